Source: an optimization exercise on an open RTL-to-GDS flow (aim: small area, a short achievable clock period and few clock cycles per item). Production flows keep margins and buffers that such runs may drop. RTL that was checked went through simulation tests only; none was proved equivalent to the original. Order is by start time. A run may have started before the one above it ended, and the first run may already hold edits. The series may have gaps, and a smaller design here may also do less where the tests do not look. For runs 1, 4, 14 and 16, only the layout was checked, not whether the RTL still works. Power and IR drop assume default switching activity.

==> flow/design.v <==
module fc_sequencer (
    input  logic                   clk,
    input  logic                   rst_n,
    input  logic                   start,
    output logic                   weight_rd_en,
    output logic [16-1:0]  weight_rd_addr0,
    output logic [16-1:0]  weight_rd_addr1,
    output logic                   act_rd_en,
    output logic [16-1:0]  act_rd_addr0,
    output logic [16-1:0]  act_rd_addr1,
    output logic                   tag_valid,
    output logic                   tag_first,
    output logic                   tag_last
);
    localparam logic [13:0] w_first = 14'(1020);
    localparam logic [13:0] w_last  = 14'(1020 + 120 * 400 / 4 - 2);
    localparam logic [9:0]  a_first = 10'(592);
    localparam logic [9:0]  a_last  = 10'(592 + 400 / 4 - 2);
    logic        issue;
    logic [13:0] waddr;    
    logic [9:0]  aaddr;    
    assign weight_rd_en    = issue;
    assign act_rd_en       = issue;
    assign weight_rd_addr0 = {2'b00, waddr[13:1], 1'b0};
    assign weight_rd_addr1 = {2'b00, waddr[13:1], 1'b1};
    assign act_rd_addr0    = {6'b000000, aaddr[9:1], 1'b0};
    assign act_rd_addr1    = {6'b000000, aaddr[9:1], 1'b1};
    always_ff @(posedge clk) begin
        if (!rst_n) begin
            issue <= 1'b0;
            waddr <= w_first;
            aaddr <= a_first;
        end else if (issue) begin
            if (waddr == w_last) begin
                issue <= 1'b0;
            end
            waddr <= waddr + 14'd2;
            aaddr <= (aaddr == a_last) ? a_first : aaddr + 10'd2;
        end else begin
            issue <= start;
            waddr <= w_first;
            aaddr <= a_first;
        end
    end
    always_ff @(posedge clk) begin
        if (!rst_n) begin
            tag_valid <= 1'b0;
        end else begin
            tag_valid <= issue;
        end
        tag_first <= aaddr == a_first;
        tag_last  <= aaddr == a_last;
    end
endmodule
module dot_product8 (
    input  logic               clk,
    input  logic               rst_n,
    input  logic [63:0]        weights,
    input  logic [63:0]        acts,
    input  logic               tag_in_valid,
    input  logic               tag_in_first,
    input  logic               tag_in_last,
    output logic signed [23:0] psum,
    output logic               sum_valid
);
    logic [63:0] w_q;
    logic [63:0] a_q;
    logic        v_q;
    logic        f_q;
    logic        l_q;
    logic signed [23:0] lane_sum;
    always_ff @(posedge clk) begin
        w_q <= weights;
        a_q <= acts;
        f_q <= tag_in_first;
        l_q <= tag_in_last;
        if (!rst_n) begin
            v_q <= 1'b0;
        end else begin
            v_q <= tag_in_valid;
        end
    end
    always_comb begin
        lane_sum = f_q ? 24'sd0 : psum;
        for (int i = 0; i < 8; i++) begin
            lane_sum = lane_sum + 24'($signed(w_q[8*i +: 8]) * $signed(a_q[8*i +: 8]));
        end
    end
    always_ff @(posedge clk) begin
        if (v_q) begin
            psum <= lane_sum;
        end
        if (!rst_n) begin
            sum_valid <= 1'b0;
        end else begin
            sum_valid <= v_q && l_q;
        end
    end
endmodule
module relu_quantizer (
    input  logic                   clk,
    input  logic                   rst_n,
    input  logic [31:0]            scale,
    input  logic signed [23:0]     psum,
    input  logic                   sum_valid,
    output logic [3:0]             act_wr_we,
    output logic [16-1:0]  act_wr_addr,
    output logic [31:0]            act_wr_data,
    output logic                   finish
);
    localparam logic [9:0] o_first = 10'(692);
    localparam logic [9:0] o_last  = 10'(692 + 120 / 4 - 1);
    logic [22:0] r;
    logic [22:0] q;
    logic        sat;
    logic        busy;
    logic [4:0]  k;        
    logic        sbit;     
    logic        last_step;
    logic [24:0] q_next;
    logic [7:0]  q_byte;
    logic [1:0]  lane;
    logic [9:0]  oaddr;
    assign act_wr_addr = {6'b000000, oaddr};
    assign q_next = {1'b0, q, 1'b0} + (sbit ? {2'b00, r} : 25'd0);
    assign q_byte = sat ? 8'd127 : {1'b0, q[22:16]};
    always_ff @(posedge clk) begin
        if (sum_valid) begin
            r <= psum[23] ? 23'd0 : psum[22:0];
            q <= '0;
            sat <= 1'b0;
        end else if (busy) begin
            q <= q_next[22:0];
            sat <= sat | (q_next[24:23] != 2'b00);
        end
        sbit <= sum_valid ? scale[31] : scale[k];
        k <= sum_valid ? 5'd30 : k - 5'd1;
    end
    always_ff @(posedge clk) begin
        if (!rst_n) begin
            busy <= 1'b0;
            last_step <= 1'b0;
            act_wr_we <= 4'b0000;
            lane <= 2'd0;
            oaddr <= o_first;
            finish <= 1'b0;
        end else begin
            if (sum_valid) begin
                busy <= 1'b1;
            end else if (last_step) begin
                busy <= 1'b0;
            end
            last_step <= busy && k == 5'd31;
            act_wr_we <= last_step ? 4'b0001 << lane : 4'b0000;
            finish <= act_wr_we != 4'b0000 && lane == 2'd3 && oaddr == o_last;
            if (act_wr_we != 4'b0000) begin
                lane <= lane + 2'd1;
                if (lane == 2'd3) begin
                    oaddr <= (oaddr == o_last) ? o_first : oaddr + 10'd1;
                end
            end
        end
    end
    always_ff @(posedge clk) begin
        if (last_step) begin
            act_wr_data <= {4{q_byte}};
        end
    end
endmodule
module fc_layer_top (
    input  logic                  clk,
    input  logic                  rst_n,
    input  logic                  start,
    output logic                  finish,
    input  logic [31:0]           scale,
    output logic                  weight_rd_en,
    output logic [16-1:0] weight_rd_addr0,
    output logic [16-1:0] weight_rd_addr1,
    input  logic [63:0]           weight_rdata,
    output logic                  act_rd_en,
    output logic [16-1:0] act_rd_addr0,
    output logic [16-1:0] act_rd_addr1,
    input  logic [63:0]           act_rdata,
    output logic [3:0]            act_wr_we,
    output logic [16-1:0] act_wr_addr,
    output logic [31:0]           act_wr_data
);
    logic               rd_valid;
    logic               rd_first;
    logic               rd_last;
    logic signed [23:0] psum;
    logic               sum_valid;
    fc_sequencer i_fc_sequencer (
        .clk             (clk),
        .rst_n           (rst_n),
        .start           (start),
        .weight_rd_en    (weight_rd_en),
        .weight_rd_addr0 (weight_rd_addr0),
        .weight_rd_addr1 (weight_rd_addr1),
        .act_rd_en       (act_rd_en),
        .act_rd_addr0    (act_rd_addr0),
        .act_rd_addr1    (act_rd_addr1),
        .tag_valid       (rd_valid),
        .tag_first       (rd_first),
        .tag_last        (rd_last)
    );
    dot_product8 i_dot_product8 (
        .clk          (clk),
        .rst_n        (rst_n),
        .weights      (weight_rdata),
        .acts         (act_rdata),
        .tag_in_valid (rd_valid),
        .tag_in_first (rd_first),
        .tag_in_last  (rd_last),
        .psum         (psum),
        .sum_valid    (sum_valid)
    );
    relu_quantizer i_relu_quantizer (
        .clk         (clk),
        .rst_n       (rst_n),
        .scale       (scale),
        .psum        (psum),
        .sum_valid   (sum_valid),
        .act_wr_we   (act_wr_we),
        .act_wr_addr (act_wr_addr),
        .act_wr_data (act_wr_data),
        .finish      (finish)
    );
endmodule
==> flow/run.sh <==
#!/bin/bash
# synth_recipe.tcl (not shown) runs the flow's synth.tcl, then flattens the netlist and writes it again
# the make line also repeats each setting of config.mk as NAME=value (left out here)
make -C /OpenROAD-flow-scripts/flow DESIGN_CONFIG=/design/flow/config.mk WORK_HOME=/design/flow/orfs CLKGATE_MAP_FILE= SYNTH_SCRIPT=/design/flow/synth_recipe.tcl finish
==> flow/config.mk <==
export PLATFORM = sky130hd
export DESIGN_NAME = fc_layer_top
export DESIGN_NICKNAME = fc_layer_top
export VERILOG_FILES = /design/flow/design.v
export SDC_FILE = /design/flow/constraint.sdc
export NUM_CORES = 4
export LEC_CHECK = 0
export CAP_MARGIN = 20
export CORE_MARGIN = 2
export CORE_UTILIZATION = 40
export SLEW_MARGIN = 20
==> flow/constraint.sdc <==
create_clock -name core_clock -period 14.5 [get_ports {clk}]
set_input_delay 2.9000 -clock core_clock [delete_from_list [all_inputs] [get_ports {clk}]]
set_output_delay 2.9000 -clock core_clock [all_outputs]
set_load 0.01 [all_outputs]
==> summary.txt, run 1 <==
- Maximum clock insertion buffer count: 3
- Post-synth top area share: 34.9%
- Async SR Flop Fraction: 0%
- Uppermost routed layer: met4
- WL per Instance: 15.2 um
- Status: finished clean
- Hold Path Depth: 0
- Area contributors post-synth: fa_1 35%, dfxtp_1 13%, ha_1 11%
- Fin Hold WS: 0.418 ns
- # nets final: 4628
- Starting Density: between 40% and 50%
- Metal3 WL: 2570 um
- Unrepaired setup endpoints after global routing: no
- Worst-path clk slew: 0.06 ns
- Routed vias/inst: 4.63
- Post-synthesis register bit count: 261
- CP most frequent cell: fa_1
- Crit-path max FO: 9
- Synth Warn #: 3
- IO Count: 282
- Vias: 21700
- # DRC: 0
- Pins Over Slew Limit: 0
- Setup_tns: 0 ns
- GRT Total Usage: about 18%
- First-pass GRT wire length: between 100000 and 150000 um
- Hpwl dp: 61500 um
- Critical path arrival: ~8.9 ns
- Syn Inst Count: 3371
- Fin Clk Skew: ~0.028 ns
- Die Wd: 291 um
- Core region area: 81800 sq um
- Worst path max stage delay: roughly 0.54 ns
- Setup crit end kind: flip-flop
- Fin. Hold Viols: 0
- Area leader, netlist: fa_1
- Reg2reg start: i_dot_product8.a_q[2]$_DFF_P_
- First drt pass iteration count: 5
- Die Y: 291 um
- Fmax: between 100 and 150 MHz
- GPL Wtd Cong: 0.884
- Post-Route WL: just over 70000 um
- Root Driver: clkbuf_16
- Most common cell in the netlist: inv_1
- Max Cap Violations: 0
- CTS resizes: 0
- Worst slew margin: 51.8%
- Reg2reg path depth: 29
- Hold path startpoint: i_fc_sequencer.tag_first$_DFF_P_
- Crit Reg-Reg Endpoint: i_dot_product8.psum[22]$_DFFE_PP_
- Post-synth EDFFs: 54
- Slew at the pin closest to its max-slew limit: roughly 0.72 ns
- DRT iter0 DRCs: 806
- Register area share after synthesis: 17.5%
- Largest net degree at the start of global routing: 52
- Num CTS Buffers: 34
- Sequential Area: roughly 5800 sq um
- # diodes: 0
- Full die area: 84700 sq um
- Fraction of layout cells with a size suffix above 1: under 10%
- CTS H-tree lvls: 2
- Initial antenna violation count: 1
- Footprint of the multi-input gates: 23800 sq um
- Row Count: around 110
- Final Cycle Share: about three fifths
- Sinks on Clock Net: 261
- Reg2reg setup slack: 5.89 ns
- Number of post-CTS setup repair buffers: 0
- Critical Path Source Type: flip-flop
- Post-layout min period: about 8.6 ns
- I/O Buffers: 251
- Primary FF master, synth: dfxtp_1
- CTS tree: done
- Routed Antenna Nets: 0
- Met2 wire length: 35200 um
- Hold WC Path Type: flip-flop to flip-flop
- Hold Path End: i_dot_product8.f_q$_DFF_P_
- P&R area growth vs syn: 13.7%
- Synth cell types: 68
- Post-CTS Hold Buffers: 0
- Slowest-stage cell, CP: fa_1
- Layout fillers: 7876
- Commonest cells post-synth: 767 x inv_1, 574 x fa_1, 318 x and2_1
- Synthesized area: between 30000 and 40000 sq um
- Syn_area_per_cell: 9.78 sq um
- Worst path required time: 14.80 ns
- Total gr overflow: 0
- Dpl ws: roughly 6 ns
- Vias in the first global route: 23400
- Critical path class: flip-flop to flip-flop
- Metal-1 WL: 31900 um
- Final setup vio count: 0
- Clk Latency, worst-skew pair: 0.56 ns
- Setup slack after layout: 5.89 ns
registers in the layout, indices dropped and copies added (netlist names), 2 cells and up:
signal	cells
i_dot_product8.a_q	64
i_dot_product8.w_q	64
i_dot_product8.psum	24
i_relu_quantizer.q	23
i_relu_quantizer.r	23
i_fc_sequencer.waddr	13
i_relu_quantizer.oaddr	10
i_fc_sequencer.aaddr	9
i_relu_quantizer.act_wr_data	7
i_relu_quantizer.k	5
i_relu_quantizer.act_wr_we	4
i_relu_quantizer.lane	2
per-stage QoR:
| stage | cell area [sq um] | std cells | utilization [%] |
|---|---|---|---|
| after detailed placement | 36300 | 4634 | 44.4 |
| after global placement | 36300 | 4634 | 44.4 |
| after floorplan | 33100 | 3399 | - |
| final | 37500 | 4695 | 45.8 |
| after global routing | 37500 | 4695 | 45.8 |
| after CTS | 37500 | 4695 | 45.8 |
cells by family after synthesis:
group           synth area share [%]
buf+inv                         10.6
flops                           17.5
simple gates                    14.1
fa+ha+maj                       45.9
compound gates                  5.27
other cells                   0.0228
mux                             1.15
xor+xnor                        5.42
worst max-delay path: cells and delay by family, from the launching register on:
kind / cells / cell delay [ns]
and+or+nand+nor: 2 / 0.47
adders and majority gates: 10 / 4.45
DFF: 1 / 0.45
AOI/OAI and AO/OA: 11 / 2.33
xor gates and xnor gates: 2 / 0.25
buffers and inverters: 4 / 0.41
worst max path at each step:
stage,slack [ns],from,cells after the start,end
2_1_floorplan,6.17,i_dot_product8.a_q[1]$_DFF_P_,29,i_dot_product8.psum[22]$_DFFE_PP_
3_3_place_gp,6.03,i_dot_product8.a_q[24]$_DFF_P_,29,i_dot_product8.psum[22]$_DFFE_PP_
3_5_place_dp,5.93,i_dot_product8.w_q[3]$_DFF_P_,29,i_dot_product8.psum[22]$_DFFE_PP_
4_1_cts,5.90,i_dot_product8.a_q[2]$_DFF_P_,29,i_dot_product8.psum[22]$_DFFE_PP_
5_1_grt,5.36,i_dot_product8.a_q[2]$_DFF_P_,29,i_dot_product8.psum[22]$_DFFE_PP_
6_report,5.89,i_dot_product8.a_q[2]$_DFF_P_,29,i_dot_product8.psum[22]$_DFFE_PP_
cell usage in the layout (no fill, tap or decap), types with 39 or more instances in the layout:
master | netlist | routed
xnor2_1 | 151 | 151
o21ai_0 | 39 | 39
edfxtp_1 | 54 | 54
nor2_1 | 92 | 92
dfxtp_1 | 207 | 206
a21oi_1 | 101 | 101
nand2b_1 | 56 | 56
ha_1 | 291 | 291
inv_1 | 767 | 767
xor2_1 | 53 | 53
nand2_1 | 241 | 241
fa_1 | 574 | 574
nor2b_1 | 71 | 71
clkdlybuf4s50_1 | 0 | 251
and2_1 | 318 | 318
per-layer routing:
metal | up-vias | track usage [%]
met4 | 0 | 4.31
met2 | 349 | 31.1
met3 | 86 | 2.51
li1 | 10600 | -
met5 | - | 0
met1 | 10700 | 23.1
layout make-up:
cell class | count | area share (%)
Timing Repair Buffer | 258 | 6.84
Clock inverter | 19 | 0.588
Clock buffer | 42 | 2.43
Inverter | 768 | 7.69
Tap cell | 1070 | 3.57
Sequential cell | 261 | 15.4
Multi-Input combinational cell | 2277 | 63.5
Power of run 1 is left out: the tool's default activity adds up to more than one toggle a clock period on the data nets, which glitch-free logic cannot reach.
## Run 2: large edit since run 1, in outline
flow/design.v: 229 -> 3412 lines; modules unchanged: 1
  dot_product8: edited, 45 -> 3222 lines, shown in part
  relu_quantizer: edited, 70 -> 73 lines
  fc_layer_top: edited, 60 -> 63 lines
==> module dot_product8, changes in run 2, first 75 of 3234 lines <==
@@ -1,20 +1,1612 @@
 module dot_product8 (
-    input  logic               clk,
-    input  logic               rst_n,
-    input  logic [63:0]        weights,
-    input  logic [63:0]        acts,
-    input  logic               tag_in_valid,
-    input  logic               tag_in_first,
-    input  logic               tag_in_last,
-    output logic signed [23:0] psum,
-    output logic               sum_valid
+    input  logic        clk,
+    input  logic        rst_n,
+    input  logic [63:0] weights,
+    input  logic [63:0] acts,
+    input  logic        tag_in_valid,
+    input  logic        tag_in_first,
+    input  logic        tag_in_last,
+    output logic [23:0] acc_s,
+    output logic [23:0] acc_c,
+    output logic        sum_valid
 );
     logic [63:0] w_q;
     logic [63:0] a_q;
     logic        v_q;
     logic        f_q;
     logic        l_q;
-    logic signed [23:0] lane_sum;
+    logic [23:0] acc_s_in;
+    logic [23:0] acc_c_in;
+    logic [23:0] row0;
+    logic [23:0] row1;
+    logic c10;
+    logic c100;
+    logic c1000;
+    logic c1002;
+    logic c1004;
+    logic c1006;
+    logic c1008;
+    logic c1010;
+    logic c1012;
+    logic c1014;
+    logic c1016;
+    logic c1018;
+    logic c102;
+    logic c1020;
+    logic c1022;
+    logic c1024;
+    logic c1026;
+    logic c1028;
+    logic c1030;
+    logic c1032;
+    logic c1034;
+    logic c1036;
+    logic c1038;
+    logic c104;
+    logic c1040;
+    logic c1042;
+    logic c1044;
+    logic c1046;
+    logic c1048;
+    logic c1050;
+    logic c1052;
+    logic c1054;
+    logic c1056;
+    logic c1058;
+    logic c106;
+    logic c1060;
+    logic c1062;
+    logic c1064;
+    logic c1066;
+    logic c1068;
+    logic c1070;
+    logic c1072;
+    logic c1074;
==> module relu_quantizer, changes in run 2 <==
@@ -2,7 +2,8 @@
     input  logic                   clk,
     input  logic                   rst_n,
     input  logic [31:0]            scale,
-    input  logic signed [23:0]     psum,
+    input  logic [23:0]            acc_s,
+    input  logic [23:0]            acc_c,
     input  logic                   sum_valid,
     output logic [3:0]             act_wr_we,
     output logic [16-1:0]  act_wr_addr,
@@ -11,6 +12,7 @@
 );
     localparam logic [9:0] o_first = 10'(692);
     localparam logic [9:0] o_last  = 10'(692 + 120 / 4 - 1);
+    logic [23:0] v;        
     logic [22:0] r;
     logic [22:0] q;
     logic        sat;
@@ -22,12 +24,13 @@
     logic [7:0]  q_byte;
     logic [1:0]  lane;
     logic [9:0]  oaddr;
+    assign v = acc_s + acc_c;
     assign act_wr_addr = {6'b000000, oaddr};
     assign q_next = {1'b0, q, 1'b0} + (sbit ? {2'b00, r} : 25'd0);
     assign q_byte = sat ? 8'd127 : {1'b0, q[22:16]};
     always_ff @(posedge clk) begin
         if (sum_valid) begin
-            r <= psum[23] ? 23'd0 : psum[22:0];
+            r <= v[23] ? ~v[22:0] : 23'd0;
             q <= '0;
             sat <= 1'b0;
         end else if (busy) begin
==> module fc_layer_top, changes in run 2 <==
@@ -19,7 +19,8 @@
     logic               rd_valid;
     logic               rd_first;
     logic               rd_last;
-    logic signed [23:0] psum;
+    logic [23:0]        acc_s;
+    logic [23:0]        acc_c;
     logic               sum_valid;
     fc_sequencer i_fc_sequencer (
         .clk             (clk),
@@ -43,14 +44,16 @@
         .tag_in_valid (rd_valid),
         .tag_in_first (rd_first),
         .tag_in_last  (rd_last),
-        .psum         (psum),
+        .acc_s        (acc_s),
+        .acc_c        (acc_c),
         .sum_valid    (sum_valid)
     );
     relu_quantizer i_relu_quantizer (
         .clk         (clk),
         .rst_n       (rst_n),
         .scale       (scale),
-        .psum        (psum),
+        .acc_s       (acc_s),
+        .acc_c       (acc_c),
         .sum_valid   (sum_valid),
         .act_wr_we   (act_wr_we),
         .act_wr_addr (act_wr_addr),
==> run 2 against run 1 <==
Compared with the run above:
- die area down 23%
- worst hold slack worse by 0.089 ns
- critical path depth fell by 18
- critical path type unchanged
==> summary.txt, run 2 <==
- Routed Antenna Nets: 0
- Critical path class: flip-flop to flip-flop
- Synthesized area: approximately 25000 sq um
- Status: finished clean
- CTS H-tree lvls: 2
- Setup_tns: 0 ns
- Synth cell types: a little under 70
- Vias: 16800
- WL per Instance: 22.2 um
- Async SR Flop Fraction: 0%
- Crit-path max FO: 8
- Primary FF master, synth: dfxtp_1
- IO Count: between 200 and 300
- Starting Density: 40.2%
- Post-Route WL: 74600 um
- Final setup vio count: 0
- Max Cap Violations: 0
- Sequential Area: 6010 sq um
- Footprint of the multi-input gates: about 18000 sq um
- Syn_area_per_cell: 11.1 sq um
- Clk Latency, worst-skew pair: 0.58 ns
- Crit-path cells: nand2_1 -> fa_1 -> fa_1 -> fa_1 -> fa_1 -> fa_1 -> fa_1 -> fa_1 -> fa_1 -> inv_1 -> fa_1
- Slowest-stage cell, CP: dfxtp_1
- Syn Inst Count: roughly 2300
- Fraction of layout cells with a size suffix above 1: 4.01%
- Register area share after synthesis: between 20% and 30%
- Vias in the first global route: ~19000
- # DRC: 0
- CTS resizes: 0
- Num CTS Buffers: 37
- Setup crit end kind: flip-flop
- Post-synth top area share: 40.7%
- Commonest non-fill, non-tap cell in the layout: fa_1
- First-pass GRT wire length: about 110000 um
- Number of post-CTS setup repair buffers: 0
- GRT Total Usage: 23.9%
- Worst path max stage delay: 0.59 ns
- Worst slew margin: 33.7%
- Worst-path clk slew: 0.07 ns
- Critical Path Source Type: flip-flop
- Commonest cells post-synth: 513 x fa_1, 414 x and2_1, 255 x dfxtp_1
- Post-CTS Hold Buffers: 0
- CTS tree: done
- Hold WC Path Type: flip-flop to flip-flop
- Maximum clock insertion buffer count: 3
- Crit path buf inv count: 1
- Final Cycle Share: a little under two fifths
- Core region area: 62700 sq um
- Row Count: 92
- Post-layout min period: 5.44 ns
- Kind of cell adding the most delay to the critical path: adder cells
- Pins Over Slew Limit: 0
- Fmax: around 180 MHz
- Most common cell in the netlist: fa_1
- Total gr overflow: 0
- Initial antenna violation count: 3
- Synth Warn #: 3
- First drt pass iteration count: 5
- Unrepaired setup endpoints after global routing: no
- Area leader, netlist: fa_1
- DRT iter0 DRCs: 991
- # diodes: 0
- CP most frequent cell: fa_1
- Hpwl dp: 64200 um
- Commonest non-fill, non-tap cells in the layout: 513 x fa_1, 414 x and2_1, 254 x dfxtp_1, 251 x clkdlybuf4s50_1, 200 x inv_1
- Worst path required time: 14.92 ns
- # nets final: approximately 3200
- P&R area growth vs syn: 16.9%
- Post-synthesis register bit count: 285
- Die Wd: approximately 260 um
- Largest net degree at the start of global routing: 54
- Die Y: 255 um
- Layout fillers: roughly 5800
- Critical path arrival: between 5 and 6 ns
- Fin Clk Skew: 0.0438 ns
- Post-synth EDFFs: 30
- I/O Buffers: 251
- Sinks on Clock Net: 285
- Routed vias/inst: 5.00
- Area contributors post-synth: fa_1 41%, dfxtp_1 20%, and2_1 10%
- Full die area: 65100 sq um
- Slew at the pin closest to its max-slew limit: 0.991 ns
- GPL Wtd Cong: 0.986
- Fin. Hold Viols: 0
- Root Driver: clkbuf_16
- Biggest regs: i_dot_product8.a_q: 64 flops, i_dot_product8.w_q: 64 flops
-- run 2: changes by cell type in the layout (fill, tap and decap cells not counted), sizes merged, moves of 61 or more --
cell / previous run / this run
inv: 774 / 206
xnor2: 151 / 28
nand2: 241 / 174
fa: 574 / 513
ha: 291 / 81
and2: 318 / 414
-- run 2: final timing paths --
check / from / to / slack [ns] / cells after the start
setup / recovery: i_dot_product8.w_q[10]$_DFF_P_ / i_dot_product8.acc_s[11]$_DFF_P_ / 9.06 / 11
hold / removal: i_fc_sequencer.tag_first$_DFF_P_ / i_dot_product8.f_q$_DFF_P_ / 0.33 / 0
setup reg to reg: i_dot_product8.w_q[10]$_DFF_P_ / i_dot_product8.acc_s[11]$_DFF_P_ / 9.06 / 11
hold reg to reg: i_fc_sequencer.tag_first$_DFF_P_ / i_dot_product8.f_q$_DFF_P_ / 0.33 / 0
-- run 2: per-layer routing --
layer / global-route usage (%) / vias up / wire (um)
met5: 0 / - / 0
met4: 9.42 / 0 / 3060
li1: - / 7504 / -
met2: 39.5 / 594 / 36400
met3: 3.04 / 118 / 3970
met1: 31.9 / 8615 / 31200
-- run 2: cells by family after synthesis --
family,share of synthesized area (%)
buf+inv,5.69
other cells,0.0298
simple gates,17.9
mux,1.22
xor+xnor,1.77
fa+ha+maj,44.7
compound gates,4.85
flops,23.8
-- run 2: worst reg2reg max path, delay by kind of cell (launching register included) --
kind	cells	cell delay, ns
buf+inv	1	0.05
flops	1	0.59
simple gates	1	0.16
fa+ha+maj	9	4.48
-- run 2: layout make-up --
class / count / share of cell area (%)
clock buffer: 49 / 3.53
timing repair buffer: 254 / 8.60
multi-input combinational: 1712 / 60.7
clock inverter: 19 / 0.666
sequential: 285 / 20.4
inverter: 201 / 2.56
tap: 846 / 3.59
-- run 2: through the flow --
stage | instances | area, sq um | setup slack [ns] | utilization (%) | hold WS (ns)
2_1_floorplan | 2300 | 25300 | 9.44 | - | 0.310
3_3_place_gp | 3298 | 28200 | 9.09 | 45.0 | 0.316
3_5_place_dp | 3298 | 28200 | 9.08 | 45.0 | 0.318
4_1_cts | 3366 | 29500 | 9.05 | 47.0 | 0.331
5_1_grt | 3366 | 29500 | 8.88 | 47.0 | 0.342
6_report | 3366 | 29500 | 9.06 | 47.0 | 0.329
Testbench counts for the RTL of run 2, summed over its fixed seeds: cycles 144,936, layers 24.
Power of run 2 is not shown: the default activity estimate is doubtful for this run.
## Run 3: large edit since run 2, in outline
flow/design.v: 3412 -> 3141 lines; modules unchanged: 2
  dot_product8: edited, 3222 -> 2899 lines, shown in part
  fa_cell: new, 10 lines
  ha_cell: new, 9 lines
  relu_quantizer: edited, 73 -> 106 lines
==> module dot_product8 as of run 3, first 88 of 2899 lines <==
module dot_product8 (
    input  logic        clk,
    input  logic        rst_n,
    input  logic [63:0] weights,
    input  logic [63:0] acts,
    input  logic        tag_in_valid,
    input  logic        tag_in_first,
    input  logic        tag_in_last,
    output logic [23:0] acc_s,
    output logic [23:0] acc_c,
    output logic        sum_valid
);
    logic [63:0] w_q;
    logic [63:0] a_q;
    logic        v_q;
    logic        f_q;
    logic        l_q;
    logic [23:0] acc_s_in;
    logic [23:0] acc_c_in;
    logic [23:0] row0;
    logic [23:0] row1;
    logic        v_r;
    logic        f_r;
    logic        l_r;
    logic p0_0_0;
    logic p0_0_1;
    logic p0_0_2;
    logic p0_0_3;
    logic p0_0_4;
    logic p0_0_5;
    logic p0_0_6;
    logic p0_0_7;
    logic p0_1_0;
    logic p0_1_1;
    logic p0_1_2;
    logic p0_1_3;
    logic p0_1_4;
    logic p0_1_5;
    logic p0_1_6;
    logic p0_1_7;
    logic p0_2_0;
    logic p0_2_1;
    logic p0_2_2;
    logic p0_2_3;
    logic p0_2_4;
    logic p0_2_5;
    logic p0_2_6;
    logic p0_2_7;
    logic p0_3_0;
    logic p0_3_1;
    logic p0_3_2;
    logic p0_3_3;
    logic p0_3_4;
    logic p0_3_5;
    logic p0_3_6;
    logic p0_3_7;
    logic p0_4_0;
    logic p0_4_1;
    logic p0_4_2;
    logic p0_4_3;
    logic p0_4_4;
    logic p0_4_5;
    logic p0_4_6;
    logic p0_4_7;
    logic p0_5_0;
    logic p0_5_1;
    logic p0_5_2;
    logic p0_5_3;
    logic p0_5_4;
    logic p0_5_5;
    logic p0_5_6;
    logic p0_5_7;
    logic p0_6_0;
    logic p0_6_1;
    logic p0_6_2;
    logic p0_6_3;
    logic p0_6_4;
    logic p0_6_5;
    logic p0_6_6;
    logic p0_6_7;
    logic p0_7_0;
    logic p0_7_1;
    logic p0_7_2;
    logic p0_7_3;
    logic p0_7_4;
    logic p0_7_5;
    logic p0_7_6;
    logic p0_7_7;
==> module fa_cell as of run 3 <==
module fa_cell (
    input  logic a,
    input  logic b,
    input  logic c,
    output logic s,
    output logic co
);
    assign s = a ^ b ^ c;
    assign co = (a & b) | (c & (a ^ b));
endmodule
==> module ha_cell as of run 3 <==
module ha_cell (
    input  logic a,
    input  logic b,
    output logic s,
    output logic co
);
    assign s = a ^ b;
    assign co = a & b;
endmodule
==> module relu_quantizer as of run 3 <==
module relu_quantizer (
    input  logic                   clk,
    input  logic                   rst_n,
    input  logic [31:0]            scale,
    input  logic [23:0]            acc_s,
    input  logic [23:0]            acc_c,
    input  logic                   sum_valid,
    output logic [3:0]             act_wr_we,
    output logic [16-1:0]  act_wr_addr,
    output logic [31:0]            act_wr_data,
    output logic                   finish
);
    localparam logic [9:0] o_first = 10'(692);
    localparam logic [9:0] o_last  = 10'(692 + 120 / 4 - 1);
    logic [23:0] sum_s;
    logic [23:0] sum_c;
    logic [23:0] v;        
    logic [22:0] r;        
    logic [22:0] hs;       
    logic [22:0] hc;       
    logic [22:0] x;
    logic [22:0] fs;
    logic [22:0] fc;
    logic        p;        
    logic        sbit;     
    logic [4:0]  k;        
    logic        busy;
    logic        fin;
    logic        sat;
    logic [6:0]  q;        
    logic [1:0]  lane;
    logic [9:0]  oaddr;
    assign sum_s = acc_s ^ 24'h00fffe;
    assign sum_c = acc_c ^ 24'h01fffc;
    always_comb begin
        logic [23:0] g;
        logic [23:0] t;
        g = sum_s & sum_c;
        t = sum_s ^ sum_c;
        for (int d = 1; d < 24; d = d * 2) begin
            for (int i = 2 * d - 1; i < 24; i = i + 2 * d) begin
                g[i] = g[i] | (t[i] & g[i - d]);
                t[i] = t[i] & t[i - d];
            end
        end
        for (int d = 8; d >= 1; d = d / 2) begin
            for (int i = 3 * d - 1; i < 24; i = i + 2 * d) begin
                g[i] = g[i] | (t[i] & g[i - d]);
                t[i] = t[i] & t[i - d];
            end
        end
        v = (sum_s ^ sum_c) ^ {g[22:0], 1'b0};
    end
    assign x  = sbit ? r : 23'd0;
    assign fs = hs ^ hc ^ x;
    assign fc = (hs & hc) | (x & (hs ^ hc));
    assign p  = fs[0];
    assign act_wr_addr = {6'b000000, oaddr};
    assign act_wr_data = {4{1'b0, q}};
    always_ff @(posedge clk) begin
        if (sum_valid) begin
            r <= v[23] ? 23'd0 : v[22:0];
            hs <= '0;
            hc <= '0;
            sat <= 1'b0;
        end else begin
            hs <= {1'b0, fs[22:1]};
            hc <= fc;
            if (busy && (k[4:3] == 2'b11 || k == 5'd0)) begin
                sat <= sat | p;
            end
        end
        sbit <= scale[sum_valid ? 5'd0 : k];
        k <= sum_valid ? 5'd1 : k + 5'd1;
        if (busy && k >= 5'd17 && k <= 5'd23) begin
            q <= {p, q[6:1]};
        end else if (fin && (sat || hs != '0 || hc != '0)) begin
            q <= 7'd127;
        end
    end
    always_ff @(posedge clk) begin
        if (!rst_n) begin
            busy <= 1'b0;
            fin <= 1'b0;
            act_wr_we <= 4'b0000;
            lane <= 2'd0;
            oaddr <= o_first;
            finish <= 1'b0;
        end else begin
            if (sum_valid) begin
                busy <= 1'b1;
            end else if (k == 5'd0) begin
                busy <= 1'b0;
            end
            fin <= busy && k == 5'd0;
            act_wr_we <= fin ? 4'b0001 << lane : 4'b0000;
            finish <= act_wr_we != 4'b0000 && lane == 2'd3 && oaddr == o_last;
            if (act_wr_we != 4'b0000) begin
                lane <= lane + 2'd1;
                if (lane == 2'd3) begin
                    oaddr <= (oaddr == o_last) ? o_first : oaddr + 10'd1;
                end
            end
        end
    end
endmodule
--- a/flow/config.mk
+++ b/flow/config.mk
@@ -9,3 +9,4 @@
 export CORE_MARGIN = 2
 export CORE_UTILIZATION = 40
 export SLEW_MARGIN = 20
+export SYNTH_HIERARCHICAL = 1
==> run 3 against run 2 <==
Compared with the run above:
- clock skew shrank 0.023 ns
- synthesized cell count grew 0.31%
- critical path type is now flip-flop to output pin
- setup slack gained 0.74 ns
- global-route usage shrank 1.7 points
- via count shrank 2.9%
- still clean
- utilization shrank 0.40 points
- critical path depth shrank 10
==> summary.txt, run 3 <==
- Status: finished clean
- Slew at the pin closest to its max-slew limit: 0.808 ns
- Commonest non-fill, non-tap cells in the layout: 545 x fa_1, 525 x nand2_1, 377 x dfxtp_1, 251 x clkdlybuf4s50_1, 133 x inv_1
- Die Y: 261 um
- Setup_tns: 0 ns
- Synth Warn #: 9
- Register area share after synthesis: 32.2%
- # nets final: between 3000 and 4000
- CTS resizes: 0
- Post-CTS Hold Buffers: 0
- Setup crit end kind: output pin
- Post-synth top area share: 41.5%
- Total gr overflow: 0
- PnR Total Power: about 5600 uW
- Clk network pwr share: 21.1%
- GRT Total Usage: ~22%
- Critical Path Source Type: flip-flop
- Synthesized area: 26300 sq um
- Leakage Power: 0.0116 uW
- Post-Route WL: 72500 um
- Hpwl dp: 59400 um
- Combinational Power Share: 48.4%
- CTS tree: done
- Row Count: 94
- Sinks on Clock Net: 408
- Final Cycle Share: 32.4%
- Most common cell in the netlist: fa_1
- Post-layout min period: 4.70 ns
- DRT iter0 DRCs: 1163
- Full die area: about 68000 sq um
- I/O Buffers: 251
- Peak VDD IR: 0.119 mV
- CTS H-tree lvls: 2
- Post-synth EDFFs: 30
- Unrepaired setup endpoints after global routing: no
- Area leader, netlist: fa_1
- IO Count: between 200 and 300
- Commonest non-fill, non-tap cell in the layout: fa_1
- Starting Density: 40.2%
- Biggest regs: i_dot_product8.a_q: 64 flops, i_dot_product8.w_q: 64 flops
- Fin. Hold Viols: 0
- Die Wd: 261 um
- Fin Hold WS: approximately 0.32 ns
- Worst path max stage delay: 0.62 ns
- Synth cell types: 75
- Worst path required time: roughly 12 ns
- Commonest cells post-synth: 545 x fa_1, 525 x nand2_1, 378 x dfxtp_1
- # DRC: 0
- Core region area: 65400 sq um
- # diodes: 0
- Pins Over Slew Limit: 0
- P&R area growth vs syn: 15.8%
- Kind of cell adding the most delay to the critical path: buffers and inverters
- Worst-path clk slew: roughly 0.06 ns
- Hold WC Path Type: flip-flop to flip-flop
- Switching portion of total power: 38.3%
- Fin Clk Skew: about 0.02 ns
- Routed Antenna Nets: 0
- Area contributors post-synth: fa_1 41%, dfxtp_1 29%, nand2_1 7.5%
- Switching power: roughly 2100 uW
- Crit-path cells: clkdlybuf4s50_1
- Num CTS Buffers: 45
- First-pass GRT wire length: 111000 um
- WL per Instance: between 20 and 25 um
- Worst slew margin: between 40% and 50%
- Final setup vio count: 0
- Max Cap Violations: 0
- Clk Latency, worst-skew pair: 0.61 ns
- Fmax: 213 MHz
- Primary FF master, synth: dfxtp_1
- Syn_area_per_cell: ~12 sq um
- Pwr Density: 183 nW/um^2
- Critical path class: flip-flop to output pin
- Root Driver: clkbuf_16
- Syn Inst Count: roughly 2300
- Crit-path max FO: 10
- Fraction of layout cells with a size suffix above 1: 4.23%
- Reg2reg setup slack: 10.40 ns
- Number of post-CTS setup repair buffers: 0
- Slowest-stage cell, CP: clkdlybuf4s50_1
- Maximum clock insertion buffer count: 3
- Reg power frac: 30.5%
- Initial antenna violation count: 3
- Critical path arrival: 1.80 ns
- Vias in the first global route: 18400
- Largest net degree at the start of global routing: 75
- Crit path buf inv count: 1
- Post-synthesis register bit count: 408
- First drt pass iteration count: 7
- Routed vias/inst: 4.95
- Async SR Flop Fraction: 0%
- GPL Wtd Cong: between 0.9 and 1
- Vias: 16300
- Internal Pwr Total: 3450 uW
==> run 3: path summary, 6_finish.rpt <==
kind,start,end,depth (start not counted)
max reg2reg,i_dot_product8.a_q[6]$_DFF_P_,i_dot_product8.r915$_DFF_P_,8
min reg2reg,i_fc_sequencer.tag_first$_DFF_P_,i_dot_product8.f_q$_DFF_P_,0
min,i_fc_sequencer.tag_first$_DFF_P_,i_dot_product8.f_q$_DFF_P_,0
max,i_fc_sequencer.waddr[3]$_SDFF_PN1_,weight_rd_addr1[3],1
==> run 3: metrics by stage <==
step | setup WS, ns | utilization, % | std cells | cell area, sq um
2_1_floorplan | 10.60 | - | 2306 | 26400
3_3_place_gp | 9.87 | 44.2 | 3218 | 28900
3_5_place_dp | 9.77 | 44.2 | 3218 | 28900
4_1_cts | 9.78 | 46.6 | 3299 | 30500
5_1_grt | 9.74 | 46.6 | 3299 | 30500
6_report | 9.80 | 46.6 | 3299 | 30500
==> run 3: cell type report <==
cell class,instances,area [sq um]
Clock buffer,67,1330
Clock inverter,14,215
Fill cell,5923,34900
Inverter,133,499
Multi-Input combinational cell,1559,16300
Sequential cell,408,8470
Tap cell,864,1080
Timing Repair Buffer,254,2530
==> run 3: routing by layer <==
metal	wire length, um	track usage (%)	vias up
met5	16	0	-
met2	34900	36.7	689
met4	2870	8.78	2
met1	29000	28.2	8357
li1	-	-	7122
met3	5720	4.99	176
==> run 3: cell families (layout without fill, tap and decap cells) <==
group	count (synthesis)	in the layout	synth area share, %
AND/OR/NAND/NOR	816	816	14.0
AO/OA/AOI/OAI	72	72	2.04
XOR/XNOR	30	30	0.998
buffers and inverters	339	468	6.10
adder cells (fa/ha/maj)	602	602	44.2
flip-flops	408	408	32.2
multiplexers	9	9	0.447
other	3	30	0.0428
==> run 3: worst register-to-register path, stage by stage (launching register included) <==
cell	delay, ns
dfxtp_1	0.74
nand2_1	0.19
fa_1	0.49
fa_1	0.60
fa_1	0.45
fa_1	0.51
fa_1	0.51
inv_1	0.05
fa_1	0.43
==> run 3: power groups by stage <==
stage | Clock [uW] | Combinational, uW | Sequential (uW)
final | 1180 | 2700 | 1700
after global routing | 1260 | 3120 | 1740
after CTS | 1210 | 2750 | 1710
after detailed placement | 0 | 2750 | 1730
after global placement | 0 | 2620 | 1720
after floorplan | 0 | 1880 | 1630
==> run 3: per-module statistics from Yosys, one instance, submodules excluded, excerpt <==
module	times used	cells	cell area [sq um]
relu_quantizer	1	538	5680
ha_cell	8	1	12.5
fa_cell	511	1	20.0
fc_sequencer	1	166	1460
dot_product8	1	1056	8850
Testbench counts for the RTL of run 3, summed over its fixed seeds: cycles 144,960, layers 24.
==> run 4, diff against run 3 <==
--- a/flow/design.v
+++ b/flow/design.v
@@ -614,74 +614,12 @@
     logic c682;
     logic s781;
     logic c782;
-    logic s961;
-    logic c962;
-    logic s1023;
-    logic c1024;
-    logic s1085;
-    logic c1086;
-    logic r859;
-    logic r860;
-    logic r861;
-    logic r862;
-    logic r863;
-    logic r864;
-    logic r865;
-    logic r866;
-    logic r867;
-    logic r868;
-    logic r869;
-    logic r870;
-    logic r871;
-    logic r872;
-    logic r873;
-    logic r874;
-    logic r875;
-    logic r876;
-    logic r877;
-    logic r878;
-    logic r879;
-    logic r880;
-    logic r881;
-    logic r882;
-    logic r883;
-    logic r884;
-    logic r885;
-    logic r886;
-    logic r887;
-    logic r888;
-    logic r889;
-    logic r890;
-    logic r891;
-    logic r892;
-    logic r893;
-    logic r894;
-    logic r895;
-    logic r896;
-    logic r897;
-    logic r898;
-    logic r899;
-    logic r900;
-    logic r901;
-    logic r902;
-    logic r903;
-    logic r904;
-    logic r905;
-    logic r906;
-    logic r907;
-    logic r908;
-    logic r909;
-    logic r910;
-    logic r911;
-    logic r912;
-    logic r913;
-    logic r914;
-    logic r915;
-    logic r916;
-    logic r917;
-    logic r918;
-    logic r919;
-    logic r920;
+    logic s863;
+    logic c864;
+    logic s993;
+    logic c994;
+    logic s1055;
+    logic c1056;
     logic r921;
     logic r922;
     logic r923;
@@ -718,6 +656,38 @@
     logic r954;
     logic r955;
     logic r956;
+    logic r957;
+    logic r958;
+    logic r959;
+    logic r960;
+    logic r961;
+    logic r962;
+    logic r963;
+    logic r964;
+    logic r965;
+    logic r966;
+    logic r967;
+    logic r968;
+    logic r969;
+    logic r970;
+    logic r971;
+    logic r972;
+    logic r973;
+    logic r974;
+    logic r975;
+    logic r976;
+    logic r977;
+    logic r978;
+    logic r979;
+    logic r980;
+    logic r981;
+    logic r982;
+    logic r983;
+    logic r984;
+    logic r985;
+    logic r986;
+    logic r987;
+    logic r988;
     always_ff @(posedge clk) begin
         w_q <= weights;
         a_q <= acts;
@@ -737,107 +707,77 @@
         end else begin
             v_r <= v_q;
         end
-        r859 <= s771;
-        r860 <= p3_0_0;
-        r861 <= p4_0_0;
-        r862 <= p5_0_0;
-        r863 <= p6_0_0;
-        r864 <= p7_0_0;
-        r865 <= s773;
-        r866 <= s775;
-        r867 <= s519;
-        r868 <= s667;
-        r869 <= s517;
-        r870 <= c772;
-        r871 <= s777;
-        r872 <= s779;
-        r873 <= s781;
-        r874 <= s673;
-        r875 <= c774;
-        r876 <= c776;
-        r877 <= s783;
-        r878 <= s785;
-        r879 <= s787;
-        r880 <= c778;
-        r881 <= c780;
-        r882 <= c782;
-        r883 <= s789;
-        r884 <= s791;
-        r885 <= s793;
-        r886 <= c784;
-        r887 <= c786;
-        r888 <= c788;
-        r889 <= s795;
-        r890 <= s797;
-        r891 <= s799;
-        r892 <= c790;
-        r893 <= c792;
-        r894 <= c794;
-        r895 <= s801;
-        r896 <= s803;
-        r897 <= s805;
-        r898 <= c796;
-        r899 <= c798;
-        r900 <= c800;
-        r901 <= s807;
-        r902 <= s809;
-        r903 <= s811;
-        r904 <= c802;
-        r905 <= c804;
-        r906 <= c806;
-        r907 <= s813;
-        r908 <= s815;
-        r909 <= s817;
-        r910 <= c808;
-        r911 <= c810;
-        r912 <= c812;
-        r913 <= s819;
-        r914 <= s821;
-        r915 <= s823;
-        r916 <= c814;
-        r917 <= c816;
-        r918 <= c818;
-        r919 <= s825;
-        r920 <= s827;
-        r921 <= s829;
-        r922 <= c820;
-        r923 <= c822;
-        r924 <= c824;
-        r925 <= s831;
-        r926 <= s833;
-        r927 <= s835;
-        r928 <= c826;
-        r929 <= c828;
-        r930 <= c830;
-        r931 <= s837;
-        r932 <= s839;
-        r933 <= s841;
-        r934 <= c832;
-        r935 <= c834;
-        r936 <= c836;
-        r937 <= s843;
-        r938 <= s845;
-        r939 <= s847;
-        r940 <= c838;
-        r941 <= c840;
-        r942 <= c842;
-        r943 <= s849;
-        r944 <= s851;
-        r945 <= s853;
-        r946 <= c844;
-        r947 <= c846;
-        r948 <= c848;
-        r949 <= s855;
-        r950 <= s857;
-        r951 <= c770;
-        r952 <= c850;
-        r953 <= c852;
-        r954 <= c854;
-        r955 <= c856;
-        r956 <= c858;
+        r921 <= s859;
+        r922 <= p6_0_0;
+        r923 <= p7_0_0;
+        r924 <= s771;
+        r925 <= s861;
+        r926 <= s863;
+        r927 <= s775;
+        r928 <= c860;
+        r929 <= s865;
+        r930 <= s867;
+        r931 <= c862;
+        r932 <= c864;
+        r933 <= s869;
+        r934 <= s871;
+        r935 <= c866;
+        r936 <= c868;
+        r937 <= s873;
+        r938 <= s875;
+        r939 <= c870;
+        r940 <= c872;
+        r941 <= s877;
+        r942 <= s879;
+        r943 <= c874;
+        r944 <= c876;
+        r945 <= s881;
+        r946 <= s883;
+        r947 <= c878;
+        r948 <= c880;
+        r949 <= s885;
+        r950 <= s887;
+        r951 <= c882;
+        r952 <= c884;
+        r953 <= s889;
+        r954 <= s891;
+        r955 <= c886;
+        r956 <= c888;
+        r957 <= s893;
+        r958 <= s895;
+        r959 <= c890;
+        r960 <= c892;
+        r961 <= s897;
+        r962 <= s899;
+        r963 <= c894;
+        r964 <= c896;
+        r965 <= s901;
+        r966 <= s903;
+        r967 <= c898;
+        r968 <= c900;
+        r969 <= s905;
+        r970 <= s907;
+        r971 <= c902;
+        r972 <= c904;
+        r973 <= s909;
+        r974 <= s911;
+        r975 <= c906;
+        r976 <= c908;
+        r977 <= s913;
+        r978 <= s915;
+        r979 <= c910;
+        r980 <= c912;
+        r981 <= s917;
+        r982 <= s919;
+        r983 <= c914;
+        r984 <= c916;
+        r985 <= c856;
+        r986 <= c858;
+        r987 <= c918;
+        r988 <= c920;
     end
-    assign acc_s_in = f_r ? 24'h396ffe : acc_s;
-    assign acc_c_in = f_r ? 24'h01fffc : acc_c;
+    assign acc_s_in = f_r ? 24'h386ffe : acc_s;
+    assign acc_c_in = f_r ? 24'h03fffc : acc_c;
     assign p0_0_0 = ~(w_q[0] & a_q[0]);
     assign p0_0_1 = ~(w_q[0] & a_q[1]);
     assign p0_0_2 = ~(w_q[0] & a_q[2]);
@@ -2624,323 +2564,323 @@
     logic s857;
     logic c858;
     fa_cell u_s857 (.a(c664), .b(c766), .c(c768), .s(s857), .co(c858));
-    logic s957;
-    logic c958;
-    fa_cell u_s957 (.a(r859), .b(r860), .c(r861), .s(s957), .co(c958));
-    logic s959;
-    logic c960;
-    fa_cell u_s959 (.a(r865), .b(r866), .c(r868), .s(s959), .co(c960));
-    assign s961 = r867 ^ r869;
-    assign c962 = r867 & ~r869;
-    logic s963;
-    logic c964;
-    fa_cell u_s963 (.a(r871), .b(r872), .c(r873), .s(s963), .co(c964));
-    logic s965;
-    logic c966;
-    fa_cell u_s965 (.a(r874), .b(r875), .c(r876), .s(s965), .co(c966));
-    logic s967;
-    logic c968;
-    fa_cell u_s967 (.a(r877), .b(r878), .c(r879), .s(s967), .co(c968));
-    logic s969;
-    logic c970;
-    fa_cell u_s969 (.a(r880), .b(r881), .c(~r882), .s(s969), .co(c970));
-    logic s971;
-    logic c972;
-    fa_cell u_s971 (.a(r883), .b(r884), .c(r885), .s(s971), .co(c972));
-    logic s973;
-    logic c974;
-    fa_cell u_s973 (.a(r886), .b(r887), .c(r888), .s(s973), .co(c974));
-    logic s975;
-    logic c976;
-    fa_cell u_s975 (.a(r889), .b(r890), .c(r891), .s(s975), .co(c976));
-    logic s977;
-    logic c978;
-    fa_cell u_s977 (.a(r892), .b(r893), .c(r894), .s(s977), .co(c978));
-    logic s979;
-    logic c980;
-    fa_cell u_s979 (.a(r895), .b(r896), .c(r897), .s(s979), .co(c980));
-    logic s981;
-    logic c982;
-    fa_cell u_s981 (.a(r898), .b(r899), .c(r900), .s(s981), .co(c982));
-    logic s983;
-    logic c984;
-    fa_cell u_s983 (.a(r901), .b(r902), .c(r903), .s(s983), .co(c984));
-    logic s985;
-    logic c986;
-    fa_cell u_s985 (.a(r904), .b(r905), .c(r906), .s(s985), .co(c986));
-    logic s987;
-    logic c988;
-    fa_cell u_s987 (.a(r907), .b(r908), .c(r909), .s(s987), .co(c988));
+    logic s859;
+    logic c860;
+    fa_cell u_s859 (.a(p3_0_0), .b(p4_0_0), .c(p5_0_0), .s(s859), .co(c860));
+    logic s861;
+    logic c862;
+    fa_cell u_s861 (.a(c772), .b(s773), .c(s667), .s(s861), .co(c862));
+    assign s863 = s519 ^ s517;
+    assign c864 = s519 & ~s517;
+    logic s865;
+    logic c866;
+    fa_cell u_s865 (.a(c774), .b(c776), .c(s777), .s(s865), .co(c866));
+    logic s867;
+    logic c868;
+    fa_cell u_s867 (.a(s779), .b(s673), .c(s781), .s(s867), .co(c868));
+    logic s869;
+    logic c870;
+    fa_cell u_s869 (.a(c778), .b(c780), .c(s783), .s(s869), .co(c870));
+    logic s871;
+    logic c872;
+    fa_cell u_s871 (.a(~c782), .b(s785), .c(s787), .s(s871), .co(c872));
+    logic s873;
+    logic c874;
+    fa_cell u_s873 (.a(c784), .b(s789), .c(c786), .s(s873), .co(c874));
+    logic s875;
+    logic c876;
+    fa_cell u_s875 (.a(c788), .b(s791), .c(s793), .s(s875), .co(c876));
+    logic s877;
+    logic c878;
+    fa_cell u_s877 (.a(c790), .b(c792), .c(s795), .s(s877), .co(c878));
+    logic s879;
+    logic c880;
+    fa_cell u_s879 (.a(c794), .b(s797), .c(s799), .s(s879), .co(c880));
+    logic s881;
+    logic c882;
+    fa_cell u_s881 (.a(c796), .b(s801), .c(c798), .s(s881), .co(c882));
+    logic s883;
+    logic c884;
+    fa_cell u_s883 (.a(s803), .b(c800), .c(s805), .s(s883), .co(c884));
+    logic s885;
+    logic c886;
+    fa_cell u_s885 (.a(c802), .b(c804), .c(s807), .s(s885), .co(c886));
+    logic s887;
+    logic c888;
+    fa_cell u_s887 (.a(s809), .b(c806), .c(s811), .s(s887), .co(c888));
+    logic s889;
+    logic c890;
+    fa_cell u_s889 (.a(c808), .b(s813), .c(c810), .s(s889), .co(c890));
+    logic s891;
+    logic c892;
+    fa_cell u_s891 (.a(s815), .b(s817), .c(c812), .s(s891), .co(c892));
+    logic s893;
+    logic c894;
+    fa_cell u_s893 (.a(c814), .b(c816), .c(s819), .s(s893), .co(c894));
+    logic s895;
+    logic c896;
+    fa_cell u_s895 (.a(s821), .b(c818), .c(~s823), .s(s895), .co(c896));
+    logic s897;
+    logic c898;
+    fa_cell u_s897 (.a(c820), .b(s825), .c(c822), .s(s897), .co(c898));
+    logic s899;
+    logic c900;
+    fa_cell u_s899 (.a(~s827), .b(c824), .c(s829), .s(s899), .co(c900));
+    logic s901;
+    logic c902;
+    fa_cell u_s901 (.a(c826), .b(s831), .c(c828), .s(s901), .co(c902));
+    logic s903;
+    logic c904;
+    fa_cell u_s903 (.a(s833), .b(~s835), .c(c830), .s(s903), .co(c904));
+    logic s905;
+    logic c906;
+    fa_cell u_s905 (.a(s837), .b(c832), .c(c836), .s(s905), .co(c906));
+    logic s907;
+    logic c908;
+    fa_cell u_s907 (.a(s839), .b(c834), .c(~s841), .s(s907), .co(c908));
+    logic s909;
+    logic c910;
+    fa_cell u_s909 (.a(~s843), .b(s845), .c(c838), .s(s909), .co(c910));
+    logic s911;
+    logic c912;
+    fa_cell u_s911 (.a(c840), .b(s847), .c(~c842), .s(s911), .co(c912));
+    logic s913;
+    logic c914;
+    fa_cell u_s913 (.a(s849), .b(c844), .c(s853), .s(s913), .co(c914));
+    logic s915;
+    logic c916;
+    fa_cell u_s915 (.a(s851), .b(c846), .c(~c848), .s(s915), .co(c916));
+    logic s917;
+    logic c918;
+    fa_cell u_s917 (.a(c770), .b(s857), .c(c850), .s(s917), .co(c918));
+    logic s919;
+    logic c920;
+    fa_cell u_s919 (.a(s855), .b(c852), .c(~c854), .s(s919), .co(c920));
     logic s989;
     logic c990;
-    fa_cell u_s989 (.a(r910), .b(r911), .c(r912), .s(s989), .co(c990));
+    fa_cell u_s989 (.a(r921), .b(r922), .c(r923), .s(s989), .co(c990));
     logic s991;
     logic c992;
-    fa_cell u_s991 (.a(r913), .b(r914), .c(r916), .s(s991), .co(c992));
-    logic s993;
-    logic c994;
-    fa_cell u_s993 (.a(~r915), .b(r917), .c(r918), .s(s993), .co(c994));
+    fa_cell u_s991 (.a(r925), .b(r926), .c(r927), .s(s991), .co(c992));
+    assign s993 = r928 ^ acc_s_in[1];
+    assign c994 = r928 | acc_s_in[1];
     logic s995;
     logic c996;
-    fa_cell u_s995 (.a(r919), .b(r920), .c(r922), .s(s995), .co(c996));
+    fa_cell u_s995 (.a(r929), .b(r930), .c(r931), .s(s995), .co(c996));
     logic s997;
     logic c998;
-    fa_cell u_s997 (.a(r921), .b(~r923), .c(r924), .s(s997), .co(c998));
+    fa_cell u_s997 (.a(~r932), .b(acc_s_in[2]), .c(acc_c_in[2]), .s(s997), .co(c998));
     logic s999;
     logic c1000;
-    fa_cell u_s999 (.a(r925), .b(r927), .c(r928), .s(s999), .co(c1000));
+    fa_cell u_s999 (.a(r933), .b(r934), .c(r935), .s(s999), .co(c1000));
     logic s1001;
     logic c1002;
-    fa_cell u_s1001 (.a(r926), .b(~r929), .c(r930), .s(s1001), .co(c1002));
+    fa_cell u_s1001 (.a(r936), .b(acc_s_in[3]), .c(acc_c_in[3]), .s(s1001), .co(c1002));
     logic s1003;
     logic c1004;
-    fa_cell u_s1003 (.a(r931), .b(r933), .c(r934), .s(s1003), .co(c1004));
+    fa_cell u_s1003 (.a(r937), .b(r938), .c(r939), .s(s1003), .co(c1004));
     logic s1005;
     logic c1006;
-    fa_cell u_s1005 (.a(r932), .b(r935), .c(~r936), .s(s1005), .co(c1006));
+    fa_cell u_s1005 (.a(r940), .b(acc_s_in[4]), .c(acc_c_in[4]), .s(s1005), .co(c1006));
     logic s1007;
     logic c1008;
-    fa_cell u_s1007 (.a(r937), .b(r939), .c(r941), .s(s1007), .co(c1008));
+    fa_cell u_s1007 (.a(r941), .b(r942), .c(r943), .s(s1007), .co(c1008));
     logic s1009;
     logic c1010;
-    fa_cell u_s1009 (.a(r938), .b(r940), .c(r942), .s(s1009), .co(c1010));
+    fa_cell u_s1009 (.a(r944), .b(acc_s_in[5]), .c(acc_c_in[5]), .s(s1009), .co(c1010));
     logic s1011;
     logic c1012;
-    fa_cell u_s1011 (.a(r943), .b(r945), .c(r946), .s(s1011), .co(c1012));
+    fa_cell u_s1011 (.a(r945), .b(r946), .c(r947), .s(s1011), .co(c1012));
     logic s1013;
     logic c1014;
-    fa_cell u_s1013 (.a(r944), .b(r947), .c(~r948), .s(s1013), .co(c1014));
+    fa_cell u_s1013 (.a(r948), .b(acc_s_in[6]), .c(acc_c_in[6]), .s(s1013), .co(c1014));
     logic s1015;
     logic c1016;
-    fa_cell u_s1015 (.a(r950), .b(r951), .c(r952), .s(s1015), .co(c1016));
+    fa_cell u_s1015 (.a(r949), .b(r950), .c(r951), .s(s1015), .co(c1016));
     logic s1017;
     logic c1018;
-    fa_cell u_s1017 (.a(r949), .b(r953), .c(~r954), .s(s1017), .co(c1018));
+    fa_cell u_s1017 (.a(r952), .b(acc_s_in[7]), .c(acc_c_in[7]), .s(s1017), .co(c1018));
     logic s1019;
     logic c1020;
-    fa_cell u_s1019 (.a(r862), .b(r863), .c(r864), .s(s1019), .co(c1020));
+    fa_cell u_s1019 (.a(r953), .b(r954), .c(r955), .s(s1019), .co(c1020));
     logic s1021;
     logic c1022;
-    fa_cell u_s1021 (.a(r870), .b(s961), .c(c958), .s(s1021), .co(c1022));
-    assign s1023 = s959 ^ acc_s_in[1];
-    assign c1024 = s959 | acc_s_in[1];
+    fa_cell u_s1021 (.a(r956), .b(acc_s_in[8]), .c(acc_c_in[8]), .s(s1021), .co(c1022));
+    logic s1023;
+    logic c1024;
+    fa_cell u_s1023 (.a(r957), .b(r958), .c(r959), .s(s1023), .co(c1024));
     logic s1025;
     logic c1026;
-    fa_cell u_s1025 (.a(c960), .b(s963), .c(s965), .s(s1025), .co(c1026));
+    fa_cell u_s1025 (.a(r960), .b(acc_s_in[9]), .c(acc_c_in[9]), .s(s1025), .co(c1026));
     logic s1027;
     logic c1028;
-    fa_cell u_s1027 (.a(~c962), .b(acc_s_in[2]), .c(acc_c_in[2]), .s(s1027), .co(c1028));
+    fa_cell u_s1027 (.a(r961), .b(r963), .c(r964), .s(s1027), .co(c1028));
     logic s1029;
     logic c1030;
-    fa_cell u_s1029 (.a(c964), .b(c966), .c(s967), .s(s1029), .co(c1030));
+    fa_cell u_s1029 (.a(~r962), .b(acc_s_in[10]), .c(acc_c_in[10]), .s(s1029), .co(c1030));
     logic s1031;
     logic c1032;
-    fa_cell u_s1031 (.a(s969), .b(acc_s_in[3]), .c(acc_c_in[3]), .s(s1031), .co(c1032));
+    fa_cell u_s1031 (.a(r965), .b(~r966), .c(r967), .s(s1031), .co(c1032));
     logic s1033;
     logic c1034;
-    fa_cell u_s1033 (.a(c968), .b(c970), .c(s971), .s(s1033), .co(c1034));
+    fa_cell u_s1033 (.a(~r968), .b(acc_s_in[11]), .c(acc_c_in[11]), .s(s1033), .co(c1034));
     logic s1035;
     logic c1036;
-    fa_cell u_s1035 (.a(s973), .b(acc_s_in[4]), .c(acc_c_in[4]), .s(s1035), .co(c1036));
+    fa_cell u_s1035 (.a(r969), .b(~r970), .c(r971), .s(s1035), .co(c1036));
     logic s1037;
     logic c1038;
-    fa_cell u_s1037 (.a(c972), .b(c974), .c(s975), .s(s1037), .co(c1038));
+    fa_cell u_s1037 (.a(~r972), .b(acc_s_in[12]), .c(acc_c_in[12]), .s(s1037), .co(c1038));
     logic s1039;
     logic c1040;
-    fa_cell u_s1039 (.a(s977), .b(acc_s_in[5]), .c(acc_c_in[5]), .s(s1039), .co(c1040));
+    fa_cell u_s1039 (.a(r973), .b(~r974), .c(r975), .s(s1039), .co(c1040));
     logic s1041;
     logic c1042;
-    fa_cell u_s1041 (.a(c976), .b(c978), .c(s979), .s(s1041), .co(c1042));
+    fa_cell u_s1041 (.a(~r976), .b(acc_s_in[13]), .c(acc_c_in[13]), .s(s1041), .co(c1042));
     logic s1043;
     logic c1044;
-    fa_cell u_s1043 (.a(s981), .b(acc_s_in[6]), .c(acc_c_in[6]), .s(s1043), .co(c1044));
+    fa_cell u_s1043 (.a(~r977), .b(r978), .c(r979), .s(s1043), .co(c1044));
     logic s1045;
     logic c1046;
-    fa_cell u_s1045 (.a(c980), .b(c982), .c(s983), .s(s1045), .co(c1046));
+    fa_cell u_s1045 (.a(~r980), .b(acc_s_in[14]), .c(acc_c_in[14]), .s(s1045), .co(c1046));
     logic s1047;
     logic c1048;
-    fa_cell u_s1047 (.a(s985), .b(acc_s_in[7]), .c(acc_c_in[7]), .s(s1047), .co(c1048));
+    fa_cell u_s1047 (.a(r981), .b(~r982), .c(r983), .s(s1047), .co(c1048));
     logic s1049;
     logic c1050;
-    fa_cell u_s1049 (.a(c984), .b(c986), .c(s987), .s(s1049), .co(c1050));
+    fa_cell u_s1049 (.a(r984), .b(acc_s_in[15]), .c(acc_c_in[15]), .s(s1049), .co(c1050));
     logic s1051;
     logic c1052;
-    fa_cell u_s1051 (.a(s989), .b(acc_s_in[8]), .c(acc_c_in[8]), .s(s1051), .co(c1052));
+    fa_cell u_s1051 (.a(~r985), .b(r986), .c(r987), .s(s1051), .co(c1052));
     logic s1053;
     logic c1054;
-    fa_cell u_s1053 (.a(c988), .b(c990), .c(s991), .s(s1053), .co(c1054));
-    logic s1055;
-    logic c1056;
-    fa_cell u_s1055 (.a(s993), .b(acc_s_in[9]), .c(acc_c_in[9]), .s(s1055), .co(c1056));
+    fa_cell u_s1053 (.a(r988), .b(acc_s_in[16]), .c(acc_c_in[16]), .s(s1053), .co(c1054));
+    assign s1055 = r924 ^ s989;
+    assign c1056 = r924 | s989;
     logic s1057;
     logic c1058;
-    fa_cell u_s1057 (.a(c992), .b(c994), .c(s995), .s(s1057), .co(c1058));
+    fa_cell u_s1057 (.a(c990), .b(s991), .c(~acc_c_in[1]), .s(s1057), .co(c1058));
     logic s1059;
     logic c1060;
-    fa_cell u_s1059 (.a(~s997), .b(acc_s_in[10]), .c(acc_c_in[10]), .s(s1059), .co(c1060));
+    fa_cell u_s1059 (.a(c992), .b(s995), .c(c994), .s(s1059), .co(c1060));
     logic s1061;
     logic c1062;
-    fa_cell u_s1061 (.a(c996), .b(s999), .c(acc_s_in[11]), .s(s1061), .co(c1062));
+    fa_cell u_s1061 (.a(c996), .b(s999), .c(c998), .s(s1061), .co(c1062));
     logic s1063;
     logic c1064;
-    fa_cell u_s1063 (.a(c998), .b(s1001), .c(~acc_c_in[11]), .s(s1063), .co(c1064));
+    fa_cell u_s1063 (.a(c1000), .b(s1003), .c(c1002), .s(s1063), .co(c1064));
     logic s1065;
     logic c1066;
-    fa_cell u_s1065 (.a(c1000), .b(s1003), .c(acc_s_in[12]), .s(s1065), .co(c1066));
+    fa_cell u_s1065 (.a(c1004), .b(s1007), .c(c1006), .s(s1065), .co(c1066));
     logic s1067;
     logic c1068;
-    fa_cell u_s1067 (.a(c1002), .b(s1005), .c(~acc_c_in[12]), .s(s1067), .co(c1068));
+    fa_cell u_s1067 (.a(c1008), .b(s1011), .c(c1010), .s(s1067), .co(c1068));
     logic s1069;
     logic c1070;
-    fa_cell u_s1069 (.a(c1004), .b(s1009), .c(acc_s_in[13]), .s(s1069), .co(c1070));
+    fa_cell u_s1069 (.a(c1012), .b(s1015), .c(c1014), .s(s1069), .co(c1070));
     logic s1071;
     logic c1072;
-    fa_cell u_s1071 (.a(c1006), .b(s1007), .c(~acc_c_in[13]), .s(s1071), .co(c1072));
+    fa_cell u_s1071 (.a(c1016), .b(s1019), .c(c1018), .s(s1071), .co(c1072));
     logic s1073;
     logic c1074;
-    fa_cell u_s1073 (.a(c1010), .b(s1013), .c(acc_s_in[14]), .s(s1073), .co(c1074));
+    fa_cell u_s1073 (.a(c1020), .b(s1023), .c(c1022), .s(s1073), .co(c1074));
     logic s1075;
     logic c1076;
-    fa_cell u_s1075 (.a(c1008), .b(s1011), .c(~acc_c_in[14]), .s(s1075), .co(c1076));
+    fa_cell u_s1075 (.a(c1024), .b(s1027), .c(c1026), .s(s1075), .co(c1076));
     logic s1077;
     logic c1078;
-    fa_cell u_s1077 (.a(c1014), .b(s1017), .c(acc_s_in[15]), .s(s1077), .co(c1078));
+    fa_cell u_s1077 (.a(c1028), .b(s1031), .c(c1030), .s(s1077), .co(c1078));
     logic s1079;
     logic c1080;
-    fa_cell u_s1079 (.a(c1012), .b(s1015), .c(~acc_c_in[15]), .s(s1079), .co(c1080));
+    fa_cell u_s1079 (.a(c1032), .b(s1035), .c(c1034), .s(s1079), .co(c1080));
     logic s1081;
     logic c1082;
-    fa_cell u_s1081 (.a(r956), .b(c1016), .c(acc_s_in[16]), .s(s1081), .co(c1082));
+    fa_cell u_s1081 (.a(c1036), .b(s1039), .c(c1038), .s(s1081), .co(c1082));
     logic s1083;
     logic c1084;
-    fa_cell u_s1083 (.a(r955), .b(c1018), .c(acc_c_in[16]), .s(s1083), .co(c1084));
-    assign s1085 = s1019 ^ s957;
-    assign c1086 = s1019 | s957;
+    fa_cell u_s1083 (.a(c1040), .b(s1043), .c(c1042), .s(s1083), .co(c1084));
+    logic s1085;
+    logic c1086;
+    fa_cell u_s1085 (.a(c1044), .b(c1046), .c(s1049), .s(s1085), .co(c1086));
     logic s1087;
     logic c1088;
-    fa_cell u_s1087 (.a(~c1020), .b(acc_c_in[1]), .c(s1023), .s(s1087), .co(c1088));
+    fa_cell u_s1087 (.a(c1048), .b(s1051), .c(~c1050), .s(s1087), .co(c1088));
     logic s1089;
     logic c1090;
-    fa_cell u_s1089 (.a(c1024), .b(c1022), .c(s1025), .s(s1089), .co(c1090));
+    fa_cell u_s1089 (.a(c1052), .b(acc_s_in[17]), .c(~acc_c_in[17]), .s(s1089), .co(c1090));
     logic s1091;
     logic c1092;
-    fa_cell u_s1091 (.a(c1026), .b(s1029), .c(c1028), .s(s1091), .co(c1092));
+    ha_cell u_s1091 (.a(acc_s_in[0]), .b(acc_c_in[0]), .s(s1091), .co(c1092));
     logic s1093;
     logic c1094;
-    fa_cell u_s1093 (.a(c1030), .b(s1033), .c(c1032), .s(s1093), .co(c1094));
+    fa_cell u_s1093 (.a(c1056), .b(~s993), .c(s1057), .s(s1093), .co(c1094));
     logic s1095;
     logic c1096;
-    fa_cell u_s1095 (.a(c1034), .b(s1037), .c(c1036), .s(s1095), .co(c1096));
+    fa_cell u_s1095 (.a(c1058), .b(s997), .c(s1059), .s(s1095), .co(c1096));
     logic s1097;
     logic c1098;
-    fa_cell u_s1097 (.a(c1038), .b(s1041), .c(c1040), .s(s1097), .co(c1098));
+    fa_cell u_s1097 (.a(s1001), .b(c1060), .c(s1061), .s(s1097), .co(c1098));
     logic s1099;
     logic c1100;
-    fa_cell u_s1099 (.a(c1042), .b(s1045), .c(c1044), .s(s1099), .co(c1100));
+    fa_cell u_s1099 (.a(s1005), .b(c1062), .c(s1063), .s(s1099), .co(c1100));
     logic s1101;
     logic c1102;
-    fa_cell u_s1101 (.a(c1046), .b(s1049), .c(c1048), .s(s1101), .co(c1102));
+    fa_cell u_s1101 (.a(s1009), .b(c1064), .c(s1065), .s(s1101), .co(c1102));
     logic s1103;
     logic c1104;
-    fa_cell u_s1103 (.a(c1050), .b(s1053), .c(c1052), .s(s1103), .co(c1104));
+    fa_cell u_s1103 (.a(s1013), .b(c1066), .c(s1067), .s(s1103), .co(c1104));
     logic s1105;
     logic c1106;
-    fa_cell u_s1105 (.a(c1054), .b(s1057), .c(c1056), .s(s1105), .co(c1106));
+    fa_cell u_s1105 (.a(s1017), .b(c1068), .c(s1069), .s(s1105), .co(c1106));
     logic s1107;
     logic c1108;
-    fa_cell u_s1107 (.a(c1058), .b(c1060), .c(s1061), .s(s1107), .co(c1108));
+    fa_cell u_s1107 (.a(s1021), .b(c1070), .c(s1071), .s(s1107), .co(c1108));
     logic s1109;
     logic c1110;
-    fa_cell u_s1109 (.a(c1062), .b(~c1064), .c(s1065), .s(s1109), .co(c1110));
+    fa_cell u_s1109 (.a(s1025), .b(c1072), .c(s1073), .s(s1109), .co(c1110));
     logic s1111;
     logic c1112;
-    fa_cell u_s1111 (.a(c1066), .b(~c1068), .c(s1069), .s(s1111), .co(c1112));
+    fa_cell u_s1111 (.a(s1029), .b(c1074), .c(s1075), .s(s1111), .co(c1112));
     logic s1113;
     logic c1114;
-    fa_cell u_s1113 (.a(c1070), .b(~c1072), .c(s1073), .s(s1113), .co(c1114));
+    fa_cell u_s1113 (.a(s1033), .b(c1076), .c(s1077), .s(s1113), .co(c1114));
     logic s1115;
     logic c1116;
-    fa_cell u_s1115 (.a(c1074), .b(~c1076), .c(s1077), .s(s1115), .co(c1116));
+    fa_cell u_s1115 (.a(s1037), .b(c1078), .c(s1079), .s(s1115), .co(c1116));
     logic s1117;
     logic c1118;
-    fa_cell u_s1117 (.a(~c1078), .b(c1080), .c(s1081), .s(s1117), .co(c1118));
+    fa_cell u_s1117 (.a(s1041), .b(c1080), .c(s1081), .s(s1117), .co(c1118));
     logic s1119;
     logic c1120;
-    fa_cell u_s1119 (.a(acc_s_in[17]), .b(acc_c_in[17]), .c(c1082), .s(s1119), .co(c1120));
+    fa_cell u_s1119 (.a(s1045), .b(c1082), .c(s1083), .s(s1119), .co(c1120));
     logic s1121;
     logic c1122;
-    ha_cell u_s1121 (.a(acc_s_in[0]), .b(acc_c_in[0]), .s(s1121), .co(c1122));
+    fa_cell u_s1121 (.a(~s1047), .b(c1084), .c(s1085), .s(s1121), .co(c1122));
     logic s1123;
     logic c1124;
-    fa_cell u_s1123 (.a(c1086), .b(s1021), .c(~s1087), .s(s1123), .co(c1124));
+    fa_cell u_s1123 (.a(s1053), .b(~s1087), .c(c1086), .s(s1123), .co(c1124));
     logic s1125;
     logic c1126;
-    fa_cell u_s1125 (.a(s1027), .b(~c1088), .c(s1089), .s(s1125), .co(c1126));
+    fa_cell u_s1125 (.a(~c1054), .b(s1089), .c(c1088), .s(s1125), .co(c1126));
     logic s1127;
     logic c1128;
-    fa_cell u_s1127 (.a(s1031), .b(c1090), .c(s1091), .s(s1127), .co(c1128));
+    fa_cell u_s1127 (.a(acc_s_in[18]), .b(acc_c_in[18]), .c(c1090), .s(s1127), .co(c1128));
     logic s1129;
     logic c1130;
-    fa_cell u_s1129 (.a(s1035), .b(c1092), .c(s1093), .s(s1129), .co(c1130));
+    ha_cell u_s1129 (.a(acc_s_in[19]), .b(acc_c_in[19]), .s(s1129), .co(c1130));
     logic s1131;
     logic c1132;
-    fa_cell u_s1131 (.a(s1039), .b(c1094), .c(s1095), .s(s1131), .co(c1132));
+    ha_cell u_s1131 (.a(acc_s_in[20]), .b(acc_c_in[20]), .s(s1131), .co(c1132));
     logic s1133;
     logic c1134;
-    fa_cell u_s1133 (.a(s1043), .b(c1096), .c(s1097), .s(s1133), .co(c1134));
+    ha_cell u_s1133 (.a(acc_s_in[21]), .b(acc_c_in[21]), .s(s1133), .co(c1134));
     logic s1135;
     logic c1136;
-    fa_cell u_s1135 (.a(s1047), .b(c1098), .c(s1099), .s(s1135), .co(c1136));
+    ha_cell u_s1135 (.a(acc_s_in[22]), .b(acc_c_in[22]), .s(s1135), .co(c1136));
     logic s1137;
     logic c1138;
-    fa_cell u_s1137 (.a(s1051), .b(c1100), .c(s1101), .s(s1137), .co(c1138));
-    logic s1139;
-    logic c1140;
-    fa_cell u_s1139 (.a(s1055), .b(c1102), .c(s1103), .s(s1139), .co(c1140));
-    logic s1141;
-    logic c1142;
-    fa_cell u_s1141 (.a(s1059), .b(c1104), .c(s1105), .s(s1141), .co(c1142));
-    logic s1143;
-    logic c1144;
-    fa_cell u_s1143 (.a(~s1063), .b(c1106), .c(s1107), .s(s1143), .co(c1144));
-    logic s1145;
-    logic c1146;
-    fa_cell u_s1145 (.a(~s1067), .b(c1108), .c(s1109), .s(s1145), .co(c1146));
-    logic s1147;
-    logic c1148;
-    fa_cell u_s1147 (.a(~s1071), .b(c1110), .c(s1111), .s(s1147), .co(c1148));
-    logic s1149;
-    logic c1150;
-    fa_cell u_s1149 (.a(~s1075), .b(c1112), .c(s1113), .s(s1149), .co(c1150));
-    logic s1151;
-    logic c1152;
-    fa_cell u_s1151 (.a(~s1079), .b(c1114), .c(s1115), .s(s1151), .co(c1152));
-    logic s1153;
-    logic c1154;
-    fa_cell u_s1153 (.a(s1083), .b(c1116), .c(~s1117), .s(s1153), .co(c1154));
-    logic s1155;
-    logic c1156;
-    fa_cell u_s1155 (.a(~c1084), .b(s1119), .c(c1118), .s(s1155), .co(c1156));
-    logic s1157;
-    logic c1158;
-    fa_cell u_s1157 (.a(acc_s_in[18]), .b(acc_c_in[18]), .c(c1120), .s(s1157), .co(c1158));
-    logic s1159;
-    logic c1160;
-    ha_cell u_s1159 (.a(acc_s_in[19]), .b(acc_c_in[19]), .s(s1159), .co(c1160));
-    logic s1161;
-    logic c1162;
-    ha_cell u_s1161 (.a(acc_s_in[20]), .b(acc_c_in[20]), .s(s1161), .co(c1162));
-    logic s1163;
-    logic c1164;
-    ha_cell u_s1163 (.a(acc_s_in[21]), .b(acc_c_in[21]), .s(s1163), .co(c1164));
-    logic s1165;
-    logic c1166;
-    ha_cell u_s1165 (.a(acc_s_in[22]), .b(acc_c_in[22]), .s(s1165), .co(c1166));
-    logic s1167;
-    logic c1168;
-    ha_cell u_s1167 (.a(acc_s_in[23]), .b(acc_c_in[23]), .s(s1167), .co(c1168));
-    assign row0 = {s1167, s1165, s1163, s1161, s1159, s1157, s1155, ~s1153, s1151, s1149, s1147, s1145, s1143, s1141, s1139, s1137, s1135, s1133, s1131, s1129, s1127, s1125, s1123, s1121};
-    assign row1 = {c1166, c1164, c1162, c1160, c1158, c1156, ~c1154, c1152, c1150, c1148, c1146, c1144, c1142, c1140, c1138, c1136, c1134, c1132, c1130, c1128, c1126, c1124, c1122, s1085};
+    ha_cell u_s1137 (.a(acc_s_in[23]), .b(acc_c_in[23]), .s(s1137), .co(c1138));
+    assign row0 = {s1137, s1135, s1133, s1131, s1129, s1127, s1125, s1123, s1121, s1119, s1117, s1115, s1113, s1111, s1109, s1107, s1105, s1103, s1101, s1099, s1097, s1095, s1093, s1091};
+    assign row1 = {c1136, c1134, c1132, c1130, c1128, c1126, c1124, c1122, c1120, c1118, c1116, c1114, c1112, c1110, c1108, c1106, c1104, c1102, c1100, c1098, c1096, c1094, c1092, s1055};
     always_ff @(posedge clk) begin
         acc_s <= row0;
         acc_c <= row1;
@@ -3002,8 +2942,8 @@
     logic [6:0]  q;        
     logic [1:0]  lane;
     logic [9:0]  oaddr;
-    assign sum_s = acc_s ^ 24'h00fffe;
-    assign sum_c = acc_c ^ 24'h01fffc;
+    assign sum_s = acc_s ^ 24'h01fffe;
+    assign sum_c = acc_c ^ 24'h03fffc;
     always_comb begin
         logic [23:0] g;
         logic [23:0] t;
==> flow/flow/run.sh (new file) <==
#!/bin/bash
# The standard layout, except that the port buffers are the platform's
# smallest plain buffer instead of a delay buffer.
set -euo pipefail
export BUFFER_PORTS_ARGS="-buffer_cell sky130_fd_sc_hd__buf_1"
bash standard.sh > standard.log 2>&1
==> flow/standard.sh (new file) <==
#!/bin/bash
# synth_recipe.tcl (not shown) runs the flow's synth.tcl, then flattens the netlist and writes it again
# the make line also repeats each setting of config.mk as NAME=value (left out here)
make -C /OpenROAD-flow-scripts/flow DESIGN_CONFIG=/design/flow/config.mk WORK_HOME=/design/flow/orfs CLKGATE_MAP_FILE= SYNTH_SCRIPT=/design/flow/synth_recipe.tcl "${@:-finish}"
removed: flow/run.sh
==> run 4 against run 3 <==
Compared with the run above:
- global-route usage is 0.91 points higher
- largest cell class unchanged
- power is 1.4% lower
- first-iteration DRC count is 3.1% higher
- critical path type is now flip-flop to flip-flop
- still clean
- register-to-register slack worse by 0.54 ns
- die area is 2.2% lower
- routed wire length is 3.7% higher
- utilization is 1.9 points lower
==> summary.txt, run 4 <==
- Routed Antenna Nets: 0
- First-pass GRT wire length: 113000 um
- Fmax: approximately 220 MHz
- Most common cell in the netlist: fa_1
- Post-synth top area share: 42.4%
- GPL Wtd Cong: 0.962
- Peak VDD IR: 0.105 mV
- Fraction of layout cells with a size suffix above 1: 4.10%
- Reg2reg path depth: 10
- Area contributors post-synth: fa_1 42%, dfxtp_1 27%, nand2_1 7.8%
- I/O Buffers: 251
- Syn_area_per_cell: 11.4 sq um
- Hold Path End: i_dot_product8.f_q$_DFF_P_
- Uppermost routed layer: met4
- Fin. Hold Viols: 0
- Commonest non-fill, non-tap cell in the layout: fa_1
- Synthesized area: 25700 sq um
- Register area share after synthesis: 30.6%
- Layout fillers: approximately 6000
- Initial antenna violation count: 0
- DRT iter0 DRCs: 1199
- Max Cap Violations: 0
- Leakage Power: 0.0107 uW
- # nets final: 3147
- Critical Path Source Type: flip-flop
- Metal3 WL: 4690 um
- Total gr overflow: 0
- Hold path startpoint: i_fc_sequencer.tag_first$_DFF_P_
- Post-Route WL: 75200 um
- Starting Density: 40.6%
- Async SR Flop Fraction: 0%
- Crit Reg-Reg Endpoint: i_dot_product8.r958$_DFF_P_
- Core region area: 63300 sq um
- P&R area growth vs syn: 10.1%
- CTS resizes: 0
- Sinks on Clock Net: 378
- Pwr Density: 194 nW/um^2
- Final setup vio count: 0
- Biggest regs: i_dot_product8.a_q: 64 flops, i_dot_product8.w_q: 64 flops
- Root Driver: clkbuf_16
- Hold Path Depth: 0
- Placed Instances: 3182
- Fin Clk Skew: 0.0255 ns
- # DRC: 0
- PnR Total Power: about 5500 uW
- Critical path arrival: 5.12 ns
- # diodes: 0
- Hpwl dp: about 63000 um
- Pins Over Slew Limit: 0
- Syn Inst Count: around 2300
- Util after Layout: 44.7%
- Commonest cells post-synth: 545 x fa_1, 538 x nand2_1, 348 x dfxtp_1
- Finished Layout Cells: 3262
- Worst-path clk slew: about 0.060 ns
- Synth cell types: 66
- Full die area: 66400 sq um
- Clk Latency, worst-skew pair: about 0.60 ns
- Critical path class: flip-flop to flip-flop
- Final Cycle Share: a little under a third
- Post-layout min period: about 4.6 ns
- Met2 wire length: around 37000 um
- First drt pass iteration count: 5
- Post-synth EDFFs: 30
- CTS tree: done
- Worst slew margin: between 40% and 50%
- Reg2reg start: i_dot_product8.w_q[36]$_DFF_P_
- Die Y: roughly 260 um
- Vias: 16300
- Unrepaired setup endpoints after global routing: no
- WL per Instance: between 20 and 25 um
- GRT Total Usage: 23.0%
- Area leader, netlist: fa_1
- Setup crit end kind: flip-flop
- Num CTS Buffers: 44
- Die Wd: between 200 and 300 um
- Routed vias/inst: between 4 and 5
- Number of post-CTS setup repair buffers: 0
- Primary FF master, synth: dfxtp_1
- Post-CTS Hold Buffers: 0
- Post-synthesis register bit count: 378
- Reg2reg setup slack: slightly below 10 ns
- Fin Hold WS: 0.326 ns
- Row Count: 92
- IO Count: 282
- Maximum clock insertion buffer count: 3
- Setup_tns: 0 ns
- Commonest non-fill, non-tap cells in the layout: 545 x fa_1, 538 x nand2_1, 347 x dfxtp_1, 251 x buf_1, 133 x inv_1
- Synth Warn #: 9
- Status: finished clean
- Worst path required time: 14.98 ns
- Largest net degree at the start of global routing: 82
- Vias in the first global route: 18400
- Crit-path max FO: 8
- Hold WC Path Type: flip-flop to flip-flop
- Slew at the pin closest to its max-slew limit: 0.895 ns
- Metal-1 WL: 30500 um
- CTS H-tree lvls: 2
==> run 4: layer usage <==
layer  GRT usage [%]  vias to the layer above
met5               0                        -
met4            8.64                        0
met3            4.30                      171
met2            39.6                      651
met1            29.0                     8431
li1                -                     7030
==> run 4: layout make-up <==
cell class / instances / area, sq um / area share, %
Clock buffer: 58 / 1270 / 4.48
Clock inverter: 22 / 293 / 1.03
Inverter: 133 / 499 / 1.76
Multi-Input combinational cell: 1570 / 16400 / 57.8
Sequential cell: 378 / 7870 / 27.8
Tap cell: 846 / 1060 / 3.74
Timing Repair Buffer: 255 / 972 / 3.43
==> run 4: worst max-delay path by stage <==
stage                                    from                           to  slack, ns
6_report       i_dot_product8.w_q[36]$_DFF_P_  i_dot_product8.r958$_DFF_P_       9.86
5_1_grt        i_dot_product8.w_q[38]$_DFF_P_  i_dot_product8.r958$_DFF_P_       9.76
4_1_cts        i_dot_product8.w_q[38]$_DFF_P_  i_dot_product8.r958$_DFF_P_       9.91
3_5_place_dp   i_dot_product8.w_q[38]$_DFF_P_  i_dot_product8.r958$_DFF_P_       9.91
3_3_place_gp   i_dot_product8.w_q[38]$_DFF_P_  i_dot_product8.r958$_DFF_P_       9.90
2_1_floorplan  i_dot_product8.w_q[13]$_DFF_P_  i_dot_product8.r954$_DFF_P_      10.34
==> run 4: modules after synthesis, one instance, submodules excluded, excerpt <==
module          area, sq um  times used
dot_product8           8250           1
fc_sequencer           1460           1
ha_cell                12.5           8
fa_cell                20.0         511
relu_quantizer         5680           1
==> run 4: cells by family after synthesis <==
kind of cell	count (synthesis)	share of synthesized area [%]
buffers and inverters	339	6.21
AOI/OAI and AO/OA	66	1.68
adders and majority gates	602	45.2
muxes	11	0.671
xor gates and xnor gates	31	1.06
DFF	378	30.6
and+or+nand+nor	830	14.6
other	3	0.0438
==> run 4: critical path, cell delays in order (launching register included) <==
cell	delay, ns
dfxtp_1	0.78
nand2_1	0.18
fa_1	0.46
fa_1	0.53
fa_1	0.57
fa_1	0.44
fa_1	0.54
inv_1	0.06
fa_1	0.50
inv_1	0.06
fa_1	0.42
==> run 4: power breakdown <==
group          internal [uW]  leakage (uW)  switching (uW)
logic                   1280       0.00675            1470
registers               1380       0.00320             201
clock network            696      0.000759             475
==> run 4: through the flow <==
stage | cell area, sq um | worst slack, ns
2_1_floorplan | 25800 | 10.34
3_3_place_gp | 26800 | 9.90
3_5_place_dp | 26800 | 9.91
4_1_cts | 28300 | 9.91
5_1_grt | 28300 | 9.76
6_report | 28300 | 9.86
==> run 5, diff against run 4 <==
==> flow/design.v: back to that of run 3 <==
==> flow/flow/run.sh (replaced) <==
#!/bin/bash
# The standard layout, except that:
# - the port buffers are the platform's smallest plain buffer instead of a
#   delay buffer;
# - timing repair aims for setup slack well above zero, so that the layout
#   runs faster than the 14.5 ns it has to meet.
set -euo pipefail
export BUFFER_PORTS_ARGS="-buffer_cell sky130_fd_sc_hd__buf_1"
export SETUP_SLACK_MARGIN=10.5
export SKIP_GATE_CLONING=1
bash standard.sh > standard.log 2>&1
==> run 5 against run 4 <==
Compared with the run above:
- largest cell class unchanged
- critical endpoint is now act_wr_data[25]
- routed wire length grew 1.1%
- count of clock-buffer cells in the layout is 3 higher
- combinational power is 3% lower
- die area increased by 2.3%
- synthesized cell count increased by 0.84%
==> summary.txt, run 5 <==
- Worst path required time: 11.60 ns
- Hold WC Path Type: flip-flop to flip-flop
- Crit-path max FO: 5
- Unrepaired setup endpoints after global routing: yes
- Syn_area_per_cell: around 12 sq um
- Pwr Density: roughly 190 nW/um^2
- Crit path buf inv count: 1
- Synth Warn #: 9
- Critical path arrival: ~1.2 ns
- Design area: 30100 sq um
- Vias: approximately 17000
- Die Wd: 261 um
- Critical path class: flip-flop to output pin
- Sinks on Clock Net: 408
- Setup_tns: 0 ns
- Final Cycle Share: 28.2%
- First-pass GRT wire length: 115000 um
- Largest net degree at the start of global routing: 75
- Post-Route WL: roughly 76000 um
- Status: finished clean
- Row Count: 94
- Full die area: 67900 sq um
- Fin Clk Skew: 0.0257 ns
- Synthesized area: 26300 sq um
- Synth cell types: 75
- Biggest regs: i_dot_product8.a_q: 64 flops, i_dot_product8.w_q: 64 flops
- # diodes: 0
- Peak VDD IR: just over 0.1 mV
- Dpl cell area: 27400 sq um
- Worst path max stage delay: about 0.44 ns
- GPL Wtd Cong: approximately 0.96
- WL per Instance: 22.6 um
- Footprint of the multi-input gates: 16300 sq um
- # DRC: 0
- Setup crit end kind: output pin
- Fin. Hold Viols: 0
- Total gr overflow: 0
- Routed vias/inst: 5.03
- Syn Inst Count: 2279
- Clk Latency, worst-skew pair: 0.61 ns
- Post-synthesis register bit count: 408
- Sequential Area: 8630 sq um
- Final setup vio count: 0
- Fraction of layout cells with a size suffix above 1: around 13%
- Num CTS Buffers: 48
- Post-synth EDFFs: 30
- Starting Density: 40.2%
- # nets final: 3220
- Worst-path clk slew: 0.06 ns
- First drt pass iteration count: 5
- Area leader, netlist: fa_1
- Vias in the first global route: between 15000 and 20000
- Initial antenna violation count: 1
- Post-layout min period: 4.10 ns
- Routed Antenna Nets: 0
- Root Driver: clkbuf_16
- Commonest cells post-synth: 545 x fa_1, 525 x nand2_1, 378 x dfxtp_1
- Async SR Flop Fraction: 0%
- Reg2reg setup slack: 10.55 ns
- Kind of cell adding the most delay to the critical path: flip-flops
- Slowest-stage cell, CP: edfxtp_1
- Crit-path cells: clkbuf_2
- CTS H-tree lvls: 2
- GRT Total Usage: 23.0%
- Commonest non-fill, non-tap cell in the layout: fa_1
- I/O Buffers: 251
- Die Y: 261 um
- Hpwl dp: 61100 um
- DRT iter0 DRCs: 1193
- Util after Layout: around 46%
- Commonest non-fill, non-tap cells in the layout: 545 x fa_1, 525 x nand2_1, 309 x dfxtp_1, 169 x buf_1, 133 x inv_1
- Critical Path Source Type: flip-flop
- Slew at the pin closest to its max-slew limit: 0.808 ns
- Max Cap Violations: 0
- Finished Layout Cells: around 3400
- Most common cell in the netlist: fa_1
- Layout fillers: 5953
- Pins Over Slew Limit: 0
- Area contributors post-synth: fa_1 41%, dfxtp_1 29%, nand2_1 7.5%
- Worst slew margin: 46.1%
- CTS tree: done
- P&R area growth vs syn: 14.3%
- Leakage Power: ~0.012 uW
- Core region area: around 65000 sq um
- Maximum clock insertion buffer count: 3
- Post-synth top area share: 41.5%
- Register area share after synthesis: 32.2%
- IO Count: 282
- Placed Instances: 3219
- Fmax: 244 MHz
- Primary FF master, synth: dfxtp_1
[run 5: cell types whose count changed in the layout (fill, tap and decap cells not counted), moves of 7 or more]
cell	change
o21ai_0	-8
dfxtp_2	+36
clkbuf_2	+22
dfxtp_4	+32
dfxtp_1	-38
buf_6	+60
buf_1	-82
nand2_1	-13
buf_4	+50
nand2b_1	+7
[run 5: layer usage]
metal	global-route usage (%)	share of wire [%]	vias to the layer above
met5	0	0.016	-
met1	28.3	39	8701
li1	-	-	7234
met3	5.26	7.8	216
met4	9.46	4.2	2
met2	39.2	49	748
[run 5: layout make-up]
type / instances / area share (%)
Multi-Input combinational cell: 1559 / 54.3
Timing Repair Buffer: 305 / 6.07
Inverter: 133 / 1.66
Tap cell: 864 / 3.59
Clock buffer: 61 / 4.46
Clock inverter: 29 / 1.18
Sequential cell: 408 / 28.7
[run 5: stage by stage]
stage	hold slack, ns	total power (uW)	worst slack, ns
finish	0.326	5650	10.40
global route	0.334	6190	10.33
global placement	0.313	4330	10.46
floorplan	0.310	3510	10.60
CTS	0.330	5740	10.36
detailed placement	0.316	4450	10.40
[run 5: final timing paths]
| path | start | to | cells after the start |
|---|---|---|---|
| setup / recovery | i_relu_quantizer.q[1]$_SDFFCE_PN1P_ | act_wr_data[25] | 1 |
| hold / removal | i_dot_product8.f_q$_DFF_P_ | i_dot_product8.f_r$_DFF_P_ | 0 |
| setup reg to reg | i_dot_product8.a_q[45]$_DFF_P_ | i_dot_product8.r909$_DFF_P_ | 7 |
| hold reg to reg | i_dot_product8.f_q$_DFF_P_ | i_dot_product8.f_r$_DFF_P_ | 0 |
[run 5: modules after synthesis, one instance, submodules excluded, a selection]
module | copies in the design | flops+latches | cells
fa_cell | 511 | 0 | 1
ha_cell | 8 | 0 | 1
relu_quantizer | 1 | 101 | 538
dot_product8 | 1 | 281 | 1056
fc_sequencer | 1 | 26 | 166
[run 5: logic make-up (layout without fill, tap and decap cells)]
group / Yosys count / in the layout / synth area share [%]
fa+ha+maj: 602 / 602 / 44.2
xor+xnor: 30 / 30 / 0.998
other cells: 3 / 30 / 0.0428
buf+inv: 339 / 528 / 6.10
flops: 408 / 408 / 32.2
mux: 9 / 9 / 0.447
compound gates: 72 / 72 / 2.04
simple gates: 816 / 816 / 14.0
[run 5: where the power goes]
group,internal (uW),leakage [uW],switching [uW]
combinational,1230,0.00739,1440
clock,756,0.000820,522
sequential,1480,0.00346,223
[run 5: timing repair]
item                       in CTS  in global routing
setup buffers                  44                  6
hold endpoints to repair        0                  0
gates resized for setup       196                 47
hold buffers                    0                  0
setup endpoints to repair      93                 90
Testbench counts for the RTL of run 5, summed over its fixed seeds: cycles 144,960, layers 24.
==> run 6, diff against run 5 <==
==> flow/flow/run.sh (replaced) <==
#!/bin/bash
# The standard layout, except that the port buffers are the platform's
# smallest plain buffer instead of a delay buffer.
set -euo pipefail
export BUFFER_PORTS_ARGS="-buffer_cell sky130_fd_sc_hd__buf_1"
bash standard.sh > standard.log 2>&1
--- a/flow/config.mk
+++ b/flow/config.mk
@@ -8,5 +8,6 @@
 export CAP_MARGIN = 20
 export CORE_MARGIN = 2
 export CORE_UTILIZATION = 40
+export CTS_BUF_LIST = sky130_fd_sc_hd__clkbuf_8
 export SLEW_MARGIN = 20
 export SYNTH_HIERARCHICAL = 1
==> run 6 against run 5 <==
Compared with the run above:
- largest cell class unchanged
- highest routed layer unchanged
- sequential power about the same
- global-route usage down 0.20 points
- critical path depth unchanged
==> summary.txt, run 6 <==
- Status: finished clean
- I/O Buffers: 251
- Critical Path Source Type: flip-flop
- Die Wd: 261 um
- Num CTS Buffers: 76
- Hpwl dp: roughly 61000 um
- Post-synth top area share: 41.5%
- Worst path max stage delay: 0.55 ns
- Kind of cell adding the most delay to the critical path: flip-flops
- Vias: 16800
- Synth cell types: 75
- Max Cap Violations: 0
- Crit Reg-Reg Endpoint: i_dot_product8.r909$_DFF_P_
- Clk network pwr share: 20.8%
- GRT Total Usage: 22.8%
- Reg2reg path depth: 9
- Number of post-CTS setup repair buffers: 0
- Post-layout min period: 4.34 ns
- Crit path buf inv count: 1
- Critical path arrival: 1.44 ns
- CTS H-tree lvls: 3
- Pwr Density: roughly 190 nW/um^2
- Reg2reg start: i_dot_product8.a_q[10]$_DFF_P_
- Setup_tns: 0 ns
- Switching portion of total power: between 30% and 40%
- Commonest non-fill, non-tap cell in the layout: fa_1
- Synth Warn #: 9
- Leakage Power: 0.0111 uW
- First drt pass iteration count: 5
- Worst path required time: about 12 ns
- Worst slew margin: approximately 46%
- P&R area growth vs syn: 10.0%
- Fin Hold WS: 0.324 ns
- Reg2reg setup slack: 10.38 ns
- Pins Over Slew Limit: 0
- Util after Layout: 44.3%
- Area leader, netlist: fa_1
- CTS tree: done
- Slew at the pin closest to its max-slew limit: 0.806 ns
- Fin Clk Skew: 0.0464 ns
- Unrepaired setup endpoints after global routing: no
- Fmax: 231 MHz
- First-pass GRT wire length: approximately 110000 um
- Post-Route WL: 75000 um
- Biggest regs: i_dot_product8.a_q: 64 flops, i_dot_product8.w_q: 64 flops
- DRT iter0 DRCs: 1127
- Row Count: between 90 and 100
- Slowest-stage cell, CP: dfxtp_1
- Layout fillers: 6105
- Final Cycle Share: 29.9%
- Syn Inst Count: roughly 2300
- CTS resizes: 0
- Crit-path cells: buf_1
- Combinational Power Share: between 40 and 50%
- # DRC: 0
- Register area share after synthesis: 32.2%
- Core region area: 65400 sq um
- Routed vias/inst: 4.99
- Crit-path max FO: 10
- Async SR Flop Fraction: 0%
- Post-synthesis register bit count: 408
- Fin. Hold Viols: 0
- Total gr overflow: 0
- GPL Wtd Cong: 0.956
- Post-CTS Hold Buffers: 0
- Vias in the first global route: 18600
- Peak VDD IR: approximately 0.09 mV
- Synthesized area: 26300 sq um
- Primary FF master, synth: dfxtp_1
- Hold Path Depth: 0
- Worst-path clk slew: 0.06 ns
- Initial antenna violation count: 3
- Area contributors post-synth: fa_1 41%, dfxtp_1 29%, nand2_1 7.5%
- Post-synth EDFFs: 30
- Hold path startpoint: i_fc_sequencer.tag_last$_DFF_P_
- Commonest cells post-synth: 545 x fa_1, 525 x nand2_1, 378 x dfxtp_1
- Finished Layout Cells: roughly 3400
- Largest net degree at the start of global routing: 75
- Internal Pwr Total: between 3000 and 4000 uW
- Final setup vio count: 0
- Sinks on Clock Net: around 410
- Setup crit end kind: output pin
- Switching power: 2190 uW
- Maximum clock insertion buffer count: 3
- Most common cell in the netlist: fa_1
- Clk Latency, worst-skew pair: around 0.7 ns
- # nets final: 3198
- Routed Antenna Nets: 0
- Critical path class: flip-flop to output pin
- Hold Path End: i_dot_product8.l_q$_DFF_P_
- Root Driver: clkbuf_8
- Fraction of layout cells with a size suffix above 1: 6.18%
- Syn_area_per_cell: 11.5 sq um
- Hold WC Path Type: flip-flop to flip-flop
- Die Y: between 200 and 300 um
- Placed Instances: 3219
- Commonest non-fill, non-tap cells in the layout: 545 x fa_1, 525 x nand2_1, 377 x dfxtp_1, 251 x buf_1, 147 x inv_1
- Starting Density: 40.2%
- IO Count: 282
- Full die area: 67900 sq um
- WL per Instance: between 20 and 25 um
- Reg power frac: 30.9%
-- run 6: cell types whose count changed in the layout (fill, tap and decap cells not counted), moves of 22 or more --
cell | previous run | this run
clkbuf_8 | 5 | 96
buf_1 | 169 | 251
dfxtp_1 | 309 | 377
buf_6 | 60 | 0
buf_4 | 54 | 4
clkbuf_16 | 50 | 0
dfxtp_2 | 37 | 1
dfxtp_4 | 32 | 0
clkbuf_2 | 22 | 0
-- run 6: per-module statistics from Yosys, one instance, submodules excluded, excerpt --
module | times used | cells inside
relu_quantizer | 1 | 538
ha_cell | 8 | 1
fc_sequencer | 1 | 166
dot_product8 | 1 | 1056
fa_cell | 511 | 1
-- run 6: power groups by stage --
stage | sequential, uW | clock [uW] | combinational (uW)
after floorplan | 1630 | 0 | 1880
after global placement | 1730 | 0 | 2610
after detailed placement | 1730 | 0 | 2710
after CTS | 1710 | 1190 | 2720
after global routing | 1740 | 1230 | 3090
final | 1710 | 1150 | 2670
-- run 6: logic make-up (layout without fill, tap and decap cells) --
logic type | count (synthesis) | in the layout | synth area share [%]
DFF | 408 | 408 | 32.2
adders and majority gates | 602 | 602 | 44.2
muxes | 9 | 9 | 0.447
other | 3 | 31 | 0.0428
and+or+nand+nor | 816 | 816 | 14.0
AOI/OAI and AO/OA | 72 | 72 | 2.04
xor gates and xnor gates | 30 | 30 | 0.998
buffers and inverters | 339 | 523 | 6.10
-- run 6: metrics by stage --
step | power, uW | cell area, sq um | setup slack, ns
finish | 5530 | 29000 | 10.16
global route | 6060 | 29000 | 10.10
CTS | 5620 | 29000 | 10.13
detailed placement | 4450 | 27400 | 10.40
global placement | 4330 | 27400 | 10.46
floorplan | 3510 | 26400 | 10.60
-- run 6: worst max path at each step --
stage	start	endpoint	slack, ns	cells after the start
2_1_floorplan	scale[7]	i_relu_quantizer.sbit$_DFF_P_	10.60	5
3_3_place_gp	scale[7]	i_relu_quantizer.sbit$_DFF_P_	10.46	6
3_5_place_dp	rst_n	i_fc_sequencer.aaddr[7]$_SDFF_PP0_	10.40	5
4_1_cts	i_fc_sequencer.waddr[3]$_SDFF_PN1_	weight_rd_addr1[3]	10.13	1
5_1_grt	i_fc_sequencer.waddr[3]$_SDFF_PN1_	weight_rd_addr0[3]	10.10	1
6_report	i_fc_sequencer.waddr[3]$_SDFF_PN1_	weight_rd_addr1[3]	10.16	1
-- run 6: layer usage --
metal  part of all wire (%)  global-route usage, %
met3                    7.4                   5.08
met4                    4.5                   10.4
met5                  0.040                      0
met2                     49                   38.2
met1                     39                   28.3
-- run 6: area by class of cell --
type | instances | area [sq um] | area share [%]
Tap cell | 864 | 1080 | 3.73
Sequential cell | 408 | 8470 | 29.2
Clock inverter | 39 | 264 | 0.912
Antenna cell | 1 | 2.50 | 0.00864
Clock buffer | 96 | 1320 | 4.56
Inverter | 133 | 499 | 1.72
Multi-Input combinational cell | 1559 | 16300 | 56.5
Timing Repair Buffer | 255 | 972 | 3.36
==> run 7, diff against run 6 <==
--- a/flow/config.mk
+++ b/flow/config.mk
@@ -8,6 +8,6 @@
 export CAP_MARGIN = 20
 export CORE_MARGIN = 2
 export CORE_UTILIZATION = 40
-export CTS_BUF_LIST = sky130_fd_sc_hd__clkbuf_8
+export CTS_BUF_LIST = sky130_fd_sc_hd__clkbuf_4
 export SLEW_MARGIN = 20
 export SYNTH_HIERARCHICAL = 1
==> run 7 against run 6 <==
Compared with the run above:
- synthesized area unchanged
- synthesized cell count unchanged
- global-route usage about the same
- critical path depth unchanged
- count of clock-buffer cells in the layout up 63
- maximum frequency down 4.4%
- first-iteration DRC count down 0.53%
- power down 2.1%
- sequential share of layout area up 0.16 points
- worst hold slack better by 0.0026 ns
- flip-flop and latch count unchanged
- largest power group unchanged
==> summary.txt, run 7 <==
- Unrepaired setup endpoints after global routing: no
- Number of post-CTS setup repair buffers: 0
- Die Y: 261 um
- Peak VDD IR: roughly 0.09 mV
- Slew at the pin closest to its max-slew limit: just over 0.8 ns
- Combinational Power Share: 49.0%
- I/O Buffers: 251
- Num CTS Buffers: 110
- Post-synth EDFFs: 30
- P&R area growth vs syn: 9.44%
- DRT iter0 DRCs: roughly 1100
- Biggest regs: i_dot_product8.a_q: 64 flops, i_dot_product8.w_q: 64 flops
- Fin. Hold Viols: 0
- Reg2reg path depth: 9
- Clk Latency, worst-skew pair: a little over 0.9 ns
- Post-synth top area share: 41.5%
- Setup crit end kind: output pin
- Dpl ws: 10.40 ns
- Register area share after synthesis: approximately a third
- Commonest non-fill, non-tap cell in the layout: fa_1
- Slowest-stage cell, CP: dfxtp_1
- Worst slew margin: 46.3%
- Leakage Power: 0.0111 uW
- Critical Path Source Type: flip-flop
- Pwr Density: approximately 190 nW/um^2
- CTS H-tree lvls: 3
- Hold Path Depth: 0
- Switching power: 2150 uW
- Worst-path clk slew: 0.06 ns
- Crit-path cells: buf_1
- Status: finished clean
- Internal Pwr Total: 3260 uW
- Fin Clk Skew: 0.0786 ns
- Pins Over Slew Limit: 0
- Hold WC Path Type: flip-flop to flip-flop
- Final setup vio count: 0
- GRT Total Usage: 22.9%
- IO Count: between 200 and 300
- Total gr overflow: 0
- Reg power frac: 31.5%
- Post-synthesis register bit count: 408
- Post-layout min period: 4.54 ns
- Worst path max stage delay: 0.54 ns
- Final Cycle Share: between 30% and 40%
- Async SR Flop Fraction: 0%
- Largest net degree at the start of global routing: 75
- Crit-path max FO: 10
- Area leader, netlist: fa_1
- Row Count: 94
- Kind of cell adding the most delay to the critical path: flip-flops
- # DRC: 0
- Hpwl dp: 61100 um
- Die Wd: 261 um
- Synthesized area: 26300 sq um
- Crit path buf inv count: 1
- Vias in the first global route: ~19000
- Commonest non-fill, non-tap cells in the layout: 545 x fa_1, 525 x nand2_1, 377 x dfxtp_1, 251 x buf_1, 159 x clkbuf_4
- Vias: about 17000
- First-pass GRT wire length: around 110000 um
- Area contributors post-synth: fa_1 41%, dfxtp_1 29%, nand2_1 7.5%
- Post-CTS Hold Buffers: 0
- Syn Inst Count: ~2300
- Fmax: ~220 MHz
- Synth Warn #: 9
- Most common cell in the netlist: fa_1
- Core region area: 65400 sq um
- Fraction of layout cells with a size suffix above 1: 8.05%
- Initial antenna violation count: 3
- Switching portion of total power: just under 40%
- Setup_tns: 0 ns
- Commonest cells post-synth: 545 x fa_1, 525 x nand2_1, 378 x dfxtp_1
- Critical path arrival: 1.64 ns
- WL per Instance: 21.9 um
- Maximum clock insertion buffer count: 3
- Routed Antenna Nets: 0
- Primary FF master, synth: dfxtp_1
- First drt pass iteration count: 5
- Crit. path cell count: 1
- Full die area: 67900 sq um
- CTS resizes: 0
- Clk network pwr share: between 10% and 20%
- # nets final: between 3000 and 4000
- Setup slack after layout: 9.96 ns
- GPL Wtd Cong: between 0.9 and 1
- Synth cell types: 75
- Sinks on Clock Net: 408
- Syn_area_per_cell: 11.5 sq um
- Routed vias/inst: 4.99
- Post-Route WL: 74800 um
- Root Driver: clkbuf_4
- Starting Density: a little over 40%
- CTS tree: done
- Critical path class: flip-flop to output pin
- Worst path required time: 11.60 ns
- Max Cap Violations: 0
run 7: cell count changes in the layout (fill, tap and decap cells not counted), sizes merged:
cell / previous run / this run
clkbuf: 96 / 159
bufinv: 1 / 3
clkinvlp: 4 / 1
inv: 153 / 136
diode: 1 / 2
clkinv: 14 / 25
run 7: per-stage QoR:
stage / utilization, % / hold WS (ns) / std cells / area (sq um) / total power, uW
floorplan: - / 0.310 / 2306 / 26400 / 3510
global placement: 41.9 / 0.313 / 3219 / 27400 / 4330
detailed placement: 41.9 / 0.316 / 3219 / 27400 / 4450
CTS: 44.0 / 0.331 / 3410 / 28800 / 5520
global route: 44.0 / 0.336 / 3412 / 28800 / 5980
finish: 44.0 / 0.327 / 3412 / 28800 / 5420
run 7: final timing paths:
check / from / end / slack [ns]
worst max register to register: i_dot_product8.w_q[14]$_DFF_P_ / i_dot_product8.r909$_DFF_P_ / 10.35
worst max-delay path: i_fc_sequencer.waddr[3]$_SDFF_PN1_ / weight_rd_addr1[3] / 9.96
worst min-delay path: i_dot_product8.f_q$_DFF_P_ / i_dot_product8.f_r$_DFF_P_ / 0.33
worst min register to register: i_dot_product8.f_q$_DFF_P_ / i_dot_product8.f_r$_DFF_P_ / 0.33
run 7: area by class of cell:
| type | count | area, sq um |
|---|---|---|
| multi-input combinational | 1559 | 16300 |
| antenna | 2 | 5.00 |
| timing repair buffer | 255 | 972 |
| clock inverter | 32 | 236 |
| sequential | 408 | 8470 |
| inverter | 133 | 499 |
| tap | 864 | 1080 |
| fill | 6179 | 36600 |
| clock buffer | 159 | 1190 |
run 7: kinds of logic after synthesis:
group	synth area share [%]
AND/OR/NAND/NOR	14.0
buffers and inverters	6.10
multiplexers	0.447
adder cells (fa/ha/maj)	44.2
AO/OA/AOI/OAI	2.04
XOR/XNOR	0.998
flip-flops	32.2
other	0.0428
run 7: power by group through the flow:
stage                     combinational (uW)  sequential [uW]  clock [uW]
after floorplan                         1880             1630           0
after global placement                  2610             1730           0
after detailed placement                2710             1730           0
after CTS                               2710             1710        1100
after global routing                    3080             1740        1160
final                                   2660             1710        1050
run 7: metal layers:
metal  track usage [%]  up-vias  wire length, um
met5                 0        -               12
met4              9.95        2             2970
met3              5.48      190             6220
met2              38.3      823            36700
met1              28.2     8691            28900
li1                  -     7317                -
run 7: Yosys stat by module, one instance, submodules excluded, excerpt:
module / area [sq um] / cells / times used / flip-flops and latches
relu_quantizer: 5680 / 538 / 1 / 101
fa_cell: 20.0 / 1 / 511 / 0
dot_product8: 8850 / 1056 / 1 / 281
ha_cell: 12.5 / 1 / 8 / 0
fc_sequencer: 1460 / 166 / 1 / 26
==> run 8, diff against run 7 <==
--- a/flow/config.mk
+++ b/flow/config.mk
@@ -8,6 +8,7 @@
 export CAP_MARGIN = 20
 export CORE_MARGIN = 2
 export CORE_UTILIZATION = 40
-export CTS_BUF_LIST = sky130_fd_sc_hd__clkbuf_4
+export CTS_CLUSTER_DIAMETER = 100
+export CTS_CLUSTER_SIZE = 30
 export SLEW_MARGIN = 20
 export SYNTH_HIERARCHICAL = 1
==> run 8 against run 7 <==
Compared with the run above:
- sequential share of layout area rose by 0.68 points
- utilization is 1.0 points lower
- critical path depth stayed put
- global-route usage down 0.65 points
- count of clock-buffer cells in the layout fell by 129
- sequential power about the same
- clock skew shrank 0.043 ns
- via count fell by 4.2%
- power decreased by 5.5%
- routed wire length is 2.2% lower
- combinational power hardly changed
- critical endpoint unchanged
- largest power group unchanged
- highest routed layer unchanged
==> summary.txt, run 8 <==
- CTS H-tree lvls: 1
- # nets final: 3145
- Dpl cell area: 27400 sq um
- Commonest non-fill, non-tap cell in the layout: fa_1
- PnR Total Power: 5120 uW
- Peak VDD IR: between 0.1 and 0.15 mV
- Die Y: between 200 and 300 um
- Setup crit end kind: output pin
- Area leader, netlist: fa_1
- Placed Instances: between 3000 and 4000
- Synth cell types: 75
- Vias in the first global route: 18000
- Slew at the pin closest to its max-slew limit: 0.802 ns
- Core region area: about 65000 sq um
- Leakage Power: 0.0106 uW
- Primary FF master, synth: dfxtp_1
- Crit path buf inv count: 1
- CTS tree: done
- First drt pass iteration count: 7
- Register area share after synthesis: 32.2%
- GPL Wtd Cong: 0.956
- P&R area growth vs syn: 6.96%
- Worst path max stage delay: 0.55 ns
- Maximum clock insertion buffer count: 3
- Finished Layout Cells: 3259
- Fmax: 236 MHz
- Hpwl dp: 61100 um
- CTS resizes: 0
- IO Count: 282
- Final Cycle Share: 29.2%
- I/O Buffers: around 250
- Root Driver: clkbuf_16
- Synth Warn #: 9
- First-pass GRT wire length: between 100000 and 150000 um
- Die Wd: between 200 and 300 um
- Max Cap Violations: 0
- Worst path required time: 11.60 ns
- GRT Total Usage: between 20 and 25%
- Kind of cell adding the most delay to the critical path: flip-flops
- Pwr Density: 182 nW/um^2
- Unrepaired setup endpoints after global routing: no
- Largest net degree at the start of global routing: 75
- Fraction of layout cells with a size suffix above 1: 2.92%
- Post-synth top area share: 41.5%
- Post-layout min period: 4.23 ns
- Routed vias/inst: approximately 5
- Syn_area_per_cell: 11.5 sq um
- Dpl ws: about 10 ns
- Num CTS Buffers: 23
- Fin Clk Skew: about 0.036 ns
- Critical path arrival: ~1.3 ns
- Worst slew margin: 46.5%
- Clk Latency, worst-skew pair: 0.59 ns
- Hold WC Path Type: flip-flop to flip-flop
- Commonest non-fill, non-tap cells in the layout: 545 x fa_1, 525 x nand2_1, 377 x dfxtp_1, 251 x buf_1, 133 x inv_1
- Fin. Hold Viols: 0
- Crit-path cells: buf_1
- Sinks on Clock Net: 408
- Async SR Flop Fraction: 0%
- Area contributors post-synth: fa_1 41%, dfxtp_1 29%, nand2_1 7.5%
- Slowest-stage cell, CP: dfxtp_1
- Worst-path clk slew: 0.09 ns
- Total gr overflow: 0
- Post-Route WL: 73200 um
- Routed Antenna Nets: 0
- Critical path class: flip-flop to output pin
- Row Count: 94
- Commonest cells post-synth: 545 x fa_1, 525 x nand2_1, 378 x dfxtp_1
- Post-synth EDFFs: 30
- Syn Inst Count: around 2300
- WL per Instance: 22.5 um
- # diodes: 0
- Number of post-CTS setup repair buffers: 0
- Pins Over Slew Limit: 0
- Final setup vio count: 0
- Setup_tns: 0 ns
- Status: finished clean
- Full die area: 67900 sq um
- Crit-path max FO: 10
- Initial antenna violation count: 2
- Post-synthesis register bit count: between 400 and 500
- Setup slack after layout: 10.27 ns
- # DRC: 0
- Starting Density: 40.2%
- DRT iter0 DRCs: about 1100
- Most common cell in the netlist: fa_1
- Biggest regs: i_dot_product8.a_q: 64 flops, i_dot_product8.w_q: 64 flops
- Post-CTS Hold Buffers: 0
- Design area: 28200 sq um
- Critical Path Source Type: flip-flop
- Synthesized area: 26300 sq um
- Vias: 16300
==> run 8: per-module statistics from Yosys, one instance, submodules excluded, excerpt <==
module,flip-flops and latches,cells inside
relu_quantizer,101,538
ha_cell,0,1
fc_sequencer,26,166
dot_product8,281,1056
fa_cell,0,1
==> run 8: per-stage QoR <==
| step | hold slack (ns) | utilization [%] |
|---|---|---|
| after global placement | 0.313 | 41.9 |
| after detailed placement | 0.316 | 41.9 |
| after CTS | 0.333 | 43.1 |
| after floorplan | 0.310 | - |
| final | 0.333 | 43.1 |
| after global routing | 0.338 | 43.1 |
==> run 8: path summary, 6_finish.rpt <==
kind	slack (ns)	end	depth (start not counted)	start
hold reg to reg	0.33	i_dot_product8.f_q$_DFF_P_	0	i_fc_sequencer.tag_first$_DFF_P_
setup / recovery	10.27	weight_rd_addr1[3]	1	i_fc_sequencer.waddr[3]$_SDFF_PN1_
hold / removal	0.33	i_dot_product8.f_q$_DFF_P_	0	i_fc_sequencer.tag_first$_DFF_P_
setup reg to reg	10.41	i_dot_product8.r909$_DFF_P_	9	i_dot_product8.a_q[9]$_DFF_P_
==> run 8: layer usage <==
| metal | vias to the layer above | wire length, um | GRT usage [%] |
|---|---|---|---|
| met5 | - | 26 | 0 |
| met4 | 4 | 2800 | 7.76 |
| met3 | 166 | 5520 | 4.46 |
| met2 | 664 | 35900 | 38.0 |
| met1 | 8434 | 29000 | 28.0 |
| li1 | 7048 | - | - |
==> run 8: cell families after synthesis <==
family,Yosys count,share of synthesized area [%]
AOI/OAI and AO/OA,72,2.04
xor gates and xnor gates,30,0.998
adders and majority gates,602,44.2
buffers and inverters,339,6.10
DFF,408,32.2
muxes,9,0.447
other,3,0.0428
and+or+nand+nor,816,14.0
==> run 8: power by group <==
part	leakage [uW]	total, uW	internal [uW]	switching, uW
clock	0.000377	748	332	417
sequential	0.00345	1710	1480	223
combinational	0.00677	2670	1230	1440
==> run 8: area by class of cell <==
class                   instances  area (sq um)
well taps                     864          1080
clock inverters                10           140
flip-flops and latches        408          8470
multi-input cells            1559         16300
inverters                     133           499
clock buffers                  30           642
repair buffers                255           972
fillers                      6141         37200
==> run 9, diff against run 8 <==
--- a/flow/config.mk
+++ b/flow/config.mk
@@ -8,7 +8,5 @@
 export CAP_MARGIN = 20
 export CORE_MARGIN = 2
 export CORE_UTILIZATION = 40
-export CTS_CLUSTER_DIAMETER = 100
-export CTS_CLUSTER_SIZE = 30
 export SLEW_MARGIN = 20
 export SYNTH_HIERARCHICAL = 1
==> run 9 against run 8 <==
Compared with the run above:
- critical path type unchanged
- non-clock buffer count unchanged
- synthesized area unchanged
- routed wire length up 1.7%
==> summary.txt, run 9 <==
- Synthesized area: 26300 sq um
- Reg2reg start: i_dot_product8.a_q[10]$_DFF_P_
- First drt pass iteration count: 7
- Placed Instances: 3219
- Peak VDD IR: around 0.1 mV
- Maximum clock insertion buffer count: 3
- WL per Instance: 22.5 um
- Most common cell in the netlist: fa_1
- Reg2reg setup slack: roughly 10 ns
- # nets final: 3170
- Slew at the pin closest to its max-slew limit: 0.815 ns
- Row Count: 94
- Number of post-CTS setup repair buffers: 0
- Leakage Power: 0.0110 uW
- Sequential Area: 8470 sq um
- Synth Warn #: 9
- Max Cap Violations: 0
- CTS resizes: 0
- Fmax: 235 MHz
- P&R area growth vs syn: 10.4%
- Worst slew margin: between 40% and 50%
- CTS tree: done
- Commonest non-fill, non-tap cells in the layout: 545 x fa_1, 525 x nand2_1, 377 x dfxtp_1, 251 x buf_1, 133 x inv_1
- Initial antenna violation count: 1
- Critical path arrival: ~1.4 ns
- Async SR Flop Fraction: 0%
- Area contributors post-synth: fa_1 41%, dfxtp_1 29%, nand2_1 7.5%
- Slowest-stage cell, CP: dfxtp_1
- Final setup vio count: 0
- GPL Wtd Cong: 0.956
- Hold Path End: i_dot_product8.f_r$_DFF_P_
- Crit Reg-Reg Endpoint: i_dot_product8.r909$_DFF_P_
- Crit-path max FO: 10
- Largest net degree at the start of global routing: 75
- Num CTS Buffers: 48
- Critical path class: flip-flop to output pin
- # DRC: 0
- Primary FF master, synth: dfxtp_1
- Hold Path Depth: 0
- Layout fillers: 6079
- Worst path max stage delay: 0.54 ns
- Status: finished clean
- Hpwl dp: 61100 um
- Post-synthesis register bit count: 408
- IO Count: approximately 280
- Routed vias/inst: 5.01
- DRT iter0 DRCs: 1110
- Reg power frac: between 30 and 40%
- Kind of cell adding the most delay to the critical path: flip-flops
- First-pass GRT wire length: 113000 um
- CTS H-tree lvls: 2
- Setup_tns: 0 ns
- # diodes: 0
- Post-layout min period: 4.26 ns
- Core region area: 65400 sq um
- Die Y: about 260 um
- Switching portion of total power: between 30 and 40%
- GRT Total Usage: 22.6%
- Pins Over Slew Limit: 0
- Routed Antenna Nets: 0
- Total gr overflow: 0
- Root Driver: clkbuf_16
- Finished Layout Cells: 3309
- Die Wd: 261 um
- Commonest cells post-synth: 545 x fa_1, 525 x nand2_1, 378 x dfxtp_1
- Post-synth top area share: 41.5%
- Post-synth EDFFs: 30
- Worst path required time: 11.60 ns
- Critical Path Source Type: flip-flop
- Fin Hold WS: 0.326 ns
- Synth cell types: 75
- I/O Buffers: 251
- Util after Layout: 44.5%
- Register area share after synthesis: 32.2%
- Reg2reg path depth: 9
- Clk Latency, worst-skew pair: 0.61 ns
- Pwr Density: approximately 190 nW/um^2
- Crit path buf inv count: 1
- Worst-path clk slew: 0.06 ns
- Internal Pwr Total: 3470 uW
- Hold WC Path Type: flip-flop to flip-flop
- Footprint of the multi-input gates: roughly 16000 sq um
- Sinks on Clock Net: 408
- Unrepaired setup endpoints after global routing: no
- Setup crit end kind: output pin
- Vias in the first global route: between 15000 and 20000
- Crit-path cells: buf_1
- Post-CTS Hold Buffers: 0
- Syn Inst Count: 2279
- Switching power: 2180 uW
- Final Cycle Share: 29.4%
- PnR Total Power: 5650 uW
- Starting Density: 40.2%
- Full die area: roughly 68000 sq um
- Hold path startpoint: i_dot_product8.f_q$_DFF_P_
- Fin. Hold Viols: 0
- Vias: between 15000 and 20000
- Biggest regs: i_dot_product8.a_q: 64 flops, i_dot_product8.w_q: 64 flops
- Syn_area_per_cell: 11.5 sq um
- Commonest non-fill, non-tap cell in the layout: fa_1
- Combinational Power Share: 47.2%
- Area leader, netlist: fa_1
- Fin Clk Skew: approximately 0.026 ns
- Fraction of layout cells with a size suffix above 1: 4.79%
- Post-Route WL: 74400 um
- Clk network pwr share: 22.6%
run 9: cell counts after synthesis:
Identical to the previous run, type by type.
run 9: cell families (layout without fill, tap and decap cells):
logic type / Yosys count / after routing / share of synthesized area (%)
adders and majority gates: 602 / 602 / 44.2
and+or+nand+nor: 816 / 816 / 14.0
xor gates and xnor gates: 30 / 30 / 0.998
muxes: 9 / 9 / 0.447
buffers and inverters: 339 / 478 / 6.10
DFF: 408 / 408 / 32.2
AOI/OAI and AO/OA: 72 / 72 / 2.04
other: 3 / 30 / 0.0428
run 9: per-layer routing:
layer  part of all wire [%]  routed length [um]  GRT usage, %  up-vias
met2                     49               36300          38.2      703
li1                       -                   -             -     7128
met3                    7.5                5590          5.26      207
met4                    4.5                3330          9.63        2
met5                  0.016                  12             0        -
met1                     39               29200          28.0     8530
run 9: worst register-to-register path, cell delays in order (launching register included):
cell and delay, ns:
dfxtp_1 0.72, nand2_1 0.17, fa_1 0.55, fa_1 0.55, inv_1 0.05, fa_1 0.42
fa_1 0.50, fa_1 0.53, inv_1 0.05, fa_1 0.45
run 9: per-module statistics from Yosys, one instance, submodules excluded, a selection:
module,area (sq um),times used,cells
dot_product8,8850,1,1056
fa_cell,20.0,511,1
fc_sequencer,1460,1,166
ha_cell,12.5,8,1
relu_quantizer,5680,1,538
run 9: cell type report:
| type | count | share of cell area, % |
|---|---|---|
| clock buffers | 61 | 4.62 |
| clock inverters | 29 | 1.22 |
| inverters | 133 | 1.72 |
| multi-input cells | 1559 | 56.2 |
| flip-flops and latches | 408 | 29.1 |
| well taps | 864 | 3.72 |
| repair buffers | 255 | 3.34 |
run 9: worst max path at each step:
| stage | start | to | slack, ns | cells after the start |
|---|---|---|---|---|
| 2_1_floorplan | scale[7] | i_relu_quantizer.sbit$_DFF_P_ | 10.60 | 5 |
| 3_5_place_dp | rst_n | i_fc_sequencer.aaddr[7]$_SDFF_PP0_ | 10.40 | 5 |
| 4_1_cts | i_fc_sequencer.waddr[3]$_SDFF_PN1_ | weight_rd_addr1[3] | 10.21 | 1 |
| 3_3_place_gp | scale[7] | i_relu_quantizer.sbit$_DFF_P_ | 10.46 | 6 |
| 6_report | i_fc_sequencer.waddr[3]$_SDFF_PN1_ | weight_rd_addr1[3] | 10.24 | 1 |
| 5_1_grt | i_fc_sequencer.waddr[3]$_SDFF_PN1_ | weight_rd_addr0[3] | 10.17 | 1 |
run 9: stage by stage:
stage | cell area [sq um] | setup WS (ns)
after floorplan | 26400 | 10.60
after global placement | 27400 | 10.46
after detailed placement | 27400 | 10.40
after CTS | 29100 | 10.21
after global routing | 29100 | 10.17
final | 29100 | 10.24
run 9: power groups by stage:
stage | clock, uW | sequential [uW] | combinational, uW
global placement | 0 | 1730 | 2610
finish | 1280 | 1710 | 2670
floorplan | 0 | 1630 | 1880
CTS | 1310 | 1710 | 2710
global route | 1360 | 1740 | 3090
detailed placement | 0 | 1730 | 2710
==> run 10, diff against run 9 <==
--- a/flow/design.v
+++ b/flow/design.v
@@ -16,30 +16,32 @@
     localparam logic [13:0] w_last  = 14'(1020 + 120 * 400 / 4 - 2);
     localparam logic [9:0]  a_first = 10'(592);
     localparam logic [9:0]  a_last  = 10'(592 + 400 / 4 - 2);
+    localparam logic [7:0] a_first8 = a_first[7:0];
+    localparam logic [7:0] a_last8  = a_last[7:0];
     logic        issue;
     logic [13:0] waddr;    
-    logic [9:0]  aaddr;    
+    logic [7:0]  aaddr;    
     assign weight_rd_en    = issue;
     assign act_rd_en       = issue;
     assign weight_rd_addr0 = {2'b00, waddr[13:1], 1'b0};
     assign weight_rd_addr1 = {2'b00, waddr[13:1], 1'b1};
-    assign act_rd_addr0    = {6'b000000, aaddr[9:1], 1'b0};
-    assign act_rd_addr1    = {6'b000000, aaddr[9:1], 1'b1};
+    assign act_rd_addr0    = {6'b000000, 2'b10, aaddr[7:1], 1'b0};
+    assign act_rd_addr1    = {6'b000000, 2'b10, aaddr[7:1], 1'b1};
     always_ff @(posedge clk) begin
         if (!rst_n) begin
             issue <= 1'b0;
             waddr <= w_first;
-            aaddr <= a_first;
+            aaddr <= a_first8;
         end else if (issue) begin
-            if (waddr == w_last) begin
+            if ((waddr & w_last) == w_last) begin
                 issue <= 1'b0;
             end
             waddr <= waddr + 14'd2;
-            aaddr <= (aaddr == a_last) ? a_first : aaddr + 10'd2;
+            aaddr <= ((aaddr & a_last8) == a_last8) ? a_first8 : aaddr + 8'd2;
         end else begin
             issue <= start;
             waddr <= w_first;
-            aaddr <= a_first;
+            aaddr <= a_first8;
         end
     end
     always_ff @(posedge clk) begin
@@ -48,8 +50,8 @@
         end else begin
             tag_valid <= issue;
         end
-        tag_first <= aaddr == a_first;
-        tag_last  <= aaddr == a_last;
+        tag_first <= (aaddr & ~a_first8) == 8'd0;
+        tag_last  <= (aaddr & a_last8) == a_last8;
     end
 endmodule
 module dot_product8 (
@@ -2982,8 +2984,8 @@
     output logic [31:0]            act_wr_data,
     output logic                   finish
 );
-    localparam logic [9:0] o_first = 10'(692);
-    localparam logic [9:0] o_last  = 10'(692 + 120 / 4 - 1);
+    localparam logic [7:0] o_first = 8'(692);
+    localparam logic [7:0] o_last  = 8'(692 + 120 / 4 - 1);
     logic [23:0] sum_s;
     logic [23:0] sum_c;
     logic [23:0] v;        
@@ -3001,7 +3003,7 @@
     logic        sat;
     logic [6:0]  q;        
     logic [1:0]  lane;
-    logic [9:0]  oaddr;
+    logic [7:0]  oaddr;
     assign sum_s = acc_s ^ 24'h00fffe;
     assign sum_c = acc_c ^ 24'h01fffc;
     always_comb begin
@@ -3027,7 +3029,7 @@
     assign fs = hs ^ hc ^ x;
     assign fc = (hs & hc) | (x & (hs ^ hc));
     assign p  = fs[0];
-    assign act_wr_addr = {6'b000000, oaddr};
+    assign act_wr_addr = {6'b000000, 2'b10, oaddr};
     assign act_wr_data = {4{1'b0, q}};
     always_ff @(posedge clk) begin
         if (sum_valid) begin
@@ -3070,7 +3072,7 @@
             if (act_wr_we != 4'b0000) begin
                 lane <= lane + 2'd1;
                 if (lane == 2'd3) begin
-                    oaddr <= (oaddr == o_last) ? o_first : oaddr + 10'd1;
+                    oaddr <= (oaddr == o_last) ? o_first : oaddr + 8'd1;
                 end
             end
         end
--- a/flow/config.mk
+++ b/flow/config.mk
@@ -8,5 +8,7 @@
 export CAP_MARGIN = 20
 export CORE_MARGIN = 2
 export CORE_UTILIZATION = 40
+export CTS_CLUSTER_DIAMETER = 100
+export CTS_CLUSTER_SIZE = 30
 export SLEW_MARGIN = 20
 export SYNTH_HIERARCHICAL = 1
==> run 10 against run 9 <==
Compared with the run above:
- count of clock-buffer cells in the layout fell by 36
- worst hold slack improved by 0.012 ns
- critical endpoint unchanged
- power fell by 9.8%
- combinational power barely moved
- largest cell class unchanged
- flip-flop and latch count fell by 4
- critical path type unchanged
- sequential power barely moved
- still clean on timing, DRC and antenna
- clock power fell by 41%
- routed wire length fell by 1.9%
==> summary.txt, run 10 <==
- Synthesized area: 26100 sq um
- Pins Over Slew Limit: 0
- # diodes: 0
- Switching power: 2060 uW
- Footprint of the multi-input gates: 16200 sq um
- Slew at the pin closest to its max-slew limit: 0.908 ns
- Worst path required time: 11.60 ns
- # nets final: 3123
- Hold WC Path Type: flip-flop to flip-flop
- Clk Latency, worst-skew pair: 0.59 ns
- I/O Buffers: 245
- Vias: 16200
- Setup crit end kind: output pin
- Fin Hold WS: 0.338 ns
- Number of post-CTS setup repair buffers: 0
- Routed Antenna Nets: 0
- Sinks on Clock Net: 404
- Clk network pwr share: about 15%
- WL per Instance: 22.6 um
- Commonest cells post-synth: 545 x fa_1, 522 x nand2_1, 374 x dfxtp_1
- Final setup vio count: 0
- Syn_area_per_cell: 11.5 sq um
- Slowest-stage cell, CP: dfxtp_1
- Fraction of layout cells with a size suffix above 1: between 3 and 4%
- Critical path arrival: ~1.3 ns
- Primary FF master, synth: dfxtp_1
- Status: finished clean
- Post-CTS Hold Buffers: 0
- Unrepaired setup endpoints after global routing: no
- Final Cycle Share: 29.2%
- Synth Warn #: 9
- Biggest regs: i_dot_product8.a_q: 64 flops, i_dot_product8.w_q: 64 flops
- CTS H-tree lvls: 1
- Reg power frac: 33.4%
- Routed vias/inst: 5.01
- CTS tree: done
- Post-synthesis register bit count: 404
- Initial antenna violation count: 0
- Core region area: around 65000 sq um
- Crit-path cells: buf_1
- Row Count: 93
- GRT Total Usage: 22.4%
- First-pass GRT wire length: 111000 um
- Post-Route WL: around 73000 um
- Die Wd: 260 um
- Root Driver: clkbuf_16
- Leakage Power: between 0.01 and 0.015 uW
- Post-synth top area share: 41.7%
- Vias in the first global route: roughly 18000
- Commonest non-fill, non-tap cells in the layout: 545 x fa_1, 522 x nand2_1, 373 x dfxtp_1, 245 x buf_1, 131 x inv_1
- Worst slew margin: 39.5%
- Combinational Power Share: around half
- Critical Path Source Type: flip-flop
- Total gr overflow: 0
- Most common cell in the netlist: fa_1
- IO Count: 282
- Num CTS Buffers: 22
- Fin Clk Skew: 0.0357 ns
- Hpwl dp: 60000 um
- GPL Wtd Cong: 0.943
- Peak VDD IR: 0.150 mV
- Max Cap Violations: 0
- Switching portion of total power: slightly above 40%
- Largest net degree at the start of global routing: 81
- P&R area growth vs syn: 6.89%
- Crit path buf inv count: 1
- PnR Total Power: 5100 uW
- Worst path max stage delay: 0.56 ns
- Async SR Flop Fraction: 0%
- Post-synth EDFFs: 30
- Maximum clock insertion buffer count: 3
- Area contributors post-synth: fa_1 42%, dfxtp_1 29%, nand2_1 7.5%
- Fmax: 236 MHz
- Die Y: 260 um
- Commonest non-fill, non-tap cell in the layout: fa_1
- First drt pass iteration count: 5
- DRT iter0 DRCs: 1238
- Post-layout min period: 4.24 ns
- Synth cell types: between 60 and 70
- Sequential Area: roughly 8400 sq um
- CTS resizes: 0
- Crit-path max FO: 9
- Starting Density: 40.5%
- Setup_tns: 0 ns
- Internal Pwr Total: 3040 uW
- Fin. Hold Viols: 0
- Full die area: 67400 sq um
- Pwr Density: 183 nW/um^2
- # DRC: 0
- Critical path class: flip-flop to output pin
- Area leader, netlist: fa_1
- Syn Inst Count: 2264
- Layout fillers: 6179
- Register area share after synthesis: 32.1%
- Worst-path clk slew: 0.11 ns
- Kind of cell adding the most delay to the critical path: flip-flops
==> run 10: cell count changes after synthesis, sizes merged, moves of 4 or more <==
cell    before  now
a21oi        8   16
buf         85   93
or3         10    3
a21boi       5    0
nand2b      13   18
nand3       22   17
clkbuf     121  117
dfxtp      378  374
nand2      526  522
nand4       14   10
o21ai       13   17
==> run 10: final cells by class <==
| type | instances | area share, % |
|---|---|---|
| clock inverter | 12 | 0.770 |
| inverter | 132 | 1.77 |
| clock buffer | 25 | 2.09 |
| timing repair buffer | 250 | 3.43 |
| tap | 855 | 3.83 |
| multi-input combinational | 1550 | 58.1 |
| sequential | 404 | 30.0 |
==> run 10: Yosys stat by module (local to each module, per instance), excerpt <==
module	area [sq um]	flip-flops and latches	cells inside	times used
dot_product8	8850	281	1056	1
fa_cell	20.0	0	1	511
fc_sequencer	1330	24	153	1
ha_cell	12.5	0	1	8
relu_quantizer	5630	99	536	1
==> run 10: final timing paths <==
check	from	to	slack (ns)	cells after the start
hold / removal	i_dot_product8.l_q$_DFF_P_	i_dot_product8.l_r$_DFF_P_	0.34	0
hold reg to reg	i_dot_product8.l_q$_DFF_P_	i_dot_product8.l_r$_DFF_P_	0.34	0
setup / recovery	i_fc_sequencer.waddr[3]$_SDFF_PN1_	weight_rd_addr1[3]	10.26	1
setup reg to reg	i_dot_product8.w_q[52]$_DFF_P_	i_dot_product8.r921$_DFF_P_	10.48	8
==> run 10: per-stage QoR <==
step	worst slack, ns	cell area (sq um)	std cells	utilization, %
after floorplan	10.65	26300	2296	-
after detailed placement	10.21	27100	3191	42.0
final	10.26	27900	3228	43.3
after global routing	10.19	27900	3228	43.3
after global placement	10.28	27100	3191	42.0
after CTS	10.21	27900	3228	43.3
==> run 10: logic make-up (layout without fill, tap and decap cells) <==
| logic type | Yosys count | after routing | share of synthesized area (%) |
|---|---|---|---|
| compound gates | 75 | 75 | 2.02 |
| xor+xnor | 27 | 27 | 0.905 |
| fa+ha+maj | 600 | 600 | 44.4 |
| buf+inv | 342 | 419 | 6.27 |
| flops | 404 | 404 | 32.1 |
| mux | 10 | 10 | 0.493 |
| other cells | 4 | 36 | 0.0574 |
| simple gates | 802 | 802 | 13.8 |
==> run 10: power by group through the flow <==
stage                     Clock [uW]  Combinational (uW)  Sequential (uW)
final                            759                2640             1700
after global routing             827                3080             1730
after CTS                        788                2700             1700
after detailed placement           0                2690             1730
after global placement             0                2570             1720
after floorplan                    0                1890             1610
==> run 10: per-layer routing <==
metal / global-route usage [%] / wire length (um)
met4: 11.1 / 4220
met3: 2.36 / 3890
met5: 0 / 0
met2: 39.6 / 37100
met1: 27.1 / 27800
Testbench counts for the RTL of run 10, summed over its fixed seeds: cycles 144,960, layers 24.
==> run 11, diff against run 10 <==
--- a/flow/config.mk
+++ b/flow/config.mk
@@ -7,7 +7,7 @@
 export LEC_CHECK = 0
 export CAP_MARGIN = 20
 export CORE_MARGIN = 2
-export CORE_UTILIZATION = 40
+export CORE_UTILIZATION = 85
 export CTS_CLUSTER_DIAMETER = 100
 export CTS_CLUSTER_SIZE = 30
 export SLEW_MARGIN = 20
==> run 11 against run 10 <==
Compared with the run above:
- count of clock-buffer cells in the layout decreased by 1
- synthesized cell count unchanged
- synthesized area unchanged
- sequential share of layout area increased by 1.0 points
- largest cell class unchanged
- largest power group unchanged
- clock power decreased by 23%
- highest routed layer unchanged
- clock skew decreased by 0.016 ns
- die area decreased by 52%
==> summary.txt, run 11 <==
- Primary FF master, synth: dfxtp_1
- P&R area growth vs syn: 3.43%
- Root Driver: clkbuf_16
- Row Count: 64
- Async SR Flop Fraction: 0%
- Worst slew margin: 40.5%
- Crit path buf inv count: 1
- Initial antenna violation count: 1
- Reg power frac: 31.9%
- Pins Over Slew Limit: 0
- DRT iter0 DRCs: ~2600
- Crit-path max FO: 7
- Die Wd: 179 um
- Fin Hold WS: between 0.3 and 0.4 ns
- Area leader, netlist: fa_1
- Critical Path Source Type: flip-flop
- Hold WC Path Type: flip-flop to flip-flop
- Fmax: ~240 MHz
- Commonest non-fill, non-tap cells in the layout: 545 x fa_1, 522 x nand2_1, 373 x dfxtp_1, 245 x buf_1, 131 x inv_1
- Unrepaired setup endpoints after global routing: no
- CTS resizes: 0
- Routed vias/inst: 6.81
- Post-synthesis register bit count: 404
- Vias: 18800
- Worst path required time: 11.60 ns
- Vias in the first global route: 21100
- Switching power: 2350 uW
- Hold path startpoint: i_fc_sequencer.tag_first$_DFF_P_
- Clk network pwr share: between 10% and 20%
- Largest family of logic cells by synthesized area: adder cells
- Fin. Hold Viols: 0
- Number of post-CTS setup repair buffers: 0
- Post-Route WL: between 80000 and 90000 um
- Full die area: between 30000 and 40000 sq um
- Final setup vio count: 0
- Largest net degree at the start of global routing: approximately 80
- Commonest non-fill, non-tap cell in the layout: fa_1
- Syn Inst Count: 2264
- Syn_area_per_cell: 11.5 sq um
- CTS H-tree lvls: 1
- WL per Instance: roughly 30 um
- Area contributors post-synth: fa_1 42%, dfxtp_1 29%, nand2_1 7.5%
- First-pass GRT wire length: 123000 um
- GRT Total Usage: 54.4%
- Num CTS Buffers: 17
- Biggest regs: i_dot_product8.a_q: 64 flops, i_dot_product8.w_q: 64 flops
- Fraction of layout cells with a size suffix above 1: 2.37%
- Peak VDD IR: 0.196 mV
- Slowest-stage cell, CP: dfxtp_1
- CTS tree: done
- Final Cycle Share: 29.1%
- Mux share of post-synthesis cell area: less than 1%
- Simple-gate area share of the yosys netlist: 13.8%
- # diodes: 0
- Maximum clock insertion buffer count: 3
- Post-CTS Hold Buffers: 0
- Sinks on Clock Net: ~400
- Util after Layout: 88.9%
- IO Count: 282
- Clk Latency, worst-skew pair: 0.55 ns
- Most common cell in the netlist: fa_1
- Worst-path clk slew: 0.11 ns
- Max Cap Violations: 0
- Synth Warn #: 9
- Fin Clk Skew: 0.0198 ns
- Post-layout min period: between 4 and 5 ns
- Starting Density: 85.9%
- Hpwl dp: 59400 um
- Register area share after synthesis: 32.1%
- Setup crit end kind: output pin
- Post-synth top area share: 41.7%
- Synthesized area: 26100 sq um
- Setup_tns: 0 ns
- XOR/XNOR Fraction of Synth Area: 0.905%
- Kind of cell adding the most delay to the critical path: flip-flops
- Worst path max stage delay: 0.54 ns
- Internal Pwr Total: ~3100 uW
- Critical path class: flip-flop to output pin
- I/O Buffers: around 250
- Area fraction in compound gates after synthesis: 2.01%
- Crit-path cells: buf_1
- Switching portion of total power: 43.5%
- First drt pass iteration count: 6
- Critical path arrival: 1.32 ns
- Routed Antenna Nets: 0
- # nets final: 3116
- Layout fillers: 1187
- Commonest cells post-synth: 545 x fa_1, 522 x nand2_1, 374 x dfxtp_1
- Synth cell types: 63
- # DRC: 0
- Pwr Density: approximately 200 nW/um^2
- Critical path origin: i_fc_sequencer.aaddr[1]$_SDFF_PP0_
- Core region area: 30400 sq um
- Total gr overflow: 0
- Reg2reg start: i_dot_product8.a_q[26]$_DFF_P_
- Die Y: 179 um
- Status: finished clean
- Combinational Power Share: 57.3%
- GPL Wtd Cong: 1.02
- Slew at the pin closest to its max-slew limit: 0.881 ns
- Leakage Power: 0.0103 uW
- Post-synth EDFFs: 30
- Adder-Cell Fraction of Synth Area: ~44%
[run 11: changes by cell type in the layout (fill, tap and decap cells not counted), sizes merged]
cell	before	now
clkinv	4	0
clkbuf	25	24
buf	250	248
bufinv	1	0
inv	139	133
[run 11: cells by family (layout without fill, tap and decap cells)]
| group | after synthesis | in the layout |
|---|---|---|
| flip-flops | 404 | 404 |
| XOR/XNOR | 27 | 27 |
| AO/OA/AOI/OAI | 75 | 75 |
| other | 4 | 36 |
| buffers and inverters | 342 | 405 |
| AND/OR/NAND/NOR | 802 | 802 |
| adder cells (fa/ha/maj) | 600 | 600 |
| multiplexers | 10 | 10 |
[run 11: layout make-up]
| type | instances | area [sq um] | share of cell area, % |
|---|---|---|---|
| multi-input combinational | 1550 | 16200 | 60.1 |
| sequential | 404 | 8390 | 31.0 |
| timing repair buffer | 248 | 942 | 3.48 |
| inverter | 132 | 495 | 1.83 |
| tap | 396 | 495 | 1.83 |
| clock buffer | 24 | 462 | 1.71 |
| clock inverter | 1 | 16.3 | 0.0602 |
[run 11: modules after synthesis (local to each module, per instance), excerpt]
| module | cells | cell area, sq um | times used |
|---|---|---|---|
| relu_quantizer | 536 | 5630 | 1 |
| dot_product8 | 1056 | 8850 | 1 |
| fc_sequencer | 153 | 1330 | 1 |
| fa_cell | 1 | 20.0 | 511 |
| ha_cell | 1 | 12.5 | 8 |
[run 11: layer usage]
metal | vias up | wire length, um | track usage, %
met2 | 2019 | 38000 | 83.3
met4 | 0 | 10300 | 50.1
li1 | 6942 | - | -
met1 | 9025 | 23100 | 57.7
met5 | - | 0 | 0.463
met3 | 778 | 11700 | 21.9
[run 11: worst paths after layout]
path	endpoint	slack, ns	cells past startpoint
setup / recovery	act_rd_addr1[1]	10.28	1
hold / removal	i_dot_product8.f_q$_DFF_P_	0.34	0
setup reg to reg	i_dot_product8.r915$_DFF_P_	10.36	8
hold reg to reg	i_dot_product8.f_q$_DFF_P_	0.34	0
[run 11: power groups by stage]
stage	logic (uW)	clock network [uW]	registers [uW]
final	3100	585	1720
after global routing	3380	608	1740
after CTS	2960	577	1710
after detailed placement	2870	0	1720
after global placement	2580	0	1700
after floorplan	1890	0	1610
[run 11: metrics by stage]
stage | area, sq um | cells | worst slack [ns] | total power (uW)
after CTS | 27000 | 2755 | 10.31 | 5240
after global placement | 26600 | 2730 | 10.36 | 4280
after detailed placement | 26600 | 2730 | 10.18 | 4590
after global routing | 27000 | 2755 | 10.23 | 5730
after floorplan | 26300 | 2296 | 10.65 | 3500
final | 27000 | 2755 | 10.28 | 5410
==> run 12, diff against run 11 <==
--- a/flow/config.mk
+++ b/flow/config.mk
@@ -7,7 +7,7 @@
 export LEC_CHECK = 0
 export CAP_MARGIN = 20
 export CORE_MARGIN = 2
-export CORE_UTILIZATION = 85
+export CORE_UTILIZATION = 75
 export CTS_CLUSTER_DIAMETER = 100
 export CTS_CLUSTER_SIZE = 30
 export SLEW_MARGIN = 20
==> run 12 against run 11 <==
Compared with the run above:
- routed wire length is 19% lower
- worst hold slack lost 0.0087 ns
- utilization decreased by 10 points
- flip-flop and latch count is the same
- critical endpoint is now weight_rd_addr1[3]
==> summary.txt, run 12 <==
- # DRC: 0
- Biggest regs: i_dot_product8.a_q: 64 flops, i_dot_product8.w_q: 64 flops
- Simple-gate area share of the yosys netlist: 13.8%
- GRT Total Usage: 39.4%
- Commonest non-fill, non-tap cells in the layout: 545 x fa_1, 522 x nand2_1, 373 x dfxtp_1, 245 x buf_1, 131 x inv_1
- Critical path class: flip-flop to output pin
- Critical path arrival: 1.29 ns
- Row Count: 68
- Initial antenna violation count: 0
- Setup_tns: 0 ns
- First-pass GRT wire length: ~100000 um
- Fin. Hold Viols: 0
- Critical Path Source Type: flip-flop
- Status: finished clean
- Post-synth top area share: 41.7%
- Hold path startpoint: i_dot_product8.f_q$_DFF_P_
- Setup slack after layout: 10.31 ns
- DRT iter0 DRCs: 1703
- Die Y: 191 um
- Worst path required time: 11.60 ns
- Metal3 WL: 6720 um
- Primary FF master, synth: dfxtp_1
- I/O Buffers: 245
- Largest family of logic cells by synthesized area: adder cells
- Dpl cell area: approximately 27000 sq um
- CTS H-tree lvls: 1
- Async SR Flop Fraction: 0%
- Synth cell types: 63
- Core region area: 34500 sq um
- Reg2reg path depth: 9
- Hold Path End: i_dot_product8.f_r$_DFF_P_
- Max Cap Violations: 0
- Fin Hold WS: ~0.33 ns
- Setup crit end kind: output pin
- Vias: 16900
- Area leader, netlist: fa_1
- Crit-path cells: buf_1
- Post-CTS Hold Buffers: 0
- Worst path max stage delay: 0.55 ns
- Pins Over Slew Limit: 0
- Crit path buf inv count: 1
- Kind of cell adding the most delay to the critical path: flip-flops
- Hpwl dp: approximately 54000 um
- Dpl ws: 10.28 ns
- Routed Antenna Nets: 0
- Slowest-stage cell, CP: dfxtp_1
- Crit-path max FO: 9
- Num CTS Buffers: 18
- Commonest non-fill, non-tap cell in the layout: fa_1
- Synth Warn #: 9
- Fraction of layout cells with a size suffix above 1: between 2 and 2.5%
- Worst-path clk slew: about 0.11 ns
- Hold WC Path Type: flip-flop to flip-flop
- Crit Reg-Reg Endpoint: i_dot_product8.r909$_DFF_P_
- Synthesized area: 26100 sq um
- Fin Clk Skew: 0.0301 ns
- Vias in the first global route: ~18000
- Register area share after synthesis: 32.1%
- Post-synth EDFFs: 30
- WL per Instance: ~24 um
- Mux share of post-synthesis cell area: less than 1%
- Root Driver: clkbuf_16
- Uppermost routed layer: met4
- Full die area: 36400 sq um
- Peak VDD IR: 0.167 mV
- Post-layout min period: 4.19 ns
- # nets final: 3117
- Final setup vio count: 0
- Sinks on Clock Net: 404
- IO Count: roughly 280
- Commonest cells post-synth: 545 x fa_1, 522 x nand2_1, 374 x dfxtp_1
- Leakage Power: 0.0104 uW
- CTS resizes: 0
- GPL Wtd Cong: 1.01
- Syn Inst Count: approximately 2300
- Design area: 27200 sq um
- Routed vias/inst: between 5 and 6
- Area fraction in compound gates after synthesis: under 10%
- Post-Route WL: 67300 um
- Layout fillers: about 2100
- Maximum clock insertion buffer count: 3
- PnR Total Power: 5050 uW
- Total gr overflow: 0
- Pwr Density: 186 nW/um^2
- Die Wd: around 190 um
- Adder-Cell Fraction of Synth Area: around 44%
- Unrepaired setup endpoints after global routing: no
- Final Cycle Share: 28.9%
- Clk Latency, worst-skew pair: approximately 0.55 ns
- XOR/XNOR Fraction of Synth Area: less than 1%
- Hold Path Depth: 0
- Number of post-CTS setup repair buffers: 0
- CTS tree: done
- Post-synthesis register bit count: 404
- Slew at the pin closest to its max-slew limit: 0.877 ns
- Reg2reg setup slack: 10.50 ns
- Syn_area_per_cell: 11.5 sq um
- P&R area growth vs syn: 3.98%
- Largest net degree at the start of global routing: slightly above 80
- Starting Density: 75.9%
- First drt pass iteration count: 6
- Reg2reg start: i_dot_product8.w_q[18]$_DFF_P_
- Most common cell in the netlist: fa_1
- Fmax: 239 MHz
- Metal-1 WL: 21800 um
- Area contributors post-synth: fa_1 42%, dfxtp_1 29%, nand2_1 7.5%
- Worst slew margin: 41.6%
- Met2 wire length: 32600 um
==> run 12: cell counts after synthesis <==
No cell type changed its count.
==> run 12: through the flow <==
stage,util (%),cells
floorplan,-,2296
global placement,77.3,2789
detailed placement,77.3,2789
CTS,78.9,2816
global route,78.9,2816
finish,78.9,2817
==> run 12: cell type report <==
type	count	area [sq um]	share of cell area [%]
multi-input cells	1550	16200	59.7
flip-flops and latches	404	8390	30.9
repair buffers	248	942	3.47
well taps	455	569	2.09
inverters	132	495	1.82
clock buffers	24	473	1.74
clock inverters	3	76.3	0.281
diodes	1	2.50	0.00921
==> run 12: worst max path at each step <==
stage | endpoint | startpoint | slack [ns] | cells past startpoint
2_1_floorplan | i_relu_quantizer.sbit$_DFF_P_ | scale[7] | 10.65 | 5
3_3_place_gp | i_fc_sequencer.aaddr[7]$_SDFF_PP0_ | rst_n | 10.33 | 5
3_5_place_dp | i_fc_sequencer.aaddr[7]$_SDFF_PP0_ | rst_n | 10.28 | 5
4_1_cts | weight_rd_addr1[3] | i_fc_sequencer.waddr[3]$_SDFF_PN1_ | 10.30 | 1
5_1_grt | weight_rd_addr0[3] | i_fc_sequencer.waddr[3]$_SDFF_PN1_ | 10.23 | 1
6_report | weight_rd_addr1[3] | i_fc_sequencer.waddr[3]$_SDFF_PN1_ | 10.31 | 1
==> run 12: cell families after synthesis <==
kind of cell               Yosys count
AOI/OAI and AO/OA                   75
other                                4
DFF                                404
muxes                               10
adders and majority gates          600
xor gates and xnor gates            27
and+or+nand+nor                    802
buffers and inverters              342
==> run 12: per-module statistics from Yosys, one instance, submodules excluded, a selection <==
module,cells inside,flip-flops and latches,area [sq um]
fa_cell,1,0,20.0
ha_cell,1,0,12.5
dot_product8,1056,281,8850
fc_sequencer,153,24,1330
relu_quantizer,536,99,5630
==> run 12: where the power goes <==
group	total (uW)	switching (uW)	internal, uW	leakage (uW)
combinational	2740	1490	1250	0.00668
sequential	1700	228	1470	0.00342
clock	611	369	242	0.000259
==> run 12: worst reg2reg max path, delay by kind of cell, from the launching register on <==
kind,cells,cell delay (ns)
adder cells (fa/ha/maj),6,2.89
buffers and inverters,2,0.13
flip-flops,1,0.68
AND/OR/NAND/NOR,1,0.18
==> run 12: metal layers <==
layer / vias to the layer above / track usage, %
li1: 6945 / -
met5: - / 0.137
met2: 1263 / 65.4
met1: 8335 / 47.1
met3: 325 / 7.01
met4: 0 / 27.9
==> run 13, diff against run 12 <==
--- a/flow/config.mk
+++ b/flow/config.mk
@@ -7,7 +7,7 @@
 export LEC_CHECK = 0
 export CAP_MARGIN = 20
 export CORE_MARGIN = 2
-export CORE_UTILIZATION = 75
+export CORE_UTILIZATION = 60
 export CTS_CLUSTER_DIAMETER = 100
 export CTS_CLUSTER_SIZE = 30
 export SLEW_MARGIN = 20
==> run 13 against run 12 <==
Compared with the run above:
- still clean on timing, DRC and antenna
- first-iteration DRC count shrank 25%
- cell count grew 4.5%
- register-to-register slack gained 0.07 ns
- non-clock buffer count shrank 1
- routed wire length shrank 2.7%
- utilization shrank 15 points
- worst hold slack gained 0.0060 ns
- setup slack gained 0.011 ns
- sequential power is essentially flat
- combinational power shrank 2%
- critical path type unchanged
- largest cell class unchanged
- largest power group unchanged
- highest routed layer unchanged
==> summary.txt, run 13 <==
- Final Cycle Share: 28.8%
- Synth Warn #: 9
- GR Layer Usage met2: 52.3%
- Post-synth top area share: 41.7%
- Starting Density: 60.7%
- Num CTS Buffers: 18
- Initial antenna violation count: 0
- Vias in the first global route: 17500
- First-pass GRT wire length: 101000 um
- Post-synthesis register bit count: 404
- Fin Hold WS: about 0.34 ns
- Crit Reg-Reg Endpoint: i_dot_product8.r915$_DFF_P_
- Unrepaired setup endpoints after global routing: no
- Syn_area_per_cell: 11.5 sq um
- Die Y: 213 um
- GRT Total Usage: 31.0%
- Crit-path cells: buf_1
- PnR Total Power: 4980 uW
- Post-Route WL: approximately 65000 um
- Number of post-CTS setup repair buffers: 0
- Vias: 16000
- Kind of cell adding the most delay to the critical path: flip-flops
- Commonest cells post-synth: 545 x fa_1, 522 x nand2_1, 374 x dfxtp_1
- # nets final: ~3100
- Reg2reg setup slack: 10.57 ns
- Syn Inst Count: 2264
- Setup slack after layout: 10.32 ns
- Slowest-stage cell, CP: dfxtp_1
- Peak VDD IR: 0.142 mV
- GR Layer Usage met3: 4.47%
- Primary FF master, synth: dfxtp_1
- Crit path buf inv count: 1
- Dpl ws: slightly above 10 ns
- WL per Instance: 22.2 um
- Maximum clock insertion buffer count: 3
- Fraction of layout cells with a size suffix above 1: 2.54%
- Sinks on Clock Net: 404
- Routed vias/inst: 5.44
- Reg2reg path depth: 8
- Worst slew margin: 41.7%
- Fin. Hold Viols: 0
- Register area share after synthesis: between 30% and 40%
- Clk Latency, worst-skew pair: 0.55 ns
- Routed Antenna Nets: 0
- Root Driver: clkbuf_16
- Async SR Flop Fraction: 0%
- Die Wd: 213 um
- Synth cell types: 63
- Dpl cell area: 26800 sq um
- Core region area: 43100 sq um
- Critical path origin: i_fc_sequencer.waddr[3]$_SDFF_PN1_
- Slew at the pin closest to its max-slew limit: between 0.8 and 0.9 ns
- Fmax: 239 MHz
- Setup crit end kind: output pin
- Critical path class: flip-flop to output pin
- Reg2reg start: i_dot_product8.w_q[29]$_DFF_P_
- Commonest non-fill, non-tap cell in the layout: fa_1
- CP endpoint: weight_rd_addr0[3]
- Status: finished clean
- # diodes: 0
- Area leader, netlist: fa_1
- P&R area growth vs syn: 4.64%
- Worst path max stage delay: 0.55 ns
- Synthesized area: roughly 26000 sq um
- Leakage Power: approximately 0.010 uW
- Row Count: 76
- CTS resizes: 0
- Critical path arrival: 1.28 ns
- Full die area: approximately 45000 sq um
- Met1 Use GR: 39.6%
- Largest net degree at the start of global routing: 81
- Critical Path Source Type: flip-flop
- # DRC: 0
- Crit. path cell count: 1
- GPL Wtd Cong: about 0.9
- CTS tree: done
- IO Count: 282
- Biggest regs: i_dot_product8.a_q: 64 flops, i_dot_product8.w_q: 64 flops
- Hold WC Path Type: flip-flop to flip-flop
- Pwr Density: 182 nW/um^2
- Hpwl dp: 55100 um
- First drt pass iteration count: 5
- Post-synth EDFFs: 30
- Pins Over Slew Limit: 0
- Setup_tns: 0 ns
- Area contributors post-synth: fa_1 42%, dfxtp_1 29%, nand2_1 7.5%
- Most used routing layer: met2
- Max Cap Violations: 0
- Commonest non-fill, non-tap cells in the layout: 545 x fa_1, 522 x nand2_1, 373 x dfxtp_1, 245 x buf_1, 131 x inv_1
- Worst-path clk slew: 0.11 ns
- Total gr overflow: 0
- Post-layout min period: 4.18 ns
- CTS H-tree lvls: 1
- Worst path required time: 11.60 ns
- Final setup vio count: 0
- Post-CTS Hold Buffers: 0
- Most common cell in the netlist: fa_1
- Fin Clk Skew: 0.0328 ns
- I/O Buffers: 245
- Design area: 27400 sq um
- DRT iter0 DRCs: 1281
- Crit-path max FO: 9
run 13: cell types whose count changed in the layout (fill, tap and decap cells not counted), sizes merged:
cell	change
clkbuf	-1
buf	-1
clkinv	-3
diode	-1
inv	+3
clkinvlp	+1
run 13: cells by family (layout without fill, tap and decap cells):
kind of cell / Yosys count / in the layout / share of synthesized area, %
buffers and inverters: 342 / 406 / 6.27
DFF: 404 / 404 / 32.1
muxes: 10 / 10 / 0.493
xor gates and xnor gates: 27 / 27 / 0.905
other: 4 / 36 / 0.0574
and+or+nand+nor: 802 / 802 / 13.8
AOI/OAI and AO/OA: 75 / 75 / 2.02
adders and majority gates: 600 / 600 / 44.4
run 13: modules after synthesis (local to each module, per instance), a selection:
module,cells,times used,flops+latches,cell area [sq um]
fc_sequencer,153,1,24,1330
relu_quantizer,536,1,99,5630
dot_product8,1056,1,281,8850
ha_cell,1,8,0,12.5
fa_cell,1,511,0,20.0
run 13: final cells by class:
type	instances	area, sq um
sequential	404	8390
tap	585	732
timing repair buffer	247	935
inverter	132	495
fill	3534	15700
multi-input combinational	1550	16300
clock inverter	4	50.0
clock buffer	23	500
run 13: worst min path at each step:
stage                                                 from                    endpoint  slack (ns)  depth (start not counted)
after detailed placement        i_dot_product8.l_q$_DFF_P_  i_dot_product8.l_r$_DFF_P_        0.31                          0
final                           i_dot_product8.l_q$_DFF_P_  i_dot_product8.l_r$_DFF_P_        0.34                          0
after floorplan           i_fc_sequencer.tag_first$_DFF_P_  i_dot_product8.f_q$_DFF_P_        0.31                          0
after global placement          i_dot_product8.l_q$_DFF_P_  i_dot_product8.l_r$_DFF_P_        0.31                          0
after global routing            i_dot_product8.l_q$_DFF_P_  i_dot_product8.l_r$_DFF_P_        0.34                          0
after CTS                       i_dot_product8.l_q$_DFF_P_  i_dot_product8.l_r$_DFF_P_        0.34                          0
run 13: layer usage:
layer  wire (um)  vias to the layer above
li1            -                     6941
met1       24800                     8212
met2       32300                      732
met3        4500                      140
met4        3900                        0
met5           0                        -
run 13: stage by stage:
step                      instances  util [%]
after global placement         2918      62.2
final                          2945      63.5
after detailed placement       2918      62.2
after floorplan                2296         -
after CTS                      2945      63.5
after global routing           2945      63.5
run 13: report_power, final:
group / total [uW] / internal, uW / leakage, uW / switching [uW]
Combinational: 2680 / 1240 / 0.00668 / 1440
Clock: 607 / 254 / 0.000267 / 353
Sequential: 1690 / 1470 / 0.00342 / 223
Total: 4980 / 2970 / 0.0104 / 2010
## Run 14: large edit since run 13, in outline
flow/design.v: 3143 -> 3046 lines; modules unchanged: 4
  dot_product8: edited, 2899 -> 2802 lines, shown in part
  relu_quantizer: edited, 106 -> 106 lines
==> module dot_product8, changes in run 14, first 104 of 2502 lines <==
@@ -534,80 +534,30 @@
     logic p7_7_5;
     logic p7_7_6;
     logic p7_7_7;
-    logic s1;
-    logic c2;
-    logic s25;
-    logic c26;
-    logic s117;
-    logic c118;
-    logic s157;
-    logic c158;
-    logic s183;
-    logic c184;
-    logic s211;
-    logic c212;
-    logic s333;
-    logic c334;
-    logic s361;
-    logic c362;
-    logic s379;
-    logic c380;
-    logic s519;
-    logic c520;
-    logic s549;
-    logic c550;
-    logic s681;
-    logic c682;
-    logic s781;
-    logic c782;
-    logic s961;
-    logic c962;
-    logic s1023;
-    logic c1024;
-    logic s1085;
-    logic c1086;
-    logic r859;
-    logic r860;
-    logic r861;
-    logic r862;
-    logic r863;
-    logic r864;
-    logic r865;
-    logic r866;
-    logic r867;
-    logic r868;
-    logic r869;
-    logic r870;
-    logic r871;
-    logic r872;
-    logic r873;
-    logic r874;
-    logic r875;
-    logic r876;
-    logic r877;
-    logic r878;
-    logic r879;
-    logic r880;
-    logic r881;
-    logic r882;
-    logic r883;
-    logic r884;
-    logic r885;
-    logic r886;
-    logic r887;
-    logic r888;
-    logic r889;
-    logic r890;
-    logic r891;
-    logic r892;
-    logic r893;
-    logic r894;
-    logic r895;
-    logic r896;
-    logic r897;
-    logic r898;
-    logic r899;
-    logic r900;
+    logic s963;
+    logic c964;
+    logic s967;
+    logic c968;
+    logic s971;
+    logic c972;
+    logic s975;
+    logic c976;
+    logic s981;
+    logic c982;
+    logic s991;
+    logic c992;
+    logic s995;
+    logic c996;
+    logic s1035;
+    logic c1036;
+    logic s1037;
+    logic c1038;
+    logic s1039;
+    logic c1040;
+    logic s1043;
+    logic c1044;
+    logic s1109;
+    logic c1110;
     logic r901;
     logic r902;
==> module relu_quantizer, changes in run 14 <==
@@ -30,8 +30,8 @@
     logic [6:0]  q;        
     logic [1:0]  lane;
     logic [7:0]  oaddr;
-    assign sum_s = acc_s ^ 24'h00fffe;
-    assign sum_c = acc_c ^ 24'h01fffc;
+    assign sum_s = acc_s ^ 24'h07ffb4;
+    assign sum_c = acc_c ^ 24'h0fff68;
     always_comb begin
         logic [23:0] g;
         logic [23:0] t;
==> run 14 against run 13 <==
Compared with the run above:
- die area is 3.4% lower
- largest cell class unchanged
- clock skew decreased by 0.011 ns
- cell count down 4.3%
- combinational power down 2%
- flip-flop and latch count is 37 lower
- utilization decreased by 0.41 points
- non-clock buffer count unchanged
- critical path depth did not move
- synthesized area is 3.5% lower
- largest power group unchanged
- synthesized cell count down 2.9%
- global-route usage grew 0.34 points
==> summary.txt, run 14 <==
- Post-layout min period: 4.20 ns
- Post-Route WL: approximately 64000 um
- Worst slew margin: 39.3%
- Most common cell in the netlist: fa_1
- Crit-path cells: buf_1
- Crit path buf inv count: 1
- Vias in the first global route: 17500
- # nets final: 3026
- CTS resizes: 0
- Crit. path cell count: 1
- Root Driver: clkbuf_16
- I/O Buffers: 245
- Design area: 26300 sq um
- Crit Reg-Reg Endpoint: i_dot_product8.r916$_DFF_P_
- Commonest non-fill, non-tap cell in the layout: fa_1
- IO Count: 282
- Status: finished clean
- Full die area: 43700 sq um
- Routed vias/inst: 5.57
- Routed Antenna Nets: 0
- # diodes: 0
- Vias: 15700
- Critical path origin: i_fc_sequencer.waddr[3]$_SDFF_PN1_
- Post-CTS Hold Buffers: 0
- Clk Latency, worst-skew pair: 0.55 ns
- Async SR Flop Fraction: 0%
- Leakage Power: approximately 0.0099 uW
- # DRC: 0
- Peak VDD IR: between 0.1 and 0.15 mV
- Synth Warn #: 9
- Syn_area_per_cell: 11.5 sq um
- Total gr overflow: 0
- Die Y: between 200 and 250 um
- Core region area: approximately 42000 sq um
- Worst path max stage delay: 0.56 ns
- GPL Wtd Cong: 0.924
- First drt pass iteration count: 6
- CTS tree: done
- Pins Over Slew Limit: 0
- CP endpoint: weight_rd_addr0[3]
- Area leader, netlist: fa_1
- Critical path arrival: 1.30 ns
- Slew at the pin closest to its max-slew limit: roughly 0.91 ns
- Syn Inst Count: 2198
- Largest net degree at the start of global routing: 84
- Hpwl dp: 53200 um
- CTS H-tree lvls: 1
- Final setup vio count: 0
- Row Count: 75
- Reg2reg path depth: 8
- Slowest-stage cell, CP: dfxtp_1
- GRT Total Usage: 31.4%
- Biggest regs: i_dot_product8.a_q: 64 flops, i_dot_product8.w_q: 64 flops, i_dot_product8.acc_s: 24 flops
- Crit-path max FO: 9
- P&R area growth vs syn: 4.39%
- Critical path class: flip-flop to output pin
- Hold WC Path Type: flip-flop to flip-flop
- Starting Density: between 60 and 70%
- Post-synthesis register bit count: 367
- Synthesized area: 25200 sq um
- Final Cycle Share: 29.0%
- DRT iter0 DRCs: approximately 1100
- Fraction of layout cells with a size suffix above 1: roughly 1.9%
- Post-synth top area share: 43.2%
- First-pass GRT wire length: approximately 100000 um
- Fmax: 238 MHz
- Setup crit end kind: output pin
- WL per Instance: 22.8 um
- Unrepaired setup endpoints after global routing: no
- Synth cell types: 67
- Commonest cells post-synth: 545 x fa_1, 535 x nand2_1, 337 x dfxtp_1
- Critical Path Source Type: flip-flop
- Area contributors post-synth: fa_1 43%, dfxtp_1 27%, nand2_1 8.0%
- Fin Hold WS: 0.340 ns
- Max Cap Violations: 0
- Primary FF master, synth: dfxtp_1
- Fin Clk Skew: 0.0215 ns
- Number of post-CTS setup repair buffers: 0
- Worst path required time: 11.60 ns
- Commonest non-fill, non-tap cells in the layout: 545 x fa_1, 535 x nand2_1, 336 x dfxtp_1, 245 x buf_1, 108 x inv_1
- Kind of cell adding the most delay to the critical path: flip-flops
- Pwr Density: 180 nW/um^2
- Register area share after synthesis: 30.3%
- Die Wd: 209 um
- Maximum clock insertion buffer count: 3
- Fin. Hold Viols: 0
- Util after Layout: between 60% and 70%
- Initial antenna violation count: 0
- Worst-path clk slew: 0.10 ns
- Reg2reg setup slack: 10.42 ns
- Setup_tns: 0 ns
- Dpl cell area: 25800 sq um
- Sinks on Clock Net: 367
- Num CTS Buffers: 17
- Post-synth EDFFs: 30
- Reg2reg start: i_dot_product8.w_q[43]$_DFF_P_
==> run 14: power by group <==
| part | switching, uW | internal, uW | total, uW |
|---|---|---|---|
| Sequential | 192 | 1340 | 1530 |
| Clock | 333 | 249 | 582 |
| Combinational | 1400 | 1230 | 2630 |
| Total | 1920 | 2810 | 4730 |
==> run 14: area by class of cell <==
class | count | area, sq um
flip-flops and latches | 367 | 7650
fillers | 3389 | 15400
inverters | 108 | 405
repair buffers | 247 | 935
multi-input cells | 1529 | 16100
well taps | 539 | 674
clock inverters | 4 | 98.8
clock buffers | 25 | 455
==> run 14: worst min-delay path by stage <==
stage	end	cells past startpoint	slack, ns	startpoint
2_1_floorplan	i_dot_product8.f_q$_DFF_P_	0	0.31	i_fc_sequencer.tag_first$_DFF_P_
3_3_place_gp	i_dot_product8.l_r$_DFF_P_	0	0.31	i_dot_product8.l_q$_DFF_P_
3_5_place_dp	i_dot_product8.l_q$_DFF_P_	0	0.32	i_fc_sequencer.tag_last$_DFF_P_
4_1_cts	i_dot_product8.l_q$_DFF_P_	0	0.34	i_fc_sequencer.tag_last$_DFF_P_
5_1_grt	i_dot_product8.l_r$_DFF_P_	0	0.35	i_dot_product8.l_q$_DFF_P_
6_report	i_dot_product8.l_q$_DFF_P_	0	0.34	i_fc_sequencer.tag_last$_DFF_P_
==> run 14: metrics by stage <==
stage,std cells,worst slack (ns),total power [uW]
detailed placement,2790,10.03,4220
floorplan,2230,10.42,3290
finish,2819,10.30,4730
global route,2819,10.24,5240
CTS,2819,10.27,4810
global placement,2790,10.11,4150
==> run 14: modules after synthesis, one instance, submodules excluded, excerpt <==
module	flip-flops and latches	area [sq um]	times used
relu_quantizer	99	5580	1
fa_cell	0	20.0	511
ha_cell	0	12.5	5
dot_product8	244	8040	1
fc_sequencer	24	1330	1
==> run 14: cells by family after synthesis <==
kind of cell	after synthesis	share of synthesized area (%)
buffers and inverters	334	6.30
and+or+nand+nor	796	14.2
xor gates and xnor gates	28	0.972
AOI/OAI and AO/OA	61	1.73
adders and majority gates	593	45.6
DFF	367	30.3
other	5	0.0744
muxes	14	0.818
==> run 14: per-layer routing <==
layer	up-vias	track usage, %	wire (um)
li1	6690	-	-
met1	8047	39.1	23800
met2	785	53.3	31700
met3	186	5.03	4880
met4	0	16.5	4020
met5	-	0	0
==> run 15, diff against run 14 <==
--- a/flow/design.v
+++ b/flow/design.v
@@ -62,17 +62,15 @@
     input  logic        tag_in_valid,
     input  logic        tag_in_first,
     input  logic        tag_in_last,
-    output logic [23:0] acc_s,
-    output logic [23:0] acc_c,
+    output logic [23:0] acc,
     output logic        sum_valid
 );
+    logic [23:0] acc_in;
     logic [63:0] w_q;
     logic [63:0] a_q;
     logic        v_q;
     logic        f_q;
     logic        l_q;
-    logic [23:0] acc_s_in;
-    logic [23:0] acc_c_in;
     logic [23:0] row0;
     logic [23:0] row1;
     logic        v_r;
@@ -592,18 +590,18 @@
     logic p7_7_7;
     logic s963;
     logic c964;
+    logic s965;
+    logic c966;
     logic s967;
     logic c968;
     logic s971;
     logic c972;
     logic s975;
     logic c976;
-    logic s981;
-    logic c982;
-    logic s991;
-    logic c992;
-    logic s995;
-    logic c996;
+    logic s979;
+    logic c980;
+    logic s1011;
+    logic c1012;
     logic s1035;
     logic c1036;
     logic s1037;
@@ -612,8 +610,6 @@
     logic c1040;
     logic s1043;
     logic c1044;
-    logic s1109;
-    logic c1110;
     logic r901;
     logic r902;
     logic r903;
@@ -758,8 +754,7 @@
         r961 <= c898;
         r962 <= c900;
     end
-    assign acc_s_in = f_r ? 24'h3e6fb4 : acc_s;
-    assign acc_c_in = f_r ? 24'h0fff68 : acc_c;
+    assign acc_in = f_r ? 24'h399000 : acc;
     assign p0_0_0 = ~(w_q[0] & a_q[0]);
     assign p0_0_1 = ~(w_q[0] & a_q[1]);
     assign p0_0_2 = ~(w_q[0] & a_q[2]);
@@ -2622,233 +2617,161 @@
     logic s899;
     logic c900;
     fa_cell u_s899 (.a(~c696), .b(c794), .c(c854), .s(s899), .co(c900));
-    assign s963 = r915 ^ r916;
-    assign c964 = r916 & ~r915;
-    logic s965;
-    logic c966;
-    fa_cell u_s965 (.a(r920), .b(r921), .c(r923), .s(s965), .co(c966));
-    assign s967 = r922 ^ r924;
-    assign c968 = r922 & ~r924;
+    assign s963 = r920 ^ r921;
+    assign c964 = r920 | r921;
+    assign s965 = r926 ^ r927;
+    assign c966 = r926 | r927;
+    assign s967 = r931 ^ r932;
+    assign c968 = r931 | r932;
     logic s969;
     logic c970;
-    fa_cell u_s969 (.a(r926), .b(r927), .c(r929), .s(s969), .co(c970));
-    assign s971 = r928 ^ r930;
-    assign c972 = r928 & ~r930;
+    fa_cell u_s969 (.a(r937), .b(r938), .c(r939), .s(s969), .co(c970));
+    assign s971 = r936 ^ r940;
+    assign c972 = r936 & ~r940;
     logic s973;
     logic c974;
-    fa_cell u_s973 (.a(r931), .b(r932), .c(r934), .s(s973), .co(c974));
-    assign s975 = r933 ^ r935;
-    assign c976 = r933 & ~r935;
+    fa_cell u_s973 (.a(r943), .b(r944), .c(r947), .s(s973), .co(c974));
+    assign s975 = r911 ^ r912;
+    assign c976 = r911 | r912;
     logic s977;
     logic c978;
-    fa_cell u_s977 (.a(r937), .b(r938), .c(r939), .s(s977), .co(c978));
-    logic s979;
-    logic c980;
-    fa_cell u_s979 (.a(~r936), .b(r940), .c(r941), .s(s979), .co(c980));
-    assign s981 = r942 ^ acc_s_in[11];
-    assign c982 = r942 & ~acc_s_in[11];
+    fa_cell u_s977 (.a(r915), .b(r917), .c(r918), .s(s977), .co(c978));
+    assign s979 = r916 ^ r919;
+    assign c980 = r916 & ~r919;
+    logic s981;
+    logic c982;
+    fa_cell u_s981 (.a(~r922), .b(r923), .c(r924), .s(s981), .co(c982));
     logic s983;
     logic c984;
-    fa_cell u_s983 (.a(r943), .b(r944), .c(r947), .s(s983), .co(c984));
+    fa_cell u_s983 (.a(r925), .b(s963), .c(acc_in[8]), .s(s983), .co(c984));
     logic s985;
     logic c986;
-    fa_cell u_s985 (.a(r945), .b(r946), .c(~acc_s_in[12]), .s(s985), .co(c986));
+    fa_cell u_s985 (.a(r929), .b(r930), .c(c964), .s(s985), .co(c986));
     logic s987;
     logic c988;
-    fa_cell u_s987 (.a(r949), .b(r950), .c(r951), .s(s987), .co(c988));
+    fa_cell u_s987 (.a(r928), .b(s965), .c(acc_in[9]), .s(s987), .co(c988));
     logic s989;
     logic c990;
-    fa_cell u_s989 (.a(r953), .b(r954), .c(r955), .s(s989), .co(c990));
-    assign s991 = r908 ^ r909;
-    assign c992 = r908 | r909;
+    fa_cell u_s989 (.a(r934), .b(r935), .c(c966), .s(s989), .co(c990));
+    logic s991;
+    logic c992;
+    fa_cell u_s991 (.a(r933), .b(s967), .c(acc_in[10]), .s(s991), .co(c992));
     logic s993;
     logic c994;
-    fa_cell u_s993 (.a(r911), .b(r912), .c(r913), .s(s993), .co(c994));
-    assign s995 = r914 ^ acc_s_in[6];
-    assign c996 = acc_s_in[6] & ~r914;
+    fa_cell u_s993 (.a(r941), .b(c968), .c(s971), .s(s993), .co(c994));
+    logic s995;
+    logic c996;
+    fa_cell u_s995 (.a(r942), .b(~s969), .c(acc_in[11]), .s(s995), .co(c996));
     logic s997;
     logic c998;
-    fa_cell u_s997 (.a(r917), .b(r918), .c(r919), .s(s997), .co(c998));
+    fa_cell u_s997 (.a(r945), .b(r946), .c(c972), .s(s997), .co(c998));
     logic s999;
     logic c1000;
-    fa_cell u_s999 (.a(s963), .b(acc_s_in[7]), .c(~acc_c_in[7]), .s(s999), .co(c1000));
+    fa_cell u_s999 (.a(c970), .b(s973), .c(~acc_in[12]), .s(s999), .co(c1000));
     logic s1001;
     logic c1002;
-    fa_cell u_s1001 (.a(r925), .b(c964), .c(~s967), .s(s1001), .co(c1002));
+    fa_cell u_s1001 (.a(r949), .b(r950), .c(r951), .s(s1001), .co(c1002));
     logic s1003;
     logic c1004;
-    fa_cell u_s1003 (.a(s965), .b(acc_s_in[8]), .c(acc_c_in[8]), .s(s1003), .co(c1004));
+    fa_cell u_s1003 (.a(r948), .b(~c974), .c(acc_in[13]), .s(s1003), .co(c1004));
     logic s1005;
     logic c1006;
-    fa_cell u_s1005 (.a(s971), .b(c966), .c(s969), .s(s1005), .co(c1006));
+    fa_cell u_s1005 (.a(r953), .b(r954), .c(r955), .s(s1005), .co(c1006));
     logic s1007;
     logic c1008;
-    fa_cell u_s1007 (.a(~c968), .b(acc_s_in[9]), .c(acc_c_in[9]), .s(s1007), .co(c1008));
+    fa_cell u_s1007 (.a(r952), .b(r956), .c(~acc_in[14]), .s(s1007), .co(c1008));
     logic s1009;
     logic c1010;
-    fa_cell u_s1009 (.a(s975), .b(c970), .c(s973), .s(s1009), .co(c1010));
-    logic s1011;
-    logic c1012;
-    fa_cell u_s1011 (.a(~c972), .b(acc_s_in[10]), .c(acc_c_in[10]), .s(s1011), .co(c1012));
+    fa_cell u_s1009 (.a(r957), .b(~r958), .c(r959), .s(s1009), .co(c1010));
+    assign s1011 = r908 ^ r909;
+    assign c1012 = r908 | r909;
     logic s1013;
     logic c1014;
-    fa_cell u_s1013 (.a(c974), .b(s977), .c(s979), .s(s1013), .co(c1014));
+    fa_cell u_s1013 (.a(r913), .b(r914), .c(~s975), .s(s1013), .co(c1014));
     logic s1015;
     logic c1016;
-    fa_cell u_s1015 (.a(~c976), .b(acc_c_in[11]), .c(s981), .s(s1015), .co(c1016));
+    fa_cell u_s1015 (.a(c976), .b(s979), .c(s977), .s(s1015), .co(c1016));
     logic s1017;
     logic c1018;
-    fa_cell u_s1017 (.a(c978), .b(c980), .c(s983), .s(s1017), .co(c1018));
+    fa_cell u_s1017 (.a(~c980), .b(c978), .c(s981), .s(s1017), .co(c1018));
     logic s1019;
     logic c1020;
-    fa_cell u_s1019 (.a(~acc_c_in[12]), .b(c982), .c(s985), .s(s1019), .co(c1020));
+    fa_cell u_s1019 (.a(c982), .b(s985), .c(~c984), .s(s1019), .co(c1020));
     logic s1021;
     logic c1022;
-    fa_cell u_s1021 (.a(c984), .b(s987), .c(acc_s_in[13]), .s(s1021), .co(c1022));
+    fa_cell u_s1021 (.a(c986), .b(s989), .c(~c988), .s(s1021), .co(c1022));
     logic s1023;
     logic c1024;
-    fa_cell u_s1023 (.a(r948), .b(~acc_c_in[13]), .c(c986), .s(s1023), .co(c1024));
+    fa_cell u_s1023 (.a(c990), .b(s993), .c(~c992), .s(s1023), .co(c1024));
     logic s1025;
     logic c1026;
-    fa_cell u_s1025 (.a(r952), .b(r956), .c(c988), .s(s1025), .co(c1026));
+    fa_cell u_s1025 (.a(s997), .b(~c994), .c(c996), .s(s1025), .co(c1026));
     logic s1027;
     logic c1028;
-    fa_cell u_s1027 (.a(~s989), .b(acc_s_in[14]), .c(acc_c_in[14]), .s(s1027), .co(c1028));
+    fa_cell u_s1027 (.a(s1001), .b(~c998), .c(c1000), .s(s1027), .co(c1028));
     logic s1029;
     logic c1030;
-    fa_cell u_s1029 (.a(r957), .b(~r958), .c(r959), .s(s1029), .co(c1030));
+    fa_cell u_s1029 (.a(~c1002), .b(s1005), .c(c1004), .s(s1029), .co(c1030));
     logic s1031;
     logic c1032;
-    fa_cell u_s1031 (.a(~c990), .b(acc_s_in[15]), .c(acc_c_in[15]), .s(s1031), .co(c1032));
+    fa_cell u_s1031 (.a(c1006), .b(~s1009), .c(acc_in[15]), .s(s1031), .co(c1032));
     logic s1033;
     logic c1034;
-    fa_cell u_s1033 (.a(r961), .b(acc_s_in[16]), .c(acc_c_in[16]), .s(s1033), .co(c1034));
+    fa_cell u_s1033 (.a(~r960), .b(r961), .c(c1010), .s(s1033), .co(c1034));
     assign s1035 = r901 ^ r902;
     assign c1036 = r901 | r902;
-    assign s1037 = r903 ^ acc_s_in[1];
-    assign c1038 = acc_s_in[1] & ~r903;
-    assign s1039 = r904 ^ acc_s_in[2];
-    assign c1040 = r904 | acc_s_in[2];
+    assign s1037 = r903 ^ acc_in[1];
+    assign c1038 = acc_in[1] & ~r903;
+    assign s1039 = r904 ^ acc_in[2];
+    assign c1040 = acc_in[2] & ~r904;
     logic s1041;
     logic c1042;
-    fa_cell u_s1041 (.a(r905), .b(r906), .c(acc_c_in[3]), .s(s1041), .co(c1042));
-    assign s1043 = r907 ^ acc_s_in[4];
-    assign c1044 = r907 | acc_s_in[4];
+    fa_cell u_s1041 (.a(r905), .b(r906), .c(~acc_in[3]), .s(s1041), .co(c1042));
+    assign s1043 = r907 ^ acc_in[4];
+    assign c1044 = acc_in[4] & ~r907;
     logic s1045;
     logic c1046;
-    fa_cell u_s1045 (.a(r910), .b(acc_s_in[5]), .c(acc_c_in[5]), .s(s1045), .co(c1046));
+    fa_cell u_s1045 (.a(~r910), .b(s1011), .c(acc_in[5]), .s(s1045), .co(c1046));
     logic s1047;
     logic c1048;
-    fa_cell u_s1047 (.a(c992), .b(s993), .c(acc_c_in[6]), .s(s1047), .co(c1048));
+    fa_cell u_s1047 (.a(c1012), .b(~acc_in[6]), .c(s1013), .s(s1047), .co(c1048));
     logic s1049;
     logic c1050;
-    fa_cell u_s1049 (.a(c994), .b(s997), .c(s999), .s(s1049), .co(c1050));
+    fa_cell u_s1049 (.a(~acc_in[7]), .b(c1014), .c(s1015), .s(s1049), .co(c1050));
     logic s1051;
     logic c1052;
-    fa_cell u_s1051 (.a(c998), .b(c1000), .c(s1003), .s(s1051), .co(c1052));
+    fa_cell u_s1051 (.a(c1016), .b(s1017), .c(~s983), .s(s1051), .co(c1052));
     logic s1053;
     logic c1054;
-    fa_cell u_s1053 (.a(s1005), .b(c1004), .c(s1007), .s(s1053), .co(c1054));
+    fa_cell u_s1053 (.a(c1018), .b(~s987), .c(s1019), .s(s1053), .co(c1054));
     logic s1055;
     logic c1056;
-    fa_cell u_s1055 (.a(c1006), .b(s1009), .c(c1008), .s(s1055), .co(c1056));
+    fa_cell u_s1055 (.a(~s991), .b(c1020), .c(s1021), .s(s1055), .co(c1056));
     logic s1057;
     logic c1058;
-    fa_cell u_s1057 (.a(c1010), .b(s1013), .c(c1012), .s(s1057), .co(c1058));
+    fa_cell u_s1057 (.a(~s995), .b(c1022), .c(s1023), .s(s1057), .co(c1058));
     logic s1059;
     logic c1060;
-    fa_cell u_s1059 (.a(c1014), .b(s1017), .c(c1016), .s(s1059), .co(c1060));
+    fa_cell u_s1059 (.a(s999), .b(c1024), .c(~s1025), .s(s1059), .co(c1060));
     logic s1061;
     logic c1062;
-    fa_cell u_s1061 (.a(c1018), .b(s1021), .c(~s1023), .s(s1061), .co(c1062));
+    fa_cell u_s1061 (.a(s1003), .b(c1026), .c(~s1027), .s(s1061), .co(c1062));
     logic s1063;
     logic c1064;
-    fa_cell u_s1063 (.a(s1025), .b(c1022), .c(s1027), .s(s1063), .co(c1064));
+    fa_cell u_s1063 (.a(s1007), .b(c1028), .c(~s1029), .s(s1063), .co(c1064));
     logic s1065;
     logic c1066;
-    fa_cell u_s1065 (.a(s1029), .b(c1026), .c(c1028), .s(s1065), .co(c1066));
+    fa_cell u_s1065 (.a(~c1008), .b(s1031), .c(c1030), .s(s1065), .co(c1066));
     logic s1067;
     logic c1068;
-    fa_cell u_s1067 (.a(c1030), .b(c1032), .c(s1033), .s(s1067), .co(c1068));
+    fa_cell u_s1067 (.a(acc_in[16]), .b(~s1033), .c(c1032), .s(s1067), .co(c1068));
     logic s1069;
     logic c1070;
-    fa_cell u_s1069 (.a(~r962), .b(acc_s_in[17]), .c(acc_c_in[17]), .s(s1069), .co(c1070));
-    logic s1071;
-    logic c1072;
-    ha_cell u_s1071 (.a(s1035), .b(acc_s_in[0]), .s(s1071), .co(c1072));
-    logic s1073;
-    logic c1074;
-    fa_cell u_s1073 (.a(c1036), .b(~acc_c_in[1]), .c(s1037), .s(s1073), .co(c1074));
-    logic s1075;
-    logic c1076;
-    fa_cell u_s1075 (.a(acc_c_in[2]), .b(c1038), .c(s1039), .s(s1075), .co(c1076));
-    logic s1077;
-    logic c1078;
-    fa_cell u_s1077 (.a(~acc_s_in[3]), .b(c1040), .c(s1041), .s(s1077), .co(c1078));
-    logic s1079;
-    logic c1080;
-    fa_cell u_s1079 (.a(acc_c_in[4]), .b(s1043), .c(~c1042), .s(s1079), .co(c1080));
-    logic s1081;
-    logic c1082;
-    fa_cell u_s1081 (.a(~s991), .b(c1044), .c(s1045), .s(s1081), .co(c1082));
-    logic s1083;
-    logic c1084;
-    fa_cell u_s1083 (.a(s995), .b(c1046), .c(s1047), .s(s1083), .co(c1084));
-    logic s1085;
-    logic c1086;
-    fa_cell u_s1085 (.a(~c996), .b(c1048), .c(s1049), .s(s1085), .co(c1086));
-    logic s1087;
-    logic c1088;
-    fa_cell u_s1087 (.a(~s1001), .b(c1050), .c(s1051), .s(s1087), .co(c1088));
-    logic s1089;
-    logic c1090;
-    fa_cell u_s1089 (.a(~c1002), .b(c1052), .c(s1053), .s(s1089), .co(c1090));
-    logic s1091;
-    logic c1092;
-    fa_cell u_s1091 (.a(s1011), .b(s1055), .c(c1054), .s(s1091), .co(c1092));
-    logic s1093;
-    logic c1094;
-    fa_cell u_s1093 (.a(s1015), .b(c1056), .c(s1057), .s(s1093), .co(c1094));
-    logic s1095;
-    logic c1096;
-    fa_cell u_s1095 (.a(c1058), .b(~s1019), .c(s1059), .s(s1095), .co(c1096));
-    logic s1097;
-    logic c1098;
-    fa_cell u_s1097 (.a(~c1020), .b(c1060), .c(s1061), .s(s1097), .co(c1098));
-    logic s1099;
-    logic c1100;
-    fa_cell u_s1099 (.a(~c1024), .b(s1063), .c(c1062), .s(s1099), .co(c1100));
-    logic s1101;
-    logic c1102;
-    fa_cell u_s1101 (.a(s1031), .b(s1065), .c(c1064), .s(s1101), .co(c1102));
-    logic s1103;
-    logic c1104;
-    fa_cell u_s1103 (.a(~r960), .b(c1066), .c(s1067), .s(s1103), .co(c1104));
-    logic s1105;
-    logic c1106;
-    fa_cell u_s1105 (.a(c1034), .b(s1069), .c(c1068), .s(s1105), .co(c1106));
-    logic s1107;
-    logic c1108;
-    fa_cell u_s1107 (.a(acc_s_in[18]), .b(acc_c_in[18]), .c(c1070), .s(s1107), .co(c1108));
-    assign s1109 = acc_s_in[19] ^ acc_c_in[19];
-    assign c1110 = acc_s_in[19] & ~acc_c_in[19];
-    logic s1111;
-    logic c1112;
-    ha_cell u_s1111 (.a(acc_s_in[20]), .b(acc_c_in[20]), .s(s1111), .co(c1112));
-    logic s1113;
-    logic c1114;
-    ha_cell u_s1113 (.a(acc_s_in[21]), .b(acc_c_in[21]), .s(s1113), .co(c1114));
-    logic s1115;
-    logic c1116;
-    ha_cell u_s1115 (.a(acc_s_in[22]), .b(acc_c_in[22]), .s(s1115), .co(c1116));
-    logic s1117;
-    logic c1118;
-    ha_cell u_s1117 (.a(acc_s_in[23]), .b(acc_c_in[23]), .s(s1117), .co(c1118));
-    assign row0 = {s1117, s1115, s1113, s1111, ~s1109, s1107, s1105, s1103, s1101, s1099, s1097, s1095, s1093, s1091, s1089, s1087, s1085, ~s1083, s1081, ~s1079, ~s1077, ~s1075, ~s1073, s1071};
-    assign row1 = {c1116, c1114, c1112, c1110, c1108, c1106, c1104, c1102, c1100, c1098, c1096, c1094, c1092, c1090, c1088, c1086, ~c1084, c1082, ~c1080, ~c1078, ~c1076, ~c1074, c1072, acc_c_in[0]};
+    fa_cell u_s1069 (.a(r962), .b(acc_in[17]), .c(~c1034), .s(s1069), .co(c1070));
+    assign row0 = {acc_in[23], acc_in[22], acc_in[21], acc_in[20], acc_in[19], acc_in[18], s1069, s1067, s1065, s1063, s1061, s1059, s1057, s1055, s1053, s1051, s1049, s1047, s1045, s1043, s1041, s1039, s1037, s1035} ^ 24'h005fde;
+    assign row1 = {1'b0, 1'b0, 1'b0, 1'b0, 1'b0, c1070, c1068, c1066, c1064, c1062, c1060, c1058, c1056, c1054, c1052, c1050, c1048, c1046, c1044, c1042, c1040, c1038, c1036, acc_in[0]} ^ 24'h00bf92;
     always_ff @(posedge clk) begin
-        acc_s <= row0;
-        acc_c <= row1;
+        acc <= row0 + row1;
         if (!rst_n) begin
             sum_valid <= 1'b0;
         end else begin
@@ -2879,8 +2802,7 @@
     input  logic                   clk,
     input  logic                   rst_n,
     input  logic [31:0]            scale,
-    input  logic [23:0]            acc_s,
-    input  logic [23:0]            acc_c,
+    input  logic [23:0]            acc,
     input  logic                   sum_valid,
     output logic [3:0]             act_wr_we,
     output logic [16-1:0]  act_wr_addr,
@@ -2889,9 +2811,6 @@
 );
     localparam logic [7:0] o_first = 8'(692);
     localparam logic [7:0] o_last  = 8'(692 + 120 / 4 - 1);
-    logic [23:0] sum_s;
-    logic [23:0] sum_c;
-    logic [23:0] v;        
     logic [22:0] r;        
     logic [22:0] hs;       
     logic [22:0] hc;       
@@ -2907,27 +2826,6 @@
     logic [6:0]  q;        
     logic [1:0]  lane;
     logic [7:0]  oaddr;
-    assign sum_s = acc_s ^ 24'h07ffb4;
-    assign sum_c = acc_c ^ 24'h0fff68;
-    always_comb begin
-        logic [23:0] g;
-        logic [23:0] t;
-        g = sum_s & sum_c;
-        t = sum_s ^ sum_c;
-        for (int d = 1; d < 24; d = d * 2) begin
-            for (int i = 2 * d - 1; i < 24; i = i + 2 * d) begin
-                g[i] = g[i] | (t[i] & g[i - d]);
-                t[i] = t[i] & t[i - d];
-            end
-        end
-        for (int d = 8; d >= 1; d = d / 2) begin
-            for (int i = 3 * d - 1; i < 24; i = i + 2 * d) begin
-                g[i] = g[i] | (t[i] & g[i - d]);
-                t[i] = t[i] & t[i - d];
-            end
-        end
-        v = (sum_s ^ sum_c) ^ {g[22:0], 1'b0};
-    end
     assign x  = sbit ? r : 23'd0;
     assign fs = hs ^ hc ^ x;
     assign fc = (hs & hc) | (x & (hs ^ hc));
@@ -2936,7 +2834,7 @@
     assign act_wr_data = {4{1'b0, q}};
     always_ff @(posedge clk) begin
         if (sum_valid) begin
-            r <= v[23] ? 23'd0 : v[22:0];
+            r <= acc[23] ? 23'd0 : acc[22:0];
             hs <= '0;
             hc <= '0;
             sat <= 1'b0;
@@ -3002,8 +2900,7 @@
     logic               rd_valid;
     logic               rd_first;
     logic               rd_last;
-    logic [23:0]        acc_s;
-    logic [23:0]        acc_c;
+    logic [23:0]        acc;
     logic               sum_valid;
     fc_sequencer i_fc_sequencer (
         .clk             (clk),
@@ -3027,16 +2924,14 @@
         .tag_in_valid (rd_valid),
         .tag_in_first (rd_first),
         .tag_in_last  (rd_last),
-        .acc_s        (acc_s),
-        .acc_c        (acc_c),
+        .acc          (acc),
         .sum_valid    (sum_valid)
     );
     relu_quantizer i_relu_quantizer (
         .clk         (clk),
         .rst_n       (rst_n),
         .scale       (scale),
-        .acc_s       (acc_s),
-        .acc_c       (acc_c),
+        .acc         (acc),
         .sum_valid   (sum_valid),
         .act_wr_we   (act_wr_we),
         .act_wr_addr (act_wr_addr),
==> run 15 against run 14 <==
Compared with the run above:
- still clean
- via count grew 0.13%
- clock skew grew 0.0043 ns
- non-clock buffer count grew 1
- register-to-register slack lost 0.10 ns
- setup slack gained 0.0068 ns
- routed wire length grew 1.4%
- cell area shrank 3.6%
- worst hold slack is essentially flat
- largest cell class unchanged
==> summary.txt, run 15 <==
- Status: finished clean
- Critical path arrival: 1.30 ns
- Clk Latency, worst-skew pair: 0.55 ns
- Post-synth EDFFs: 30
- Worst path required time: 11.60 ns
- Design area: roughly 25000 sq um
- P&R area growth vs syn: 4.30%
- Commonest non-fill, non-tap cells in the layout: 539 x nand2_1, 516 x fa_1, 313 x dfxtp_1, 245 x buf_1, 96 x inv_1
- Kind of cell adding the most delay to the critical path: flip-flops
- Full die area: around 42000 sq um
- Crit-path max FO: 9
- Final setup vio count: 0
- Biggest regs: i_dot_product8.a_q: 64 flops, i_dot_product8.w_q: 64 flops, i_dot_product8.acc: 24 flops
- Worst-path clk slew: 0.11 ns
- GRT Total Usage: 32.8%
- Setup crit end kind: output pin
- Fin. Hold Viols: 0
- Async SR Flop Fraction: 0%
- Root Driver: clkbuf_16
- Slowest-stage cell, CP: dfxtp_1
- Post-CTS Hold Buffers: 0
- WL per Instance: 23.4 um
- Pins Over Slew Limit: 0
- GPL Wtd Cong: between 0.9 and 1
- Number of post-CTS setup repair buffers: 0
- Critical Path Source Type: flip-flop
- Slew at the pin closest to its max-slew limit: 0.969 ns
- Syn Inst Count: between 2000 and 2500
- Starting Density: between 60% and 70%
- Reg2reg setup slack: ~10 ns
- Final Cycle Share: 28.9%
- I/O Buffers: 245
- CTS H-tree lvls: 1
- Maximum clock insertion buffer count: 3
- Worst path max stage delay: about 0.55 ns
- Synth cell types: 71
- First-pass GRT wire length: 100000 um
- Routed Antenna Nets: 0
- DRT iter0 DRCs: 1338
- Area leader, netlist: fa_1
- Setup_tns: 0 ns
- Unrepaired setup endpoints after global routing: no
- Core region area: ~40000 sq um
- Sinks on Clock Net: 344
- Area contributors post-synth: fa_1 42%, dfxtp_1 26%, nand2_1 8.3%
- Syn_area_per_cell: 11.1 sq um
- # diodes: 0
- Hold WC Path Type: flip-flop to flip-flop
- Largest net degree at the start of global routing: 82
- Initial antenna violation count: 2
- CTS tree: done
- Die Y: 205 um
- Synthesized area: 24300 sq um
- Max Cap Violations: 0
- Total gr overflow: 0
- Routed vias/inst: approximately 5.6
- # DRC: 0
- IO Count: 282
- Synth Warn #: 9
- Num CTS Buffers: 16
- First drt pass iteration count: 8
- CTS resizes: 0
- Vias in the first global route: 17000
- Post-layout min period: 4.20 ns
- Primary FF master, synth: dfxtp_1
- Fmax: about 240 MHz
- Crit-path cells: buf_1
- Util after Layout: 63.6%
- Post-synthesis register bit count: 344
- Die Wd: 205 um
- Commonest cells post-synth: 539 x nand2_1, 516 x fa_1, 314 x dfxtp_1
- Crit path buf inv count: 1
- Register area share after synthesis: between 20 and 30%
- Post-Route WL: 65300 um
- Post-synth top area share: a little over two fifths
- Vias: 15700
- Commonest non-fill, non-tap cell in the layout: nand2_1
- Most common cell in the netlist: nand2_1
- Row Count: between 70 and 80
- Worst slew margin: between 30% and 40%
- Dpl cell area: between 20000 and 25000 sq um
- Hpwl dp: ~54000 um
- Fraction of layout cells with a size suffix above 1: 1.99%
- Fin Clk Skew: 0.0259 ns
- # nets final: 2969
- Critical path class: flip-flop to output pin
## run 15: cell types whose count changed after synthesis, moves of 9 or more
cell	previous run	this run
a21o_1	4	13
and2_1	41	30
dfxtp_1	337	314
fa_1	545	516
inv_1	108	96
nor2b_1	67	90
or2_1	24	0
## run 15: per-stage QoR
| step | setup slack [ns] | std cells | hold slack (ns) |
|---|---|---|---|
| after floorplan | 10.66 | 2215 | 0.310 |
| after global placement | 10.42 | 2757 | 0.315 |
| after detailed placement | 10.34 | 2757 | 0.319 |
| after CTS | 10.29 | 2784 | 0.344 |
| after global routing | 10.08 | 2784 | 0.353 |
| final | 10.30 | 2784 | 0.340 |
## run 15: area by class of cell
cell class,instances,area (sq um)
Clock buffer,25,465
Inverter,97,364
Multi-Input combinational cell,1543,15700
Fill cell,3316,14500
Sequential cell,344,7190
Timing Repair Buffer,248,942
Clock inverter,2,50.0
Tap cell,525,657
## run 15: worst paths after layout
check                           depth (start not counted)                                from                             end
worst min-delay path                                    0     i_fc_sequencer.tag_last$_DFF_P_      i_dot_product8.l_q$_DFF_P_
worst max-delay path                                    1  i_fc_sequencer.waddr[3]$_SDFF_PN1_              weight_rd_addr0[3]
worst max register to register                         13         i_dot_product8.r937$_DFF_P_  i_dot_product8.acc[23]$_DFF_P_
worst min register to register                          0     i_fc_sequencer.tag_last$_DFF_P_      i_dot_product8.l_q$_DFF_P_
## run 15: layer usage
metal  global-route usage (%)  up-vias  wire (um)
li1                         -     6715          -
met1                     40.9     7962      23500
met2                     55.8      877      32100
met3                     5.40      172       5650
met4                     16.6        2       4000
met5                        0        -         17
## run 15: logic make-up (layout without fill, tap and decap cells)
| kind of cell | Yosys count | count (layout) | synth area share, % |
|---|---|---|---|
| AND/OR/NAND/NOR | 801 | 801 | 14.7 |
| XOR/XNOR | 33 | 33 | 1.19 |
| AO/OA/AOI/OAI | 105 | 105 | 3.08 |
| other | 4 | 36 | 0.0617 |
| adder cells (fa/ha/maj) | 556 | 556 | 44.5 |
| multiplexers | 12 | 12 | 0.524 |
| buffers and inverters | 328 | 372 | 6.38 |
| flip-flops | 344 | 344 | 29.5 |
## run 15: per-module statistics from Yosys, one instance, submodules excluded, a selection
| module | flops+latches | area, sq um |
|---|---|---|
| dot_product8 | 221 | 8530 |
| fa_cell | 0 | 20.0 |
| fc_sequencer | 24 | 1330 |
| relu_quantizer | 99 | 4610 |
Testbench counts for the RTL of run 15, summed over its fixed seeds: cycles 144,960, layers 24.
Power of run 15 is not shown: the default activity estimate is doubtful for this run.
==> run 16, diff against run 15 <==
--- a/flow/design.v
+++ b/flow/design.v
@@ -2802,7 +2802,7 @@
     input  logic                   clk,
     input  logic                   rst_n,
     input  logic [31:0]            scale,
-    input  logic [23:0]            acc,
+    input  logic [23:0]            acc,      
     input  logic                   sum_valid,
     output logic [3:0]             act_wr_we,
     output logic [16-1:0]  act_wr_addr,
@@ -2812,6 +2812,7 @@
     localparam logic [7:0] o_first = 8'(692);
     localparam logic [7:0] o_last  = 8'(692 + 120 / 4 - 1);
     logic [22:0] r;        
+    logic        pos;      
     logic [22:0] hs;       
     logic [22:0] hc;       
     logic [22:0] x;
@@ -2826,7 +2827,7 @@
     logic [6:0]  q;        
     logic [1:0]  lane;
     logic [7:0]  oaddr;
-    assign x  = sbit ? r : 23'd0;
+    assign x  = (sbit && pos) ? r : 23'd0;
     assign fs = hs ^ hc ^ x;
     assign fc = (hs & hc) | (x & (hs ^ hc));
     assign p  = fs[0];
@@ -2834,7 +2835,8 @@
     assign act_wr_data = {4{1'b0, q}};
     always_ff @(posedge clk) begin
         if (sum_valid) begin
-            r <= acc[23] ? 23'd0 : acc[22:0];
+            r <= acc[22:0];
+            pos <= !acc[23];
             hs <= '0;
             hc <= '0;
             sat <= 1'b0;
==> run 16 against run 15 <==
Compared with the run above:
- still clean
- utilization shrank 0.12 points
- highest routed layer is now met4
- worst hold slack lost 0.0033 ns
- synthesized area down 0.43%
- setup slack lost 0.10 ns
- via count up 0.10%
- critical path depth up 12
- critical endpoint is now i_dot_product8.acc[23]$_DFF_P_
==> summary.txt, run 16 <==
- Fraction of layout cells with a size suffix above 1: 1.97%
- Post-Route WL: 67100 um
- Final setup vio count: 0
- GRT Total Usage: 33.4%
- # nets final: 2945
- Hpwl dp: about 56000 um
- GPL Wtd Cong: 0.992
- Setup crit end kind: flip-flop
- Synthesized area: 24200 sq um
- Post-synthesis register bit count: 345
- Area leader, netlist: fa_1
- Reg2reg setup slack: 10.20 ns
- Synth cell types: 72
- Setup_tns: 0 ns
- Unrepaired setup endpoints after global routing: no
- Die Y: 205 um
- Slew at the pin closest to its max-slew limit: 0.917 ns
- Final Cycle Share: 29.7%
- Footprint of the multi-input gates: 15600 sq um
- # DRC: 0
- Area contributors post-synth: fa_1 43%, dfxtp_1 26%, nand2_1 8.4%
- Starting Density: 60.9%
- Placed Instances: 2733
- Critical path arrival: about 4.7 ns
- Syn_area_per_cell: 11.2 sq um
- Commonest non-fill, non-tap cells in the layout: 541 x nand2_1, 516 x fa_1, 313 x dfxtp_1, 245 x buf_1, 100 x inv_1
- P&R area growth vs syn: 4.30%
- Max Cap Violations: 0
- Primary FF master, synth: dfxtp_1
- Row Count: 73
- Post-CTS Hold Buffers: 0
- Fin. Hold Viols: 0
- Register area share after synthesis: 29.8%
- Fin Hold WS: roughly 0.34 ns
- Pins Over Slew Limit: 0
- Core region area: approximately 40000 sq um
- Biggest regs: i_dot_product8.a_q: 64 flops, i_dot_product8.w_q: 64 flops, i_dot_product8.acc: 24 flops
- Routed vias/inst: approximately 5.7
- Sequential Area: 7220 sq um
- WL per Instance: about 24 um
- Root Driver: clkbuf_16
- Initial antenna violation count: 1
- CTS tree: done
- I/O Buffers: 245
- CTS H-tree lvls: 1
- IO Count: around 280
- Largest net degree at the start of global routing: 87
- Die Wd: 205 um
- Sinks on Clock Net: about 350
- Number of post-CTS setup repair buffers: 0
- Worst path required time: 14.94 ns
- Layout fillers: 3291
- Clk Latency, worst-skew pair: 0.56 ns
- Commonest non-fill, non-tap cell in the layout: nand2_1
- Hold WC Path Type: flip-flop to flip-flop
- Async SR Flop Fraction: 0%
- Post-layout min period: around 4.3 ns
- Total gr overflow: 0
- Num CTS Buffers: 16
- First-pass GRT wire length: 101000 um
- Most common cell in the netlist: nand2_1
- Commonest cells post-synth: 541 x nand2_1, 516 x fa_1, 314 x dfxtp_1
- Fin Clk Skew: about 0.034 ns
- Status: finished clean
- First drt pass iteration count: 6
- Post-synth top area share: 42.6%
- Syn Inst Count: roughly 2200
- Routed Antenna Nets: 0
- Vias in the first global route: 16800
- Post-synth EDFFs: 31
- CTS resizes: 0
- Finished Layout Cells: between 2000 and 3000
- Crit-path max FO: 18
- Synth Warn #: 9
- Worst-path clk slew: approximately 0.11 ns
- Critical Path Source Type: flip-flop
- Critical path class: flip-flop to flip-flop
- DRT iter0 DRCs: approximately 1200
- Worst slew margin: 38.9%
- Maximum clock insertion buffer count: 3
- Full die area: 42000 sq um
- Fmax: 233 MHz
- Vias: 15700
==> run 16: cells by family (layout without fill, tap and decap cells) <==
family          after synthesis  after routing  synth area share (%)
flops                       345            345                  29.8
mux                          14             14                 0.599
fa+ha+maj                   556            556                  44.7
compound gates              103            103                  3.09
other cells                   4             37                0.0619
buf+inv                     329            373                  6.46
xor+xnor                     33             33                  1.19
simple gates                773            773                  14.1
==> run 16: worst paths after layout <==
kind | endpoint | cells after the start | from
hold / removal | i_dot_product8.l_q$_DFF_P_ | 0 | i_fc_sequencer.tag_last$_DFF_P_
setup reg to reg | i_dot_product8.acc[23]$_DFF_P_ | 13 | i_dot_product8.f_r$_DFF_P_
setup / recovery | i_dot_product8.acc[23]$_DFF_P_ | 13 | i_dot_product8.f_r$_DFF_P_
hold reg to reg | i_dot_product8.l_q$_DFF_P_ | 0 | i_fc_sequencer.tag_last$_DFF_P_
==> run 16: layout make-up <==
cell class                 instances  area share, %
tap                              525           2.60
multi-input combinational       1515           61.6
antenna                            1        0.00990
inverter                         100           1.49
timing repair buffer             248           3.73
clock inverter                     3          0.173
sequential                       345           28.6
clock buffer                      22           1.84
==> run 16: per-layer routing <==
metal / routed length [um] / global-route usage, % / part of all wire [%]
met5: 0 / 0 / 0
met4: 3430 / 13.6 / 5.1
met3: 6370 / 8.26 / 9.5
met2: 32200 / 55.8 / 48
met1: 25100 / 41.9 / 37
==> run 16: per-stage QoR <==
stage	util [%]	area [sq um]	setup WS (ns)
6_report	63.5	25300	10.20
5_1_grt	63.5	25300	10.01
4_1_cts	63.5	25300	10.16
3_5_place_dp	62.2	24800	10.24
3_3_place_gp	62.2	24800	10.25
2_1_floorplan	-	24400	10.66
==> run 16: critical path: stages, from the launching register on <==
cell     delay (ns)
dfxtp_1        0.68
buf_4          0.34
nor2b_1        0.09
fa_1           0.36
inv_1          0.07
fa_1           0.43
fa_1           0.49
inv_1          0.04
ha_1           0.41
nand3_1        0.20
a31oi_2        0.30
o21ai_2        0.11
a211o_1        0.33
mux2_4         0.30
==> run 16: modules after synthesis, one instance, submodules excluded, a selection <==
| module | flops+latches | area [sq um] | copies in the design | cells inside |
|---|---|---|---|---|
| fa_cell | 0 | 20.0 | 493 | 1 |
| fc_sequencer | 24 | 1330 | 1 | 153 |
| dot_product8 | 221 | 8530 | 1 | 1128 |
| relu_quantizer | 100 | 4500 | 1 | 383 |
Power of run 16 is not shown: the default activity estimate is doubtful for this run.
==> run 17, diff against run 16 <==
--- a/flow/design.v
+++ b/flow/design.v
@@ -76,6 +76,7 @@
     logic        v_r;
     logic        f_r;
     logic        l_r;
+    logic        f_r2;     
     logic p0_0_0;
     logic p0_0_1;
     logic p0_0_2;
@@ -685,6 +686,7 @@
     end
     always_ff @(posedge clk) begin
         f_r <= f_q;
+        f_r2 <= !v_r || l_r;
         l_r <= l_q;
         if (!rst_n) begin
             v_r <= 1'b0;
@@ -754,7 +756,8 @@
         r961 <= c898;
         r962 <= c900;
     end
-    assign acc_in = f_r ? 24'h399000 : acc;
+    assign acc_in[11:0] = f_r ? 12'h000 : acc[11:0];
+    assign acc_in[23:12] = f_r2 ? 12'h399 : acc[23:12];
     assign p0_0_0 = ~(w_q[0] & a_q[0]);
     assign p0_0_1 = ~(w_q[0] & a_q[1]);
     assign p0_0_2 = ~(w_q[0] & a_q[2]);
@@ -2734,10 +2737,10 @@
     fa_cell u_s1045 (.a(~r910), .b(s1011), .c(acc_in[5]), .s(s1045), .co(c1046));
     logic s1047;
     logic c1048;
-    fa_cell u_s1047 (.a(c1012), .b(~acc_in[6]), .c(s1013), .s(s1047), .co(c1048));
+    fa_cell u_s1047 (.a(c1012), .b(s1013), .c(~acc_in[6]), .s(s1047), .co(c1048));
     logic s1049;
     logic c1050;
-    fa_cell u_s1049 (.a(~acc_in[7]), .b(c1014), .c(s1015), .s(s1049), .co(c1050));
+    fa_cell u_s1049 (.a(c1014), .b(s1015), .c(~acc_in[7]), .s(s1049), .co(c1050));
     logic s1051;
     logic c1052;
     fa_cell u_s1051 (.a(c1016), .b(s1017), .c(~s983), .s(s1051), .co(c1052));
@@ -2764,10 +2767,10 @@
     fa_cell u_s1065 (.a(~c1008), .b(s1031), .c(c1030), .s(s1065), .co(c1066));
     logic s1067;
     logic c1068;
-    fa_cell u_s1067 (.a(acc_in[16]), .b(~s1033), .c(c1032), .s(s1067), .co(c1068));
+    fa_cell u_s1067 (.a(~s1033), .b(acc_in[16]), .c(c1032), .s(s1067), .co(c1068));
     logic s1069;
     logic c1070;
-    fa_cell u_s1069 (.a(r962), .b(acc_in[17]), .c(~c1034), .s(s1069), .co(c1070));
+    fa_cell u_s1069 (.a(r962), .b(~c1034), .c(acc_in[17]), .s(s1069), .co(c1070));
     assign row0 = {acc_in[23], acc_in[22], acc_in[21], acc_in[20], acc_in[19], acc_in[18], s1069, s1067, s1065, s1063, s1061, s1059, s1057, s1055, s1053, s1051, s1049, s1047, s1045, s1043, s1041, s1039, s1037, s1035} ^ 24'h005fde;
     assign row1 = {1'b0, 1'b0, 1'b0, 1'b0, 1'b0, c1070, c1068, c1066, c1064, c1062, c1060, c1058, c1056, c1054, c1052, c1050, c1048, c1046, c1044, c1042, c1040, c1038, c1036, acc_in[0]} ^ 24'h00bf92;
     always_ff @(posedge clk) begin
==> run 17 against run 16 <==
Compared with the run above:
- die area up 0.26%
- clock skew about the same
- sequential share of layout area hardly changed
- largest cell class unchanged
- highest routed layer is now met5
==> summary.txt, run 17 <==
- Final Cycle Share: around 29%
- Die Y: 205 um
- Critical path class: flip-flop to output pin
- # DRC: 0
- Post-CTS Hold Buffers: 0
- Setup_tns: 0 ns
- Commonest cells post-synth: 546 x nand2_1, 516 x fa_1, 315 x dfxtp_1
- Register area share after synthesis: 29.8%
- Clk Latency, worst-skew pair: about 0.55 ns
- XOR/XNOR Fraction of Synth Area: 1.23%
- Mux share of post-synthesis cell area: 0.597%
- # diodes: 0
- Vias: between 15000 and 20000
- Crit-path cells: buf_1
- Layout fillers: 3284
- CTS resizes: 0
- Fmax: 239 MHz
- Largest net degree at the start of global routing: 87
- Syn_area_per_cell: approximately 11 sq um
- Post-layout min period: 4.19 ns
- Unrepaired setup endpoints after global routing: no
- Async SR Flop Fraction: 0%
- DRT iter0 DRCs: 1202
- Core region area: between 30000 and 40000 sq um
- Num CTS Buffers: 17
- Setup crit end kind: output pin
- Worst path required time: 11.60 ns
- Synthesized area: 24300 sq um
- Kind of cell adding the most delay to the critical path: flip-flops
- Area contributors post-synth: fa_1 43%, dfxtp_1 26%, nand2_1 8.4%
- Routed Antenna Nets: 0
- Initial antenna violation count: 1
- Post-Route WL: about 62000 um
- Biggest regs: i_dot_product8.a_q: 64 flops, i_dot_product8.w_q: 64 flops, i_dot_product8.acc: 24 flops
- Commonest non-fill, non-tap cell in the layout: nand2_1
- Status: finished clean
- Crit path buf inv count: 1
- Maximum clock insertion buffer count: 3
- Simple-gate area share of the yosys netlist: 14.2%
- Max Cap Violations: 0
- GRT Total Usage: 30.8%
- Adder-Cell Fraction of Synth Area: between 40% and 50%
- Starting Density: 61.0%
- Full die area: 42100 sq um
- Total gr overflow: 0
- Slew at the pin closest to its max-slew limit: 0.931 ns
- Post-synth top area share: 42.5%
- Post-synthesis register bit count: 346
- Fin Clk Skew: between 0.03 and 0.04 ns
- Critical path arrival: roughly 1.3 ns
- Worst path max stage delay: 0.56 ns
- Root Driver: clkbuf_16
- Area leader, netlist: fa_1
- Routed vias/inst: 5.61
- Worst slew margin: 37.9%
- Row Count: 73
- Synth Warn #: 9
- Slowest-stage cell, CP: dfxtp_1
- Pins Over Slew Limit: 0
- Critical Path Source Type: flip-flop
- Final setup vio count: 0
- WL per Instance: 22.4 um
- Syn Inst Count: 2169
- Commonest non-fill, non-tap cells in the layout: 546 x nand2_1, 516 x fa_1, 314 x dfxtp_1, 245 x buf_1, 102 x inv_1
- Hold WC Path Type: flip-flop to flip-flop
- Die Wd: 205 um
- Most common cell in the netlist: nand2_1
- Fin. Hold Viols: 0
- Post-synth EDFFs: 31
- First-pass GRT wire length: between 90000 and 100000 um
- # nets final: 2958
- I/O Buffers: 245
- Primary FF master, synth: dfxtp_1
- Synth cell types: 70
- Hpwl dp: 52800 um
- Largest family of logic cells by synthesized area: adder cells
- GPL Wtd Cong: 0.995
- Number of post-CTS setup repair buffers: 0
- Vias in the first global route: 16800
- IO Count: 282
- First drt pass iteration count: 6
- Crit-path max FO: 9
- Worst-path clk slew: 0.12 ns
- P&R area growth vs syn: 4.48%
- Area fraction in compound gates after synthesis: 3.10%
- Sinks on Clock Net: 346
- CTS tree: done
- CTS H-tree lvls: 1
- Fraction of layout cells with a size suffix above 1: 2.05%
-- run 17: cell count changes after synthesis, sizes merged, moves of 3 or more --
cell and change:
a221oi -3, nand2 +4, o31ai -3, xor2 -3
a21oi +10, buf -4, nor2b +4, xnor2 +4
o211ai +3
-- run 17: per-layer routing --
layer | GRT usage (%) | share of wire [%] | vias up
met5 | 0 | 0.024 | -
met4 | 9.89 | 3.2 | 2
met3 | 5.59 | 7.7 | 156
met2 | 53.7 | 50 | 730
met1 | 39.2 | 39 | 7978
li1 | - | - | 6693
-- run 17: final timing paths --
| kind | start | slack [ns] | cells past startpoint | endpoint |
|---|---|---|---|---|
| max reg2reg | i_dot_product8.a_q[43]$_DFF_P_ | 10.45 | 7 | i_dot_product8.r921$_DFF_P_ |
| min | i_fc_sequencer.tag_last$_DFF_P_ | 0.32 | 0 | i_dot_product8.l_q$_DFF_P_ |
| min reg2reg | i_fc_sequencer.tag_last$_DFF_P_ | 0.32 | 0 | i_dot_product8.l_q$_DFF_P_ |
| max | i_fc_sequencer.waddr[3]$_SDFF_PN1_ | 10.31 | 1 | weight_rd_addr0[3] |
-- run 17: logic make-up after synthesis --
kind of cell / count (synthesis)
flops: 346
simple gates: 780
mux: 14
xor+xnor: 34
fa+ha+maj: 556
buf+inv: 329
compound gates: 106
other cells: 4
-- run 17: area by class of cell --
cell class	count	area, sq um	share of cell area [%]
clock buffer	21	440	1.73
clock inverter	6	120	0.473
inverter	102	383	1.51
multi-input combinational	1526	15600	61.5
sequential	346	7240	28.5
tap	525	657	2.59
timing repair buffer	246	927	3.65
-- run 17: through the flow --
| step | worst slack, ns | utilization [%] | instances | cell area [sq um] | hold slack, ns |
|---|---|---|---|---|---|
| after floorplan | 10.76 | - | 2201 | 24400 | 0.310 |
| after global placement | 10.28 | 62.3 | 2745 | 24800 | 0.313 |
| after detailed placement | 10.23 | 62.3 | 2745 | 24800 | 0.312 |
| after CTS | 10.28 | 63.8 | 2772 | 25400 | 0.329 |
| after global routing | 10.21 | 63.8 | 2772 | 25400 | 0.334 |
| final | 10.31 | 63.8 | 2772 | 25400 | 0.324 |
-- run 17: per-module statistics from Yosys (local to each module, per instance), a selection --
module          times used  flip-flops and latches  cells
dot_product8             1                     222   1140
relu_quantizer           1                     100    383
fc_sequencer             1                      24    153
fa_cell                493                       0      1
Testbench counts for the RTL of run 17, summed over its fixed seeds: cycles 144,960, layers 24.
Power of run 17 is not shown: the default activity estimate is doubtful for this run.
==> run 18, diff against run 17 <==
==> flow/flow/run.sh (replaced) <==
#!/bin/bash
# The standard layout, except that:
# - the port buffers are the platform's smallest plain buffer instead of a
#   delay buffer;
# - timing repair aims for some setup slack above zero, so that the few
#   slowest paths get faster than the 14.5 ns they have to meet.
set -euo pipefail
export BUFFER_PORTS_ARGS="-buffer_cell sky130_fd_sc_hd__buf_1"
export SETUP_SLACK_MARGIN=10.55
export SKIP_GATE_CLONING=1
bash standard.sh > standard.log 2>&1
==> run 18 against run 17 <==
Compared with the run above:
- sequential share of layout area fell by 0.14 points
- non-clock buffer count grew 34
- synthesized area did not move
- critical path depth unchanged
- utilization rose by 2.2 points
- count of clock-buffer cells in the layout unchanged
- global-route usage up 0.41 points
- clock skew is 0.00064 ns higher
- register-to-register slack better by 0.14 ns
- via count grew 0.64%
- setup slack better by 0.16 ns
- maximum frequency increased by 3.9%
==> summary.txt, run 18 <==
- Die Wd: 205 um
- Core region area: 39800 sq um
- Post-CTS Hold Buffers: 0
- Post-layout min period: 4.03 ns
- IO Count: 282
- Largest net degree at the start of global routing: 87
- Synth cell types: 70
- Worst-path clk slew: 0.11 ns
- Final Cycle Share: 27.8%
- Critical Path Source Type: flip-flop
- Row Count: 73
- Commonest non-fill, non-tap cell in the layout: nand2_1
- Fin. Hold Viols: 0
- Post-synthesis register bit count: approximately 350
- P&R area growth vs syn: 8.14%
- Reg2reg setup slack: 10.59 ns
- Initial antenna violation count: 1
- Routed vias/inst: 5.58
- # nets final: approximately 3000
- CTS H-tree lvls: 1
- GRT Total Usage: roughly 31%
- Post-Route WL: about 63000 um
- I/O Buffers: between 200 and 250
- Hold Path End: i_dot_product8.f_r$_DFF_P_
- Syn_area_per_cell: ~11 sq um
- Register area share after synthesis: 29.8%
- Die Y: a little over 200 um
- Vias in the first global route: 17000
- Worst path required time: 11.60 ns
- Setup_tns: 0 ns
- Total gr overflow: 0
- Worst path max stage delay: 0.45 ns
- Num CTS Buffers: 17
- Crit Reg-Reg Endpoint: i_dot_product8.r921$_DFF_P_
- # diodes: 0
- Crit-path max FO: 5
- Post-synth top area share: 42.5%
- GPL Wtd Cong: just under 1
- Clk Latency, worst-skew pair: 0.55 ns
- Kind of cell adding the most delay to the critical path: flip-flops
- Hold path startpoint: i_dot_product8.f_q$_DFF_P_
- Critical path class: flip-flop to output pin
- DRT iter0 DRCs: 1203
- Primary FF master, synth: dfxtp_1
- Status: finished clean
- Sinks on Clock Net: 346
- Crit-path cells: clkbuf_2
- Routed Antenna Nets: 0
- Final setup vio count: 0
- Async SR Flop Fraction: 0%
- Reg2reg path depth: 7
- Setup crit end kind: output pin
- Slew at the pin closest to its max-slew limit: 0.927 ns
- Reg2reg start: i_dot_product8.w_q[42]$_DFF_P_
- Unrepaired setup endpoints after global routing: yes
- Commonest cells post-synth: 546 x nand2_1, 516 x fa_1, 315 x dfxtp_1
- Area contributors post-synth: fa_1 43%, dfxtp_1 26%, nand2_1 8.4%
- Maximum clock insertion buffer count: 3
- First drt pass iteration count: 5
- Fin Clk Skew: approximately 0.035 ns
- Starting Density: ~60%
- Fmax: 248 MHz
- Slowest-stage cell, CP: edfxtp_1
- # DRC: 0
- First-pass GRT wire length: 97300 um
- Hpwl dp: 52800 um
- Hold Path Depth: 0
- Vias: 15700
- WL per Instance: 22.5 um
- Pins Over Slew Limit: 0
- Critical path arrival: around 1.1 ns
- Commonest non-fill, non-tap cells in the layout: 546 x nand2_1, 516 x fa_1, 189 x dfxtp_1, 169 x buf_1
- Root Driver: clkbuf_16
- Synthesized area: 24300 sq um
- Syn Inst Count: between 2000 and 2500
- Synth Warn #: 9
- Full die area: ~42000 sq um
- Hold WC Path Type: flip-flop to flip-flop
- Max Cap Violations: 0
- Fraction of layout cells with a size suffix above 1: approximately 12%
- Worst slew margin: 38.1%
- Area leader, netlist: fa_1
- CTS tree: done
- Most common cell in the netlist: nand2_1
- Post-synth EDFFs: 31
- Crit path buf inv count: 1
- Biggest regs: i_dot_product8.a_q: 64 flops, i_dot_product8.w_q: 64 flops, i_dot_product8.acc: 24 flops
## run 18: cell count changes in the layout (fill, tap and decap cells not counted), sizes merged
cell / delta
buf: +12
clkbuf: +22
## run 18: final cells by class
class / instances / area (sq um)
Timing Repair Buffer: 280 / 1570
Multi-Input combinational cell: 1526 / 15700
Tap cell: 525 / 657
Fill cell: 3174 / 13500
Clock inverter: 6 / 120
Clock buffer: 21 / 440
Inverter: 102 / 383
Sequential cell: 346 / 7450
## run 18: how the worst max path moves through the flow
stage / startpoint / endpoint / slack, ns / depth (start not counted)
floorplan: scale[11] / i_relu_quantizer.sbit$_DFF_P_ / 10.76 / 5
global placement: rst_n / i_fc_sequencer.aaddr[7]$_SDFF_PP0_ / 10.28 / 5
detailed placement: rst_n / i_fc_sequencer.aaddr[5]$_SDFF_PP0_ / 10.23 / 5
CTS: i_relu_quantizer.q[5]$_SDFFCE_PN1P_ / act_wr_data[29] / 10.43 / 1
global route: i_relu_quantizer.q[1]$_SDFFCE_PN1P_ / act_wr_data[17] / 10.39 / 1
finish: i_relu_quantizer.q[1]$_SDFFCE_PN1P_ / act_wr_data[25] / 10.47 / 1
## run 18: kinds of logic (layout without fill, tap and decap cells)
group	count (synthesis)	in the layout	synth area share, %
AO/OA/AOI/OAI	106	106	3.10
XOR/XNOR	34	34	1.23
adder cells (fa/ha/maj)	556	556	44.6
buffers and inverters	329	409	6.42
flip-flops	346	346	29.8
multiplexers	14	14	0.597
other	4	36	0.0618
AND/OR/NAND/NOR	780	780	14.2
## run 18: routing by layer
layer	track usage [%]	vias to the layer above	share of wire, %
met5	0	-	0.021
met3	5.59	155	7.8
li1	-	6770	-
met1	39.5	7994	38
met2	54.7	738	51
met4	10.0	2	3.2
## run 18: modules after synthesis, one instance, submodules excluded, a selection
module          area [sq um]  flops+latches  times used  cells
fc_sequencer            1330             24           1    153
dot_product8            8600            222           1   1140
fa_cell                 20.0              0         493      1
relu_quantizer          4500            100           1    383
## run 18: timing repair
| action | in CTS | in global routing |
|---|---|---|
| gates resized for setup | 148 | 132 |
| setup buffers | 27 | 7 |
| endpoints found under the setup margin | 86 | 99 |
| pin swaps | 0 | 4 |
## run 18: metrics by stage
step	instance area [sq um]	cells	hold slack, ns	setup WS (ns)	util, %
3_5_place_dp	24800	2745	0.312	10.23	62.3
2_1_floorplan	24400	2201	0.310	10.76	-
5_1_grt	26300	2806	0.337	10.39	66.0
4_1_cts	25900	2799	0.329	10.43	65.1
3_3_place_gp	24800	2745	0.313	10.28	62.3
6_report	26300	2806	0.324	10.47	66.0
Power of run 18 is not shown: the default activity estimate is doubtful for this run.
==> run 19, diff against run 18 <==
--- a/flow/flow/run.sh
+++ b/flow/flow/run.sh
@@ -6,6 +6,6 @@
 #   slowest paths get faster than the 14.5 ns they have to meet.
 set -euo pipefail
 export BUFFER_PORTS_ARGS="-buffer_cell sky130_fd_sc_hd__buf_1"
-export SETUP_SLACK_MARGIN=10.55
+export SETUP_SLACK_MARGIN=10.70
 export SKIP_GATE_CLONING=1
 bash standard.sh > standard.log 2>&1
==> run 19 against run 18 <==
Compared with the run above:
- non-clock buffer count increased by 14
- synthesized cell count unchanged
- cell area increased by 1.9%
- maximum frequency about the same
- critical path depth unchanged
- clock skew increased by 0.0013 ns
- setup slack got worse by 0.0017 ns
- die area unchanged
- utilization increased by 1.2 points
- routed wire length increased by 0.39%
==> summary.txt, run 19 <==
- Status: finished clean
- Placed Instances: 2745
- Crit-path max FO: 5
- Area leader, netlist: fa_1
- Starting Density: 61.0%
- P&R area growth vs syn: 10.2%
- Setup crit end kind: output pin
- Initial antenna violation count: 1
- First drt pass iteration count: 7
- # diodes: 0
- Clk Latency, worst-skew pair: 0.55 ns
- WL per Instance: 22.5 um
- Footprint of the multi-input gates: 15700 sq um
- Worst-path clk slew: 0.11 ns
- Fraction of layout cells with a size suffix above 1: between 10% and 20%
- Die Wd: 205 um
- Crit path buf inv count: 1
- Worst slew margin: 38.5%
- CTS H-tree lvls: 1
- Biggest regs: i_dot_product8.a_q: 64 flops, i_dot_product8.w_q: 64 flops, i_dot_product8.acc: 24 flops
- Critical Path Source Type: flip-flop
- Commonest cells post-synth: 546 x nand2_1, 516 x fa_1, 315 x dfxtp_1
- Sinks on Clock Net: 346
- Kind of cell adding the most delay to the critical path: flip-flops
- Met1 Use GR: a little under 40%
- Commonest non-fill, non-tap cell in the layout: nand2_1
- Final setup vio count: 0
- Synth Warn #: 9
- Sequential Area: between 7000 and 8000 sq um
- Full die area: 42100 sq um
- Pins Over Slew Limit: 0
- GRT Total Usage: 31.4%
- Routed Antenna Nets: 0
- First-pass GRT wire length: roughly 98000 um
- Critical path arrival: 1.14 ns
- Post-layout min period: 4.04 ns
- Total gr overflow: 0
- Setup_tns: 0 ns
- Post-CTS Hold Buffers: 0
- GR Layer Usage met3: between 6 and 7%
- Vias in the first global route: 17100
- Die Y: just over 200 um
- Worst path max stage delay: 0.45 ns
- # nets final: 3006
- # DRC: 0
- Commonest non-fill, non-tap cells in the layout: 544 x nand2_1, 510 x fa_1, 169 x buf_1, 148 x dfxtp_1, 105 x dfxtp_4
- Post-synth top area share: 42.5%
- Post-synthesis register bit count: 346
- Most used routing layer: met2
- Row Count: 73
- Max Cap Violations: 0
- Primary FF master, synth: dfxtp_1
- Finished Layout Cells: 2820
- Layout fillers: 3103
- Dpl ws: 10.23 ns
- Slew at the pin closest to its max-slew limit: 0.922 ns
- Most common cell in the netlist: nand2_1
- Hpwl dp: 52800 um
- Slowest-stage cell, CP: edfxtp_1
- Root Driver: clkbuf_16
- Largest net degree at the start of global routing: 87
- Final Cycle Share: 27.8%
- Post-synth EDFFs: 31
- Dpl cell area: 24800 sq um
- GR Layer Usage met2: 55.4%
- GPL Wtd Cong: 0.995
- Area contributors post-synth: fa_1 43%, dfxtp_1 26%, nand2_1 8.4%
- Fin. Hold Viols: 0
- Design area: 26800 sq um
- IO Count: roughly 280
- Worst path required time: roughly 12 ns
- Critical path class: flip-flop to output pin
- I/O Buffers: about 250
- Maximum clock insertion buffer count: 3
- Syn_area_per_cell: 11.2 sq um
- Hold WC Path Type: flip-flop to flip-flop
- Core region area: 39800 sq um
- CTS tree: done
- Vias: around 16000
- Syn Inst Count: 2169
- Async SR Flop Fraction: 0%
- Synth cell types: 70
- Setup slack after layout: 10.46 ns
- DRT iter0 DRCs: 1139
- Synthesized area: 24300 sq um
- Num CTS Buffers: 17
- Unrepaired setup endpoints after global routing: yes
- Fin Clk Skew: 0.0363 ns
- Routed vias/inst: 5.62
- Post-Route WL: ~63000 um
- Register area share after synthesis: 29.8%
- Crit-path cells: clkbuf_2
- Fmax: 248 MHz
run 19: cell types whose count changed in the layout (fill, tap and decap cells not counted), moves of 8 or more:
cell     change
dfxtp_4     +81
buf_4       +12
dfxtp_1     -41
dfxtp_2     -40
buf_6        +8
run 19: cell families after synthesis:
family                   synth area share (%)
AND/OR/NAND/NOR                          14.2
adder cells (fa/ha/maj)                  44.6
flip-flops                               29.8
buffers and inverters                    6.42
AO/OA/AOI/OAI                            3.10
XOR/XNOR                                 1.23
multiplexers                            0.597
other                                  0.0618
run 19: per-stage QoR:
step           utilization [%]  hold slack, ns
2_1_floorplan                -           0.310
3_3_place_gp              62.3           0.313
3_5_place_dp              62.3           0.312
4_1_cts                   66.1           0.326
5_1_grt                   67.2           0.338
6_report                  67.2           0.330
run 19: worst paths after layout:
kind                                       start                     endpoint  slack, ns  cells past startpoint
max          i_relu_quantizer.q[4]$_SDFFCE_PN1P_              act_wr_data[28]      10.46                      1
min                   i_dot_product8.f_q$_DFF_P_   i_dot_product8.f_r$_DFF_P_       0.33                      0
max reg2reg       i_dot_product8.w_q[53]$_DFF_P_  i_dot_product8.r921$_DFF_P_      10.74                      7
min reg2reg           i_dot_product8.f_q$_DFF_P_   i_dot_product8.f_r$_DFF_P_       0.33                      0
run 19: modules after synthesis, one instance, submodules excluded, a selection:
module,cells inside,times used
relu_quantizer,383,1
fa_cell,1,493
dot_product8,1140,1
fc_sequencer,153,1
run 19: what timing repair did:
item / in CTS / in global routing
gates resized for setup: 286 / 142
setup buffers: 34 / 14
pin swaps: 5 / 22
endpoints found under the setup margin: 114 / 120
run 19: area by class of cell:
type | instances | share of cell area, %
sequential | 346 | 28.8
inverter | 102 | 1.44
clock inverter | 6 | 0.449
timing repair buffer | 294 | 6.49
tap | 525 | 2.45
clock buffer | 21 | 1.65
multi-input combinational | 1526 | 58.7
run 19: per-layer routing:
metal	part of all wire [%]	vias to the layer above
li1	-	6800
met1	37	8132
met2	51	748
met3	8.3	171
met4	3.4	2
met5	0.020	-
Power of run 19 is not shown: the default activity estimate is doubtful for this run.
==> run 20, diff against run 19 <==
--- a/flow/flow/run.sh
+++ b/flow/flow/run.sh
@@ -6,6 +6,6 @@
 #   slowest paths get faster than the 14.5 ns they have to meet.
 set -euo pipefail
 export BUFFER_PORTS_ARGS="-buffer_cell sky130_fd_sc_hd__buf_1"
-export SETUP_SLACK_MARGIN=10.70
+export SETUP_SLACK_MARGIN=10.40
 export SKIP_GATE_CLONING=1
 bash standard.sh > standard.log 2>&1
==> run 20 against run 19 <==
Compared with the run above:
- critical path depth did not move
- still clean
- count of clock-buffer cells in the layout did not move
- largest cell class unchanged
- clock skew barely moved
- die area did not move
- highest routed layer unchanged
- via count fell by 1.5%
- critical path type unchanged
- synthesized cell count did not move
- setup slack got worse by 0.0076 ns
- first-iteration DRC count rose by 6.2%
==> summary.txt, run 20 <==
- First drt pass iteration count: 5
- Synth Warn #: 9
- Pins Over Slew Limit: 0
- Fin. Hold Viols: 0
- Crit-path max FO: 6
- Fin Hold WS: 0.329 ns
- GRT Total Usage: 30.8%
- Synth cell types: 70
- DRT iter0 DRCs: roughly 1200
- Worst path max stage delay: about 0.43 ns
- Layout fillers: 3286
- WL per Instance: 22.4 um
- Hold WC Path Type: flip-flop to flip-flop
- Worst-path clk slew: 0.11 ns
- Largest net degree at the start of global routing: 87
- Initial antenna violation count: 1
- Num CTS Buffers: 17
- Most common cell in the netlist: nand2_1
- Biggest regs: i_dot_product8.a_q: 64 flops, i_dot_product8.w_q: 64 flops, i_dot_product8.acc: 24 flops
- Commonest cells post-synth: 546 x nand2_1, 516 x fa_1, 315 x dfxtp_1
- Number of post-CTS setup repair buffers: 0
- Final setup vio count: 0
- # DRC: 0
- Kind of cell adding the most delay to the critical path: flip-flops
- Slew at the pin closest to its max-slew limit: 0.925 ns
- Row Count: 73
- Die Wd: 205 um
- Full die area: between 40000 and 50000 sq um
- Commonest non-fill, non-tap cell in the layout: nand2_1
- Crit-path cells: buf_1
- Sinks on Clock Net: 346
- GPL Wtd Cong: 0.995
- # diodes: 0
- Total gr overflow: 0
- Final Cycle Share: 27.9%
- Maximum clock insertion buffer count: 3
- Core region area: 39800 sq um
- Syn Inst Count: 2169
- Design area: 25400 sq um
- Root Driver: clkbuf_16
- Area leader, netlist: fa_1
- Area contributors post-synth: fa_1 43%, dfxtp_1 26%, nand2_1 8.4%
- Commonest non-fill, non-tap cells in the layout: 546 x nand2_1, 516 x fa_1, 288 x dfxtp_1, 233 x buf_1, 102 x inv_1
- Vias: 15600
- Register area share after synthesis: 29.8%
- Primary FF master, synth: dfxtp_1
- P&R area growth vs syn: 4.69%
- IO Count: 282
- I/O Buffers: approximately 250
- Async SR Flop Fraction: 0%
- Dpl cell area: 24800 sq um
- Status: finished clean
- Worst path required time: 11.60 ns
- Fin Clk Skew: 0.0358 ns
- Post-CTS Hold Buffers: 0
- Fmax: 247 MHz
- Post-Route WL: slightly above 60000 um
- Setup_tns: 0 ns
- Post-synthesis register bit count: 346
- Critical path arrival: 1.14 ns
- Vias in the first global route: 16800
- Die Y: 205 um
- Slowest-stage cell, CP: dfxtp_1
- Clk Latency, worst-skew pair: about 0.55 ns
- Synthesized area: 24300 sq um
- Setup crit end kind: output pin
- First-pass GRT wire length: between 90000 and 100000 um
- Syn_area_per_cell: between 10 and 15 sq um
- Worst slew margin: 38.2%
- Post-synth EDFFs: 31
- Starting Density: 61.0%
- CTS tree: done
- Max Cap Violations: 0
- Routed Antenna Nets: 0
- Hpwl dp: 52800 um
- Routed vias/inst: 5.63
- Post-synth top area share: 42.5%
- CTS H-tree lvls: 1
- Crit path buf inv count: 1
- Critical Path Source Type: flip-flop
- Fraction of layout cells with a size suffix above 1: 3.74%
- Unrepaired setup endpoints after global routing: yes
- # nets final: 2958
- Post-layout min period: 4.04 ns
- Critical path class: flip-flop to output pin
==> run 20: changes by cell type in the layout (fill, tap and decap cells not counted), sizes merged <==
cell	change
buf	-39
clkbuf	-9
clkinvlp	-1
inv	+1
==> run 20: cell type report <==
cell class / instances / area (sq um) / area share [%]
timing repair buffer: 246 / 942 / 3.70
clock inverter: 6 / 120 / 0.472
multi-input combinational: 1526 / 15600 / 61.4
inverter: 102 / 383 / 1.51
sequential: 346 / 7270 / 28.6
tap: 525 / 657 / 2.58
clock buffer: 21 / 440 / 1.73
==> run 20: per-module statistics from Yosys (local to each module, per instance), a selection <==
module	cells	times used
dot_product8	1140	1
fc_sequencer	153	1
relu_quantizer	383	1
fa_cell	1	493
==> run 20: final timing paths <==
path | depth (start not counted) | end | startpoint | slack [ns]
worst max-delay path | 1 | act_rd_addr0[7] | i_fc_sequencer.aaddr[7]$_SDFF_PP0_ | 10.46
worst min-delay path | 0 | i_dot_product8.l_q$_DFF_P_ | i_fc_sequencer.tag_last$_DFF_P_ | 0.33
worst max register to register | 7 | i_dot_product8.r921$_DFF_P_ | i_dot_product8.w_q[41]$_DFF_P_ | 10.50
worst min register to register | 0 | i_dot_product8.l_q$_DFF_P_ | i_fc_sequencer.tag_last$_DFF_P_ | 0.33
==> run 20: cells by family (layout without fill, tap and decap cells) <==
kind of cell               after synthesis  after routing  share of synthesized area, %
AOI/OAI and AO/OA                      106            106                          3.10
muxes                                   14             14                         0.597
DFF                                    346            346                          29.8
buffers and inverters                  329            375                          6.42
other                                    4             36                        0.0618
adders and majority gates              556            556                          44.6
xor gates and xnor gates                34             34                          1.23
and+or+nand+nor                        780            780                          14.2
==> run 20: metal layers <==
metal / GRT usage [%] / vias to the layer above / wire length, um
met5: 0 / - / 15
met4: 9.89 / 2 / 2090
met3: 5.59 / 160 / 4830
met2: 53.8 / 764 / 31300
met1: 39.2 / 7986 / 23900
li1: - / 6700 / -
==> run 20: through the flow <==
stage / utilization [%] / std cells / setup WS, ns
after floorplan: - / 2201 / 10.76
after global placement: 62.3 / 2745 / 10.28
after detailed placement: 62.3 / 2745 / 10.23
after CTS: 63.8 / 2772 / 10.41
after global routing: 63.9 / 2772 / 10.39
final: 63.9 / 2772 / 10.46
==> run 20: what timing repair did <==
item                       4_1_cts  5_1_grt
gates resized for setup         12       27
setup endpoints to repair       21       38
cloned                           0        0
Power of run 20 is not shown: the default activity estimate is doubtful for this run.

[port drivers added, routing unchanged]
Ports are ideal in the flow. The routed layouts listed here were re-timed in OpenROAD. Step 1 assumes that a clkbuf_16 drives the clock port and a buf_2 every other input. Step 2 times the ports against the registers' clock, not the clock port: input delays grow and output delays shrink by t, the midpoint of the rising clock arrivals with the driver on. Three values: no drivers, after step 1, after step 2; two values: the first two.
run | t, ns | setup WS [ns] | worst hold slack (ns) | slew at the worst register clock pin (ns) | worst slew at a driven data input, ns
run 1 | 0.611 | 5.886 / 5.886 / 5.886 | 0.418 / 0.418 / 0.418 | 0.07 / 0.07 | 0.06
run 2 | 0.622 | 9.057 / 9.057 / 9.057 | 0.329 / 0.329 / 0.329 | 0.07 / 0.07 | 0.08
run 3 | 0.657 | 9.801 / 9.740 / 9.815 | 0.325 / 0.325 / 0.325 | 0.07 / 0.07 | 0.07
run 4 | 0.649 | 9.862 / 9.862 / 9.862 | 0.326 / 0.326 / 0.326 | 0.06 / 0.06 | 0.05
run 5 | 0.655 | 10.404 / 10.344 / 10.346 | 0.326 / 0.326 / 0.326 | 0.07 / 0.07 | 0.08
run 6 | 0.725 | 10.164 / 10.102 / 10.335 | 0.324 / 0.324 / 0.324 | 0.07 / 0.07 | 0.08
run 7 | 0.921 | 9.963 / 9.913 / 10.352 | 0.327 / 0.327 / 0.327 | 0.08 / 0.08 | 0.08
run 8 | 0.638 | 10.267 / 10.203 / 10.387 | 0.333 / 0.333 / 0.333 | 0.11 / 0.11 | 0.08
run 9 | 0.659 | 10.239 / 10.178 / 10.364 | 0.326 / 0.326 / 0.326 | 0.07 / 0.07 | 0.08
run 10 | 0.633 | 10.262 / 10.203 / 10.232 | 0.338 / 0.338 / 0.338 | 0.12 / 0.12 | 0.06
run 11 | 0.593 | 10.280 / 10.224 / 9.941 | 0.341 / 0.341 / 0.341 | 0.12 / 0.12 | 0.06
run 12 | 0.594 | 10.312 / 10.257 / 10.313 | 0.332 / 0.332 / 0.332 | 0.11 / 0.11 | 0.05
run 13 | 0.599 | 10.323 / 10.263 / 10.200 | 0.338 / 0.338 / 0.338 | 0.11 / 0.11 | 0.06
run 14 | 0.597 | 10.297 / 10.238 / 10.065 | 0.340 / 0.340 / 0.340 | 0.11 / 0.11 | 0.07
run 15 | 0.599 | 10.304 / 10.244 / 10.323 | 0.340 / 0.340 / 0.340 | 0.12 / 0.12 | 0.07
run 16 | 0.599 | 10.201 / 10.201 / 10.201 | 0.337 / 0.337 / 0.337 | 0.12 / 0.12 | 0.09
run 17 | 0.593 | 10.310 / 10.246 / 10.231 | 0.324 / 0.324 / 0.324 | 0.12 / 0.12 | 0.05
run 18 | 0.591 | 10.466 / 10.404 / 10.187 | 0.324 / 0.324 / 0.324 | 0.11 / 0.11 | 0.04
run 19 | 0.591 | 10.464 / 10.404 / 10.314 | 0.330 / 0.330 / 0.330 | 0.11 / 0.11 | 0.04
run 20 | 0.593 | 10.457 / 10.394 / 10.228 | 0.329 / 0.329 / 0.329 | 0.11 / 0.11 | 0.05
After both steps every run listed still meets setup and hold. For run 11, which loses most, drivers alone change the setup slack by -0.056 ns; drivers and shift together by -0.339 ns.
